What follows belongs to an exercise in optimizing a design on an open flow for a short achievable clock period and few clock cycles; a production flow would make more cautious choices. At most, simulation tests tie the RTL to the original design; equivalence was not proved. Order is by start time. A run may have started before the one above it ended, and the first run may already hold edits. Not every run is shown, and edits may drop behaviour that the tests do not exercise. For runs 6, 7, 9 to 11, 13 to 17, 19 and 20, only the layout was checked, not whether the RTL still works. The clock cells of runs 7 to 20 come from the design's own scripts or RTL, not from TritonCTS. The clock port is modelled as an ideal driver, which makes a skipped or thinned clock tree look cheaper than it is; a real chip needs a root buffer or a tree. No activity file was given, so power comes from the tool's default toggle rates.

### flow/run.sh
#!/bin/bash
# synth_recipe.tcl (not shown) runs the flow's synth.tcl, then flattens the netlist and writes it again
# the make line also repeats each setting of config.mk as NAME=value (left out here)
make -C /OpenROAD-flow-scripts/flow DESIGN_CONFIG=/design/flow/config.mk WORK_HOME=/design/flow/orfs CLKGATE_MAP_FILE= SYNTH_SCRIPT=/design/flow/synth_recipe.tcl finish
### flow/config.mk
export PLATFORM = sky130hd
export DESIGN_NAME = circuit_layout_top
export DESIGN_NICKNAME = circuit_layout_top
export VERILOG_FILES = /design/flow/design.v
export SDC_FILE = /design/flow/constraint.sdc
export NUM_CORES = 4
export LEC_CHECK = 0
export CAP_MARGIN = 20
export CORE_MARGIN = 2
export CORE_UTILIZATION = 40
export SLEW_MARGIN = 20
### flow/design.v
package circuit_layout_pkg;
	typedef logic [$clog2(32)-1:0] node_idx_t;
	typedef logic [$clog2(12)-1:0] elem_idx_t;
	typedef logic [9:0] xpos_t;
	typedef logic [8:0] ypos_t;
	typedef enum logic [1:0] {
		ELEM_VSRC  = 2'd0,
		ELEM_ISRC  = 2'd1,
		ELEM_RES   = 2'd2,
		ELEM_UNDEF = 2'd3
	} element_type_e;
	typedef struct packed {
		node_idx_t     node_a;
		node_idx_t     node_b;
		element_type_e kind;
		logic [9:0]    exponent;
		logic [9:0]    value;
	} element_rec_t;
	typedef enum logic [8:0] {
		CMD_LINE_FILLED = 9'd0,
		CMD_LINE_DASHED = 9'd1,
		CMD_SPRITE_V    = 9'd2,
		CMD_SPRITE_I    = 9'd3,
		CMD_SPRITE_R    = 9'd4,
		CMD_DOT         = 9'd5
	} draw_kind_e;
	typedef struct packed {
		draw_kind_e kind;
		logic [8:0] height;
		logic [9:0] width;
		ypos_t      top;
		xpos_t      left;
	} draw_cmd_t;
	typedef enum logic [3:0] {
		GEN_IDLE, GEN_PLAN, GEN_PLAN_REL, GEN_LINE, GEN_ROW_A, GEN_ROW_B,
		GEN_SPRITE, GEN_DOT_A, GEN_DOT_B, GEN_CMD_HI, GEN_CMD_LO, GEN_RUN_DONE
	} gen_state_e;
endpackage
`timescale 1ns/1ps
module element_store (
	input  logic                       clk,
	input  logic                       rst,
	input  logic                       elem_req,
	input  circuit_layout_pkg::element_rec_t               elem_rec,
	output logic                       elem_ack,
	input  circuit_layout_pkg::elem_idx_t                  rd_idx_a,
	input  circuit_layout_pkg::elem_idx_t                  rd_idx_b,
	output circuit_layout_pkg::element_rec_t               rd_rec_a,
	output circuit_layout_pkg::element_rec_t               rd_rec_b,
	output logic [$clog2(12):0] num_elements,
	output logic [$clog2(32):0] num_nodes
);
	logic [31:0] elem_table [12];
	logic take;
	logic table_full;
	logic store_ok;
	logic [$clog2(32):0] span_a;
	logic [$clog2(32):0] span_b;
	logic [$clog2(32):0] span_hi;
	assign take = elem_req && !elem_ack;
	assign table_full = (num_elements == 12);
	assign store_ok = take && !table_full && (elem_rec.kind != circuit_layout_pkg::ELEM_UNDEF);
	assign span_a = {1'b0, elem_rec.node_a} + 1'b1;
	assign span_b = {1'b0, elem_rec.node_b} + 1'b1;
	assign span_hi = (span_a > span_b) ? span_a : span_b;
	always_ff @(posedge clk) begin
		if (rst) begin
			elem_ack <= 1'b0;
			num_elements <= '0;
			num_nodes <= '0;
		end else begin
			elem_ack <= elem_req;
			if (store_ok) begin
				num_elements <= num_elements + 1'b1;
				if (span_hi > num_nodes) begin
					num_nodes <= span_hi;
				end
			end
		end
	end
	always_ff @(posedge clk) begin
		if (store_ok) begin
			elem_table[circuit_layout_pkg::elem_idx_t'(num_elements)] <= elem_rec;
		end
	end
	assign rd_rec_a = elem_table[rd_idx_a];
	assign rd_rec_b = elem_table[rd_idx_b];
endmodule
`timescale 1ns/1ps
module node_table_builder (
	input  logic                       clk,
	input  logic                       rst,
	input  logic                       plan_req,
	output logic                       node_ack,
	input  logic [$clog2(12):0] num_elements,
	output circuit_layout_pkg::elem_idx_t                  rd_idx,
	input  circuit_layout_pkg::element_rec_t               rd_rec,
	input  circuit_layout_pkg::node_idx_t                  deg_idx,
	output logic [5:0]                 deg
);
	typedef enum logic [1:0] {
		B_IDLE,
		B_CLEAR,
		B_SCAN,
		B_DONE
	} build_state_e;
	build_state_e state;
	circuit_layout_pkg::elem_idx_t scan_idx;
	logic last_elem;
	logic [5:0] deg_tab [32];
	assign rd_idx = scan_idx;
	assign deg = deg_tab[deg_idx];
	assign node_ack = (state == B_DONE);
	assign last_elem = ({1'b0, scan_idx} == num_elements - 1'b1);
	always_ff @(posedge clk) begin
		if (rst) begin
			state <= B_IDLE;
			scan_idx <= '0;
		end else begin
			case (state)
				B_IDLE: begin
					if (plan_req) begin
						state <= B_CLEAR;
					end
				end
				B_CLEAR: begin
					scan_idx <= '0;
					state <= (num_elements == '0) ? B_DONE : B_SCAN;
				end
				B_SCAN: begin
					if (last_elem) begin
						state <= B_DONE;
					end else begin
						scan_idx <= scan_idx + 1'b1;
					end
				end
				B_DONE: begin
					if (!plan_req) begin
						state <= B_IDLE;
					end
				end
				default: begin
					state <= B_IDLE;
				end
			endcase
		end
	end
	always_ff @(posedge clk) begin
		for (int n = 0; n < 32; n++) begin
			if (state == B_CLEAR) begin
				deg_tab[n] <= '0;
			end else if (state == B_SCAN) begin
				deg_tab[n] <= deg_tab[n]
					+ 6'(rd_rec.node_a == circuit_layout_pkg::node_idx_t'(n))
					+ 6'(rd_rec.node_b == circuit_layout_pkg::node_idx_t'(n));
			end
		end
	end
endmodule
`timescale 1ns/1ps
module layout_planner (
	input  logic                       clk,
	input  logic                       rst,
	input  logic                       plan_req,
	output logic                       layout_ack,
	input  logic [$clog2(12):0] num_elements,
	input  logic [$clog2(32):0] num_nodes,
	input  circuit_layout_pkg::node_idx_t                  node_sel,
	output circuit_layout_pkg::ypos_t                      node_y,
	input  circuit_layout_pkg::elem_idx_t                  elem_sel,
	output circuit_layout_pkg::xpos_t                      elem_x
);
	typedef enum logic [2:0] {
		P_IDLE,
		P_DIV_ROW,
		P_DIV_SLOT,
		P_FILL,
		P_DONE
	} plan_state_e;
	plan_state_e state;
	logic [9:0] rem;
	logic [9:0] divisor;
	logic [9:0] quo;
	logic dividing;
	logic div_step;
	circuit_layout_pkg::ypos_t row_pitch;
	circuit_layout_pkg::xpos_t slot_pitch;
	circuit_layout_pkg::ypos_t y_acc;
	circuit_layout_pkg::xpos_t x_acc;
	circuit_layout_pkg::node_idx_t fill_idx;
	logic [8:0] node_y_tab [32];
	logic [9:0] elem_x_tab [12];
	assign dividing = (state == P_DIV_ROW) || (state == P_DIV_SLOT);
	assign div_step = dividing && (divisor != '0) && (rem >= divisor);
	assign layout_ack = (state == P_DONE);
	always_ff @(posedge clk) begin
		if (rst) begin
			state <= P_IDLE;
			fill_idx <= '0;
		end else begin
			if (div_step) begin
				rem <= rem - divisor;
				quo <= quo + 1'b1;
			end
			case (state)
				P_IDLE: begin
					if (plan_req) begin
						rem <= 10'((480 - 2 * 5));
						divisor <= 10'(num_nodes) + 10'd1;
						quo <= '0;
						state <= P_DIV_ROW;
					end
				end
				P_DIV_ROW: begin
					if (!div_step) begin
						row_pitch <= circuit_layout_pkg::ypos_t'(quo);
						rem <= 10'((640 - 2 * 20));
						divisor <= 10'(num_elements);
						quo <= '0;
						state <= P_DIV_SLOT;
					end
				end
				P_DIV_SLOT: begin
					if (!div_step) begin
						slot_pitch <= circuit_layout_pkg::xpos_t'(quo);
						y_acc <= circuit_layout_pkg::ypos_t'(5) + row_pitch;
						x_acc <= circuit_layout_pkg::xpos_t'(20) + (quo >> 1);
						fill_idx <= '0;
						state <= P_FILL;
					end
				end
				P_FILL: begin
					y_acc <= y_acc + row_pitch;
					x_acc <= x_acc + slot_pitch;
					fill_idx <= fill_idx + 1'b1;
					if (fill_idx == circuit_layout_pkg::node_idx_t'(32 - 1)) begin
						state <= P_DONE;
					end
				end
				P_DONE: begin
					if (!plan_req) begin
						state <= P_IDLE;
					end
				end
				default: begin
					state <= P_IDLE;
				end
			endcase
		end
	end
	always_ff @(posedge clk) begin
		if (state == P_FILL) begin
			node_y_tab[fill_idx] <= y_acc;
			if (fill_idx < 12) begin
				elem_x_tab[circuit_layout_pkg::elem_idx_t'(fill_idx)] <= x_acc;
			end
		end
	end
	assign node_y = node_y_tab[node_sel];
	assign elem_x = elem_x_tab[elem_sel];
endmodule
`timescale 1ns/1ps
module draw_command_gen (
	input  logic                       clk,
	input  logic                       rst,
	input  logic                       run_req,
	output logic                       run_ack,
	output logic                       plan_req,
	input  logic                       node_ack,
	input  logic                       layout_ack,
	input  logic [$clog2(12):0] num_elements,
	input  logic [$clog2(32):0] num_nodes,
	output circuit_layout_pkg::elem_idx_t                  rd_idx,
	input  circuit_layout_pkg::element_rec_t               rd_rec,
	output circuit_layout_pkg::node_idx_t                  deg_idx,
	input  logic [5:0]                 deg,
	output circuit_layout_pkg::node_idx_t                  node_sel,
	input  circuit_layout_pkg::ypos_t                      node_y,
	output circuit_layout_pkg::elem_idx_t                  elem_sel,
	input  circuit_layout_pkg::xpos_t                      elem_x,
	output logic                       cmd_req,
	output circuit_layout_pkg::draw_cmd_t                  cmd,
	input  logic                       cmd_ack
);
	circuit_layout_pkg::gen_state_e state;
	circuit_layout_pkg::gen_state_e issued;
	circuit_layout_pkg::node_idx_t node_cnt;
	circuit_layout_pkg::elem_idx_t elem_cnt;
	circuit_layout_pkg::ypos_t row_a;
	circuit_layout_pkg::ypos_t row_b;
	circuit_layout_pkg::draw_cmd_t next_cmd;
	logic issuing;
	logic last_node;
	logic last_elem;
	logic no_elems;
	assign rd_idx = elem_cnt;
	assign elem_sel = elem_cnt;
	assign deg_idx = node_cnt;
	assign run_ack = (state == circuit_layout_pkg::GEN_RUN_DONE);
	assign no_elems = (num_elements == '0);
	assign last_node = ({1'b0, node_cnt} == num_nodes - 1'b1);
	assign last_elem = ({1'b0, elem_cnt} == num_elements - 1'b1);
	assign issuing = (state == circuit_layout_pkg::GEN_LINE) || (state == circuit_layout_pkg::GEN_SPRITE)
		|| (state == circuit_layout_pkg::GEN_DOT_A) || (state == circuit_layout_pkg::GEN_DOT_B);
	always_comb begin
		case (state)
			circuit_layout_pkg::GEN_ROW_A: node_sel = rd_rec.node_a;
			circuit_layout_pkg::GEN_ROW_B: node_sel = rd_rec.node_b;
			default: node_sel = node_cnt;
		endcase
	end
	always_comb begin
		next_cmd = '0;
		case (state)
			circuit_layout_pkg::GEN_LINE: begin
				next_cmd.kind = (deg >= 6'd2) ? circuit_layout_pkg::CMD_LINE_FILLED : circuit_layout_pkg::CMD_LINE_DASHED;
				next_cmd.height = 9'd1;
				next_cmd.width = 10'((640 - 2 * 20));
				next_cmd.top = node_y;
				next_cmd.left = circuit_layout_pkg::xpos_t'(20);
			end
			circuit_layout_pkg::GEN_SPRITE: begin
				case (rd_rec.kind)
					circuit_layout_pkg::ELEM_VSRC: next_cmd.kind = circuit_layout_pkg::CMD_SPRITE_V;
					circuit_layout_pkg::ELEM_ISRC: next_cmd.kind = circuit_layout_pkg::CMD_SPRITE_I;
					default: next_cmd.kind = circuit_layout_pkg::CMD_SPRITE_R;
				endcase
				next_cmd.left = elem_x - circuit_layout_pkg::xpos_t'(44 / 2);
				next_cmd.width = 10'(44);
				if (row_a < row_b) begin
					next_cmd.top = row_a;
					next_cmd.height = row_b - row_a;
				end else begin
					next_cmd.top = row_b;
					next_cmd.height = row_a - row_b;
				end
			end
			circuit_layout_pkg::GEN_DOT_A, circuit_layout_pkg::GEN_DOT_B: begin
				next_cmd.kind = circuit_layout_pkg::CMD_DOT;
				next_cmd.left = elem_x - circuit_layout_pkg::xpos_t'(6 / 2);
				next_cmd.width = 10'(6);
				next_cmd.height = 9'(10);
				next_cmd.top = ((state == circuit_layout_pkg::GEN_DOT_A) ? row_a : row_b)
					- circuit_layout_pkg::ypos_t'(10 / 2);
			end
			default: begin
			end
		endcase
	end
	always_ff @(posedge clk) begin
		if (rst) begin
			state <= circuit_layout_pkg::GEN_IDLE;
			issued <= circuit_layout_pkg::GEN_IDLE;
			plan_req <= 1'b0;
			cmd_req <= 1'b0;
			node_cnt <= '0;
			elem_cnt <= '0;
		end else begin
			case (state)
				circuit_layout_pkg::GEN_IDLE: begin
					if (run_req) begin
						plan_req <= 1'b1;
						state <= circuit_layout_pkg::GEN_PLAN;
					end
				end
				circuit_layout_pkg::GEN_PLAN: begin
					if (node_ack && layout_ack) begin
						plan_req <= 1'b0;
						node_cnt <= '0;
						elem_cnt <= '0;
						state <= no_elems ? circuit_layout_pkg::GEN_RUN_DONE : circuit_layout_pkg::GEN_LINE;
					end
				end
				circuit_layout_pkg::GEN_ROW_A: begin
					state <= circuit_layout_pkg::GEN_ROW_B;
				end
				circuit_layout_pkg::GEN_ROW_B: begin
					state <= circuit_layout_pkg::GEN_SPRITE;
				end
				circuit_layout_pkg::GEN_LINE, circuit_layout_pkg::GEN_SPRITE, circuit_layout_pkg::GEN_DOT_A, circuit_layout_pkg::GEN_DOT_B: begin
					cmd_req <= 1'b1;
					issued <= state;
					state <= circuit_layout_pkg::GEN_CMD_HI;
				end
				circuit_layout_pkg::GEN_CMD_HI: begin
					if (cmd_ack) begin
						cmd_req <= 1'b0;
						state <= circuit_layout_pkg::GEN_CMD_LO;
					end
				end
				circuit_layout_pkg::GEN_CMD_LO: begin
					if (!cmd_ack) begin
						case (issued)
							circuit_layout_pkg::GEN_LINE: begin
								if (last_node) begin
									state <= circuit_layout_pkg::GEN_ROW_A;
								end else begin
									node_cnt <= node_cnt + 1'b1;
									state <= circuit_layout_pkg::GEN_LINE;
								end
							end
							circuit_layout_pkg::GEN_SPRITE: state <= circuit_layout_pkg::GEN_DOT_A;
							circuit_layout_pkg::GEN_DOT_A: state <= circuit_layout_pkg::GEN_DOT_B;
							default: begin
								if (last_elem) begin
									state <= circuit_layout_pkg::GEN_RUN_DONE;
								end else begin
									elem_cnt <= elem_cnt + 1'b1;
									state <= circuit_layout_pkg::GEN_ROW_A;
								end
							end
						endcase
					end
				end
				circuit_layout_pkg::GEN_RUN_DONE: begin
					if (!run_req) begin
						state <= circuit_layout_pkg::GEN_IDLE;
					end
				end
				default: begin
					state <= circuit_layout_pkg::GEN_IDLE;
				end
			endcase
		end
	end
	always_ff @(posedge clk) begin
		if (state == circuit_layout_pkg::GEN_ROW_A) begin
			row_a <= node_y;
		end
		if (state == circuit_layout_pkg::GEN_ROW_B) begin
			row_b <= node_y;
		end
		if (issuing) begin
			cmd <= next_cmd;
		end
	end
endmodule
`timescale 1ns/1ps
module circuit_layout_top (
	input  logic         clk,
	input  logic         rst,
	input  logic         elem_req,
	input  logic [31:0]  elem_rec,
	output logic         elem_ack,
	input  logic         run_req,
	output logic         run_ack,
	output logic         cmd_req,
	output logic [46:0]  cmd,
	input  logic         cmd_ack
);
	logic [$clog2(12):0] num_elements;
	logic [$clog2(32):0] num_nodes;
	logic plan_req;
	logic node_ack;
	logic layout_ack;
	circuit_layout_pkg::elem_idx_t scan_idx;
	circuit_layout_pkg::element_rec_t scan_rec;
	circuit_layout_pkg::elem_idx_t gen_idx;
	circuit_layout_pkg::element_rec_t gen_rec;
	circuit_layout_pkg::node_idx_t deg_idx;
	logic [5:0] deg;
	circuit_layout_pkg::node_idx_t node_sel;
	circuit_layout_pkg::ypos_t node_y;
	circuit_layout_pkg::elem_idx_t elem_sel;
	circuit_layout_pkg::xpos_t elem_x;
	element_store u_store (
		.clk(clk), .rst(rst),
		.elem_req(elem_req), .elem_rec(elem_rec), .elem_ack(elem_ack),
		.rd_idx_a(scan_idx), .rd_idx_b(gen_idx),
		.rd_rec_a(scan_rec), .rd_rec_b(gen_rec),
		.num_elements(num_elements), .num_nodes(num_nodes)
	);
	node_table_builder u_builder (
		.clk(clk), .rst(rst),
		.plan_req(plan_req), .node_ack(node_ack),
		.num_elements(num_elements),
		.rd_idx(scan_idx), .rd_rec(scan_rec),
		.deg_idx(deg_idx), .deg(deg)
	);
	layout_planner u_planner (
		.clk(clk), .rst(rst),
		.plan_req(plan_req), .layout_ack(layout_ack),
		.num_elements(num_elements), .num_nodes(num_nodes),
		.node_sel(node_sel), .node_y(node_y),
		.elem_sel(elem_sel), .elem_x(elem_x)
	);
	draw_command_gen u_gen (
		.clk(clk), .rst(rst),
		.run_req(run_req), .run_ack(run_ack),
		.plan_req(plan_req), .node_ack(node_ack), .layout_ack(layout_ack),
		.num_elements(num_elements), .num_nodes(num_nodes),
		.rd_idx(gen_idx), .rd_rec(gen_rec),
		.deg_idx(deg_idx), .deg(deg),
		.node_sel(node_sel), .node_y(node_y),
		.elem_sel(elem_sel), .elem_x(elem_x),
		.cmd_req(cmd_req), .cmd(cmd), .cmd_ack(cmd_ack)
	);
endmodule
### flow/constraint.sdc
create_clock -name core_clock -period 5.0 [get_ports {clk}]
set_input_delay 1.0000 -clock core_clock [delete_from_list [all_inputs] [get_ports {clk}]]
set_output_delay 1.0000 -clock core_clock [all_outputs]
set_load 0.01 [all_outputs]
==> flow_summary.ini, run 1 <==
[floorplanning]
dieArea_mm2 = 0.112
die_y_um = 334
pin_count = 87
core_mm2 = 0.109
rows = 121
initial_core_util = 0.402
die_x_um = 334

[cts]
hold_buffers = 0
cts.sinks = 916
root_buffer = clkbuf_16
numCtsBuffers = 98
clock_latency_ps = 690
post_cts_buffers = 0
post_cts_resized = 0
clock_path_buffers = 3
tritoncts = done
cts_max_level = 3
path_clk_slew_ps = 60

[sta]
skew_ps = 25.6
slew_headroom = 0.279
setup_tns_ps = 0
slew_viol_final = 0
hold_viol = 0
tightest_slew_ps = 1050
fin_crit_sh = 0.854
rsz0062_at_grt = no
fmax_mhz = 234
final-setup-viol-count = 0
fin_crit_ps = 4270

[drt]
ant_nets = 0
dr.pass1.iters = 6
vias = 27500
routedWlPerCell_um = 20.6
drtIter0Drc = 2215
totalWireLength_um = 105000
avgViaCountPerCell = 5.41
drt_drc_violations_left = 0

[place]
gp_congestion = 0.823
post-dp-hpwl_um = 69700
portBuffers = 57
postPlaceCellArea_mm2 = 0.0461

[grt]
overflow = 0
grt_pass1_vias = 27200
grt.total_usage = 0.187
grt_pass1_wl_um = 162000
grt_max_degree = 95
antenna_found_initial = 3

[logic_synthesis]
synth_edf_count = 671
async_flop_share = 0
synth_flop_cell = edfxtp_1
synth-simple-area-share = 0.105
synth_comb_area_leader = multiplexers
synth-adder-area-share = 0.0508
syn_area_per_cell_um2 = 12.5
muxShareOfSynthArea = 0.130
synth_compound_area_frac = 0.0668
syn_area_mm2 = 0.0437
seq_area_frac_synth = 0.574
syn_inst = 3504
ys_types = 90
synth_warnings = 5
synth_seq_cells = 916
synth_xor_area_frac = 0.0403

[run]
cap_violations = 0

[min_path]
hold_class = reg -> reg
hp-start = u_builder.deg_tab[6][0]

[worst_setup_path]
path_max_fanout = 7
cp-start-kind = primary input
worstSetupStartpoint = elem_rec[28]
worstPathRequired_ps = 5560
cp_num_buf_inv = 4
end_kind = flip-flop
path_cells = clkdlybuf4s50_1, buf_4, ha_1, ha_1, nor2b_1, o21a_1, o21ai_0, nand2b_1, a21oi_1, nor2b_1, o22ai_1, buf_4, mux2i_1, ha_1, a21oi_1, nor2b_1, o21ai_0, nand2_1, o211ai_1, buf_4, mux2i_1, nor2_1
slowest_delay_ps = 410
critPathTopFamily = compound AO/OA/AOI/OAI gates
cp.arrival_ps = 4830
worstSetupPathType = in -> reg
cp_slowest_cell = clkdlybuf4s50_1

[pwr]
p_leak_nw = 17.8
peakVddDrop_mv = 0.303
powerDensity_mw_per_mm2 = 357

[run_status]
status = no timing/DRC/antenna violations

[cells_and_area]
fill_cells = 9753
fin_area_mm2 = 0.0493
areaGrowthSynthToFinish_pct = 13.0
drive_above_1_share = 0.117
final_nets = 3783
metal layers:
layer  track usage  routed length [um]
met2         0.302               49300
met3        0.0321                5630
met1         0.255               47000
met5             0                   0
met4        0.0645                3060
per-stage QoR:
step / cells / setup slack [ps] / total power [W] / utilization / hold WS (ps)
floorplan: 3512 / 543 / 0.00989 / - / 443
global placement: 4900 / 92.1 / 0.0105 / 0.424 / 463
detailed placement: 4900 / 34.6 / 0.0105 / 0.424 / 471
CTS: 5082 / 668 / 0.0178 / 0.454 / 480
global route: 5087 / 339 / 0.0183 / 0.455 / 496
finish: 5090 / 730 / 0.0176 / 0.455 / 479
layout by cell type (no fill, tap or decap), types with 33 or more instances in the layout:
cell type	Yosys	routed
edfxtp_1	671	671
mux4_2	98	98
fa_1	37	37
nand3_1	47	46
inv_1	127	127
clkdlybuf4s50_1	0	56
o21ai_0	114	113
nor2_1	433	429
nand4_1	84	84
buf_4	23	109
a211oi_1	33	33
xnor2_1	72	72
nor3_1	35	35
dfxtp_1	245	242
mux2i_1	312	312
nand2_1	241	241
ha_1	118	116
a21oi_1	132	132
xor2_1	129	129
clkbuf_16	0	101
state kept, by name, indices dropped and copies added, names as in the netlist, 10 cells and up, named ones only:
name,cells
u_builder.deg_tab,192
u_gen.cmd,36
u_planner.elem_x_tab,120
u_planner.node_y_tab,288
u_planner.quo,10
u_planner.rem,10
u_planner.slot_pitch,10
u_planner.x_acc,10
u_store.elem_table,144
synth_stat cells (98+ instances only):
cell	number	share of area
a21oi_1	132	0.015
clkbuf_1	113	0.0097
dfxtp_1	245	0.11
edfxtp_1	671	0.46
ha_1	118	0.034
inv_1	127	0.011
mux2i_1	312	0.072
mux4_2	98	0.051
nand2_1	241	0.021
nor2_1	433	0.037
o21ai_0	114	0.013
xor2_1	129	0.026
kinds of logic (layout without fill, tap and decap cells):
| kind of cell | Yosys count | in the layout |
|---|---|---|
| buf+inv | 326 | 487 |
| mux | 441 | 441 |
| flops | 916 | 916 |
| other cells | 1 | 12 |
| fa+ha+maj | 155 | 155 |
| compound gates | 458 | 458 |
| simple gates | 1006 | 1006 |
| xor+xnor | 201 | 201 |
worst reg2reg max path: stages (launching register included):
cell and delay (ps):
dfxtp_4 560, buf_4 320, mux4_2 530, mux2i_1 190, a21oi_1 90, nand3_1 350, and2_1 670, mux2i_1 170
mux2_2 320, mux4_2 540, nand2_1 110, o221ai_1 110
layout make-up:
| type | instances | area [um^2] | share of cell area |
|---|---|---|---|
| Antenna cell | 3 | 7.51 | 0.000152 |
| Tap cell | 1414 | 1770 | 0.0359 |
| Sequential cell | 916 | 25100 | 0.508 |
| Clock inverter | 47 | 454 | 0.00920 |
| Multi-Input combinational cell | 2270 | 17300 | 0.350 |
| Timing Repair Buffer | 174 | 1530 | 0.0310 |
| Clock buffer | 135 | 2760 | 0.0558 |
| Inverter | 131 | 492 | 0.00996 |
final timing paths:
kind                                  end  slack [ps]  cells after the start
hold / removal    u_builder.deg_tab[6][0]         480                      2
setup reg to reg            u_gen.cmd[12]         760                     11
setup / recovery     u_store.num_nodes[4]         730                     22
hold reg to reg   u_builder.deg_tab[6][0]         480                      2
power breakdown:
part,internal [W],total [W],switching (W),leakage (nW)
Combinational,0.000671,0.00180,0.00113,8.13
Clock,0.00422,0.00725,0.00303,1.57
Sequential,0.00837,0.00857,0.000201,8.05
Total,0.0133,0.0176,0.00436,17.8
Testbench counts, summed over its fixed seeds: cycles 51,653.
==> inputs of run 2 (changes only) <==
==> flow/design.v (replaced) <==
package circuit_layout_pkg;
	localparam logic [8:0] CMD_LINE_FILLED = 9'd0;
	localparam logic [8:0] CMD_LINE_DASHED = 9'd1;
	localparam logic [8:0] CMD_SPRITE_V    = 9'd2;
	localparam logic [8:0] CMD_SPRITE_I    = 9'd3;
	localparam logic [8:0] CMD_SPRITE_R    = 9'd4;
	localparam logic [8:0] CMD_DOT         = 9'd5;
endpackage
`timescale 1ns/1ps
module circuit_layout_top (
	input  logic         clk,
	input  logic         rst,
	input  logic         elem_req,
	input  logic [31:0]  elem_rec,
	output logic         elem_ack,
	input  logic         run_req,
	output logic         run_ack,
	output logic         cmd_req,
	output logic [46:0]  cmd,
	input  logic         cmd_ack
);
	localparam int NE = 12;
	localparam int NN = 32;
	logic [4:0] in_a;
	logic [4:0] in_b;
	logic [1:0] in_k;
	assign in_a = elem_rec[31:27];
	assign in_b = elem_rec[26:22];
	assign in_k = elem_rec[21:20];
	logic [NE-1:0] neth;
	logic [NN-1:0] th;
	logic [NN-1:0] deg1;
	logic [NN-1:0] deg2;
	logic [NE-1:0][4:0] tab_a;
	logic [NE-1:0][4:0] tab_b;
	logic [NE-1:0][1:0] tab_k;
	logic [2:0] settle;
	logic settled;
	logic store;
	assign store = elem_req && !elem_ack && !neth[NE-1] && (in_k != 2'd3);
	assign settled = settle[2];
	always_ff @(posedge clk) begin
		if (rst) begin
			elem_ack <= 1'b0;
			neth <= '0;
			th <= '0;
			deg1 <= '0;
			deg2 <= '0;
			settle <= '0;
		end else begin
			elem_ack <= elem_req;
			if (store) begin
				settle <= '0;
			end else if (!settle[2]) begin
				settle <= settle + 3'd1;
			end
			if (store) begin
				neth <= {neth[NE-2:0], 1'b1};
				for (int n = 0; n < NN; n++) begin
					th[n] <= th[n] | (in_a >= 5'(n)) | (in_b >= 5'(n));
					deg1[n] <= deg1[n] | (in_a == 5'(n)) | (in_b == 5'(n));
					deg2[n] <= deg2[n] | ((in_a == 5'(n)) & (in_b == 5'(n)))
						| (deg1[n] & ((in_a == 5'(n)) | (in_b == 5'(n))));
				end
			end
		end
	end
	always_ff @(posedge clk) begin
		for (int i = 0; i < NE; i++) begin
			if (store && !neth[i] && (i == 0 || neth[(i == 0) ? 0 : i - 1])) begin
				tab_a[i] <= in_a;
				tab_b[i] <= in_b;
				tab_k[i] <= in_k;
			end
		end
	end
	logic [NN-1:0] moh;
	logic [NE-1:0] noh;
	assign moh = th & ~{1'b0, th[NN-1:1]};
	assign noh = neth & ~{1'b0, neth[NE-1:1]};
	logic [NN-1:0][8:0] row_c;
	logic [8:0] rp_c;
	logic [9:0] sp_c;
	logic [9:0] sl0_c;
	logic [9:0] dl0_c;
	always_comb begin
		for (int n = 0; n < NN; n++) begin
			row_c[n] = '0;
			for (int m = 0; m < NN; m++) begin
				if (n <= m && moh[m]) begin
					row_c[n] = row_c[n] | 9'(5 + (n + 1) * ((480 - 2 * 5) / (m + 2)));
				end
			end
		end
		rp_c = '0;
		for (int m = 0; m < NN; m++) begin
			if (moh[m]) begin
				rp_c = rp_c | 9'((480 - 2 * 5) / (m + 2));
			end
		end
	end
	always_comb begin
		sp_c = '0;
		sl0_c = '0;
		dl0_c = '0;
		for (int i = 0; i < NE; i++) begin
			if (noh[i]) begin
				sp_c = sp_c | 10'((640 - 2 * 20) / (i + 1));
				sl0_c = sl0_c | 10'(20 + ((640 - 2 * 20) / (i + 1)) / 2 - 44 / 2);
				dl0_c = dl0_c | 10'(20 + ((640 - 2 * 20) / (i + 1)) / 2 - 6 / 2);
			end
		end
	end
	logic [NN-1:0][8:0] row_s;
	logic [8:0] rp;
	logic [9:0] sp;
	logic [9:0] sl0;
	logic [9:0] dl0;
	always_ff @(posedge clk) begin
		row_s <= row_c;
		rp <= rp_c;
		sp <= sp_c;
		sl0 <= sl0_c;
		dl0 <= dl0_c;
	end
	logic [8:0] e0_ra, e0_rb;
	logic [1:0] e0_k;
	logic [8:0] e0_top, e0_h, e0_da, e0_db;
	logic [2:0] e0_sk;
	logic [NE-1:0] eoh;
	logic [NE-1:0] peoh;
	logic [4:0] pn_a_c, pn_b_c;
	logic [1:0] pn_k_c;
	logic [4:0] pn_a, pn_b;
	logic [1:0] pn_k, pn_k2;
	logic [8:0] pn_ra, pn_rb;
	logic [8:0] pn_top, pn_h, pn_da, pn_db;
	logic [2:0] pn_sk;
	assign peoh = {eoh[NE-2:0], 1'b0};
	always_comb begin
		pn_a_c = '0;
		pn_b_c = '0;
		pn_k_c = '0;
		for (int i = 0; i < NE; i++) begin
			if (peoh[i]) begin
				pn_a_c = pn_a_c | tab_a[i];
				pn_b_c = pn_b_c | tab_b[i];
				pn_k_c = pn_k_c | tab_k[i];
			end
		end
	end
	function automatic logic [2:0] sprite_kind(input logic [1:0] k);
		case (k)
			2'd0: sprite_kind = 3'd2;
			2'd1: sprite_kind = 3'd3;
			default: sprite_kind = 3'd4;
		endcase
	endfunction
	always_ff @(posedge clk) begin
		e0_ra <= row_s[tab_a[0]];
		e0_rb <= row_s[tab_b[0]];
		e0_k <= tab_k[0];
		e0_sk <= sprite_kind(e0_k);
		if (e0_ra < e0_rb) begin
			e0_top <= e0_ra;
			e0_h <= e0_rb - e0_ra;
		end else begin
			e0_top <= e0_rb;
			e0_h <= e0_ra - e0_rb;
		end
		e0_da <= e0_ra - 9'(10 / 2);
		e0_db <= e0_rb - 9'(10 / 2);
		pn_a <= pn_a_c;
		pn_b <= pn_b_c;
		pn_k <= pn_k_c;
		pn_ra <= row_s[pn_a];
		pn_rb <= row_s[pn_b];
		pn_k2 <= pn_k;
		pn_sk <= sprite_kind(pn_k2);
		if (pn_ra < pn_rb) begin
			pn_top <= pn_ra;
			pn_h <= pn_rb - pn_ra;
		end else begin
			pn_top <= pn_rb;
			pn_h <= pn_ra - pn_rb;
		end
		pn_da <= pn_ra - 9'(10 / 2);
		pn_db <= pn_rb - 9'(10 / 2);
	end
	logic phase;               
	logic [8:0] y;             
	logic [NN-1:0] fs;         
	logic [NN-1:0] ts;         
	logic [1:0] sub;           
	logic [2:0] d_sk;
	logic [8:0] d_top, d_h, d_da, d_db;
	logic [9:0] d_sl, d_dl;
	logic started;
	logic done;
	logic cmd_valid;
	logic cmd_last;
	logic has;
	logic issue;
	logic adv;
	logic last_e;
	logic track;
	assign has = neth[0];
	assign issue = !cmd_req && !cmd_ack && run_req && !run_ack && !done && has && cmd_valid;
	assign adv = (cmd_req && cmd_ack) || !cmd_valid;
	assign last_e = !(|(peoh & neth));
	assign track = !started || !phase || (eoh[0] && sub == 2'd0);
	always_ff @(posedge clk) begin
		if (rst) begin
			cmd_req <= 1'b0;
			run_ack <= 1'b0;
			started <= 1'b0;
			done <= 1'b0;
			cmd_valid <= 1'b0;
		end else begin
			cmd_req <= cmd_req ? !cmd_ack : issue;
			if (issue) begin
				started <= 1'b1;
				if (cmd_last) begin
					done <= 1'b1;
				end
			end
			if (run_ack) begin
				if (!run_req) begin
					run_ack <= 1'b0;
				end
			end else if (run_req && !cmd_req && !cmd_ack && (done || !has)) begin
				run_ack <= 1'b1;
				done <= 1'b0;
				started <= 1'b0;
			end
			if (!started) begin
				cmd_valid <= 1'b1;
			end else if (adv && !cmd_last && phase && !settled) begin
				cmd_valid <= 1'b0;
			end else if (adv && !cmd_last) begin
				cmd_valid <= 1'b1;
			end
		end
	end
	always_ff @(posedge clk) begin
		if (!started) begin
			cmd <= {(deg2[0] ? circuit_layout_pkg::CMD_LINE_FILLED : circuit_layout_pkg::CMD_LINE_DASHED),
				9'd1, 10'((640 - 2 * 20)), row_c[0], 10'(20)};
			cmd_last <= 1'b0;
			phase <= !th[1];
			y <= row_s[1];
			fs <= deg2 >> 1;
			ts <= th >> 2;
			eoh <= NE'(1);
			sub <= 2'd0;
		end else if (adv && !cmd_last) begin
			if (!phase) begin
				cmd <= {(fs[0] ? circuit_layout_pkg::CMD_LINE_FILLED : circuit_layout_pkg::CMD_LINE_DASHED),
					9'd1, 10'((640 - 2 * 20)), y, 10'(20)};
				cmd_last <= 1'b0;
				y <= y + rp;
				fs <= fs >> 1;
				ts <= ts >> 1;
				if (!ts[0]) begin
					phase <= 1'b1;
				end
			end else if (settled) begin
				case (sub)
					2'd0: cmd <= {9'(d_sk), d_h, 10'(44), d_top, d_sl};
					2'd1: cmd <= {circuit_layout_pkg::CMD_DOT, 9'(10), 10'(6), d_da, d_dl};
					default: cmd <= {circuit_layout_pkg::CMD_DOT, 9'(10), 10'(6), d_db, d_dl};
				endcase
				cmd_last <= (sub == 2'd2) && last_e;
				if (sub == 2'd2) begin
					sub <= 2'd0;
					eoh <= peoh;
				end else begin
					sub <= sub + 2'd1;
				end
			end
		end
	end
	always_ff @(posedge clk) begin
		if (track) begin
			d_sk <= e0_sk;
			d_top <= e0_top;
			d_h <= e0_h;
			d_da <= e0_da;
			d_db <= e0_db;
			d_sl <= sl0;
			d_dl <= dl0;
		end else if (adv && !cmd_last && phase && settled && sub == 2'd2) begin
			d_sk <= pn_sk;
			d_top <= pn_top;
			d_h <= pn_h;
			d_da <= pn_da;
			d_db <= pn_db;
			d_sl <= d_sl + sp;
			d_dl <= d_dl + sp;
		end
	end
endmodule
==> run 2 against run 1 <==
Net effect:
- first-iteration DRC count up 75%
- via count grew 12%
- global-route usage grew 7.9 points
- design area decreased by 9.6%
- combinational power grew 110%
- routed wire length up 31%
- clock skew increased by 10 ps
- sequential power about the same
- core utilization fell by 0.16 points
- register-to-register slack better by 840 ps
- largest cell class unchanged
==> flow_summary.ini, run 2 <==
[sta]
fmax_mhz = 294
fin_crit_sh = 0.680
fin_crit_ps = 3400
setup_tns_ps = 0
hold_viol = 0
slew_viol_final = 0
tightest_slew_ps = 1150
slew_headroom = 0.227
skew_ps = 35.9
final-setup-viol-count = 0
rsz0062_at_grt = no

[cts]
cts.sinks = 819
clock_latency_ps = 670
numCtsBuffers = 88
hold_buffers = 0
clock_path_buffers = 3
cts_max_level = 3
post_cts_buffers = 0
post_cts_resized = 0
root_buffer = clkbuf_16
path_clk_slew_ps = 60
tritoncts = done

[drt]
drt_drc_violations_left = 0
vias = 30700
dr.pass1.iters = 6
totalWireLength_um = 138000
drtIter0Drc = 3879
routedWlPerCell_um = 27.1
avgViaCountPerCell = 6.04
ant_nets = 0

[cells_and_area]
largest-register = row_s
layout_common_cells = dfxtp_1 (528), nand2_1 (456), nor2_1 (312), edfxtp_1 (286), a21oi_1 (236)
areaGrowthSynthToFinish_pct = 12.2
largestRegisters = row_s x220, tab_a x60, tab_b x60
final_nets = 3830
largest_reg_flops = 220
final_common_cell = dfxtp_1
drive_above_1_share = 0.159
finalNonFillerCells = 5084

[pwr]
clkPwrFrac = 0.354
intPower_w = 0.0132
powerDensity_mw_per_mm2 = 426
combPwrFrac = 0.196
p_sw_w = 0.00574
pwr-share-seq = 0.450
p_leak_nw = 17.1
swShare = 0.302
peakVddDrop_mv = 0.271

[logic_synthesis]
syn_inst = 3722
synth_edf_count = 286
seq_area_frac_synth = 0.485
ys_types = 82
synthTopCellsByCount = dfxtp_1 (533), nand2_1 (456), nor2_1 (314)
async_flop_share = 0
synth_warnings = 1
synth.top_cell.area_share = 0.268
yosysMostFrequentCell = dfxtp_1
syn_area_per_cell_um2 = 10.7
synth_seq_cells = 819
synth_area_leaders = dfxtp_1 (27%), edfxtp_1 (22%), mux4_2 (12%), nand2_1 (4.3%), a21oi_1 (3.0%)
synth_flop_cell = dfxtp_1
syn_area_mm2 = 0.0397
yosysTopAreaCell = dfxtp_1

[worst_setup_path]
reg2reg_slack_ps = 1600
path_max_fanout = 9
path_cells = nand2b_1, nand2_1, o32ai_1, nor2b_1, nand4_1, o2bb2ai_1
end_kind = flip-flop
cp.arrival_ps = 3800
slowest_delay_ps = 670
cp_num_buf_inv = 0
cp_slowest_cell = o32ai_1
worstPathRequired_ps = 5400
worstSetupPathType = reg -> reg
critPathTopFamily = simple AND/OR/NAND/NOR gates
cp-start-kind = flip-flop

[grt]
grt_pass1_vias = 29200
grt_pass1_wl_um = 201000
antenna_found_initial = 7
grt.total_usage = 0.267
grt_max_degree = 83
overflow = 0

[floorplanning]
rows = 115
pin_count = 87
die_x_um = 319
core_mm2 = 0.0984
die_y_um = 319
initial_core_util = 0.404
dieArea_mm2 = 0.102

[run_status]
status = no timing/DRC/antenna violations

[place]
post-dp-hpwl_um = 100000
gp_congestion = 1.01
portBuffers = 57
place_inst = 4918

[run]
cap_violations = 0

[min_path]
hold_class = reg -> reg
## run 2: cell count changes after synthesis, sizes merged, moves of 63 or more
| cell | change |
|---|---|
| dfxtp | +288 |
| nand2 | +214 |
| nor2 | -115 |
| a21oi | +105 |
| mux4 | +115 |
| xor2 | -112 |
| edfxtp | -385 |
| nand3 | +63 |
| mux2i | -198 |
| mux2 | +66 |
## run 2: final cells by class
cell class	count	area, um^2
timing repair buffer	150	1330
clock buffer	111	2360
antenna	1	2.50
inverter	151	567
tap	1287	1610
fill	9198	53800
sequential	819	19300
clock inverter	54	617
multi-input combinational	2511	18800
## run 2: cells by family (layout without fill, tap and decap cells)
logic type,after synthesis,in the layout,share of synthesized area
other cells,1,10,0.0000944
compound gates,706,706,0.113
xor+xnor,61,61,0.0134
fa+ha+maj,77,77,0.0252
mux,424,424,0.177
buf+inv,400,466,0.0437
flops,819,819,0.485
simple gates,1234,1234,0.143
## run 2: per-layer routing
layer  up-vias  global-route usage  share of wire
li1      13600                   -              -
met1     14900               0.355           0.40
met2      1764               0.408           0.44
met3       401              0.0622           0.10
met4         8               0.131          0.055
met5         -                   0        0.00046
## run 2: final timing paths
path / to / startpoint / depth (start not counted)
max: cmd[13] / th[19] / 6
min: pn_k2[0] / pn_k[0] / 0
max reg2reg: cmd[13] / th[19] / 6
min reg2reg: pn_k2[0] / pn_k[0] / 0
## run 2: through the flow
step,utilization,instance area [um^2],setup WS (ps),hold slack [ps],total power (W)
4_1_cts,0.453,44600,1620,326,0.0190
6_report,0.453,44600,1600,326,0.0190
5_1_grt,0.453,44600,1590,331,0.0196
3_3_place_gp,0.423,41600,1200,314,0.0122
2_1_floorplan,-,39800,42.0,310,0.0108
3_5_place_dp,0.423,41600,1190,312,0.0123
## run 2: power groups by stage
stage | Combinational, W | Sequential, W | Clock (W)
3_5_place_dp | 0.00363 | 0.00865 | 0
6_report | 0.00372 | 0.00855 | 0.00671
5_1_grt | 0.00395 | 0.00862 | 0.00707
4_1_cts | 0.00364 | 0.00851 | 0.00681
2_1_floorplan | 0.00248 | 0.00830 | 0
3_3_place_gp | 0.00362 | 0.00862 | 0
Testbench counts for the RTL of run 2, summed over its fixed seeds: cycles 13,844.
==> inputs of run 3 (changes only) <==
--- a/flow/config.mk
+++ b/flow/config.mk
@@ -5,7 +5,10 @@
 export SDC_FILE = /design/flow/constraint.sdc
 export NUM_CORES = 4
 export LEC_CHECK = 0
+export ABC_CLOCK_PERIOD_IN_PS = 2000
 export CAP_MARGIN = 20
 export CORE_MARGIN = 2
-export CORE_UTILIZATION = 40
+export CORE_UTILIZATION = 50
+export SETUP_SLACK_MARGIN = 3.0
 export SLEW_MARGIN = 20
+export TNS_END_PERCENT = 100
==> run 3 against run 2 <==
Net effect:
- register-to-register slack better by 1100 ps
- still clean on timing, DRC and antenna
- largest cell class is now multi-input combinational cells
- clock skew grew 14 ps
- die area down 20%
- critical path depth is 1 lower
- sequential share of layout area is 5.6 points lower
- synthesized cell count unchanged
- flip-flop and latch count is the same
==> flow_summary.ini, run 3 <==
[run_status]
status = no timing/DRC/antenna violations

[cells_and_area]
largest-register = row_s
seqCellArea_mm2 = 0.0195
fill_cells = 6066
drive_above_1_share = 0.364
largestRegisters = row_s x220, tab_a x60, tab_b x60
largest_reg_flops = 220
areaGrowthSynthToFinish_pct = 30.0
multiInputGateArea_mm2 = 0.0215
layout_common_cells = dfxtp_1 (439), nand2_1 (417), buf_4 (289), edfxtp_1 (286), nor2_1 (254)
final_common_cell = dfxtp_1
final_nets = 4195
postLayoutCoreUtil = 0.655

[logic_synthesis]
syn_inst = 3722
yosysMostFrequentCell = dfxtp_1
syn_area_mm2 = 0.0397
synth_seq_cells = 819
synth_area_leaders = dfxtp_1 (27%), edfxtp_1 (22%), mux4_2 (12%), nand2_1 (4.3%), a21oi_1 (3.0%)
synth_warnings = 1
ys_types = 82
seq_area_frac_synth = 0.485
synthTopCellsByCount = dfxtp_1 (533), nand2_1 (456), nor2_1 (314)
synth.top_cell.area_share = 0.268
synth_flop_cell = dfxtp_1
syn_area_per_cell_um2 = 10.7
async_flop_share = 0
yosysTopAreaCell = dfxtp_1
synth_edf_count = 286

[cts]
clock_latency_ps = 670
clock_path_buffers = 3
numCtsBuffers = 88
path_clk_slew_ps = 60
cts.sinks = 819
tritoncts = done
cts_max_level = 3
root_buffer = clkbuf_16
hold_buffers = 0

[place]
post-dp-hpwl_um = 106000
gp_congestion = 1.00
pre_cts_slack_ps = 1090
portBuffers = 57

[floorplanning]
dieArea_mm2 = 0.0818
die_x_um = 286
rows = 103
core_mm2 = 0.0789
pin_count = 87
die_y_um = 286
initial_core_util = 0.504

[worst_setup_path]
reg2reg_slack_ps = 2690
cp_common_cell = mux4_2
path_cells = buf_12, buf_16, mux4_2, mux4_2, mux2_4
slowest_delay_ps = 580
worstSetupPathType = reg -> reg
cp.arrival_ps = 2840
cp_num_buf_inv = 2
worstPathRequired_ps = 5530
path_max_fanout = 7
cp_slowest_cell = mux4_2
cp-start-kind = flip-flop
critPathTopFamily = multiplexers
end_kind = flip-flop

[grt]
overflow = 0
grt_pass1_wl_um = 230000
grt.total_usage = 0.390
grt_max_degree = 88
antenna_found_initial = 17
grt_pass1_vias = 33000

[sta]
slew_viol_final = 0
hold_viol = 0
setup_tns_ps = 0
fmax_mhz = 432
final-setup-viol-count = 0
fin_crit_ps = 2310
tightest_slew_ps = 1150
slew_headroom = 0.232
finalWorstSetupSlack_ps = 2690
fin_crit_sh = 0.463
skew_ps = 49.9
rsz0062_at_grt = yes

[drt]
ant_nets = 0
drt_drc_violations_left = 0
dr.pass1.iters = 8
avgViaCountPerCell = 6.61
routedWlPerCell_um = 31.4
vias = 34400
totalWireLength_um = 163000
drtIter0Drc = 4203

[pwr]
power_w = 0.0208
powerDensity_mw_per_mm2 = 403
p_leak_nw = 20.2
peakVddDrop_mv = 0.378

[run]
cap_violations = 0

[min_path]
hold_class = reg -> reg
==> run 3: worst paths after layout <==
path	start	end	cells after the start
worst max-delay path	pn_a[0]	pn_ra[4]	5
worst min-delay path	tab_k[0]	e0_k[0]	0
worst min register to register	tab_k[0]	e0_k[0]	0
worst max register to register	pn_a[0]	pn_ra[4]	5
==> run 3: repair_timing <==
item	CTS	global route
setup endpoints to repair	767	331
gates cloned	32	4
resized for setup	751	301
pin swaps	88	95
setup buffers	245	83
hold endpoints to repair	0	0
==> run 3: report_power, final <==
part	switching, W	internal (W)	total, W
Combinational	0.00281	0.00226	0.00507
Sequential	0.000787	0.00781	0.00860
Clock	0.00289	0.00427	0.00716
==> run 3: through the flow <==
step	area, um^2	std cells	hold slack [ps]
2_1_floorplan	40400	3730	310
3_3_place_gp	41700	4682	314
3_5_place_dp	41700	4682	327
4_1_cts	49900	5123	340
5_1_grt	51700	5211	346
6_report	51700	5213	340
==> run 3: cell type report <==
| class | count | share of cell area |
|---|---|---|
| clock inverters | 51 | 0.0148 |
| clock buffers | 113 | 0.0478 |
| diodes | 3 | 0.000145 |
| well taps | 1050 | 0.0254 |
| multi-input cells | 2522 | 0.415 |
| flip-flops and latches | 819 | 0.377 |
| repair buffers | 504 | 0.108 |
| inverters | 151 | 0.0120 |
==> run 3: logic make-up after synthesis <==
group | synth area share
and+or+nand+nor | 0.143
DFF | 0.485
AOI/OAI and AO/OA | 0.113
muxes | 0.177
buffers and inverters | 0.0437
adders and majority gates | 0.0252
xor gates and xnor gates | 0.0134
other | 0.0000944
==> run 3: per-layer routing <==
| layer | track usage | up-vias | routed length [um] |
|---|---|---|---|
| met1 | 0.497 | 16800 | 60400 |
| met2 | 0.589 | 2488 | 70600 |
| met4 | 0.206 | 14 | 11000 |
| met3 | 0.132 | 664 | 21300 |
| met5 | 0 | - | 179 |
| li1 | - | 14400 | - |
==> inputs of run 4 (changes only) <==
--- a/flow/design.v
+++ b/flow/design.v
@@ -29,21 +29,35 @@
 	assign in_k = elem_rec[21:20];
 	logic [NE-1:0] neth;
 	logic [NN-1:0] th;
+	logic [NN-1:0] th_nx;
+	logic [NN-1:0] moh;
 	logic [NN-1:0] deg1;
 	logic [NN-1:0] deg2;
 	logic [NE-1:0][4:0] tab_a;
 	logic [NE-1:0][4:0] tab_b;
 	logic [NE-1:0][1:0] tab_k;
+	logic [NN-1:0] e0_oa;
+	logic [NN-1:0] e0_ob;
 	logic [2:0] settle;
 	logic settled;
+	logic [NN-1:0] hit_a;
+	logic [NN-1:0] hit_b;
 	logic store;
 	assign store = elem_req && !elem_ack && !neth[NE-1] && (in_k != 2'd3);
 	assign settled = settle[2];
+	always_comb begin
+		for (int n = 0; n < NN; n++) begin
+			hit_a[n] = (in_a == 5'(n));
+			hit_b[n] = (in_b == 5'(n));
+			th_nx[n] = th[n] | (in_a >= 5'(n)) | (in_b >= 5'(n));
+		end
+	end
 	always_ff @(posedge clk) begin
 		if (rst) begin
 			elem_ack <= 1'b0;
 			neth <= '0;
 			th <= '0;
+			moh <= '0;
 			deg1 <= '0;
 			deg2 <= '0;
 			settle <= '0;
@@ -56,27 +70,28 @@
 			end
 			if (store) begin
 				neth <= {neth[NE-2:0], 1'b1};
-				for (int n = 0; n < NN; n++) begin
-					th[n] <= th[n] | (in_a >= 5'(n)) | (in_b >= 5'(n));
-					deg1[n] <= deg1[n] | (in_a == 5'(n)) | (in_b == 5'(n));
-					deg2[n] <= deg2[n] | ((in_a == 5'(n)) & (in_b == 5'(n)))
-						| (deg1[n] & ((in_a == 5'(n)) | (in_b == 5'(n))));
-				end
+				th <= th_nx;
+				moh <= th_nx & ~{1'b0, th_nx[NN-1:1]};
+				deg1 <= deg1 | hit_a | hit_b;
+				deg2 <= deg2 | (hit_a & hit_b) | (deg1 & (hit_a | hit_b));
 			end
 		end
 	end
 	always_ff @(posedge clk) begin
-		for (int i = 0; i < NE; i++) begin
-			if (store && !neth[i] && (i == 0 || neth[(i == 0) ? 0 : i - 1])) begin
+		if (store && !neth[0]) begin
+			e0_oa <= hit_a;
+			e0_ob <= hit_b;
+			tab_k[0] <= in_k;
+		end
+		for (int i = 1; i < NE; i++) begin
+			if (store && !neth[i] && neth[i - 1]) begin
 				tab_a[i] <= in_a;
 				tab_b[i] <= in_b;
 				tab_k[i] <= in_k;
 			end
 		end
 	end
-	logic [NN-1:0] moh;
 	logic [NE-1:0] noh;
-	assign moh = th & ~{1'b0, th[NN-1:1]};
 	assign noh = neth & ~{1'b0, neth[NE-1:1]};
 	logic [NN-1:0][8:0] row_c;
 	logic [8:0] rp_c;
@@ -123,8 +138,24 @@
 		sl0 <= sl0_c;
 		dl0 <= dl0_c;
 	end
+	function automatic logic [8:0] row_of(input logic [NN-1:0] oh, input logic [NN-1:0][8:0] rows);
+		logic [8:0] r;
+		r = '0;
+		for (int n = 0; n < NN; n++) begin
+			if (oh[n]) begin
+				r = r | rows[n];
+			end
+		end
+		row_of = r;
+	endfunction
+	function automatic logic [2:0] sprite_kind(input logic [1:0] k);
+		case (k)
+			2'd0: sprite_kind = 3'd2;
+			2'd1: sprite_kind = 3'd3;
+			default: sprite_kind = 3'd4;
+		endcase
+	endfunction
 	logic [8:0] e0_ra, e0_rb;
-	logic [1:0] e0_k;
 	logic [8:0] e0_top, e0_h, e0_da, e0_db;
 	logic [2:0] e0_sk;
 	logic [NE-1:0] eoh;
@@ -132,16 +163,16 @@
 	logic [4:0] pn_a_c, pn_b_c;
 	logic [1:0] pn_k_c;
 	logic [4:0] pn_a, pn_b;
-	logic [1:0] pn_k, pn_k2;
+	logic [NN-1:0] pn_oa, pn_ob;
+	logic [2:0] pn_sk1, pn_sk2, pn_sk;
 	logic [8:0] pn_ra, pn_rb;
 	logic [8:0] pn_top, pn_h, pn_da, pn_db;
-	logic [2:0] pn_sk;
 	assign peoh = {eoh[NE-2:0], 1'b0};
 	always_comb begin
 		pn_a_c = '0;
 		pn_b_c = '0;
 		pn_k_c = '0;
-		for (int i = 0; i < NE; i++) begin
+		for (int i = 1; i < NE; i++) begin
 			if (peoh[i]) begin
 				pn_a_c = pn_a_c | tab_a[i];
 				pn_b_c = pn_b_c | tab_b[i];
@@ -149,18 +180,10 @@
 			end
 		end
 	end
-	function automatic logic [2:0] sprite_kind(input logic [1:0] k);
-		case (k)
-			2'd0: sprite_kind = 3'd2;
-			2'd1: sprite_kind = 3'd3;
-			default: sprite_kind = 3'd4;
-		endcase
-	endfunction
 	always_ff @(posedge clk) begin
-		e0_ra <= row_s[tab_a[0]];
-		e0_rb <= row_s[tab_b[0]];
-		e0_k <= tab_k[0];
-		e0_sk <= sprite_kind(e0_k);
+		e0_ra <= row_of(e0_oa, row_s);
+		e0_rb <= row_of(e0_ob, row_s);
+		e0_sk <= sprite_kind(tab_k[0]);
 		if (e0_ra < e0_rb) begin
 			e0_top <= e0_ra;
 			e0_h <= e0_rb - e0_ra;
@@ -172,11 +195,15 @@
 		e0_db <= e0_rb - 9'(10 / 2);
 		pn_a <= pn_a_c;
 		pn_b <= pn_b_c;
-		pn_k <= pn_k_c;
-		pn_ra <= row_s[pn_a];
-		pn_rb <= row_s[pn_b];
-		pn_k2 <= pn_k;
-		pn_sk <= sprite_kind(pn_k2);
+		pn_sk1 <= sprite_kind(pn_k_c);
+		for (int n = 0; n < NN; n++) begin
+			pn_oa[n] <= (pn_a == 5'(n));
+			pn_ob[n] <= (pn_b == 5'(n));
+		end
+		pn_sk2 <= pn_sk1;
+		pn_ra <= row_of(pn_oa, row_s);
+		pn_rb <= row_of(pn_ob, row_s);
+		pn_sk <= pn_sk2;
 		if (pn_ra < pn_rb) begin
 			pn_top <= pn_ra;
 			pn_h <= pn_rb - pn_ra;
@@ -199,16 +226,35 @@
 	logic done;
 	logic cmd_valid;
 	logic cmd_last;
+	logic step;
 	logic has;
 	logic issue;
-	logic adv;
+	logic ld_try;
+	logic ld_ok;
 	logic last_e;
 	logic track;
+	logic [46:0] nx;
 	assign has = neth[0];
 	assign issue = !cmd_req && !cmd_ack && run_req && !run_ack && !done && has && cmd_valid;
-	assign adv = (cmd_req && cmd_ack) || !cmd_valid;
+	assign ld_try = started && ((cmd_req && cmd_ack) || !cmd_valid) && !cmd_last;
+	assign ld_ok = !phase || settled;
 	assign last_e = !(|(peoh & neth));
 	assign track = !started || !phase || (eoh[0] && sub == 2'd0);
+	always_comb begin
+		if (!started) begin
+			nx = {(deg2[0] ? circuit_layout_pkg::CMD_LINE_FILLED : circuit_layout_pkg::CMD_LINE_DASHED),
+				9'd1, 10'((640 - 2 * 20)), row_s[0], 10'(20)};
+		end else if (!phase) begin
+			nx = {(fs[0] ? circuit_layout_pkg::CMD_LINE_FILLED : circuit_layout_pkg::CMD_LINE_DASHED),
+				9'd1, 10'((640 - 2 * 20)), y, 10'(20)};
+		end else begin
+			case (sub)
+				2'd0: nx = {9'(d_sk), d_h, 10'(44), d_top, d_sl};
+				2'd1: nx = {circuit_layout_pkg::CMD_DOT, 9'(10), 10'(6), d_da, d_dl};
+				default: nx = {circuit_layout_pkg::CMD_DOT, 9'(10), 10'(6), d_db, d_dl};
+			endcase
+		end
+	end
 	always_ff @(posedge clk) begin
 		if (rst) begin
 			cmd_req <= 1'b0;
@@ -216,6 +262,7 @@
 			started <= 1'b0;
 			done <= 1'b0;
 			cmd_valid <= 1'b0;
+			step <= 1'b0;
 		end else begin
 			cmd_req <= cmd_req ? !cmd_ack : issue;
 			if (issue) begin
@@ -233,50 +280,42 @@
 				done <= 1'b0;
 				started <= 1'b0;
 			end
+			step <= 1'b0;
 			if (!started) begin
 				cmd_valid <= 1'b1;
-			end else if (adv && !cmd_last && phase && !settled) begin
-				cmd_valid <= 1'b0;
-			end else if (adv && !cmd_last) begin
-				cmd_valid <= 1'b1;
+			end else if (ld_try) begin
+				cmd_valid <= ld_ok;
+				step <= ld_ok;
 			end
 		end
 	end
 	always_ff @(posedge clk) begin
+		if (!started || (ld_try && ld_ok)) begin
+			cmd <= nx;
+			cmd_last <= started && phase && (sub == 2'd2) && last_e;
+		end
+	end
+	always_ff @(posedge clk) begin
 		if (!started) begin
-			cmd <= {(deg2[0] ? circuit_layout_pkg::CMD_LINE_FILLED : circuit_layout_pkg::CMD_LINE_DASHED),
-				9'd1, 10'((640 - 2 * 20)), row_c[0], 10'(20)};
-			cmd_last <= 1'b0;
 			phase <= !th[1];
 			y <= row_s[1];
 			fs <= deg2 >> 1;
 			ts <= th >> 2;
 			eoh <= NE'(1);
 			sub <= 2'd0;
-		end else if (adv && !cmd_last) begin
+		end else if (step) begin
 			if (!phase) begin
-				cmd <= {(fs[0] ? circuit_layout_pkg::CMD_LINE_FILLED : circuit_layout_pkg::CMD_LINE_DASHED),
-					9'd1, 10'((640 - 2 * 20)), y, 10'(20)};
-				cmd_last <= 1'b0;
 				y <= y + rp;
 				fs <= fs >> 1;
 				ts <= ts >> 1;
 				if (!ts[0]) begin
 					phase <= 1'b1;
 				end
-			end else if (settled) begin
-				case (sub)
-					2'd0: cmd <= {9'(d_sk), d_h, 10'(44), d_top, d_sl};
-					2'd1: cmd <= {circuit_layout_pkg::CMD_DOT, 9'(10), 10'(6), d_da, d_dl};
-					default: cmd <= {circuit_layout_pkg::CMD_DOT, 9'(10), 10'(6), d_db, d_dl};
-				endcase
-				cmd_last <= (sub == 2'd2) && last_e;
-				if (sub == 2'd2) begin
-					sub <= 2'd0;
-					eoh <= peoh;
-				end else begin
-					sub <= sub + 2'd1;
-				end
+			end else if (sub == 2'd2) begin
+				sub <= 2'd0;
+				eoh <= peoh;
+			end else begin
+				sub <= sub + 2'd1;
 			end
 		end
 	end
@@ -289,7 +328,7 @@
 			d_db <= e0_db;
 			d_sl <= sl0;
 			d_dl <= dl0;
-		end else if (adv && !cmd_last && phase && settled && sub == 2'd2) begin
+		end else if (step && phase && sub == 2'd2) begin
 			d_sk <= pn_sk;
 			d_top <= pn_top;
 			d_h <= pn_h;
==> flow/config.mk (replaced) <==
export PLATFORM = sky130hd
export DESIGN_NAME = circuit_layout_top
export DESIGN_NICKNAME = circuit_layout_top
export VERILOG_FILES = /design/flow/design.v
export SDC_FILE = /design/flow/constraint.sdc
export NUM_CORES = 4
export LEC_CHECK = 0
export ABC_CLOCK_PERIOD_IN_PS = 1700
export CAP_MARGIN = 20
export CORE_MARGIN = 2
export CORE_UTILIZATION = 60
export SETUP_SLACK_MARGIN = 3.3
export SLEW_MARGIN = 20
export TNS_END_PERCENT = 100
==> run 4 against run 3 <==
Net effect:
- the run now fails in 5_1_grt
- area after synthesis rose by 1.4%
- synthesized cell count rose by 4.2%
==> flow_summary.ini, run 4 <==
[logic_synthesis]
synth_seq_cells = 967
synth.top_cell.area_share = 0.299
synthTopCellsByCount = dfxtp_1 (602), nand2_1 (390), nor2_1 (378)
syn_area_mm2 = 0.0403
synth_warnings = 1
synth_area_leaders = dfxtp_1 (30%), edfxtp_1 (27%), a22oi_1 (5.0%), nand2_1 (3.6%), nor2_1 (3.5%)
synth_flop_cell = dfxtp_1
yosysMostFrequentCell = dfxtp_1
synth_edf_count = 365
syn_area_per_cell_um2 = 10.4
yosysTopAreaCell = dfxtp_1
async_flop_share = 0
seq_area_frac_synth = 0.571
ys_types = 76
syn_inst = 3880

[grt]
grt_pass1_vias = 53700
grt_pass1_wl_um = 454000
grt.total_usage = 0.903
grt_max_degree = 81
overflow = 1478

[cts]
root_buffer = clkbuf_16
clock_path_buffers = 3
cts_max_level = 3
cts.sinks = 967
numCtsBuffers = 95

[floorplanning]
pin_count = 87
initial_core_util = 0.603
die_x_um = 263
rows = 95
die_y_um = 263

[place]
gp_congestion = 1.20
postPlaceCellArea_mm2 = 0.0431
portBuffers = 57
post-dp-hpwl_um = 130000

[run_status]
lastStage = 5_1_grt
status = did not finish
error = [ERROR GRT-0116] Global routing finished with congestion. Check the congestion regions in the DRC Viewer.
-- run 4: worst min-delay path by stage --
stage	slack, ps	to
after CTS	330	pn_sk2[0]
after detailed placement	310	pn_sk[1]
after global placement	310	pn_sk[2]
after floorplan	310	pn_sk2[0]
-- run 4: logic make-up after synthesis --
| logic type | count (synthesis) | share of synthesized area |
|---|---|---|
| flip-flops | 967 | 0.571 |
| AO/OA/AOI/OAI | 917 | 0.162 |
| adder cells (fa/ha/maj) | 103 | 0.0314 |
| XOR/XNOR | 53 | 0.0115 |
| other | 1 | 0.0000930 |
| multiplexers | 96 | 0.0258 |
| buffers and inverters | 395 | 0.0382 |
| AND/OR/NAND/NOR | 1348 | 0.160 |
-- run 4: power by group through the flow --
stage	Clock, W	Combinational, W	Sequential (W)
after detailed placement	0	0.00301	0.0105
after CTS	0.00746	0.00448	0.0103
after floorplan	0	0.00218	0.00970
after global placement	0	0.00289	0.0106
-- run 4: per-layer routing --
layer  global-route usage  GRT overflow
met1                0.898           129
met2                 1.01           773
met3                0.816           139
met4                0.901           411
met5                0.561            26
-- run 4: through the flow --
step           std cells  worst slack (ps)
4_1_cts             5350              2700
3_5_place_dp        4639              1300
2_1_floorplan       3888              2170
3_3_place_gp        4639              1370
-- run 4: timing repair --
item                        CTS
cloned                       42
hold buffers                  0
pin swaps                   335
setup buffers               491
setup endpoints to repair  1060
gates resized for setup    1272
Testbench counts for the RTL of run 4, summed over its fixed seeds: cycles 13,844.
==> inputs of run 5 (changes only) <==
==> flow/config.mk (replaced) <==
export PLATFORM = sky130hd
export DESIGN_NAME = circuit_layout_top
export DESIGN_NICKNAME = circuit_layout_top
export VERILOG_FILES = /design/flow/design.v
export SDC_FILE = /design/flow/constraint.sdc
export NUM_CORES = 4
export LEC_CHECK = 0
export ABC_CLOCK_PERIOD_IN_PS = 2000
export CAP_MARGIN = 20
export CORE_MARGIN = 2
export CORE_UTILIZATION = 50
export SETUP_SLACK_MARGIN = 3.0
export SLEW_MARGIN = 20
export TNS_END_PERCENT = 100
==> run 5 against run 4 <==
Net effect:
- now clean on timing, DRC and antenna
- synthesized cell count unchanged
- area after synthesis unchanged
==> flow_summary.ini, run 5 <==
[cts]
cts.sinks = 967
cts_max_level = 3
path_clk_slew_ps = 60
clock_latency_ps = 690
hold_buffers = 0
tritoncts = done
numCtsBuffers = 96
clock_path_buffers = 3
root_buffer = clkbuf_16

[grt]
grt_pass1_vias = 35200
overflow = 0
grt_max_degree = 71
grt.total_usage = 0.443
grt_pass1_wl_um = 261000
antenna_found_initial = 9

[drt]
dr.pass1.iters = 20
drt_drc_violations_left = 0
ant_nets = 0
totalWireLength_um = 191000
drtIter0Drc = 5952
avgViaCountPerCell = 7.03
routedWlPerCell_um = 36.3
vias = 37100

[floorplanning]
die_x_um = 288
pin_count = 87
die_y_um = 288
core_mm2 = 0.0802
dieArea_mm2 = 0.0829
rows = 104
initial_core_util = 0.503

[sta]
hold_slack_ps = 328
setup_tns_ps = 0
fmax_mhz = 451
slew_viol_final = 0
slew_headroom = 0.408
final-setup-viol-count = 0
fin_crit_ps = 2220
fin_crit_sh = 0.443
rsz0062_at_grt = yes
tightest_slew_ps = 886
skew_ps = 40.8
hold_viol = 0

[cells_and_area]
largestRegisters = row_s x219, tab_a x55, tab_b x55
drive_above_1_share = 0.262
largest_reg_flops = 219
final_common_cell = dfxtp_1
areaGrowthSynthToFinish_pct = 24.1
final_nets = 4237
layout_common_cells = dfxtp_1 (536), edfxtp_1 (365), nand2_1 (364), nor2_1 (302), buf_4 (294)
largest-register = row_s
fin_area_mm2 = 0.0500

[logic_synthesis]
synth_seq_cells = 967
syn_area_mm2 = 0.0403
synth.top_cell.area_share = 0.299
yosysMostFrequentCell = dfxtp_1
synth_warnings = 1
synth_flop_cell = dfxtp_1
yosysTopAreaCell = dfxtp_1
syn_inst = 3880
syn_area_per_cell_um2 = 10.4
ys_types = 76
seq_area_frac_synth = 0.571
synth_edf_count = 365
async_flop_share = 0
synthTopCellsByCount = dfxtp_1 (602), nand2_1 (390), nor2_1 (378)
synth_area_leaders = dfxtp_1 (30%), edfxtp_1 (27%), a22oi_1 (5.0%), nand2_1 (3.6%), nor2_1 (3.5%)

[worst_setup_path]
path_max_fanout = 1
cp_num_buf_inv = 1
worstSetupPathType = reg -> out
cp-start-kind = flip-flop
cp_slowest_cell = edfxtp_1
end_kind = primary output
cp.arrival_ps = 1220
worstPathRequired_ps = 4000
slowest_delay_ps = 400
path_cells = buf_2
critPathTopFamily = flip-flops

[pwr]
peakVddDrop_mv = 0.320
p_leak_nw = 19.7
powerDensity_mw_per_mm2 = 446
power_w = 0.0223

[place]
postPlaceCellArea_mm2 = 0.0427
post-dp-hpwl_um = 130000
portBuffers = 57
gp_congestion = 1.10

[run_status]
status = no timing/DRC/antenna violations

[run]
cap_violations = 0

[min_path]
hold_class = reg -> reg
run 5: cell counts after synthesis:
Identical to the previous run, type by type.
run 5: cell type report:
type                            instances  area (um^2)
Antenna cell                            5         12.5
Inverter                              129          536
Timing Repair inverter                  1         5.00
Timing Repair Buffer                  399         3490
Sequential cell                       967        23200
Fill cell                            5864        30100
Multi-Input combinational cell       2534        18100
Tap cell                             1060         1330
Clock inverter                         38          518
Clock buffer                          142         2890
run 5: routing by layer:
metal,routed length (um),vias up,GRT usage
met3,25900,832,0.153
li1,-,14900,-
met2,82100,3307,0.669
met4,13500,14,0.241
met1,69600,18100,0.557
met5,96,-,0.00233
run 5: where the power goes:
group	switching [W]	internal (W)	total, W
Sequential	0.00171	0.00907	0.0108
Combinational	0.00215	0.00173	0.00388
Clock	0.00327	0.00439	0.00766
Total	0.00713	0.0152	0.0223
run 5: what timing repair did:
item,in CTS,in global routing
resized for setup,523,200
pin swaps,79,83
endpoints found under the setup margin,874,431
setup buffers,164,93
gates cloned,12,2
run 5: cells by family (layout without fill, tap and decap cells):
logic type / after synthesis / after routing / synth area share
AOI/OAI and AO/OA: 917 / 919 / 0.162
buffers and inverters: 395 / 709 / 0.0382
muxes: 96 / 96 / 0.0258
other: 1 / 14 / 0.0000930
xor gates and xnor gates: 53 / 53 / 0.0115
adders and majority gates: 103 / 103 / 0.0314
DFF: 967 / 967 / 0.571
and+or+nand+nor: 1348 / 1354 / 0.160
run 5: final timing paths:
check / from / end / slack [ps] / cells after the start
max: cmd[16] / cmd[16] / 2780 / 1
min: pn_sk2[1] / pn_sk[1] / 330 / 0
max reg2reg: moh[14] / rp[0] / 2820 / 4
min reg2reg: pn_sk2[1] / pn_sk[1] / 330 / 0
run 5: worst reg2reg max path, stage by stage (launching register included):
cell     delay, ps
dfxtp_1        300
buf_4          220
nor2_1         650
nand4_1        370
or3_4          470
run 5: through the flow:
stage / cells / setup slack (ps) / util
4_1_cts: 5175 / 2760 / 0.605
6_report: 5275 / 2780 / 0.624
2_1_floorplan: 3888 / 2170 / -
5_1_grt: 5270 / 2750 / 0.624
3_3_place_gp: 4819 / 1440 / 0.532
3_5_place_dp: 4819 / 1390 / 0.533
==> inputs of run 6 (changes only) <==
--- a/flow/design.v
+++ b/flow/design.v
@@ -40,16 +40,53 @@
 	logic [NN-1:0] e0_ob;
 	logic [2:0] settle;
 	logic settled;
+	logic [8:0] r0;
+	logic [8:0] r1;
+	function automatic logic [8:0] row0_fast(input logic [32:0] t);
+		logic [8:0] r;
+		r[0] = (t[1] & !t[2]) | (t[3] & !t[5]) | (t[6] & !t[8]) | (t[9] & !t[10]) | (t[11] & !t[12]) | (t[16] & !t[18]) | (t[19] & !t[20]) | (t[21] & !t[22]) | (t[23] & !t[25]) | (t[26] & !t[28]) | (t[30] & !t[32]);
+		r[1] = (t[2] & !t[5]) | (t[6] & !t[7]) | (t[9] & !t[10]) | (t[12] & !t[13]) | (t[14] & !t[15]) | (t[16] & !t[17]) | (t[19] & !t[21]) | (t[23] & !t[26]) | (t[30] & !t[32]);
+		r[2] = (t[6] & !t[7]) | (t[8] & !t[11]) | (t[12] & !t[14]) | (t[16] & !t[19]) | (t[23] & !t[30]);
+		r[3] = (t[2] & !t[3]) | (t[5] & !t[8]) | (t[9] & !t[12]) | (t[16] & !t[23]);
+		r[4] = !t[1] | (t[2] & !t[3]) | (t[4] & !t[5]) | (t[6] & !t[9]) | (t[16] & !t[32]);
+		r[5] = !t[4] | (t[6] & !t[16]);
+		r[6] = !t[1] | (t[2] & !t[6]);
+		r[7] = !t[2];
+		r[8] = 1'b0;
+		row0_fast = r;
+	endfunction
+	function automatic logic [8:0] row1_fast(input logic [32:0] t);
+		logic [8:0] r;
+		r[0] = !t[32];
+		r[1] = (t[2] & !t[3]) | (t[5] & !t[6]) | (t[8] & !t[9]) | (t[10] & !t[11]) | (t[12] & !t[16]) | (t[18] & !t[19]) | (t[20] & !t[21]) | (t[22] & !t[23]) | (t[25] & !t[26]) | (t[28] & !t[30]);
+		r[2] = !t[3] | (t[7] & !t[8]) | (t[11] & !t[13]) | (t[14] & !t[15]) | (t[17] & !t[18]) | (t[20] & !t[22]) | (t[25] & !t[28]);
+		r[3] = !t[3] | (t[5] & !t[8]) | (t[9] & !t[10]) | (t[11] & !t[12]) | (t[14] & !t[17]) | (t[20] & !t[25]);
+		r[4] = !t[2] | (t[6] & !t[7]) | (t[9] & !t[11]) | (t[14] & !t[20]);
+		r[5] = !t[3] | (t[4] & !t[5]) | (t[6] & !t[9]) | (t[14] & !t[32]);
+		r[6] = (t[2] & !t[4]) | (t[6] & !t[14]);
+		r[7] = (t[2] & !t[6]);
+		r[8] = !t[2];
+		row1_fast = r;
+	endfunction
 	logic [NN-1:0] hit_a;
 	logic [NN-1:0] hit_b;
 	logic store;
+	logic st_q;
+	logic [4:0] a_q;
+	logic [4:0] b_q;
+	logic [1:0] k_q;
 	assign store = elem_req && !elem_ack && !neth[NE-1] && (in_k != 2'd3);
-	assign settled = settle[2];
+	assign settled = settle[2] && settle[0];
+	always_ff @(posedge clk) begin
+		a_q <= in_a;
+		b_q <= in_b;
+		k_q <= in_k;
+	end
 	always_comb begin
 		for (int n = 0; n < NN; n++) begin
-			hit_a[n] = (in_a == 5'(n));
-			hit_b[n] = (in_b == 5'(n));
-			th_nx[n] = th[n] | (in_a >= 5'(n)) | (in_b >= 5'(n));
+			hit_a[n] = (a_q == 5'(n));
+			hit_b[n] = (b_q == 5'(n));
+			th_nx[n] = th[n] | (a_q >= 5'(n)) | (b_q >= 5'(n));
 		end
 	end
 	always_ff @(posedge clk) begin
@@ -61,14 +98,20 @@
 			deg1 <= '0;
 			deg2 <= '0;
 			settle <= '0;
+			st_q <= 1'b0;
+			r0 <= '0;
+			r1 <= '0;
 		end else begin
 			elem_ack <= elem_req;
-			if (store) begin
+			st_q <= store;
+			if (st_q) begin
 				settle <= '0;
-			end else if (!settle[2]) begin
+			end else if (!(settle[2] && settle[0])) begin
 				settle <= settle + 3'd1;
 			end
-			if (store) begin
+			if (st_q) begin
+				r0 <= row0_fast({1'b0, th_nx});
+				r1 <= row1_fast({1'b0, th_nx});
 				neth <= {neth[NE-2:0], 1'b1};
 				th <= th_nx;
 				moh <= th_nx & ~{1'b0, th_nx[NN-1:1]};
@@ -78,24 +121,22 @@
 		end
 	end
 	always_ff @(posedge clk) begin
-		if (store && !neth[0]) begin
+		if (st_q && !neth[0]) begin
 			e0_oa <= hit_a;
 			e0_ob <= hit_b;
-			tab_k[0] <= in_k;
+			tab_k[0] <= k_q;
 		end
 		for (int i = 1; i < NE; i++) begin
-			if (store && !neth[i] && neth[i - 1]) begin
-				tab_a[i] <= in_a;
-				tab_b[i] <= in_b;
-				tab_k[i] <= in_k;
+			if (st_q && !neth[i] && neth[i - 1]) begin
+				tab_a[i] <= a_q;
+				tab_b[i] <= b_q;
+				tab_k[i] <= k_q;
 			end
 		end
 	end
 	logic [NE-1:0] noh;
 	assign noh = neth & ~{1'b0, neth[NE-1:1]};
 	logic [NN-1:0][8:0] row_c;
-	logic [8:0] rp_c;
-	logic [9:0] sp_c;
 	logic [9:0] sl0_c;
 	logic [9:0] dl0_c;
 	always_comb begin
@@ -107,34 +148,28 @@
 				end
 			end
 		end
-		rp_c = '0;
-		for (int m = 0; m < NN; m++) begin
-			if (moh[m]) begin
-				rp_c = rp_c | 9'((480 - 2 * 5) / (m + 2));
-			end
-		end
 	end
+	function automatic int sprite_left(input int e, input int ne);
+		sprite_left = 20 + e * ((640 - 2 * 20) / ne) + ((640 - 2 * 20) / ne) / 2 - 44 / 2;
+	endfunction
+	function automatic int dot_left(input int e, input int ne);
+		dot_left = 20 + e * ((640 - 2 * 20) / ne) + ((640 - 2 * 20) / ne) / 2 - 6 / 2;
+	endfunction
 	always_comb begin
-		sp_c = '0;
 		sl0_c = '0;
 		dl0_c = '0;
 		for (int i = 0; i < NE; i++) begin
 			if (noh[i]) begin
-				sp_c = sp_c | 10'((640 - 2 * 20) / (i + 1));
-				sl0_c = sl0_c | 10'(20 + ((640 - 2 * 20) / (i + 1)) / 2 - 44 / 2);
-				dl0_c = dl0_c | 10'(20 + ((640 - 2 * 20) / (i + 1)) / 2 - 6 / 2);
+				sl0_c = sl0_c | 10'(sprite_left(0, i + 1));
+				dl0_c = dl0_c | 10'(dot_left(0, i + 1));
 			end
 		end
 	end
 	logic [NN-1:0][8:0] row_s;
-	logic [8:0] rp;
-	logic [9:0] sp;
 	logic [9:0] sl0;
 	logic [9:0] dl0;
 	always_ff @(posedge clk) begin
 		row_s <= row_c;
-		rp <= rp_c;
-		sp <= sp_c;
 		sl0 <= sl0_c;
 		dl0 <= dl0_c;
 	end
@@ -156,66 +191,79 @@
 		endcase
 	endfunction
 	logic [8:0] e0_ra, e0_rb;
+	logic [8:0] e0_ra2, e0_rb2;
+	logic [9:0] e0_dab, e0_dba;
 	logic [8:0] e0_top, e0_h, e0_da, e0_db;
 	logic [2:0] e0_sk;
 	logic [NE-1:0] eoh;
 	logic [NE-1:0] peoh;
 	logic [4:0] pn_a_c, pn_b_c;
 	logic [1:0] pn_k_c;
+	logic [9:0] pn_sl_c, pn_dl_c;
 	logic [4:0] pn_a, pn_b;
 	logic [NN-1:0] pn_oa, pn_ob;
-	logic [2:0] pn_sk1, pn_sk2, pn_sk;
+	logic [2:0] pn_sk;
+	logic [9:0] pn_sl, pn_dl;
 	logic [8:0] pn_ra, pn_rb;
+	logic [8:0] pn_ra2, pn_rb2;
+	logic [9:0] pn_dab, pn_dba;
 	logic [8:0] pn_top, pn_h, pn_da, pn_db;
 	assign peoh = {eoh[NE-2:0], 1'b0};
 	always_comb begin
 		pn_a_c = '0;
 		pn_b_c = '0;
 		pn_k_c = '0;
+		pn_sl_c = '0;
+		pn_dl_c = '0;
 		for (int i = 1; i < NE; i++) begin
 			if (peoh[i]) begin
 				pn_a_c = pn_a_c | tab_a[i];
 				pn_b_c = pn_b_c | tab_b[i];
 				pn_k_c = pn_k_c | tab_k[i];
 			end
+			for (int j = 0; j < NE; j++) begin
+				if (peoh[i] && noh[j] && i <= j) begin
+					pn_sl_c = pn_sl_c | 10'(sprite_left(i, j + 1));
+					pn_dl_c = pn_dl_c | 10'(dot_left(i, j + 1));
+				end
+			end
 		end
 	end
 	always_ff @(posedge clk) begin
 		e0_ra <= row_of(e0_oa, row_s);
 		e0_rb <= row_of(e0_ob, row_s);
 		e0_sk <= sprite_kind(tab_k[0]);
-		if (e0_ra < e0_rb) begin
-			e0_top <= e0_ra;
-			e0_h <= e0_rb - e0_ra;
-		end else begin
-			e0_top <= e0_rb;
-			e0_h <= e0_ra - e0_rb;
-		end
+		e0_ra2 <= e0_ra;
+		e0_rb2 <= e0_rb;
+		e0_dab <= {1'b0, e0_ra} - {1'b0, e0_rb};
+		e0_dba <= {1'b0, e0_rb} - {1'b0, e0_ra};
 		e0_da <= e0_ra - 9'(10 / 2);
 		e0_db <= e0_rb - 9'(10 / 2);
+		e0_top <= e0_dab[9] ? e0_ra2 : e0_rb2;
+		e0_h <= e0_dab[9] ? e0_dba[8:0] : e0_dab[8:0];
 		pn_a <= pn_a_c;
 		pn_b <= pn_b_c;
-		pn_sk1 <= sprite_kind(pn_k_c);
+		pn_sk <= sprite_kind(pn_k_c);
+		pn_sl <= pn_sl_c;
+		pn_dl <= pn_dl_c;
 		for (int n = 0; n < NN; n++) begin
 			pn_oa[n] <= (pn_a == 5'(n));
 			pn_ob[n] <= (pn_b == 5'(n));
 		end
-		pn_sk2 <= pn_sk1;
 		pn_ra <= row_of(pn_oa, row_s);
 		pn_rb <= row_of(pn_ob, row_s);
-		pn_sk <= pn_sk2;
-		if (pn_ra < pn_rb) begin
-			pn_top <= pn_ra;
-			pn_h <= pn_rb - pn_ra;
-		end else begin
-			pn_top <= pn_rb;
-			pn_h <= pn_ra - pn_rb;
-		end
+		pn_ra2 <= pn_ra;
+		pn_rb2 <= pn_rb;
+		pn_dab <= {1'b0, pn_ra} - {1'b0, pn_rb};
+		pn_dba <= {1'b0, pn_rb} - {1'b0, pn_ra};
 		pn_da <= pn_ra - 9'(10 / 2);
 		pn_db <= pn_rb - 9'(10 / 2);
+		pn_top <= pn_dab[9] ? pn_ra2 : pn_rb2;
+		pn_h <= pn_dab[9] ? pn_dba[8:0] : pn_dab[8:0];
 	end
 	logic phase;               
 	logic [8:0] y;             
+	logic [NN-1:0] lsh;        
 	logic [NN-1:0] fs;         
 	logic [NN-1:0] ts;         
 	logic [1:0] sub;           
@@ -243,7 +291,7 @@
 	always_comb begin
 		if (!started) begin
 			nx = {(deg2[0] ? circuit_layout_pkg::CMD_LINE_FILLED : circuit_layout_pkg::CMD_LINE_DASHED),
-				9'd1, 10'((640 - 2 * 20)), row_s[0], 10'(20)};
+				9'd1, 10'((640 - 2 * 20)), r0, 10'(20)};
 		end else if (!phase) begin
 			nx = {(fs[0] ? circuit_layout_pkg::CMD_LINE_FILLED : circuit_layout_pkg::CMD_LINE_DASHED),
 				9'd1, 10'((640 - 2 * 20)), y, 10'(20)};
@@ -298,14 +346,16 @@
 	always_ff @(posedge clk) begin
 		if (!started) begin
 			phase <= !th[1];
-			y <= row_s[1];
+			y <= r1;
+			lsh <= NN'(4);
 			fs <= deg2 >> 1;
 			ts <= th >> 2;
 			eoh <= NE'(1);
 			sub <= 2'd0;
 		end else if (step) begin
 			if (!phase) begin
-				y <= y + rp;
+				y <= row_of(lsh, row_s);
+				lsh <= lsh << 1;
 				fs <= fs >> 1;
 				ts <= ts >> 1;
 				if (!ts[0]) begin
@@ -334,8 +384,8 @@
 			d_h <= pn_h;
 			d_da <= pn_da;
 			d_db <= pn_db;
-			d_sl <= d_sl + sp;
-			d_dl <= d_dl + sp;
+			d_sl <= pn_sl;
+			d_dl <= pn_dl;
 		end
 	end
 endmodule
==> run 6 against run 5 <==
Net effect:
- via count increased by 14%
- non-clock buffer count decreased by 2
- design area up 9.7%
- setup slack lost 99 ps
- critical path type is now reg -> reg
==> flow_summary.ini, run 6 <==
[run_status]
status = no timing/DRC/antenna violations

[worst_setup_path]
timing.rr.end = r0[4]
slowest_delay_ps = 550
worstSetupPathType = reg -> reg
cp_slowest_cell = or4_4
path_max_fanout = 4
timing.rr.start = a_q[4]
reg2reg_slack_ps = 2680
end_kind = flip-flop
cp-start-kind = flip-flop
path_cells = or4_4, or3_4, nor3_4, buf_4, buf_6, nor2b_4, nor2_4, a311oi_2
cp.arrival_ps = 2950
r2r_cells = 8
worstPathRequired_ps = 5640

[logic_synthesis]
synthTopCellsByCount = dfxtp_1 (735), nor2_1 (433), edfxtp_1 (365)
synth.top_cell.area_share = 0.322
synth_warnings = 1
yosysTopAreaCell = dfxtp_1
syn_area_mm2 = 0.0457
synth_flop_cell = dfxtp_1
synth_edf_count = 365
syn_inst = 4440
syn_area_per_cell_um2 = 10.3
yosysMostFrequentCell = dfxtp_1
ys_types = 79
async_flop_share = 0
synth_seq_cells = 1100
synth_area_leaders = dfxtp_1 (32%), edfxtp_1 (24%), a22oi_1 (5.7%), mux2_2 (3.6%), nor2_1 (3.6%)
seq_area_frac_synth = 0.561

[floorplanning]
initial_core_util = 0.507
core_mm2 = 0.0903
die_x_um = 306
pin_count = 87
rows = 110
die_y_um = 306
dieArea_mm2 = 0.0939

[cells_and_area]
largest_reg_flops = 220
fill_cells = 7233
final_common_cell = dfxtp_1
largest-register = row_s
largestRegisters = row_s x220, tab_a x55, tab_b x55
drive_above_1_share = 0.230
postLayoutCoreUtil = 0.608
layout_common_cells = dfxtp_1 (655), nor2_1 (391), edfxtp_1 (365), a22oi_1 (340), nand2_1 (313)
final_nets = 4694
areaGrowthSynthToFinish_pct = 20.0

[pwr]
power_w = 0.0229
powerDensity_mw_per_mm2 = 416
peakVddDrop_mv = 0.397
p_leak_nw = 21.4

[place]
gp_congestion = 1.13
pre_cts_slack_ps = 1950
post-dp-hpwl_um = 151000
portBuffers = 57

[sta]
fin_crit_ps = 2320
fmax_mhz = 432
slew_viol_final = 0
hold_viol = 0
slew_headroom = 0.315
rsz0062_at_grt = yes
tightest_slew_ps = 1030
setup_tns_ps = 0
final-setup-viol-count = 0
hold_slack_ps = 325
skew_ps = 40.3
fin_crit_sh = 0.463
finalWorstSetupSlack_ps = 2680

[drt]
vias = 42300
routedWlPerCell_um = 37.9
dr.pass1.iters = 9
avgViaCountPerCell = 7.17
drt_drc_violations_left = 0
totalWireLength_um = 223000
ant_nets = 0
drtIter0Drc = 7401

[cts]
numCtsBuffers = 109
clock_latency_ps = 740
clock_path_buffers = 3
cts_max_level = 3
path_clk_slew_ps = 60
cts.sinks = 1100
root_buffer = clkbuf_16
tritoncts = done

[min_path]
whs_path_depth = 0
hold_path_end = e0_h[0]
hold_class = reg -> reg
hp-start = e0_dba[0]

[grt]
grt.total_usage = 0.461
grt_max_degree = 91
overflow = 0
antenna_found_initial = 16
grt_pass1_vias = 39500
grt_pass1_wl_um = 305000

[run]
cap_violations = 0
[run 6: cells by family (layout without fill, tap and decap cells)]
group	Yosys count	count (layout)	share of synthesized area
AOI/OAI and AO/OA	1085	1085	0.169
other	1	15	0.0000820
adders and majority gates	74	74	0.0192
DFF	1100	1100	0.561
and+or+nand+nor	1459	1464	0.155
xor gates and xnor gates	51	51	0.00976
buffers and inverters	478	735	0.0403
muxes	192	192	0.0460
[run 6: area by class of cell]
class	count	area, um^2	area share
Antenna cell	6	15.0	0.000274
Clock buffer	160	3210	0.0585
Multi-Input combinational cell	2875	19800	0.361
Tap cell	1176	1470	0.0268
Timing Repair Buffer	397	3440	0.0626
Clock inverter	47	567	0.0103
Sequential cell	1100	25800	0.471
Inverter	131	520	0.00948
[run 6: critical path: cells and delay by family, from the launching register on]
kind / cells / cell delay (ps)
DFF: 1 / 360
and+or+nand+nor: 5 / 1350
buffers and inverters: 2 / 240
AOI/OAI and AO/OA: 1 / 260
[run 6: where the power goes]
part | switching [W] | total [W] | internal, W
Combinational | 0.00157 | 0.00280 | 0.00122
Sequential | 0.00143 | 0.0115 | 0.0101
Clock | 0.00357 | 0.00856 | 0.00499
[run 6: metrics by stage]
step	std cells	instance area [um^2]
after floorplan	4448	45900
after global placement	5438	47400
after detailed placement	5439	47400
after CTS	5790	53400
after global routing	5886	54900
final	5892	54900
[run 6: worst max-delay path by stage]
stage / startpoint / end / slack [ps]
floorplan: a_q[4] / r0[4] / 2840
global placement: started / d_da[1] / 2020
detailed placement: started / d_h[0] / 1950
CTS: cmd[15] / cmd[15] / 2680
global route: a_q[4] / r0[4] / 2630
finish: a_q[4] / r0[4] / 2680
[run 6: routing by layer]
metal / GRT usage / vias to the layer above / wire [um] / part of all wire
met5: 0 / - / 156 / 0.00070
met1: 0.581 / 20400 / 81300 / 0.36
met4: 0.283 / 20 / 18600 / 0.083
met2: 0.673 / 3799 / 92100 / 0.41
met3: 0.169 / 1130 / 31300 / 0.14
li1: - / 16900 / - / -
[run 6: what timing repair did]
action	in CTS	in global routing
gates resized for setup	478	199
setup buffers	139	92
endpoints found under the setup margin	673	357
pin swaps	44	53
hold buffers	0	0
cloned	5	4
==> inputs of run 7 (changes only) <==
==> flow/flow/run.sh (new file) <==
#!/bin/bash
# ORFS's standard flow with its clock tree step replaced by flow/mytree.tcl.
set -euo pipefail
bash standard.sh PRE_CTS_TCL="$PWD/flow/pre_cts.tcl" finish > standard_flow.log 2>&1
==> flow/flow/mytree.tcl (new file) <==
# Two-level clock tree: the clock port drives a few root buffers, each root
# buffer drives leaf buffers placed at k-means centroids of the flip-flops.
proc mytree_build {leaf_size nroot} {
  set block [ord::get_db_block]
  set db [ord::get_db]
  set clknet [$block findNet clk]
  set master [$db findMaster sky130_fd_sc_hd__clkbuf_16]
  set sinks {}
  foreach it [$clknet getITerms] {
    set inst [$it getInst]
    lassign [$inst getLocation] x y
    set w [[$inst getMaster] getWidth]
    set h [[$inst getMaster] getHeight]
    lappend sinks [list $it [expr {$x + $w / 2}] [expr {$y + $h / 2}]]
  }
  set n [llength $sinks]
  set k [expr {int(ceil(double($n) / $leaf_size))}]
  # k-means, seeded along the sink order sorted by x
  set sorted [lsort -real -index 1 $sinks]
  set cx {}; set cy {}
  for {set i 0} {$i < $k} {incr i} {
    set s [lindex $sorted [expr {int(($i + 0.5) * $n / $k)}]]
    lappend cx [lindex $s 1]; lappend cy [lindex $s 2]
  }
  for {set iter 0} {$iter < 30} {incr iter} {
    set sx [lrepeat $k 0.0]; set sy [lrepeat $k 0.0]; set cnt [lrepeat $k 0]
    set assign {}
    foreach s $sinks {
      set x [lindex $s 1]; set y [lindex $s 2]
      set best 0; set bd 1e30
      for {set i 0} {$i < $k} {incr i} {
        set dx [expr {$x - [lindex $cx $i]}]; set dy [expr {$y - [lindex $cy $i]}]
        set d [expr {$dx*$dx + $dy*$dy}]
        if {$d < $bd} { set bd $d; set best $i }
      }
      lappend assign $best
      lset sx $best [expr {[lindex $sx $best] + $x}]
      lset sy $best [expr {[lindex $sy $best] + $y}]
      lset cnt $best [expr {[lindex $cnt $best] + 1}]
    }
    for {set i 0} {$i < $k} {incr i} {
      if {[lindex $cnt $i] > 0} {
        lset cx $i [expr {[lindex $sx $i] / [lindex $cnt $i]}]
        lset cy $i [expr {[lindex $sy $i] / [lindex $cnt $i]}]
      }
    }
  }
  # leaf buffers
  set leaves {}
  for {set i 0} {$i < $k} {incr i} {
    if {[lindex $cnt $i] == 0} { lappend leaves {}; continue }
    set inst [odb::dbInst_create $block $master "ctsl_$i"]
    $inst setLocation [expr {int([lindex $cx $i])}] [expr {int([lindex $cy $i])}]
    $inst setPlacementStatus PLACED
    set net [odb::dbNet_create $block "clkl_$i"]
    $net setSigType CLOCK
    [$inst findITerm X] connect $net
    lappend leaves [list $inst [lindex $cx $i] [lindex $cy $i]]
  }
  set idx 0
  foreach s $sinks {
    set i [lindex $assign $idx]
    set it [lindex $s 0]
    $it disconnect
    $it connect [$block findNet "clkl_$i"]
    incr idx
  }
  # root buffers: split the leaves by angle around their centre
  set lv {}
  foreach l $leaves { if {$l ne {}} { lappend lv $l } }
  set mx 0.0; set my 0.0
  foreach l $lv { set mx [expr {$mx + [lindex $l 1]}]; set my [expr {$my + [lindex $l 2]}] }
  set mx [expr {$mx / [llength $lv]}]; set my [expr {$my / [llength $lv]}]
  set la {}
  foreach l $lv { lappend la [list [lindex $l 0] [lindex $l 1] [lindex $l 2] [expr {atan2([lindex $l 2] - $my, [lindex $l 1] - $mx)}]] }
  set la [lsort -real -index 3 $la]
  set nl [llength $la]
  for {set r 0} {$r < $nroot} {incr r} {
    set grp [lrange $la [expr {$r * $nl / $nroot}] [expr {($r + 1) * $nl / $nroot - 1}]]
    set gx 0.0; set gy 0.0
    foreach l $grp { set gx [expr {$gx + [lindex $l 1]}]; set gy [expr {$gy + [lindex $l 2]}] }
    set gx [expr {$gx / [llength $grp]}]; set gy [expr {$gy / [llength $grp]}]
    set inst [odb::dbInst_create $block $master "ctsr_$r"]
    $inst setLocation [expr {int($gx)}] [expr {int($gy)}]
    $inst setPlacementStatus PLACED
    set net [odb::dbNet_create $block "clkr_$r"]
    $net setSigType CLOCK
    [$inst findITerm X] connect $net
    [$inst findITerm A] connect $clknet
    foreach l $grp { [[lindex $l 0] findITerm A] connect $net }
  }
  puts "mytree: $n sinks, $nl leaf buffers, $nroot root buffers"
}
==> flow/flow/pre_cts.tcl (new file) <==
# Replace TritonCTS with a two-level tree (mytree.tcl); the rest of ORFS's
# CTS step (legalisation, timing repair) runs unchanged.
source [file join [file dirname [info script]] mytree.tcl]
rename clock_tree_synthesis _orfs_clock_tree_synthesis
proc clock_tree_synthesis {args} {
  mytree_build 20 4
}
==> flow/standard.sh (new file) <==
#!/bin/bash
# synth_recipe.tcl (not shown) runs the flow's synth.tcl, then flattens the netlist and writes it again
# the make line also repeats each setting of config.mk as NAME=value (left out here)
make -C /OpenROAD-flow-scripts/flow DESIGN_CONFIG=/design/flow/config.mk WORK_HOME=/design/flow/orfs CLKGATE_MAP_FILE= SYNTH_SCRIPT=/design/flow/synth_recipe.tcl "${@:-finish}"
removed: flow/run.sh
==> run 7 against run 6 <==
Net effect:
- register-to-register slack lost 20 ps
- first-iteration DRC count down 2.0%
- final cell count shrank 2.2%
- routed wire length shrank 0.75%
- critical path type unchanged
- critical path depth unchanged
- total power down 17%
- core utilization is 2.2 points lower
- die area stayed put
- combinational power decreased by 1%
- clock skew is 22 ps higher
==> flow_summary.ini, run 7 <==
[grt]
grt.total_usage = 0.451
grt_max_degree = 91
antenna_found_initial = 18
grt_pass1_wl_um = 300000
grt_pass1_vias = 38400
overflow = 0

[worst_setup_path]
cp-start-kind = flip-flop
worstPathRequired_ps = 5370
cp.arrival_ps = 2710
worstSetupPathType = reg -> reg
timing.rr.end = r0[4]
reg2reg_slack_ps = 2660
r2r_cells = 8
path_max_fanout = 4
slowest_delay_ps = 550
cp_num_buf_inv = 2
cp_slowest_cell = or4_4
critPathTopFamily = simple AND/OR/NAND/NOR gates
timing.rr.start = b_q[3]
end_kind = flip-flop
path_cells = or4_4, buf_6, or3_4, nor3_4, buf_4, nor2b_4, nor2_1, a311oi_2

[cells_and_area]
largest_reg_flops = 220
postLayoutCoreUtil = 0.586
largest-register = row_s
multiInputGateArea_mm2 = 0.0200
final_common_cell = dfxtp_1
areaGrowthSynthToFinish_pct = 15.6
largestRegisters = row_s x220, tab_a x55, tab_b x55
drive_above_1_share = 0.216
final_nets = 4664
fin_area_mm2 = 0.0529
layout_common_cells = dfxtp_1 (657), nor2_1 (395), edfxtp_1 (365), a22oi_1 (340), nand2_1 (314)
fill_cells = 7465
seqCellArea_mm2 = 0.0259

[logic_synthesis]
syn_area_mm2 = 0.0457
syn_inst = 4440
synth-simple-area-share = 0.155
synthTopCellsByCount = dfxtp_1 (735), nor2_1 (433), edfxtp_1 (365)
synth_edf_count = 365
yosysTopAreaCell = dfxtp_1
synth-adder-area-share = 0.0192
ys_types = 79
synth_warnings = 1
seq_area_frac_synth = 0.561
synth_flop_cell = dfxtp_1
syn_area_per_cell_um2 = 10.3
synth_compound_area_frac = 0.169
synth_xor_area_frac = 0.00976
async_flop_share = 0
synth.top_cell.area_share = 0.322
yosysMostFrequentCell = dfxtp_1
synth_area_leaders = dfxtp_1 (32%), edfxtp_1 (24%), a22oi_1 (5.7%), mux2_2 (3.6%), nor2_1 (3.6%)
muxShareOfSynthArea = 0.0460
synth_comb_area_leader = compound AO/OA/AOI/OAI gates
synth_seq_cells = 1100

[sta]
hold_viol = 0
tightest_slew_ps = 1060
slew_headroom = 0.294
rsz0062_at_grt = yes
fin_crit_ps = 2340
slew_viol_final = 0
fmax_mhz = 427
skew_ps = 62.2
hold_slack_ps = 333
final-setup-viol-count = 0
setup_tns_ps = 0
fin_crit_sh = 0.468

[pwr]
combPwrFrac = 0.145
pwr-share-seq = 0.604
peakVddDrop_mv = 0.320
intPower_w = 0.0133
clkPwrFrac = 0.251
p_sw_w = 0.00567
swShare = 0.298
powerDensity_mw_per_mm2 = 359
p_leak_nw = 20.4

[cts]
path_clk_slew_ps = 90
hold_buffers = 0
clock_latency_ps = 510

[place]
postPlaceCellArea_mm2 = 0.0474
gp_congestion = 1.13
portBuffers = 57
post-dp-hpwl_um = 151000

[floorplanning]
die_y_um = 306
pin_count = 87
rows = 110
die_x_um = 306
initial_core_util = 0.507
core_mm2 = 0.0903
dieArea_mm2 = 0.0939

[drt]
totalWireLength_um = 222000
drtIter0Drc = 7253
ant_nets = 0
drt_drc_violations_left = 0
dr.pass1.iters = 9
avgViaCountPerCell = 7.24
vias = 41700
routedWlPerCell_um = 38.5

[min_path]
hp-start = e0_dba[0]
whs_path_depth = 0
hold_class = reg -> reg
hold_path_end = e0_h[0]

[run_status]
status = no timing/DRC/antenna violations

[run]
cap_violations = 0
[run 7: cell counts after synthesis]
Identical to the previous run, type by type.
[run 7: power by group through the flow]
stage,clock [W],combinational [W],sequential (W)
after floorplan,0,0.00165,0.0107
after global placement,0,0.00224,0.0116
after detailed placement,0,0.00225,0.0115
after CTS,0.00372,0.00251,0.0115
after global routing,0.00508,0.00291,0.0114
final,0.00476,0.00276,0.0115
[run 7: worst max path at each step]
stage / startpoint / endpoint / depth (start not counted)
3_5_place_dp: started / d_h[0] / 5
3_3_place_gp: started / d_da[1] / 5
6_report: b_q[3] / r0[4] / 8
5_1_grt: b_q[3] / r0[4] / 8
4_1_cts: b_q[3] / r0[3] / 7
2_1_floorplan: a_q[4] / r0[4] / 7
[run 7: per-stage QoR]
step / total power (W) / worst slack [ps] / cells
floorplan: 0.0123 / 2840 / 4448
global placement: 0.0138 / 2020 / 5438
detailed placement: 0.0138 / 1950 / 5439
CTS: 0.0178 / 2710 / 5628
global route: 0.0194 / 2590 / 5758
finish: 0.0190 / 2660 / 5761
[run 7: area by class of cell]
cell class,count,area share
multi-input cells,2883,0.377
inverters,131,0.00953
flip-flops and latches,1100,0.489
well taps,1176,0.0278
plain buffers,59,0.0279
diodes,3,0.000142
repair buffers,409,0.0684
[run 7: logic make-up after synthesis]
| family | Yosys count |
|---|---|
| simple gates | 1459 |
| flops | 1100 |
| compound gates | 1085 |
| buf+inv | 478 |
| mux | 192 |
| fa+ha+maj | 74 |
| xor+xnor | 51 |
| other cells | 1 |
[run 7: routing by layer]
layer  vias up  GRT usage  share of wire
met5         -          0        0.00051
met4        16      0.256          0.078
met3      1053      0.156           0.14
met2      3723      0.664           0.42
met1     20200      0.576           0.36
li1      16700          -              -
[run 7: repair_timing]
action                     in CTS  in global routing
gates resized for setup       323                309
setup endpoints to repair     699                319
setup buffers                 118                122
gates cloned                   12                  8
pin swaps                      57                 72
==> inputs of run 8 (changes only) <==
--- a/flow/design.v
+++ b/flow/design.v
@@ -76,18 +76,22 @@
 	logic [4:0] b_q;
 	logic [1:0] k_q;
 	assign store = elem_req && !elem_ack && !neth[NE-1] && (in_k != 2'd3);
-	assign settled = settle[2] && settle[0];
+	assign settled = settle[2] && settle[1];
+	logic [NN-1:0] tin_q;
 	always_ff @(posedge clk) begin
 		a_q <= in_a;
 		b_q <= in_b;
 		k_q <= in_k;
+		for (int n = 0; n < NN; n++) begin
+			tin_q[n] <= (in_a >= 5'(n)) | (in_b >= 5'(n));
+		end
 	end
 	always_comb begin
 		for (int n = 0; n < NN; n++) begin
 			hit_a[n] = (a_q == 5'(n));
 			hit_b[n] = (b_q == 5'(n));
-			th_nx[n] = th[n] | (a_q >= 5'(n)) | (b_q >= 5'(n));
 		end
+		th_nx = th | tin_q;
 	end
 	always_ff @(posedge clk) begin
 		if (rst) begin
@@ -106,7 +110,7 @@
 			st_q <= store;
 			if (st_q) begin
 				settle <= '0;
-			end else if (!(settle[2] && settle[0])) begin
+			end else if (!(settle[2] && settle[1])) begin
 				settle <= settle + 3'd1;
 			end
 			if (st_q) begin
@@ -183,6 +187,21 @@
 		end
 		row_of = r;
 	endfunction
+	function automatic logic [17:0] row_of2(input logic [NN-1:0] oh, input logic [NN-1:0][8:0] rows);
+		logic [8:0] lo;
+		logic [8:0] hi;
+		lo = '0;
+		hi = '0;
+		for (int n = 0; n < NN / 2; n++) begin
+			if (oh[n]) begin
+				lo = lo | rows[n];
+			end
+			if (oh[n + NN / 2]) begin
+				hi = hi | rows[n + NN / 2];
+			end
+		end
+		row_of2 = {hi, lo};
+	endfunction
 	function automatic logic [2:0] sprite_kind(input logic [1:0] k);
 		case (k)
 			2'd0: sprite_kind = 3'd2;
@@ -190,6 +209,7 @@
 			default: sprite_kind = 3'd4;
 		endcase
 	endfunction
+	logic [17:0] e0_pa, e0_pb;
 	logic [8:0] e0_ra, e0_rb;
 	logic [8:0] e0_ra2, e0_rb2;
 	logic [9:0] e0_dab, e0_dba;
@@ -197,13 +217,14 @@
 	logic [2:0] e0_sk;
 	logic [NE-1:0] eoh;
 	logic [NE-1:0] peoh;
+	logic [NE-1:0] pn_e;
 	logic [4:0] pn_a_c, pn_b_c;
 	logic [1:0] pn_k_c;
 	logic [9:0] pn_sl_c, pn_dl_c;
-	logic [4:0] pn_a, pn_b;
 	logic [NN-1:0] pn_oa, pn_ob;
 	logic [2:0] pn_sk;
 	logic [9:0] pn_sl, pn_dl;
+	logic [17:0] pn_pa, pn_pb;
 	logic [8:0] pn_ra, pn_rb;
 	logic [8:0] pn_ra2, pn_rb2;
 	logic [9:0] pn_dab, pn_dba;
@@ -213,16 +234,18 @@
 		pn_a_c = '0;
 		pn_b_c = '0;
 		pn_k_c = '0;
-		pn_sl_c = '0;
-		pn_dl_c = '0;
 		for (int i = 1; i < NE; i++) begin
 			if (peoh[i]) begin
 				pn_a_c = pn_a_c | tab_a[i];
 				pn_b_c = pn_b_c | tab_b[i];
 				pn_k_c = pn_k_c | tab_k[i];
 			end
+		end
+		pn_sl_c = '0;
+		pn_dl_c = '0;
+		for (int i = 1; i < NE; i++) begin
 			for (int j = 0; j < NE; j++) begin
-				if (peoh[i] && noh[j] && i <= j) begin
+				if (pn_e[i] && noh[j] && i <= j) begin
 					pn_sl_c = pn_sl_c | 10'(sprite_left(i, j + 1));
 					pn_dl_c = pn_dl_c | 10'(dot_left(i, j + 1));
 				end
@@ -230,8 +253,10 @@
 		end
 	end
 	always_ff @(posedge clk) begin
-		e0_ra <= row_of(e0_oa, row_s);
-		e0_rb <= row_of(e0_ob, row_s);
+		e0_pa <= row_of2(e0_oa, row_s);
+		e0_pb <= row_of2(e0_ob, row_s);
+		e0_ra <= e0_pa[17:9] | e0_pa[8:0];
+		e0_rb <= e0_pb[17:9] | e0_pb[8:0];
 		e0_sk <= sprite_kind(tab_k[0]);
 		e0_ra2 <= e0_ra;
 		e0_rb2 <= e0_rb;
@@ -241,17 +266,18 @@
 		e0_db <= e0_rb - 9'(10 / 2);
 		e0_top <= e0_dab[9] ? e0_ra2 : e0_rb2;
 		e0_h <= e0_dab[9] ? e0_dba[8:0] : e0_dab[8:0];
-		pn_a <= pn_a_c;
-		pn_b <= pn_b_c;
+		pn_e <= peoh;
+		for (int n = 0; n < NN; n++) begin
+			pn_oa[n] <= (pn_a_c == 5'(n));
+			pn_ob[n] <= (pn_b_c == 5'(n));
+		end
 		pn_sk <= sprite_kind(pn_k_c);
 		pn_sl <= pn_sl_c;
 		pn_dl <= pn_dl_c;
-		for (int n = 0; n < NN; n++) begin
-			pn_oa[n] <= (pn_a == 5'(n));
-			pn_ob[n] <= (pn_b == 5'(n));
-		end
-		pn_ra <= row_of(pn_oa, row_s);
-		pn_rb <= row_of(pn_ob, row_s);
+		pn_pa <= row_of2(pn_oa, row_s);
+		pn_pb <= row_of2(pn_ob, row_s);
+		pn_ra <= pn_pa[17:9] | pn_pa[8:0];
+		pn_rb <= pn_pb[17:9] | pn_pb[8:0];
 		pn_ra2 <= pn_ra;
 		pn_rb2 <= pn_rb;
 		pn_dab <= {1'b0, pn_ra} - {1'b0, pn_rb};
@@ -263,6 +289,7 @@
 	end
 	logic phase;               
 	logic [8:0] y;             
+	logic [8:0] y_nx;          
 	logic [NN-1:0] lsh;        
 	logic [NN-1:0] fs;         
 	logic [NN-1:0] ts;         
@@ -337,13 +364,20 @@
 			end
 		end
 	end
+	logic cmd_ld;
+	logic [46:0] cmd_ldm;
+	assign cmd_ld = !started || (ld_try && ld_ok);
+	assign cmd_ldm = {47{cmd_ld}};
 	always_ff @(posedge clk) begin
-		if (!started || (ld_try && ld_ok)) begin
-			cmd <= nx;
+		cmd <= (cmd_ldm & nx) | (~cmd_ldm & cmd);
+		if (cmd_ld) begin
 			cmd_last <= started && phase && (sub == 2'd2) && last_e;
 		end
 	end
 	always_ff @(posedge clk) begin
+		y_nx <= row_of(lsh, row_s);
+	end
+	always_ff @(posedge clk) begin
 		if (!started) begin
 			phase <= !th[1];
 			y <= r1;
@@ -354,7 +388,7 @@
 			sub <= 2'd0;
 		end else if (step) begin
 			if (!phase) begin
-				y <= row_of(lsh, row_s);
+				y <= y_nx;
 				lsh <= lsh << 1;
 				fs <= fs >> 1;
 				ts <= ts >> 1;
==> run 8 against run 7 <==
Net effect:
- still clean
- total power increased by 11%
- worst hold slack got worse by 3.4 ps
- maximum frequency increased by 11%
- area after synthesis increased by 6.3%
- die area increased by 6.3%
- critical endpoint is now cmd_req
==> flow_summary.ini, run 8 <==
[sta]
skew_ps = 98.5
final-setup-viol-count = 0
fin_crit_sh = 0.422
slew_headroom = 0.328
fmax_mhz = 474
fin_crit_ps = 2110
slew_viol_final = 0
setup_tns_ps = 0
rsz0062_at_grt = yes
hold_viol = 0
tightest_slew_ps = 1010

[logic_synthesis]
synthTopCellsByCount = dfxtp_1 (857), nor2_1 (402), edfxtp_1 (365)
synth_area_leaders = dfxtp_1 (35%), edfxtp_1 (23%), mux2_2 (3.6%), a221oi_1 (3.4%), a22oi_1 (3.4%)
seq_area_frac_synth = 0.578
syn_area_per_cell_um2 = 10.7
syn_area_mm2 = 0.0487
ys_types = 82
synth_seq_cells = 1222
synth.top_cell.area_share = 0.353
synth_warnings = 1
synth_edf_count = 365
yosysMostFrequentCell = dfxtp_1
yosysTopAreaCell = dfxtp_1
async_flop_share = 0
synth_flop_cell = dfxtp_1
syn_inst = 4568

[pwr]
intPower_w = 0.0147
p_sw_w = 0.00627
clkPwrFrac = 0.252
pwr-share-seq = 0.620
peakVddDrop_mv = 0.296
p_leak_nw = 21.1
swShare = 0.298
combPwrFrac = 0.128
powerDensity_mw_per_mm2 = 384

[grt]
grt_max_degree = 96
overflow = 0
grt_pass1_vias = 37100
grt.total_usage = 0.403
antenna_found_initial = 21
grt_pass1_wl_um = 286000

[place]
gp_congestion = 1.12
post-dp-hpwl_um = 139000
portBuffers = 66
place_inst = 5634

[cells_and_area]
final_nets = 4677
final_common_cell = dfxtp_1
finalNonFillerCells = 5887
areaGrowthSynthToFinish_pct = 12.6
drive_above_1_share = 0.183
largestRegisters = row_s x220, tab_a x55, tab_b x55
largest-register = row_s
largest_reg_flops = 220
layout_common_cells = dfxtp_1 (782), nor2_1 (382), edfxtp_1 (365), nand2_1 (322), a21oi_1 (222)

[worst_setup_path]
cp.arrival_ps = 1110
cp_num_buf_inv = 1
slowest_delay_ps = 420
critPathTopFamily = flip-flops
end_kind = primary output
worstSetupPathType = reg -> out
cp_slowest_cell = dfxtp_2
path_max_fanout = 5
cp-start-kind = flip-flop
worstPathRequired_ps = 4000
path_cells = dlymetal6s2s_1

[floorplanning]
die_y_um = 316
pin_count = 87
rows = 114
core_mm2 = 0.0966
initial_core_util = 0.504
dieArea_mm2 = 0.0998
die_x_um = 316

[drt]
ant_nets = 0
avgViaCountPerCell = 6.94
drtIter0Drc = 6998
routedWlPerCell_um = 35.5
dr.pass1.iters = 8
drt_drc_violations_left = 0
vias = 40800
totalWireLength_um = 209000

[run_status]
status = no timing/DRC/antenna violations

[cts]
clock_latency_ps = 520
path_clk_slew_ps = 80
hold_buffers = 0

[min_path]
hold_class = reg -> reg

[run]
cap_violations = 0
[run 8: changes by cell type in the layout (fill, tap and decap cells not counted), sizes merged, moves of 23 or more]
cell / before / now
a22oi: 350 / 218
buf: 352 / 228
dfxtp: 735 / 857
a221oi: 128 / 190
a22o: 115 / 176
and3: 19 / 57
or2: 37 / 69
nor2: 438 / 412
nand3: 158 / 135
or3: 60 / 37
[run 8: worst paths after layout]
path | start | slack [ps] | cells after the start | to
worst max register to register | phase | 2900 | 7 | d_db[3]
worst min-delay path | pn_dba[0] | 330 | 0 | pn_h[0]
worst min register to register | pn_dba[0] | 330 | 0 | pn_h[0]
worst max-delay path | cmd_req | 2890 | 1 | cmd_req
[run 8: through the flow]
stage	hold WS (ps)	total power [W]	setup WS [ps]	util	cell area (um^2)
global placement	312	0.0154	1240	0.520	50200
detailed placement	313	0.0153	1140	0.520	50200
finish	330	0.0210	2890	0.567	54800
global route	340	0.0214	2850	0.567	54700
floorplan	310	0.0136	2600	-	48800
CTS	313	0.0196	2660	0.554	53500
[run 8: final cells by class]
type,count,area (um^2)
Fill cell,8210,41800
Antenna cell,16,40.0
Tap cell,1276,1600
Buffer,66,1650
Inverter,143,588
Timing Repair Buffer,281,2630
Timing Repair inverter,1,7.51
Multi-Input combinational cell,2882,20000
Sequential cell,1222,28300
[run 8: what timing repair did]
| action | CTS | global route |
|---|---|---|
| pin swaps | 49 | 49 |
| setup endpoints to repair | 751 | 454 |
| setup buffers | 69 | 83 |
| hold endpoints to repair | 0 | 0 |
| gates resized for setup | 322 | 293 |
| cloned | 11 | 8 |
[run 8: logic make-up after synthesis]
logic type	share of synthesized area
AO/OA/AOI/OAI	0.164
XOR/XNOR	0.00882
adder cells (fa/ha/maj)	0.0183
buffers and inverters	0.0371
flip-flops	0.578
multiplexers	0.0447
AND/OR/NAND/NOR	0.149
[run 8: power by group through the flow]
stage / Sequential (W) / Clock (W) / Combinational (W)
2_1_floorplan: 0.0118 / 0 / 0.00176
3_3_place_gp: 0.0130 / 0 / 0.00236
3_5_place_dp: 0.0130 / 0 / 0.00236
4_1_cts: 0.0130 / 0.00415 / 0.00251
5_1_grt: 0.0129 / 0.00566 / 0.00288
6_report: 0.0130 / 0.00529 / 0.00270
[run 8: metal layers]
layer	GRT usage	wire, um	share of wire
met5	0.0128	260	0.0012
met3	0.131	26000	0.12
met1	0.523	78700	0.38
met4	0.221	16500	0.079
met2	0.595	87500	0.42
Testbench counts for the RTL of run 8, summed over its fixed seeds: cycles 13,860.
==> inputs of run 9 (changes only) <==
--- a/flow/design.v
+++ b/flow/design.v
@@ -30,7 +30,6 @@
 	logic [NE-1:0] neth;
 	logic [NN-1:0] th;
 	logic [NN-1:0] th_nx;
-	logic [NN-1:0] moh;
 	logic [NN-1:0] deg1;
 	logic [NN-1:0] deg2;
 	logic [NE-1:0][4:0] tab_a;
@@ -68,6 +67,298 @@
 		r[8] = !t[2];
 		row1_fast = r;
 	endfunction
+	function automatic logic [287:0] rows_all(input logic [32:0] t);
+		logic [287:0] r;
+		r[0] = (t[1] & !t[2]) | (t[3] & !t[5]) | (t[6] & !t[8]) | (t[9] & !t[10]) | (t[11] & !t[12]) | (t[16] & !t[18]) | (t[19] & !t[20]) | (t[21] & !t[22]) | (t[23] & !t[25]) | (t[26] & !t[28]) | (t[30] & !t[32]);
+		r[1] = (t[2] & !t[5]) | (t[6] & !t[7]) | (t[9] & !t[10]) | (t[12] & !t[13]) | (t[14] & !t[15]) | (t[16] & !t[17]) | (t[19] & !t[21]) | (t[23] & !t[26]) | (t[30] & !t[32]);
+		r[2] = (t[6] & !t[7]) | (t[8] & !t[11]) | (t[12] & !t[14]) | (t[16] & !t[19]) | (t[23] & !t[30]);
+		r[3] = (t[2] & !t[3]) | (t[5] & !t[8]) | (t[9] & !t[12]) | (t[16] & !t[23]);
+		r[4] = !t[1] | (t[2] & !t[3]) | (t[4] & !t[5]) | (t[6] & !t[9]) | (t[16] & !t[32]);
+		r[5] = !t[4] | (t[6] & !t[16]);
+		r[6] = !t[1] | (t[2] & !t[6]);
+		r[7] = !t[2];
+		r[8] = 1'b0;
+		r[9] = !t[32];
+		r[10] = (t[2] & !t[3]) | (t[5] & !t[6]) | (t[8] & !t[9]) | (t[10] & !t[11]) | (t[12] & !t[16]) | (t[18] & !t[19]) | (t[20] & !t[21]) | (t[22] & !t[23]) | (t[25] & !t[26]) | (t[28] & !t[30]);
+		r[11] = !t[3] | (t[7] & !t[8]) | (t[11] & !t[13]) | (t[14] & !t[15]) | (t[17] & !t[18]) | (t[20] & !t[22]) | (t[25] & !t[28]);
+		r[12] = !t[3] | (t[5] & !t[8]) | (t[9] & !t[10]) | (t[11] & !t[12]) | (t[14] & !t[17]) | (t[20] & !t[25]);
+		r[13] = !t[2] | (t[6] & !t[7]) | (t[9] & !t[11]) | (t[14] & !t[20]);
+		r[14] = !t[3] | (t[4] & !t[5]) | (t[6] & !t[9]) | (t[14] & !t[32]);
+		r[15] = (t[2] & !t[4]) | (t[6] & !t[14]);
+		r[16] = (t[2] & !t[6]);
+		r[17] = !t[2];
+		r[18] = (t[3] & !t[5]) | (t[6] & !t[8]) | (t[9] & !t[10]) | (t[11] & !t[12]) | (t[16] & !t[18]) | (t[19] & !t[20]) | (t[21] & !t[22]) | (t[23] & !t[25]) | (t[26] & !t[28]) | (t[30] & !t[32]);
+		r[19] = (t[3] & !t[7]) | (t[8] & !t[11]) | (t[13] & !t[14]) | (t[15] & !t[17]) | (t[18] & !t[20]) | (t[22] & !t[25]) | (t[28] & !t[32]);
+		r[20] = !t[6] | (t[14] & !t[16]) | (t[17] & !t[18]) | (t[19] & !t[21]) | (t[22] & !t[23]) | (t[26] & !t[28]) | (t[30] & !t[32]);
+		r[21] = (t[3] & !t[6]) | (t[10] & !t[11]) | (t[12] & !t[13]) | (t[14] & !t[15]) | (t[17] & !t[19]) | (t[22] & !t[26]) | (t[30] & !t[32]);
+		r[22] = (t[3] & !t[4]) | (t[6] & !t[7]) | (t[8] & !t[9]) | (t[10] & !t[12]) | (t[14] & !t[17]) | (t[22] & !t[30]);
+		r[23] = !t[3] | (t[4] & !t[5]) | (t[6] & !t[8]) | (t[10] & !t[14]) | (t[22] & !t[32]);
+		r[24] = !t[3] | (t[4] & !t[6]) | (t[10] & !t[22]);
+		r[25] = (t[4] & !t[10]);
+		r[26] = !t[4];
+		r[27] = !t[32];
+		r[28] = 1'b0;
+		r[29] = !t[5] | (t[6] & !t[8]) | (t[9] & !t[10]) | (t[11] & !t[12]) | (t[16] & !t[18]) | (t[19] & !t[20]) | (t[21] & !t[22]) | (t[23] & !t[25]) | (t[26] & !t[28]) | (t[30] & !t[32]);
+		r[30] = !t[5] | (t[6] & !t[7]) | (t[9] & !t[10]) | (t[12] & !t[13]) | (t[14] & !t[15]) | (t[16] & !t[17]) | (t[19] & !t[21]) | (t[23] & !t[26]) | (t[30] & !t[32]);
+		r[31] = !t[6] | (t[7] & !t[8]) | (t[11] & !t[12]) | (t[14] & !t[16]) | (t[19] & !t[23]) | (t[30] & !t[32]);
+		r[32] = !t[5] | (t[6] & !t[7]) | (t[9] & !t[11]) | (t[14] & !t[19]) | (t[30] & !t[32]);
+		r[33] = !t[4] | (t[6] & !t[9]) | (t[14] & !t[30]);
+		r[34] = (t[6] & !t[14]);
+		r[35] = !t[6];
+		r[36] = !t[5] | (t[6] & !t[8]) | (t[9] & !t[10]) | (t[11] & !t[12]) | (t[16] & !t[18]) | (t[19] & !t[20]) | (t[21] & !t[22]) | (t[23] & !t[25]) | (t[26] & !t[28]) | (t[30] & !t[32]);
+		r[37] = !t[5] | (t[6] & !t[7]) | (t[9] & !t[10]) | (t[12] & !t[13]) | (t[14] & !t[15]) | (t[16] & !t[17]) | (t[19] & !t[21]) | (t[23] & !t[26]) | (t[30] & !t[32]);
+		r[38] = (t[5] & !t[7]) | (t[9] & !t[10]) | (t[14] & !t[18]) | (t[20] & !t[21]) | (t[22] & !t[25]) | (t[26] & !t[28]);
+		r[39] = !t[5] | (t[7] & !t[8]) | (t[10] & !t[13]) | (t[15] & !t[16]) | (t[17] & !t[19]) | (t[20] & !t[22]) | (t[23] & !t[26]) | (t[30] & !t[32]);
+		r[40] = (t[5] & !t[6]) | (t[8] & !t[10]) | (t[11] & !t[12]) | (t[14] & !t[15]) | (t[17] & !t[20]) | (t[23] & !t[30]);
+		r[41] = (t[6] & !t[7]) | (t[8] & !t[9]) | (t[11] & !t[14]) | (t[17] & !t[23]);
+		r[42] = (t[5] & !t[6]) | (t[8] & !t[11]) | (t[17] & !t[32]);
+		r[43] = !t[5] | (t[8] & !t[17]);
+		r[44] = !t[8];
+		r[45] = !t[32];
+		r[46] = !t[6] | (t[8] & !t[9]) | (t[10] & !t[11]) | (t[12] & !t[16]) | (t[18] & !t[19]) | (t[20] & !t[21]) | (t[22] & !t[23]) | (t[25] & !t[26]) | (t[28] & !t[30]);
+		r[47] = !t[6] | (t[7] & !t[9]) | (t[10] & !t[12]) | (t[13] & !t[14]) | (t[15] & !t[16]) | (t[17] & !t[19]) | (t[21] & !t[23]) | (t[26] & !t[30]);
+		r[48] = (t[7] & !t[9]) | (t[10] & !t[14]) | (t[18] & !t[20]) | (t[21] & !t[22]) | (t[25] & !t[26]) | (t[28] & !t[32]);
+		r[49] = !t[6] | (t[7] & !t[9]) | (t[11] & !t[12]) | (t[13] & !t[15]) | (t[17] & !t[18]) | (t[21] & !t[25]) | (t[28] & !t[32]);
+		r[50] = (t[6] & !t[8]) | (t[10] & !t[11]) | (t[13] & !t[17]) | (t[21] & !t[28]);
+		r[51] = (t[6] & !t[7]) | (t[10] & !t[13]) | (t[21] & !t[32]);
+		r[52] = !t[6] | (t[10] & !t[21]);
+		r[53] = !t[10];
+		r[54] = !t[8] | (t[9] & !t[10]) | (t[11] & !t[12]) | (t[16] & !t[18]) | (t[19] & !t[20]) | (t[21] & !t[22]) | (t[23] & !t[25]) | (t[26] & !t[28]) | (t[30] & !t[32]);
+		r[55] = !t[7] | (t[8] & !t[11]) | (t[13] & !t[14]) | (t[15] & !t[17]) | (t[18] & !t[20]) | (t[22] & !t[25]) | (t[28] & !t[32]);
+		r[56] = (t[8] & !t[9]) | (t[10] & !t[11]) | (t[12] & !t[14]) | (t[17] & !t[20]) | (t[25] & !t[32]);
+		r[57] = !t[7] | (t[8] & !t[10]) | (t[12] & !t[14]) | (t[16] & !t[18]) | (t[19] & !t[21]) | (t[22] & !t[23]) | (t[25] & !t[26]) | (t[28] & !t[30]);
+		r[58] = !t[8] | (t[10] & !t[11]) | (t[13] & !t[15]) | (t[16] & !t[17]) | (t[19] & !t[22]) | (t[25] & !t[28]);
+		r[59] = (t[7] & !t[8]) | (t[9] & !t[10]) | (t[12] & !t[13]) | (t[16] & !t[19]) | (t[25] & !t[32]);
+		r[60] = (t[7] & !t[9]) | (t[12] & !t[16]) | (t[25] & !t[32]);
+		r[61] = !t[7] | (t[12] & !t[25]);
+		r[62] = !t[12];
+		r[63] = !t[32];
+		r[64] = 1'b0;
+		r[65] = !t[32];
+		r[66] = (t[8] & !t[9]) | (t[10] & !t[11]) | (t[12] & !t[16]) | (t[18] & !t[19]) | (t[20] & !t[21]) | (t[22] & !t[23]) | (t[25] & !t[26]) | (t[28] & !t[30]);
+		r[67] = (t[8] & !t[11]) | (t[13] & !t[14]) | (t[15] & !t[17]) | (t[18] & !t[20]) | (t[22] & !t[25]) | (t[28] & !t[32]);
+		r[68] = !t[9] | (t[10] & !t[12]) | (t[13] & !t[15]) | (t[18] & !t[22]) | (t[28] & !t[32]);
+		r[69] = (t[8] & !t[10]) | (t[13] & !t[18]) | (t[28] & !t[32]);
+		r[70] = !t[8] | (t[13] & !t[28]);
+		r[71] = !t[13];
+		r[72] = (t[9] & !t[10]) | (t[11] & !t[12]) | (t[16] & !t[18]) | (t[19] & !t[20]) | (t[21] & !t[22]) | (t[23] & !t[25]) | (t[26] & !t[28]) | (t[30] & !t[32]);
+		r[73] = (t[9] & !t[10]) | (t[12] & !t[13]) | (t[14] & !t[15]) | (t[16] & !t[17]) | (t[19] & !t[21]) | (t[23] & !t[26]) | (t[30] & !t[32]);
+		r[74] = !t[11] | (t[12] & !t[14]) | (t[16] & !t[19]) | (t[23] & !t[30]);
+		r[75] = !t[10] | (t[11] & !t[18]) | (t[19] & !t[20]) | (t[21] & !t[22]) | (t[25] & !t[26]) | (t[28] & !t[30]);
+		r[76] = (t[9] & !t[10]) | (t[13] & !t[14]) | (t[15] & !t[16]) | (t[17] & !t[19]) | (t[21] & !t[23]) | (t[25] & !t[28]);
+		r[77] = !t[11] | (t[12] & !t[13]) | (t[15] & !t[17]) | (t[21] & !t[25]);
+		r[78] = (t[9] & !t[12]) | (t[15] & !t[21]);
+		r[79] = !t[9] | (t[15] & !t[32]);
+		r[80] = !t[15];
+		r[81] = !t[32];
+		r[82] = (t[10] & !t[11]) | (t[12] & !t[16]) | (t[18] & !t[19]) | (t[20] & !t[21]) | (t[22] & !t[23]) | (t[25] & !t[26]) | (t[28] & !t[30]);
+		r[83] = (t[11] & !t[13]) | (t[14] & !t[15]) | (t[17] & !t[18]) | (t[20] & !t[22]) | (t[25] & !t[28]);
+		r[84] = !t[14] | (t[16] & !t[17]) | (t[18] & !t[19]) | (t[21] & !t[22]) | (t[23] & !t[26]) | (t[28] & !t[30]);
+		r[85] = (t[13] & !t[14]) | (t[15] & !t[16]) | (t[17] & !t[18]) | (t[20] & !t[21]) | (t[23] & !t[25]) | (t[28] & !t[32]);
+		r[86] = !t[10] | (t[11] & !t[12]) | (t[13] & !t[15]) | (t[17] & !t[20]) | (t[23] & !t[28]);
+		r[87] = (t[11] & !t[13]) | (t[17] & !t[23]);
+		r[88] = !t[11] | (t[17] & !t[32]);
+		r[89] = !t[17];
+		r[90] = (t[11] & !t[12]) | (t[16] & !t[18]) | (t[19] & !t[20]) | (t[21] & !t[22]) | (t[23] & !t[25]) | (t[26] & !t[28]) | (t[30] & !t[32]);
+		r[91] = !t[11] | (t[13] & !t[14]) | (t[15] & !t[17]) | (t[18] & !t[20]) | (t[22] & !t[25]) | (t[28] & !t[32]);
+		r[92] = (t[14] & !t[16]) | (t[17] & !t[18]) | (t[19] & !t[21]) | (t[22] & !t[23]) | (t[26] & !t[28]) | (t[30] & !t[32]);
+		r[93] = (t[13] & !t[14]) | (t[15] & !t[16]) | (t[17] & !t[18]) | (t[20] & !t[21]) | (t[23] & !t[25]) | (t[28] & !t[32]);
+		r[94] = !t[14] | (t[19] & !t[20]) | (t[22] & !t[23]) | (t[26] & !t[28]) | (t[30] & !t[32]);
+		r[95] = !t[11] | (t[12] & !t[13]) | (t[15] & !t[17]) | (t[19] & !t[22]) | (t[26] & !t[30]);
+		r[96] = (t[12] & !t[15]) | (t[19] & !t[26]);
+		r[97] = !t[12] | (t[19] & !t[32]);
+		r[98] = !t[19];
+		r[99] = !t[32];
+		r[100] = 1'b0;
+		r[101] = !t[12] | (t[16] & !t[18]) | (t[19] & !t[20]) | (t[21] & !t[22]) | (t[23] & !t[25]) | (t[26] & !t[28]) | (t[30] & !t[32]);
+		r[102] = (t[13] & !t[14]) | (t[15] & !t[17]) | (t[18] & !t[20]) | (t[22] & !t[25]) | (t[28] & !t[32]);
+		r[103] = !t[14] | (t[16] & !t[17]) | (t[18] & !t[19]) | (t[21] & !t[22]) | (t[23] & !t[26]) | (t[28] & !t[30]);
+		r[104] = !t[12] | (t[13] & !t[15]) | (t[16] & !t[18]) | (t[21] & !t[23]) | (t[28] & !t[32]);
+		r[105] = (t[13] & !t[16]) | (t[21] & !t[28]);
+		r[106] = !t[13] | (t[21] & !t[32]);
+		r[107] = !t[21];
+		r[108] = (t[16] & !t[18]) | (t[19] & !t[20]) | (t[21] & !t[22]) | (t[23] & !t[25]) | (t[26] & !t[28]) | (t[30] & !t[32]);
+		r[109] = !t[13] | (t[14] & !t[15]) | (t[16] & !t[17]) | (t[19] & !t[21]) | (t[23] & !t[26]) | (t[30] & !t[32]);
+		r[110] = (t[14] & !t[18]) | (t[20] & !t[21]) | (t[22] & !t[25]) | (t[26] & !t[28]);
+		r[111] = (t[13] & !t[15]) | (t[17] & !t[18]) | (t[21] & !t[25]) | (t[28] & !t[32]);
+		r[112] = !t[15] | (t[16] & !t[19]) | (t[20] & !t[21]) | (t[22] & !t[23]) | (t[26] & !t[28]) | (t[30] & !t[32]);
+		r[113] = !t[13] | (t[14] & !t[16]) | (t[17] & !t[20]) | (t[22] & !t[26]) | (t[30] & !t[32]);
+		r[114] = (t[14] & !t[17]) | (t[22] & !t[30]);
+		r[115] = !t[14] | (t[22] & !t[32]);
+		r[116] = !t[22];
+		r[117] = !t[32];
+		r[118] = !t[16] | (t[18] & !t[19]) | (t[20] & !t[21]) | (t[22] & !t[23]) | (t[25] & !t[26]) | (t[28] & !t[30]);
+		r[119] = !t[14] | (t[15] & !t[16]) | (t[17] & !t[19]) | (t[21] & !t[23]) | (t[26] & !t[30]);
+		r[120] = (t[14] & !t[16]) | (t[19] & !t[23]) | (t[30] & !t[32]);
+		r[121] = !t[18] | (t[19] & !t[20]) | (t[21] & !t[22]) | (t[25] & !t[26]) | (t[28] & !t[30]);
+		r[122] = !t[14] | (t[15] & !t[17]) | (t[19] & !t[21]) | (t[25] & !t[28]);
+		r[123] = (t[15] & !t[19]) | (t[25] & !t[32]);
+		r[124] = !t[15] | (t[25] & !t[32]);
+		r[125] = !t[25];
+		r[126] = (t[16] & !t[18]) | (t[19] & !t[20]) | (t[21] & !t[22]) | (t[23] & !t[25]) | (t[26] & !t[28]) | (t[30] & !t[32]);
+		r[127] = (t[15] & !t[17]) | (t[18] & !t[20]) | (t[22] & !t[25]) | (t[28] & !t[32]);
+		r[128] = (t[17] & !t[20]) | (t[25] & !t[32]);
+		r[129] = !t[20];
+		r[130] = !t[16] | (t[18] & !t[19]) | (t[21] & !t[22]) | (t[23] & !t[25]) | (t[26] & !t[28]) | (t[30] & !t[32]);
+		r[131] = !t[15] | (t[17] & !t[18]) | (t[21] & !t[23]) | (t[26] & !t[30]);
+		r[132] = (t[17] & !t[21]) | (t[26] & !t[32]);
+		r[133] = !t[17] | (t[26] & !t[32]);
+		r[134] = !t[26];
+		r[135] = !t[32];
+		r[136] = 1'b0;
+		r[137] = !t[32];
+		r[138] = 1'b0;
+		r[139] = !t[16] | (t[18] & !t[19]) | (t[20] & !t[21]) | (t[22] & !t[23]) | (t[25] & !t[26]) | (t[28] & !t[30]);
+		r[140] = !t[17] | (t[18] & !t[20]) | (t[22] & !t[25]) | (t[28] & !t[32]);
+		r[141] = (t[18] & !t[22]) | (t[28] & !t[32]);
+		r[142] = !t[18] | (t[28] & !t[32]);
+		r[143] = !t[28];
+		r[144] = !t[18] | (t[19] & !t[20]) | (t[21] & !t[22]) | (t[23] & !t[25]) | (t[26] & !t[28]) | (t[30] & !t[32]);
+		r[145] = !t[17] | (t[19] & !t[21]) | (t[23] & !t[26]) | (t[30] & !t[32]);
+		r[146] = !t[19] | (t[23] & !t[30]);
+		r[147] = !t[23];
+		r[148] = !t[18] | (t[19] & !t[20]) | (t[21] & !t[22]) | (t[23] & !t[25]) | (t[26] & !t[28]) | (t[30] & !t[32]);
+		r[149] = !t[17] | (t[19] & !t[21]) | (t[23] & !t[26]) | (t[30] & !t[32]);
+		r[150] = (t[19] & !t[23]) | (t[30] & !t[32]);
+		r[151] = !t[19] | (t[30] & !t[32]);
+		r[152] = !t[30];
+		r[153] = !t[32];
+		r[154] = (t[18] & !t[19]) | (t[20] & !t[21]) | (t[22] & !t[23]) | (t[25] & !t[26]) | (t[28] & !t[30]);
+		r[155] = !t[18] | (t[20] & !t[22]) | (t[25] & !t[28]);
+		r[156] = (t[20] & !t[25]);
+		r[157] = !t[18] | (t[19] & !t[21]) | (t[22] & !t[23]) | (t[25] & !t[26]) | (t[28] & !t[30]);
+		r[158] = !t[19] | (t[20] & !t[22]) | (t[25] & !t[28]);
+		r[159] = (t[20] & !t[25]);
+		r[160] = !t[20];
+		r[161] = !t[32];
+		r[162] = (t[19] & !t[20]) | (t[21] & !t[22]) | (t[23] & !t[25]) | (t[26] & !t[28]) | (t[30] & !t[32]);
+		r[163] = !t[20] | (t[22] & !t[25]) | (t[28] & !t[32]);
+		r[164] = (t[19] & !t[21]) | (t[22] & !t[23]) | (t[26] & !t[28]) | (t[30] & !t[32]);
+		r[165] = !t[19] | (t[22] & !t[26]) | (t[30] & !t[32]);
+		r[166] = !t[19] | (t[20] & !t[21]) | (t[23] & !t[25]) | (t[26] & !t[28]);
+		r[167] = !t[20] | (t[22] & !t[23]) | (t[26] & !t[30]);
+		r[168] = (t[22] & !t[26]);
+		r[169] = !t[22];
+		r[170] = !t[32];
+		r[171] = !t[32];
+		r[172] = 1'b0;
+		r[173] = !t[20] | (t[21] & !t[22]) | (t[23] & !t[25]) | (t[26] & !t[28]) | (t[30] & !t[32]);
+		r[174] = !t[21] | (t[23] & !t[26]) | (t[30] & !t[32]);
+		r[175] = !t[20] | (t[21] & !t[22]) | (t[25] & !t[26]) | (t[28] & !t[32]);
+		r[176] = !t[21] | (t[23] & !t[25]) | (t[28] & !t[30]);
+		r[177] = (t[23] & !t[28]);
+		r[178] = !t[23];
+		r[179] = !t[32];
+		r[180] = (t[21] & !t[22]) | (t[23] & !t[25]) | (t[26] & !t[28]) | (t[30] & !t[32]);
+		r[181] = !t[21] | (t[23] & !t[26]) | (t[30] & !t[32]);
+		r[182] = !t[21] | (t[22] & !t[25]) | (t[26] & !t[28]);
+		r[183] = !t[22] | (t[23] & !t[26]) | (t[30] & !t[32]);
+		r[184] = !t[21] | (t[22] & !t[25]) | (t[26] & !t[28]);
+		r[185] = !t[22] | (t[23] & !t[26]) | (t[30] & !t[32]);
+		r[186] = (t[23] & !t[30]);
+		r[187] = !t[23];
+		r[188] = !t[32];
+		r[189] = !t[32];
+		r[190] = (t[22] & !t[23]) | (t[25] & !t[26]) | (t[28] & !t[30]);
+		r[191] = !t[23] | (t[26] & !t[30]);
+		r[192] = !t[22] | (t[25] & !t[26]) | (t[28] & !t[32]);
+		r[193] = !t[22] | (t[23] & !t[26]) | (t[30] & !t[32]);
+		r[194] = !t[23] | (t[25] & !t[28]) | (t[30] & !t[32]);
+		r[195] = (t[25] & !t[30]);
+		r[196] = !t[25];
+		r[197] = !t[32];
+		r[198] = (t[23] & !t[25]) | (t[26] & !t[28]) | (t[30] & !t[32]);
+		r[199] = !t[25] | (t[28] & !t[32]);
+		r[200] = (t[25] & !t[32]);
+		r[201] = !t[23] | (t[25] & !t[26]) | (t[28] & !t[30]);
+		r[202] = !t[23] | (t[26] & !t[30]);
+		r[203] = !t[25] | (t[26] & !t[28]);
+		r[204] = (t[26] & !t[32]);
+		r[205] = !t[26];
+		r[206] = !t[32];
+		r[207] = !t[32];
+		r[208] = 1'b0;
+		r[209] = !t[32];
+		r[210] = (t[25] & !t[26]) | (t[28] & !t[30]);
+		r[211] = !t[26] | (t[30] & !t[32]);
+		r[212] = !t[25] | (t[28] & !t[30]);
+		r[213] = (t[28] & !t[32]);
+		r[214] = !t[28];
+		r[215] = !t[32];
+		r[216] = !t[25] | (t[26] & !t[28]) | (t[30] & !t[32]);
+		r[217] = !t[26] | (t[30] & !t[32]);
+		r[218] = !t[30];
+		r[219] = (t[25] & !t[26]) | (t[28] & !t[30]);
+		r[220] = (t[26] & !t[30]);
+		r[221] = (t[25] & !t[26]) | (t[28] & !t[32]);
+		r[222] = !t[25] | (t[28] & !t[32]);
+		r[223] = !t[28];
+		r[224] = !t[32];
+		r[225] = !t[32];
+		r[226] = !t[26] | (t[28] & !t[30]);
+		r[227] = !t[28];
+		r[228] = !t[26] | (t[28] & !t[30]);
+		r[229] = !t[26] | (t[30] & !t[32]);
+		r[230] = !t[28] | (t[30] & !t[32]);
+		r[231] = (t[30] & !t[32]);
+		r[232] = !t[30];
+		r[233] = !t[32];
+		r[234] = !t[28] | (t[30] & !t[32]);
+		r[235] = (t[28] & !t[32]);
+		r[236] = !t[28] | (t[30] & !t[32]);
+		r[237] = (t[28] & !t[32]);
+		r[238] = !t[32];
+		r[239] = !t[28] | (t[30] & !t[32]);
+		r[240] = (t[30] & !t[32]);
+		r[241] = !t[30];
+		r[242] = !t[32];
+		r[243] = !t[32];
+		r[244] = 1'b0;
+		r[245] = !t[28] | (t[30] & !t[32]);
+		r[246] = (t[28] & !t[32]);
+		r[247] = 1'b0;
+		r[248] = (t[28] & !t[30]);
+		r[249] = !t[28];
+		r[250] = !t[32];
+		r[251] = !t[32];
+		r[252] = (t[30] & !t[32]);
+		r[253] = (t[30] & !t[32]);
+		r[254] = 1'b0;
+		r[255] = !t[32];
+		r[256] = !t[32];
+		r[257] = !t[30];
+		r[258] = 1'b0;
+		r[259] = !t[32];
+		r[260] = !t[32];
+		r[261] = !t[32];
+		r[262] = !t[30];
+		r[263] = !t[30];
+		r[264] = (t[30] & !t[32]);
+		r[265] = 1'b0;
+		r[266] = (t[30] & !t[32]);
+		r[267] = !t[30];
+		r[268] = !t[32];
+		r[269] = !t[32];
+		r[270] = !t[32];
+		r[271] = !t[32];
+		r[272] = !t[32];
+		r[273] = 1'b0;
+		r[274] = !t[32];
+		r[275] = !t[32];
+		r[276] = 1'b0;
+		r[277] = !t[32];
+		r[278] = !t[32];
+		r[279] = !t[32];
+		r[280] = 1'b0;
+		r[281] = !t[32];
+		r[282] = 1'b0;
+		r[283] = 1'b0;
+		r[284] = 1'b0;
+		r[285] = !t[32];
+		r[286] = !t[32];
+		r[287] = !t[32];
+		rows_all = r;
+	endfunction
 	logic [NN-1:0] hit_a;
 	logic [NN-1:0] hit_b;
 	logic store;
@@ -98,7 +389,6 @@
 			elem_ack <= 1'b0;
 			neth <= '0;
 			th <= '0;
-			moh <= '0;
 			deg1 <= '0;
 			deg2 <= '0;
 			settle <= '0;
@@ -118,7 +408,6 @@
 				r1 <= row1_fast({1'b0, th_nx});
 				neth <= {neth[NE-2:0], 1'b1};
 				th <= th_nx;
-				moh <= th_nx & ~{1'b0, th_nx[NN-1:1]};
 				deg1 <= deg1 | hit_a | hit_b;
 				deg2 <= deg2 | (hit_a & hit_b) | (deg1 & (hit_a | hit_b));
 			end
@@ -143,16 +432,7 @@
 	logic [NN-1:0][8:0] row_c;
 	logic [9:0] sl0_c;
 	logic [9:0] dl0_c;
-	always_comb begin
-		for (int n = 0; n < NN; n++) begin
-			row_c[n] = '0;
-			for (int m = 0; m < NN; m++) begin
-				if (n <= m && moh[m]) begin
-					row_c[n] = row_c[n] | 9'(5 + (n + 1) * ((480 - 2 * 5) / (m + 2)));
-				end
-			end
-		end
-	end
+	assign row_c = rows_all({1'b0, th});
 	function automatic int sprite_left(input int e, input int ne);
 		sprite_left = 20 + e * ((640 - 2 * 20) / ne) + ((640 - 2 * 20) / ne) / 2 - 44 / 2;
 	endfunction
@@ -308,6 +588,8 @@
 	logic ld_ok;
 	logic last_e;
 	logic track;
+	logic track_q;
+	logic dstep;
 	logic [46:0] nx;
 	assign has = neth[0];
 	assign issue = !cmd_req && !cmd_ack && run_req && !run_ack && !done && has && cmd_valid;
@@ -315,6 +597,7 @@
 	assign ld_ok = !phase || settled;
 	assign last_e = !(|(peoh & neth));
 	assign track = !started || !phase || (eoh[0] && sub == 2'd0);
+	assign dstep = step && phase && sub == 2'd2;
 	always_comb begin
 		if (!started) begin
 			nx = {(deg2[0] ? circuit_layout_pkg::CMD_LINE_FILLED : circuit_layout_pkg::CMD_LINE_DASHED),
@@ -404,7 +687,10 @@
 		end
 	end
 	always_ff @(posedge clk) begin
-		if (track) begin
+		track_q <= track;
+	end
+	always_ff @(posedge clk) begin
+		if (track_q) begin
 			d_sk <= e0_sk;
 			d_top <= e0_top;
 			d_h <= e0_h;
@@ -412,7 +698,7 @@
 			d_db <= e0_db;
 			d_sl <= sl0;
 			d_dl <= dl0;
-		end else if (step && phase && sub == 2'd2) begin
+		end else if (dstep) begin
 			d_sk <= pn_sk;
 			d_top <= pn_top;
 			d_h <= pn_h;
--- a/flow/flow/pre_cts.tcl
+++ b/flow/flow/pre_cts.tcl
@@ -3,5 +3,5 @@
 source [file join [file dirname [info script]] mytree.tcl]
 rename clock_tree_synthesis _orfs_clock_tree_synthesis
 proc clock_tree_synthesis {args} {
-  mytree_build 20 4
+  mytree_build 16 4
 }
==> run 9 against run 8 <==
Net effect:
- synthesized cell count down 4.7%
- still clean on timing, DRC and antenna
- clock power rose by 4.0%
- design area is 8.0% lower
- setup slack lost 94 ps
- highest routed layer unchanged
- final cell count is 6.9% lower
- via count is 9.3% lower
==> flow_summary.ini, run 9 <==
[run_status]
status = no timing/DRC/antenna violations

[grt]
grt_max_degree = 71
antenna_found_initial = 15
grt_pass1_vias = 34700
overflow = 0
grt.total_usage = 0.368
grt_pass1_wl_um = 253000

[pwr]
p_leak_nw = 18.7
powerDensity_mw_per_mm2 = 342
power_w = 0.0172
peakVddDrop_mv = 0.310

[place]
pre_cts_slack_ps = 1780
gp_congestion = 1.04
postPlaceCellArea_mm2 = 0.0471
portBuffers = 66
post-dp-hpwl_um = 124000

[min_path]
whs_path_depth = 0
hp-start = pn_dba[0]
hold_path_end = pn_h[0]
hold_class = reg -> reg

[sta]
setup_tns_ps = 0
slew_viol_final = 0
hold_viol = 0
skew_ps = 73.4
fin_crit_ps = 2200
tightest_slew_ps = 1100
final-setup-viol-count = 0
finalWorstSetupSlack_ps = 2800
slew_headroom = 0.269
rsz0062_at_grt = yes
fin_crit_sh = 0.441
fmax_mhz = 454

[logic_synthesis]
synth_flop_cell = dfxtp_1
synth_edf_count = 365
ys_types = 80
syn_inst = 4352
synthTopCellsByCount = dfxtp_1 (778), edfxtp_1 (365), nor2_1 (358)
synth_warnings = 1
yosysTopAreaCell = dfxtp_1
synth.top_cell.area_share = 0.339
synth_area_leaders = dfxtp_1 (34%), edfxtp_1 (24%), mux2_2 (3.2%), nor2_1 (2.9%), a22oi_1 (2.9%)
yosysMostFrequentCell = dfxtp_1
async_flop_share = 0
syn_area_mm2 = 0.0459
syn_area_per_cell_um2 = 10.5
seq_area_frac_synth = 0.578
synth_seq_cells = 1143

[cells_and_area]
fill_cells = 7952
layout_common_cells = dfxtp_1 (704), edfxtp_1 (365), nor2_1 (349), nand2_1 (344), a21oi_1 (220)
final_common_cell = dfxtp_1
largest_reg_flops = 171
largest-register = row_s
fin_area_mm2 = 0.0504
largestRegisters = row_s x171, tab_a x55, tab_b x55
final_nets = 4361
areaGrowthSynthToFinish_pct = 9.74
drive_above_1_share = 0.153

[floorplanning]
core_mm2 = 0.0912
die_y_um = 307
initial_core_util = 0.503
die_x_um = 307
pin_count = 87
dieArea_mm2 = 0.0942
rows = 111

[drt]
totalWireLength_um = 179000
routedWlPerCell_um = 32.7
ant_nets = 0
drtIter0Drc = 5750
avgViaCountPerCell = 6.76
vias = 37000
drt_drc_violations_left = 0
dr.pass1.iters = 10

[worst_setup_path]
path_cells = buf_6, buf_2
cp-start-kind = flip-flop
timing.rr.end = pn_sl[3]
slowest_delay_ps = 420
reg2reg_slack_ps = 2990
worstSetupPathType = reg -> out
end_kind = primary output
path_max_fanout = 2
cp.arrival_ps = 1200
cp_slowest_cell = edfxtp_1
timing.rr.start = pn_e[8]
worstPathRequired_ps = 4000
r2r_cells = 4

[cts]
path_clk_slew_ps = 80
clock_latency_ps = 530

[run]
cap_violations = 0
-- run 9: cells by family (layout without fill, tap and decap cells) --
group | after synthesis | in the layout | share of synthesized area
buffers and inverters | 470 | 390 | 0.0404
other | 0 | 14 | 0
XOR/XNOR | 38 | 38 | 0.00725
multiplexers | 170 | 170 | 0.0407
AO/OA/AOI/OAI | 1099 | 1099 | 0.169
AND/OR/NAND/NOR | 1357 | 1364 | 0.145
adder cells (fa/ha/maj) | 75 | 75 | 0.0194
flip-flops | 1143 | 1143 | 0.578
-- run 9: power breakdown --
part           leakage (nW)  total [W]  switching (W)  internal (W)
Clock                 0.937    0.00550        0.00285       0.00264
Combinational          7.71    0.00107       0.000642      0.000430
Sequential             10.0     0.0107       0.000710       0.00994
Total                  18.7     0.0172        0.00421        0.0130
-- run 9: critical path: cells and delay by family, from the launching register on --
kind / cells / cell delay, ps
buffers and inverters: 2 / 270
flip-flops: 1 / 420
-- run 9: metal layers --
metal | vias up | share of wire | global-route usage
met5 | - | 0.00023 | 0
met4 | 6 | 0.077 | 0.229
met3 | 706 | 0.11 | 0.0866
met2 | 2573 | 0.42 | 0.538
met1 | 17800 | 0.40 | 0.491
li1 | 15900 | - | -
-- run 9: repair_timing --
item / in CTS / in global routing
gates resized for setup: 252 / 239
setup buffers: 38 / 22
endpoints found under the setup margin: 635 / 379
hold buffers: 0 / 0
pin swaps: 22 / 24
cloned: 12 / 2
-- run 9: area by class of cell --
| class | count | area, um^2 | share of cell area |
|---|---|---|---|
| antenna | 14 | 35.0 | 0.000696 |
| sequential | 1143 | 26700 | 0.530 |
| inverter | 143 | 583 | 0.0116 |
| tap | 1186 | 1480 | 0.0295 |
| multi-input combinational | 2746 | 18100 | 0.360 |
| timing repair buffer | 171 | 1560 | 0.0310 |
| buffer | 76 | 1900 | 0.0378 |
-- run 9: stage by stage --
step                      hold WS (ps)  std cells  utilization
after global routing               337       5465        0.552
after detailed placement           313       5315        0.516
after global placement             310       5315        0.516
after floorplan                    310       4352            -
final                              328       5479        0.552
after CTS                          312       5441        0.548
-- run 9: how the worst max path moves through the flow --
stage,to,slack [ps],cells past startpoint
after floorplan,flip-flop,2610,6
after global placement,flip-flop,1760,7
after detailed placement,flip-flop,1780,7
after CTS,flip-flop,2610,8
after global routing,cmd[25],2760,2
final,cmd[25],2800,2
==> inputs of run 10 (changes only) <==
--- a/flow/design.v
+++ b/flow/design.v
@@ -577,6 +577,8 @@
 	logic [2:0] d_sk;
 	logic [8:0] d_top, d_h, d_da, d_db;
 	logic [9:0] d_sl, d_dl;
+	logic cr;
+	logic ra;
 	logic started;
 	logic done;
 	logic cmd_valid;
@@ -592,8 +594,8 @@
 	logic dstep;
 	logic [46:0] nx;
 	assign has = neth[0];
-	assign issue = !cmd_req && !cmd_ack && run_req && !run_ack && !done && has && cmd_valid;
-	assign ld_try = started && ((cmd_req && cmd_ack) || !cmd_valid) && !cmd_last;
+	assign issue = !cr && !cmd_ack && run_req && !ra && !done && has && cmd_valid;
+	assign ld_try = started && ((cr && cmd_ack) || !cmd_valid) && !cmd_last;
 	assign ld_ok = !phase || settled;
 	assign last_e = !(|(peoh & neth));
 	assign track = !started || !phase || (eoh[0] && sub == 2'd0);
@@ -617,11 +619,14 @@
 		if (rst) begin
 			cmd_req <= 1'b0;
 			run_ack <= 1'b0;
+			cr <= 1'b0;
+			ra <= 1'b0;
 			started <= 1'b0;
 			done <= 1'b0;
 			cmd_valid <= 1'b0;
 			step <= 1'b0;
 		end else begin
+			cr <= cr ? !cmd_ack : issue;
 			cmd_req <= cmd_req ? !cmd_ack : issue;
 			if (issue) begin
 				started <= 1'b1;
@@ -633,8 +638,15 @@
 				if (!run_req) begin
 					run_ack <= 1'b0;
 				end
-			end else if (run_req && !cmd_req && !cmd_ack && (done || !has)) begin
+			end else if (run_req && !cr && !cmd_ack && (done || !has)) begin
 				run_ack <= 1'b1;
+			end
+			if (ra) begin
+				if (!run_req) begin
+					ra <= 1'b0;
+				end
+			end else if (run_req && !cr && !cmd_ack && (done || !has)) begin
+				ra <= 1'b1;
 				done <= 1'b0;
 				started <= 1'b0;
 			end
==> run 10 against run 9 <==
Net effect:
- still clean
- worst hold slack improved by 0.84 ps
- clock power barely moved
- critical path depth fell by 1
- critical endpoint is now cmd[8]
- largest cell class unchanged
- highest routed layer unchanged
==> flow_summary.ini, run 10 <==
[run_status]
status = no timing/DRC/antenna violations

[sta]
rsz0062_at_grt = yes
fin_crit_sh = 0.420
setup_tns_ps = 0
final-setup-viol-count = 0
fmax_mhz = 476
slew_headroom = 0.164
skew_ps = 55.6
fin_crit_ps = 2100
hold_viol = 0
tightest_slew_ps = 1250
slew_viol_final = 0

[min_path]
hold_path_end = pn_h[0]
whs_path_depth = 0
hp-start = pn_dba[0]
hold_class = reg -> reg

[cells_and_area]
areaGrowthSynthToFinish_pct = 9.46
fill_cells = 7797
largest_reg_flops = 171
layout_common_cells = dfxtp_1 (715), edfxtp_1 (365), nor2_1 (363), nand2_1 (347), a21oi_1 (225)
fin_area_mm2 = 0.0499
drive_above_1_share = 0.143
largest-register = row_s
final_common_cell = dfxtp_1
postLayoutCoreUtil = 0.553
final_nets = 4306
largestRegisters = row_s x171, tab_a x55, tab_b x55

[logic_synthesis]
ys_types = 76
synth_warnings = 1
syn_area_per_cell_um2 = 10.5
yosysTopAreaCell = dfxtp_1
syn_area_mm2 = 0.0456
seq_area_frac_synth = 0.583
synth_edf_count = 365
synth.top_cell.area_share = 0.343
synth_seq_cells = 1145
async_flop_share = 0
synthTopCellsByCount = dfxtp_1 (780), nor2_1 (375), edfxtp_1 (365)
yosysMostFrequentCell = dfxtp_1
synth_flop_cell = dfxtp_1
synth_area_leaders = dfxtp_1 (34%), edfxtp_1 (24%), mux2_2 (3.2%), nor2_1 (3.1%), nand2_1 (3.0%)
syn_inst = 4322

[floorplanning]
die_x_um = 306
rows = 110
core_mm2 = 0.0901
pin_count = 87
die_y_um = 306
dieArea_mm2 = 0.0935
initial_core_util = 0.505

[pwr]
p_sw_w = 0.00422
swShare = 0.246
clkPwrFrac = 0.320
p_leak_nw = 18.3
intPower_w = 0.0129
powerDensity_mw_per_mm2 = 344
combPwrFrac = 0.054
pwr-share-seq = 0.627
peakVddDrop_mv = 0.310

[grt]
grt_pass1_vias = 34400
antenna_found_initial = 16
grt_max_degree = 70
grt_pass1_wl_um = 254000
overflow = 0
grt.total_usage = 0.373

[worst_setup_path]
timing.rr.start = neth[11]
cp_num_buf_inv = 1
r2r_cells = 6
cp.arrival_ps = 1100
cp-start-kind = flip-flop
path_max_fanout = 1
path_depth = 1
critPathTopFamily = flip-flops
worstPathRequired_ps = 4000
cp_slowest_cell = edfxtp_1
timing.rr.end = pn_dl[6]
slowest_delay_ps = 390
worstSetupPathType = reg -> out
end_kind = primary output
path_cells = dlymetal6s2s_1
reg2reg_slack_ps = 2960

[drt]
totalWireLength_um = 180000
dr.pass1.iters = 10
vias = 37000
drt_drc_violations_left = 0
ant_nets = 0
avgViaCountPerCell = 6.84
routedWlPerCell_um = 33.2
drtIter0Drc = 5911

[cts]
hold_buffers = 0
path_clk_slew_ps = 80
clock_latency_ps = 520

[run]
cap_violations = 0

[place]
post-dp-hpwl_um = 120000
portBuffers = 66
gp_congestion = 1.12
postPlaceCellArea_mm2 = 0.0469
## run 10: cell types whose count changed in the layout (fill, tap and decap cells not counted), moves of 14 or more
| cell | before | now |
|---|---|---|
| nand3_1 | 122 | 103 |
| o21ai_1 | 9 | 26 |
| buf_4 | 78 | 64 |
| nor2_1 | 349 | 363 |
| o21a_1 | 3 | 17 |
| xnor2_1 | 34 | 48 |
## run 10: what timing repair did
action / in CTS / in global routing
cloned: 8 / 1
gates resized for setup: 219 / 219
pin swaps: 8 / 8
setup buffers: 21 / 16
setup endpoints to repair: 579 / 491
## run 10: cell families (layout without fill, tap and decap cells)
family          Yosys count  after routing  synth area share
simple gates           1327           1332             0.139
flops                  1145           1145             0.583
compound gates         1098           1098             0.170
buf+inv                 462            359            0.0384
mux                     161            161            0.0389
fa+ha+maj                75             75            0.0195
xor+xnor                 54             54            0.0104
other cells               0             13                 0
## run 10: cell type report
| type | instances | area (um^2) | area share |
|---|---|---|---|
| inverter | 130 | 517 | 0.0104 |
| tap | 1176 | 1470 | 0.0295 |
| antenna | 13 | 32.5 | 0.000652 |
| timing repair inverter | 1 | 7.51 | 0.000151 |
| timing repair buffer | 152 | 1340 | 0.0268 |
| buffer | 76 | 1900 | 0.0381 |
| multi-input combinational | 2720 | 17900 | 0.359 |
| sequential | 1145 | 26700 | 0.535 |
## run 10: layer usage
layer  part of all wire  vias up  track usage
li1                   -    15700            -
met1               0.40    17800        0.496
met2               0.41     2712        0.539
met3               0.12      739        0.115
met4              0.075        4        0.207
met5            0.00017        -      0.00207
## run 10: per-stage QoR
| stage | cells | power, W | hold WS, ps | setup WS (ps) |
|---|---|---|---|---|
| detailed placement | 5278 | 0.0117 | 313 | 1170 |
| global placement | 5278 | 0.0117 | 312 | 1250 |
| global route | 5401 | 0.0176 | 335 | 2850 |
| CTS | 5383 | 0.0162 | 313 | 2630 |
| finish | 5413 | 0.0172 | 329 | 2900 |
| floorplan | 4322 | 0.0110 | 310 | 2600 |
## run 10: how the worst max path moves through the flow
| stage | start | end | slack [ps] |
|---|---|---|---|
| global placement | cmd_ack | flip-flop | 1250 |
| finish | flip-flop | cmd[8] | 2900 |
| CTS | cmd_ack | cmd_last | 2630 |
| detailed placement | cmd_ack | cmd_last | 1170 |
| floorplan | cmd_ack | flip-flop | 2600 |
| global route | flip-flop | cmd[8] | 2850 |
## run 10: power groups by stage
stage | registers, W | logic, W | clock network [W]
3_3_place_gp | 0.0108 | 0.000850 | 0
6_report | 0.0108 | 0.000921 | 0.00549
2_1_floorplan | 0.0103 | 0.000672 | 0
5_1_grt | 0.0107 | 0.000996 | 0.00589
4_1_cts | 0.0108 | 0.000886 | 0.00445
3_5_place_dp | 0.0108 | 0.000852 | 0
==> inputs of run 11 (changes only) <==
--- a/flow/design.v
+++ b/flow/design.v
@@ -660,16 +660,22 @@
 		end
 	end
 	logic cmd_ld;
-	logic [46:0] cmd_ldm;
+	logic [46:0] cmd_hold;
 	assign cmd_ld = !started || (ld_try && ld_ok);
-	assign cmd_ldm = {47{cmd_ld}};
 	always_ff @(posedge clk) begin
-		cmd <= (cmd_ldm & nx) | (~cmd_ldm & cmd);
+		cmd <= cmd_ld ? nx : cmd_hold;
 		if (cmd_ld) begin
 			cmd_last <= started && phase && (sub == 2'd2) && last_e;
 		end
 	end
 	always_ff @(posedge clk) begin
+		if (rst) begin
+			cmd_hold <= '0;
+		end else if (cmd_ld) begin
+			cmd_hold <= nx;
+		end
+	end
+	always_ff @(posedge clk) begin
 		y_nx <= row_of(lsh, row_s);
 	end
 	always_ff @(posedge clk) begin
==> run 11 against run 10 <==
Net effect:
- die area rose by 3.1%
- design area increased by 4.6%
- via count rose by 2.1%
- largest cell class unchanged
- largest power group unchanged
==> flow_summary.ini, run 11 <==
[place]
post-dp-hpwl_um = 121000
gp_congestion = 1.07
place_inst = 5522
postPlaceCellArea_mm2 = 0.0485
pre_cts_slack_ps = 1710
portBuffers = 66

[cells_and_area]
fin_area_mm2 = 0.0522
largest-register = row_s
largestRegisters = row_s x171, tab_a x55, tab_b x55
largest_reg_flops = 171
finalNonFillerCells = 5686
layout_common_cells = dfxtp_1 (794), nor2_1 (358), edfxtp_1 (329), nand2_1 (321), a21oi_1 (225)
final_common_cell = dfxtp_1
drive_above_1_share = 0.155
postLayoutCoreUtil = 0.560
areaGrowthSynthToFinish_pct = 11.0
final_nets = 4509

[floorplanning]
pin_count = 87
initial_core_util = 0.504
die_y_um = 311
die_x_um = 311
core_mm2 = 0.0932
dieArea_mm2 = 0.0965
rows = 112

[logic_synthesis]
synth_edf_count = 329
yosysMostFrequentCell = dfxtp_1
synth.top_cell.area_share = 0.368
syn_area_mm2 = 0.0470
syn_area_per_cell_um2 = 10.5
yosysTopAreaCell = dfxtp_1
synth_warnings = 1
async_flop_share = 0
synth_seq_cells = 1194
seq_area_frac_synth = 0.579
synth_flop_cell = dfxtp_1
ys_types = 82
syn_inst = 4485
synth_area_leaders = dfxtp_1 (37%), edfxtp_1 (21%), mux2_2 (3.3%), a22oi_1 (3.0%), nor2_1 (3.0%)
synthTopCellsByCount = dfxtp_1 (865), nor2_1 (370), nand2_1 (334)

[sta]
setup_tns_ps = 0
hold_viol = 0
slew_headroom = 0.278
slew_viol_final = 0
fmax_mhz = 478
tightest_slew_ps = 1080
fin_crit_ps = 2090
rsz0062_at_grt = yes
final-setup-viol-count = 0
fin_crit_sh = 0.418
finalWorstSetupSlack_ps = 2910
skew_ps = 98.0

[worst_setup_path]
path_cells = buf_6, a21boi_4, or4_4, nor2_4, buf_12, buf_16, a21o_1, nor2b_1
worstSetupPathType = reg -> reg
cp-start-kind = flip-flop
r2r_cells = 8
path_max_fanout = 8
worstPathRequired_ps = 5450
cp_slowest_cell = or4_4
slowest_delay_ps = 550
end_kind = flip-flop
cp.arrival_ps = 2550

[drt]
drtIter0Drc = 5726
avgViaCountPerCell = 6.65
vias = 37800
dr.pass1.iters = 10
drt_drc_violations_left = 0
routedWlPerCell_um = 30.8
ant_nets = 0
totalWireLength_um = 175000

[min_path]
whs_path_depth = 0
hold_class = reg -> reg

[cts]
path_clk_slew_ps = 100
clock_latency_ps = 570
hold_buffers = 0

[grt]
grt_pass1_wl_um = 252000
antenna_found_initial = 7
grt.total_usage = 0.348
overflow = 0
grt_max_degree = 70
grt_pass1_vias = 36000

[pwr]
peakVddDrop_mv = 0.303
p_leak_nw = 19.4
powerDensity_mw_per_mm2 = 338

[run_status]
status = no timing/DRC/antenna violations

[run]
cap_violations = 0
## run 11: layer usage
metal	part of all wire	up-vias	track usage
met1	0.39	18100	0.451
met5	0.00027	-	0
li1	-	16400	-
met2	0.43	2564	0.528
met3	0.12	732	0.0974
met4	0.069	8	0.187
## run 11: power breakdown
| group | switching, W | internal, W | total [W] |
|---|---|---|---|
| Clock | 0.00297 | 0.00274 | 0.00571 |
| Sequential | 0.000656 | 0.0103 | 0.0109 |
| Combinational | 0.000584 | 0.000412 | 0.000996 |
## run 11: area by class of cell
cell class	count	area, um^2
antenna	5	12.5
buffer	79	1980
fill	8150	41000
inverter	150	581
multi-input combinational	2816	18800
sequential	1194	27300
tap	1254	1570
timing repair buffer	188	1860
## run 11: final timing paths
check	from	endpoint	slack, ps
worst max-delay path	phase	cmd_hold[24]	2910
worst min-delay path	e0_dba[0]	e0_h[0]	330
worst max register to register	phase	cmd_hold[24]	2910
worst min register to register	e0_dba[0]	e0_h[0]	330
## run 11: stage by stage
| step | hold WS (ps) | total power, W |
|---|---|---|
| floorplan | 310 | 0.0114 |
| detailed placement | 315 | 0.0120 |
| finish | 329 | 0.0176 |
| global placement | 313 | 0.0120 |
| global route | 336 | 0.0181 |
| CTS | 315 | 0.0167 |
## run 11: what timing repair did
item,4_1_cts,5_1_grt
resized for setup,248,250
cloned,14,2
setup buffers,40,24
hold endpoints to repair,0,0
pin swaps,42,24
endpoints found under the setup margin,598,413
## run 11: logic make-up (layout without fill, tap and decap cells)
family          Yosys count  count (layout)  synth area share
mux                     159             159            0.0375
xor+xnor                 39              39           0.00727
simple gates           1386            1392             0.145
other cells               0               5                 0
buf+inv                 481             417            0.0390
flops                  1194            1194             0.579
compound gates         1151            1151             0.174
fa+ha+maj                75              75            0.0189
## run 11: critical path, delay by kind of cell, from the launching register on
kind / cells / cell delay (ps)
and+or+nand+nor: 3 / 840
DFF: 1 / 480
AOI/OAI and AO/OA: 2 / 240
buffers and inverters: 3 / 410
==> inputs of run 12 (changes only) <==
==> flow/design.v (replaced) <==
package circuit_layout_pkg;
	localparam logic [8:0] CMD_LINE_FILLED = 9'd0;
	localparam logic [8:0] CMD_LINE_DASHED = 9'd1;
	localparam logic [8:0] CMD_SPRITE_V    = 9'd2;
	localparam logic [8:0] CMD_SPRITE_I    = 9'd3;
	localparam logic [8:0] CMD_SPRITE_R    = 9'd4;
	localparam logic [8:0] CMD_DOT         = 9'd5;
endpackage
`timescale 1ns/1ps
module circuit_layout_top (
	input  logic         clk,
	input  logic         rst,
	input  logic         elem_req,
	input  logic [31:0]  elem_rec,
	output logic         elem_ack,
	input  logic         run_req,
	output logic         run_ack,
	output logic         cmd_req,
	output logic [46:0]  cmd,
	input  logic         cmd_ack
);
	localparam int NE = 12;
	localparam int NN = 32;
	logic [4:0] in_a;
	logic [4:0] in_b;
	logic [1:0] in_k;
	assign in_a = elem_rec[31:27];
	assign in_b = elem_rec[26:22];
	assign in_k = elem_rec[21:20];
	logic [NE-1:0] neth;
	logic [NN-1:0] th;
	logic [NN-1:0] th_nx;
	logic [NN-1:0] moh;
	logic [NN-1:0] deg1;
	logic [NN-1:0] deg2;
	logic [NE-1:0][4:0] tab_a;
	logic [NE-1:0][4:0] tab_b;
	logic [NE-1:0][1:0] tab_k;
	logic [NN-1:0] e0_oa;
	logic [NN-1:0] e0_ob;
	logic [2:0] settle;
	logic settled;
	logic [8:0] r0;
	logic [8:0] r1;
	function automatic logic [8:0] row0_fast(input logic [32:0] t);
		logic [8:0] r;
		r[0] = (t[1] & !t[2]) | (t[3] & !t[5]) | (t[6] & !t[8]) | (t[9] & !t[10]) | (t[11] & !t[12]) | (t[16] & !t[18]) | (t[19] & !t[20]) | (t[21] & !t[22]) | (t[23] & !t[25]) | (t[26] & !t[28]) | (t[30] & !t[32]);
		r[1] = (t[2] & !t[5]) | (t[6] & !t[7]) | (t[9] & !t[10]) | (t[12] & !t[13]) | (t[14] & !t[15]) | (t[16] & !t[17]) | (t[19] & !t[21]) | (t[23] & !t[26]) | (t[30] & !t[32]);
		r[2] = (t[6] & !t[7]) | (t[8] & !t[11]) | (t[12] & !t[14]) | (t[16] & !t[19]) | (t[23] & !t[30]);
		r[3] = (t[2] & !t[3]) | (t[5] & !t[8]) | (t[9] & !t[12]) | (t[16] & !t[23]);
		r[4] = !t[1] | (t[2] & !t[3]) | (t[4] & !t[5]) | (t[6] & !t[9]) | (t[16] & !t[32]);
		r[5] = !t[4] | (t[6] & !t[16]);
		r[6] = !t[1] | (t[2] & !t[6]);
		r[7] = !t[2];
		r[8] = 1'b0;
		row0_fast = r;
	endfunction
	function automatic logic [8:0] row1_fast(input logic [32:0] t);
		logic [8:0] r;
		r[0] = !t[32];
		r[1] = (t[2] & !t[3]) | (t[5] & !t[6]) | (t[8] & !t[9]) | (t[10] & !t[11]) | (t[12] & !t[16]) | (t[18] & !t[19]) | (t[20] & !t[21]) | (t[22] & !t[23]) | (t[25] & !t[26]) | (t[28] & !t[30]);
		r[2] = !t[3] | (t[7] & !t[8]) | (t[11] & !t[13]) | (t[14] & !t[15]) | (t[17] & !t[18]) | (t[20] & !t[22]) | (t[25] & !t[28]);
		r[3] = !t[3] | (t[5] & !t[8]) | (t[9] & !t[10]) | (t[11] & !t[12]) | (t[14] & !t[17]) | (t[20] & !t[25]);
		r[4] = !t[2] | (t[6] & !t[7]) | (t[9] & !t[11]) | (t[14] & !t[20]);
		r[5] = !t[3] | (t[4] & !t[5]) | (t[6] & !t[9]) | (t[14] & !t[32]);
		r[6] = (t[2] & !t[4]) | (t[6] & !t[14]);
		r[7] = (t[2] & !t[6]);
		r[8] = !t[2];
		row1_fast = r;
	endfunction
	logic [NN-1:0] hit_a;
	logic [NN-1:0] hit_b;
	logic store;
	logic st_q;
	logic [4:0] a_q;
	logic [4:0] b_q;
	logic [1:0] k_q;
	assign store = elem_req && !elem_ack && !neth[NE-1] && (in_k != 2'd3);
	assign settled = settle[2] && settle[1];
	logic [NN-1:0] tin_q;
	always_ff @(posedge clk) begin
		a_q <= in_a;
		b_q <= in_b;
		k_q <= in_k;
		for (int n = 0; n < NN; n++) begin
			tin_q[n] <= (in_a >= 5'(n)) | (in_b >= 5'(n));
		end
	end
	always_comb begin
		for (int n = 0; n < NN; n++) begin
			hit_a[n] = (a_q == 5'(n));
			hit_b[n] = (b_q == 5'(n));
		end
		th_nx = th | tin_q;
	end
	always_ff @(posedge clk) begin
		if (rst) begin
			elem_ack <= 1'b0;
			neth <= '0;
			th <= '0;
			moh <= '0;
			deg1 <= '0;
			deg2 <= '0;
			settle <= '0;
			st_q <= 1'b0;
			r0 <= '0;
			r1 <= '0;
		end else begin
			elem_ack <= elem_req;
			st_q <= store;
			if (st_q) begin
				settle <= '0;
			end else if (!(settle[2] && settle[1])) begin
				settle <= settle + 3'd1;
			end
			if (st_q) begin
				r0 <= row0_fast({1'b0, th_nx});
				r1 <= row1_fast({1'b0, th_nx});
				neth <= {neth[NE-2:0], 1'b1};
				th <= th_nx;
				moh <= th_nx & ~{1'b0, th_nx[NN-1:1]};
				deg1 <= deg1 | hit_a | hit_b;
				deg2 <= deg2 | (hit_a & hit_b) | (deg1 & (hit_a | hit_b));
			end
		end
	end
	always_ff @(posedge clk) begin
		if (st_q && !neth[0]) begin
			e0_oa <= hit_a;
			e0_ob <= hit_b;
			tab_k[0] <= k_q;
		end
		for (int i = 1; i < NE; i++) begin
			if (st_q && !neth[i] && neth[i - 1]) begin
				tab_a[i] <= a_q;
				tab_b[i] <= b_q;
				tab_k[i] <= k_q;
			end
		end
	end
	logic [NE-1:0] noh;
	assign noh = neth & ~{1'b0, neth[NE-1:1]};
	logic [NN-1:0][8:0] row_c;
	logic [9:0] sl0_c;
	logic [9:0] dl0_c;
	always_comb begin
		for (int n = 0; n < NN; n++) begin
			row_c[n] = '0;
			for (int m = 0; m < NN; m++) begin
				if (n <= m && moh[m]) begin
					row_c[n] = row_c[n] | 9'(5 + (n + 1) * ((480 - 2 * 5) / (m + 2)));
				end
			end
		end
	end
	function automatic int sprite_left(input int e, input int ne);
		sprite_left = 20 + e * ((640 - 2 * 20) / ne) + ((640 - 2 * 20) / ne) / 2 - 44 / 2;
	endfunction
	function automatic int dot_left(input int e, input int ne);
		dot_left = 20 + e * ((640 - 2 * 20) / ne) + ((640 - 2 * 20) / ne) / 2 - 6 / 2;
	endfunction
	always_comb begin
		sl0_c = '0;
		dl0_c = '0;
		for (int i = 0; i < NE; i++) begin
			if (noh[i]) begin
				sl0_c = sl0_c | 10'(sprite_left(0, i + 1));
				dl0_c = dl0_c | 10'(dot_left(0, i + 1));
			end
		end
	end
	logic [NN-1:0][8:0] row_s;
	logic [9:0] sl0;
	logic [9:0] dl0;
	always_ff @(posedge clk) begin
		row_s <= row_c;
		sl0 <= sl0_c;
		dl0 <= dl0_c;
	end
	function automatic logic [8:0] row_of(input logic [NN-1:0] oh, input logic [NN-1:0][8:0] rows);
		logic [8:0] r;
		r = '0;
		for (int n = 0; n < NN; n++) begin
			if (oh[n]) begin
				r = r | rows[n];
			end
		end
		row_of = r;
	endfunction
	function automatic logic [17:0] row_of2(input logic [NN-1:0] oh, input logic [NN-1:0][8:0] rows);
		logic [8:0] lo;
		logic [8:0] hi;
		lo = '0;
		hi = '0;
		for (int n = 0; n < NN / 2; n++) begin
			if (oh[n]) begin
				lo = lo | rows[n];
			end
			if (oh[n + NN / 2]) begin
				hi = hi | rows[n + NN / 2];
			end
		end
		row_of2 = {hi, lo};
	endfunction
	function automatic logic [2:0] sprite_kind(input logic [1:0] k);
		case (k)
			2'd0: sprite_kind = 3'd2;
			2'd1: sprite_kind = 3'd3;
			default: sprite_kind = 3'd4;
		endcase
	endfunction
	logic [17:0] e0_pa, e0_pb;
	logic [8:0] e0_ra, e0_rb;
	logic [8:0] e0_ra2, e0_rb2;
	logic [9:0] e0_dab, e0_dba;
	logic [8:0] e0_top, e0_h, e0_da, e0_db;
	logic [2:0] e0_sk;
	logic [NE-1:0] eoh;
	logic [NE-1:0] peoh;
	logic [NE-1:0] pn_e;
	logic [4:0] pn_a_c, pn_b_c;
	logic [1:0] pn_k_c;
	logic [9:0] pn_sl_c, pn_dl_c;
	logic [NN-1:0] pn_oa, pn_ob;
	logic [2:0] pn_sk;
	logic [9:0] pn_sl, pn_dl;
	logic [17:0] pn_pa, pn_pb;
	logic [8:0] pn_ra, pn_rb;
	logic [8:0] pn_ra2, pn_rb2;
	logic [9:0] pn_dab, pn_dba;
	logic [8:0] pn_top, pn_h, pn_da, pn_db;
	assign peoh = {eoh[NE-2:0], 1'b0};
	always_comb begin
		pn_a_c = '0;
		pn_b_c = '0;
		pn_k_c = '0;
		for (int i = 1; i < NE; i++) begin
			if (peoh[i]) begin
				pn_a_c = pn_a_c | tab_a[i];
				pn_b_c = pn_b_c | tab_b[i];
				pn_k_c = pn_k_c | tab_k[i];
			end
		end
		pn_sl_c = '0;
		pn_dl_c = '0;
		for (int i = 1; i < NE; i++) begin
			for (int j = 0; j < NE; j++) begin
				if (pn_e[i] && noh[j] && i <= j) begin
					pn_sl_c = pn_sl_c | 10'(sprite_left(i, j + 1));
					pn_dl_c = pn_dl_c | 10'(dot_left(i, j + 1));
				end
			end
		end
	end
	always_ff @(posedge clk) begin
		e0_pa <= row_of2(e0_oa, row_s);
		e0_pb <= row_of2(e0_ob, row_s);
		e0_ra <= e0_pa[17:9] | e0_pa[8:0];
		e0_rb <= e0_pb[17:9] | e0_pb[8:0];
		e0_sk <= sprite_kind(tab_k[0]);
		e0_ra2 <= e0_ra;
		e0_rb2 <= e0_rb;
		e0_dab <= {1'b0, e0_ra} - {1'b0, e0_rb};
		e0_dba <= {1'b0, e0_rb} - {1'b0, e0_ra};
		e0_da <= e0_ra - 9'(10 / 2);
		e0_db <= e0_rb - 9'(10 / 2);
		e0_top <= e0_dab[9] ? e0_ra2 : e0_rb2;
		e0_h <= e0_dab[9] ? e0_dba[8:0] : e0_dab[8:0];
		pn_e <= peoh;
		for (int n = 0; n < NN; n++) begin
			pn_oa[n] <= (pn_a_c == 5'(n));
			pn_ob[n] <= (pn_b_c == 5'(n));
		end
		pn_sk <= sprite_kind(pn_k_c);
		pn_sl <= pn_sl_c;
		pn_dl <= pn_dl_c;
		pn_pa <= row_of2(pn_oa, row_s);
		pn_pb <= row_of2(pn_ob, row_s);
		pn_ra <= pn_pa[17:9] | pn_pa[8:0];
		pn_rb <= pn_pb[17:9] | pn_pb[8:0];
		pn_ra2 <= pn_ra;
		pn_rb2 <= pn_rb;
		pn_dab <= {1'b0, pn_ra} - {1'b0, pn_rb};
		pn_dba <= {1'b0, pn_rb} - {1'b0, pn_ra};
		pn_da <= pn_ra - 9'(10 / 2);
		pn_db <= pn_rb - 9'(10 / 2);
		pn_top <= pn_dab[9] ? pn_ra2 : pn_rb2;
		pn_h <= pn_dab[9] ? pn_dba[8:0] : pn_dab[8:0];
	end
	logic phase;               
	logic [8:0] y;             
	logic [8:0] y_nx;          
	logic [NN-1:0] lsh;        
	logic [NN-1:0] fs;         
	logic [NN-1:0] ts;         
	logic [1:0] sub;           
	logic [2:0] d_sk;
	logic [8:0] d_top, d_h, d_da, d_db;
	logic [9:0] d_sl, d_dl;
	logic started;
	logic done;
	logic cmd_valid;
	logic cmd_last;
	logic step;
	logic has;
	logic issue;
	logic ld_try;
	logic ld_ok;
	logic last_e;
	logic track;
	logic track_q;
	logic dstep;
	logic [46:0] nx;
	assign has = neth[0];
	assign issue = !cmd_req && !cmd_ack && run_req && !run_ack && !done && has && cmd_valid;
	assign ld_try = started && ((cmd_req && cmd_ack) || !cmd_valid) && !cmd_last;
	assign ld_ok = !phase || settled;
	assign last_e = !(|(peoh & neth));
	assign track = !started || !phase || (eoh[0] && sub == 2'd0);
	assign dstep = step && phase && sub == 2'd2;
	always_comb begin
		if (!started) begin
			nx = {(deg2[0] ? circuit_layout_pkg::CMD_LINE_FILLED : circuit_layout_pkg::CMD_LINE_DASHED),
				9'd1, 10'((640 - 2 * 20)), r0, 10'(20)};
		end else if (!phase) begin
			nx = {(fs[0] ? circuit_layout_pkg::CMD_LINE_FILLED : circuit_layout_pkg::CMD_LINE_DASHED),
				9'd1, 10'((640 - 2 * 20)), y, 10'(20)};
		end else begin
			case (sub)
				2'd0: nx = {9'(d_sk), d_h, 10'(44), d_top, d_sl};
				2'd1: nx = {circuit_layout_pkg::CMD_DOT, 9'(10), 10'(6), d_da, d_dl};
				default: nx = {circuit_layout_pkg::CMD_DOT, 9'(10), 10'(6), d_db, d_dl};
			endcase
		end
	end
	always_ff @(posedge clk) begin
		if (rst) begin
			cmd_req <= 1'b0;
			run_ack <= 1'b0;
			started <= 1'b0;
			done <= 1'b0;
			cmd_valid <= 1'b0;
			step <= 1'b0;
		end else begin
			cmd_req <= cmd_req ? !cmd_ack : issue;
			if (issue) begin
				started <= 1'b1;
				if (cmd_last) begin
					done <= 1'b1;
				end
			end
			if (run_ack) begin
				if (!run_req) begin
					run_ack <= 1'b0;
				end
			end else if (run_req && !cmd_req && !cmd_ack && (done || !has)) begin
				run_ack <= 1'b1;
				done <= 1'b0;
				started <= 1'b0;
			end
			step <= 1'b0;
			if (!started) begin
				cmd_valid <= 1'b1;
			end else if (ld_try) begin
				cmd_valid <= ld_ok;
				step <= ld_ok;
			end
		end
	end
	logic cmd_ld;
	logic [46:0] cmd_ldm;
	assign cmd_ld = !started || (ld_try && ld_ok);
	assign cmd_ldm = {47{cmd_ld}};
	always_ff @(posedge clk) begin
		cmd <= (cmd_ldm & nx) | (~cmd_ldm & cmd);
		if (cmd_ld) begin
			cmd_last <= started && phase && (sub == 2'd2) && last_e;
		end
	end
	always_ff @(posedge clk) begin
		y_nx <= row_of(lsh, row_s);
	end
	always_ff @(posedge clk) begin
		if (!started) begin
			phase <= !th[1];
			y <= r1;
			lsh <= NN'(4);
			fs <= deg2 >> 1;
			ts <= th >> 2;
			eoh <= NE'(1);
			sub <= 2'd0;
		end else if (step) begin
			if (!phase) begin
				y <= y_nx;
				lsh <= lsh << 1;
				fs <= fs >> 1;
				ts <= ts >> 1;
				if (!ts[0]) begin
					phase <= 1'b1;
				end
			end else if (sub == 2'd2) begin
				sub <= 2'd0;
				eoh <= peoh;
			end else begin
				sub <= sub + 2'd1;
			end
		end
	end
	always_ff @(posedge clk) begin
		track_q <= track;
	end
	always_ff @(posedge clk) begin
		if (track_q) begin
			d_sk <= e0_sk;
			d_top <= e0_top;
			d_h <= e0_h;
			d_da <= e0_da;
			d_db <= e0_db;
			d_sl <= sl0;
			d_dl <= dl0;
		end else if (dstep) begin
			d_sk <= pn_sk;
			d_top <= pn_top;
			d_h <= pn_h;
			d_da <= pn_da;
			d_db <= pn_db;
			d_sl <= pn_sl;
			d_dl <= pn_dl;
		end
	end
endmodule
==> run 12 against run 11 <==
Net effect:
- critical path type is now reg -> out
- global-route usage increased by 5.9 points
- largest power group unchanged
- sequential share of layout area increased by 0.19 points
- worst hold slack better by 8.0 ps
- flip-flop and latch count is 29 higher
- area after synthesis increased by 3.7%
- setup slack improved by 17 ps
- total power up 23%
- sequential power rose by about 20%
- die area up 3.6%
==> flow_summary.ini, run 12 <==
[run_status]
status = no timing/DRC/antenna violations

[grt]
grt_pass1_vias = 37400
overflow = 0
grt_max_degree = 86
antenna_found_initial = 17
grt_pass1_wl_um = 288000
grt.total_usage = 0.406

[worst_setup_path]
cp_slowest_cell = edfxtp_1
cp.arrival_ps = 1080
path_max_fanout = 1
cp_num_buf_inv = 1
path_cells = clkbuf_2
cp-start-kind = flip-flop
worstPathRequired_ps = 4000
worstSetupPathType = reg -> out
slowest_delay_ps = 420
critPathTopFamily = flip-flops
end_kind = primary output
reg2reg_slack_ps = 2950

[pwr]
clkPwrFrac = 0.273
powerDensity_mw_per_mm2 = 401
pwr-share-seq = 0.607
power_w = 0.0216
peakVddDrop_mv = 0.314
swShare = 0.298
p_leak_nw = 20.6
p_sw_w = 0.00643
combPwrFrac = 0.120
intPower_w = 0.0152

[floorplanning]
dieArea_mm2 = 0.100
die_x_um = 316
rows = 114
die_y_um = 316
pin_count = 87
core_mm2 = 0.0966
initial_core_util = 0.505

[logic_synthesis]
syn_area_mm2 = 0.0487
async_flop_share = 0
synthTopCellsByCount = dfxtp_1 (858), nor2_1 (440), edfxtp_1 (365)
yosysTopAreaCell = dfxtp_1
synth_flop_cell = dfxtp_1
syn_inst = 4571
synth_area_leaders = dfxtp_1 (35%), edfxtp_1 (22%), mux2_2 (3.6%), a22oi_1 (3.5%), a221oi_1 (3.5%)
synth_warnings = 1
seq_area_frac_synth = 0.577
synth.top_cell.area_share = 0.353
yosysMostFrequentCell = dfxtp_1
ys_types = 86
syn_area_per_cell_um2 = 10.7
synth_edf_count = 365
synth_seq_cells = 1223

[sta]
setup_tns_ps = 0
rsz0062_at_grt = yes
fmax_mhz = 482
slew_headroom = 0.284
final-setup-viol-count = 0
fin_crit_ps = 2080
finalWorstSetupSlack_ps = 2920
hold_viol = 0
skew_ps = 96.9
slew_viol_final = 0
fin_crit_sh = 0.415
tightest_slew_ps = 1070

[run]
cap_violations = 0

[cells_and_area]
largest-register = row_s
largest_reg_flops = 220
seqCellArea_mm2 = 0.0283
layout_common_cells = dfxtp_1 (780), nor2_1 (409), edfxtp_1 (365), nand2_1 (275), a22oi_1 (220)
final_common_cell = dfxtp_1
areaGrowthSynthToFinish_pct = 10.5
drive_above_1_share = 0.171
largestRegisters = row_s x220, tab_a x55, tab_b x55
fill_cells = 8301
final_nets = 4607
multiInputGateArea_mm2 = 0.0198

[place]
gp_congestion = 1.12
portBuffers = 66
post-dp-hpwl_um = 144000
pre_cts_slack_ps = 1090

[drt]
totalWireLength_um = 210000
routedWlPerCell_um = 36.2
avgViaCountPerCell = 7.01
vias = 40700
dr.pass1.iters = 12
drtIter0Drc = 6173
ant_nets = 0
drt_drc_violations_left = 0

[cts]
path_clk_slew_ps = 100
clock_latency_ps = 570

[min_path]
hold_class = reg -> reg
## run 12: changes by cell type after synthesis, moves of 23 or more
cell      before  now
nor2_1       370  440
o21ai_0      198  135
nand2_1      334  291
a221oi_1     150  192
a22oi_1      189  226
edfxtp_1     329  365
nor2b_1       67   33
a22o_1       155  185
nand4_1      109  134
mux2i_1       23   47
or3_1         18   41
## run 12: cells by family (layout without fill, tap and decap cells)
kind of cell    Yosys count  after routing  synth area share
simple gates           1446           1450             0.147
xor+xnor                 49             49           0.00881
buf+inv                 463            413            0.0363
compound gates         1113           1113             0.166
fa+ha+maj                75             75            0.0182
other cells               0              6                 0
mux                     202            202            0.0455
flops                  1223           1223             0.577
## run 12: layout make-up
type / instances / area share
Timing Repair Buffer: 189 / 0.0289
Inverter: 142 / 0.0103
Buffer: 81 / 0.0377
Multi-Input combinational cell: 2889 / 0.367
Tap cell: 1276 / 0.0297
Antenna cell: 6 / 0.000279
Sequential cell: 1223 / 0.526
Timing Repair inverter: 1 / 0.000139
## run 12: worst paths after layout
check	cells after the start	start	to
min	0	e0_dba[0]	e0_h[0]
max reg2reg	3	row_s[112]	y_nx[4]
min reg2reg	0	e0_dba[0]	e0_h[0]
max	1	flip-flop	cmd[11]
## run 12: power groups by stage
stage	sequential, W	combinational [W]	clock, W
3_3_place_gp	0.0131	0.00236	0
3_5_place_dp	0.0131	0.00237	0
4_1_cts	0.0131	0.00249	0.00474
5_1_grt	0.0130	0.00279	0.00624
2_1_floorplan	0.0118	0.00176	0
6_report	0.0131	0.00260	0.00590
## run 12: repair_timing
action | in CTS | in global routing
setup endpoints to repair | 716 | 366
pin swaps | 26 | 21
cloned | 7 | 0
setup buffers | 46 | 24
hold endpoints to repair | 0 | 0
hold buffers | 0 | 0
gates resized for setup | 270 | 273
## run 12: metal layers
metal,up-vias,global-route usage,routed length (um)
met4,14,0.227,16300
met5,-,0.00379,101
met1,19800,0.514,79100
met2,3183,0.602,87500
li1,16900,-,-
met3,806,0.148,27200
## run 12: per-stage QoR
step / util / instance area, um^2 / hold slack, ps / cells
6_report: 0.557 / 53800 / 337 / 5807
4_1_cts: 0.552 / 53400 / 316 / 5777
5_1_grt: 0.557 / 53800 / 347 / 5801
3_5_place_dp: 0.520 / 50200 / 316 / 5643
3_3_place_gp: 0.520 / 50200 / 312 / 5643
2_1_floorplan: - / 48800 / 310 / 4571
Testbench counts for the RTL of run 12, summed over its fixed seeds: cycles 13,860.
==> inputs of run 13 (changes only) <==
==> flow/design.v: back to that of run 11 <==
--- a/flow/config.mk
+++ b/flow/config.mk
@@ -8,7 +8,8 @@
 export ABC_CLOCK_PERIOD_IN_PS = 2000
 export CAP_MARGIN = 20
 export CORE_MARGIN = 2
-export CORE_UTILIZATION = 50
+export CORE_UTILIZATION = 55
+export PLACE_DENSITY = 0.7
 export SETUP_SLACK_MARGIN = 3.0
 export SLEW_MARGIN = 20
 export TNS_END_PERCENT = 100
==> run 13 against run 12 <==
Net effect:
- still clean
- first-iteration DRC count grew 3.4%
- core utilization grew 5.2 points
- area after synthesis is 3.5% lower
- sequential power fell by 17%
- via count fell by 6.5%
- total power fell by 19%
- clock power fell by 3%
- synthesized cell count decreased by 1.9%
- critical endpoint is now y_nx[5]
==> flow_summary.ini, run 13 <==
[grt]
met3_usage = 0.0932
busiest_layer = met2
met2_usage = 0.577
grt.total_usage = 0.374
grt_pass1_vias = 35500
grt_pass1_wl_um = 243000
grt_max_degree = 93
antenna_found_initial = 9
grt_use_met1 = 0.488
overflow = 0

[drt]
avgViaCountPerCell = 6.86
totalWireLength_um = 170000
dr.pass1.iters = 11
routedWlPerCell_um = 30.5
drtIter0Drc = 6382
drt_drc_violations_left = 0
ant_nets = 0
vias = 38100

[logic_synthesis]
synth.top_cell.area_share = 0.368
seq_area_frac_synth = 0.579
syn_area_per_cell_um2 = 10.5
async_flop_share = 0
ys_types = 82
synth_flop_cell = dfxtp_1
synth_edf_count = 329
syn_inst = 4485
synth_seq_cells = 1194
syn_area_mm2 = 0.0470
synth_area_leaders = dfxtp_1 (37%), edfxtp_1 (21%), mux2_2 (3.3%), a22oi_1 (3.0%), nor2_1 (3.0%)
yosysTopAreaCell = dfxtp_1
yosysMostFrequentCell = dfxtp_1
synth_warnings = 1
synthTopCellsByCount = dfxtp_1 (865), nor2_1 (370), nand2_1 (334)

[sta]
hold_slack_ps = 319
setup_tns_ps = 0
slew_headroom = 0.244
slew_viol_final = 0
tightest_slew_ps = 1130
fin_crit_ps = 2060
hold_viol = 0
final-setup-viol-count = 0
skew_ps = 59.5
fin_crit_sh = 0.413
rsz0062_at_grt = yes
fmax_mhz = 485

[floorplanning]
pin_count = 87
initial_core_util = 0.554
dieArea_mm2 = 0.0878
rows = 107
core_mm2 = 0.0849
die_x_um = 296
die_y_um = 296

[cts]
clock_latency_ps = 540
path_clk_slew_ps = 90

[cells_and_area]
drive_above_1_share = 0.147
postLayoutCoreUtil = 0.609
finalNonFillerCells = 5556
largestRegisters = row_s x171, tab_a x55, tab_b x55
layout_common_cells = dfxtp_1 (808), nor2_1 (355), edfxtp_1 (329), nand2_1 (322), a21oi_1 (222)
largest_reg_flops = 171
largest-register = row_s
final_nets = 4492
areaGrowthSynthToFinish_pct = 10.1
final_common_cell = dfxtp_1

[pwr]
combPwrFrac = 0.054
power_w = 0.0176
intPower_w = 0.0134
p_leak_nw = 19.3
powerDensity_mw_per_mm2 = 340
p_sw_w = 0.00419
clkPwrFrac = 0.324
peakVddDrop_mv = 0.337
pwr-share-seq = 0.622
swShare = 0.238

[place]
portBuffers = 66
place_inst = 5407
gp_congestion = 1.09
post-dp-hpwl_um = 118000

[worst_setup_path]
path_max_fanout = 19
cp.arrival_ps = 2440
worstSetupPathType = reg -> reg
cp-start-kind = flip-flop
worstPathRequired_ps = 5370
end_kind = flip-flop

[min_path]
hold_class = reg -> reg

[run_status]
status = no timing/DRC/antenna violations

[run]
cap_violations = 0
[run 13: cell count changes in the layout (fill, tap and decap cells not counted), sizes merged, moves of 36 or more]
| cell | before | now |
|---|---|---|
| nor2 | 448 | 374 |
| a221oi | 192 | 150 |
| edfxtp | 365 | 329 |
| nand2 | 293 | 335 |
| o21ai | 135 | 198 |
| a22oi | 226 | 189 |
[run 13: worst max-delay path, stage by stage (launching register included)]
cell	delay, ps
dfxtp_1	690
a22oi_1	400
nand3_1	180
or4_1	630
[run 13: kinds of logic (layout without fill, tap and decap cells)]
kind of cell,count (synthesis),in the layout,synth area share
other,0,2,0
flip-flops,1194,1194,0.579
AND/OR/NAND/NOR,1386,1393,0.145
AO/OA/AOI/OAI,1151,1151,0.174
adder cells (fa/ha/maj),75,75,0.0189
buffers and inverters,481,399,0.0390
XOR/XNOR,39,39,0.00727
multiplexers,159,159,0.0375
[run 13: final timing paths]
check | startpoint | end | slack (ps) | depth (start not counted)
hold reg to reg | pn_dba[0] | pn_h[0] | 320 | 0
setup / recovery | row_s[266] | y_nx[5] | 2940 | 3
hold / removal | pn_dba[0] | pn_h[0] | 320 | 0
setup reg to reg | row_s[266] | y_nx[5] | 2940 | 3
[run 13: layout make-up]
class	instances	area, um^2
Multi-Input combinational cell	2817	18900
Buffer	79	1980
Fill cell	7003	33200
Tap cell	1144	1430
Timing Repair Buffer	170	1540
Sequential cell	1194	27300
Antenna cell	2	5.00
Inverter	150	599
[run 13: per-stage QoR]
| step | area, um^2 | worst slack (ps) |
|---|---|---|
| global route | 51700 | 2940 |
| CTS | 51200 | 2510 |
| floorplan | 47300 | 2830 |
| global placement | 48300 | 1890 |
| detailed placement | 48300 | 1840 |
| finish | 51700 | 2940 |
[run 13: power groups by stage]
stage               sequential, W  clock, W  combinational (W)
finish                     0.0109   0.00570           0.000959
global route               0.0109   0.00610            0.00103
CTS                        0.0111   0.00463           0.000906
detailed placement         0.0111         0           0.000865
global placement           0.0111         0           0.000856
floorplan                  0.0107         0           0.000694
[run 13: metal layers]
metal / part of all wire / up-vias
li1: - / 16400
met4: 0.067 / 12
met2: 0.44 / 2852
met5: 0.00046 / -
met3: 0.12 / 717
met1: 0.37 / 18100
[run 13: repair_timing]
item / in CTS / in global routing
cloned: 10 / 2
pin swaps: 52 / 21
hold buffers: 0 / 0
gates resized for setup: 235 / 227
setup buffers: 32 / 24
endpoints found under the setup margin: 623 / 391
==> inputs of run 14 (changes only) <==
--- a/flow/design.v
+++ b/flow/design.v
@@ -501,11 +501,12 @@
 	logic [4:0] pn_a_c, pn_b_c;
 	logic [1:0] pn_k_c;
 	logic [9:0] pn_sl_c, pn_dl_c;
+	logic [4:0] pn_a, pn_b;
+	logic [1:0] pn_k;
 	logic [NN-1:0] pn_oa, pn_ob;
 	logic [2:0] pn_sk;
 	logic [9:0] pn_sl, pn_dl;
 	logic [17:0] pn_pa, pn_pb;
-	logic [8:0] pn_ra, pn_rb;
 	logic [8:0] pn_ra2, pn_rb2;
 	logic [9:0] pn_dab, pn_dba;
 	logic [8:0] pn_top, pn_h, pn_da, pn_db;
@@ -547,23 +548,24 @@
 		e0_top <= e0_dab[9] ? e0_ra2 : e0_rb2;
 		e0_h <= e0_dab[9] ? e0_dba[8:0] : e0_dab[8:0];
 		pn_e <= peoh;
+		pn_a <= pn_a_c;
+		pn_b <= pn_b_c;
+		pn_k <= pn_k_c;
 		for (int n = 0; n < NN; n++) begin
-			pn_oa[n] <= (pn_a_c == 5'(n));
-			pn_ob[n] <= (pn_b_c == 5'(n));
+			pn_oa[n] <= (pn_a == 5'(n));
+			pn_ob[n] <= (pn_b == 5'(n));
 		end
-		pn_sk <= sprite_kind(pn_k_c);
+		pn_sk <= sprite_kind(pn_k);
 		pn_sl <= pn_sl_c;
 		pn_dl <= pn_dl_c;
 		pn_pa <= row_of2(pn_oa, row_s);
 		pn_pb <= row_of2(pn_ob, row_s);
-		pn_ra <= pn_pa[17:9] | pn_pa[8:0];
-		pn_rb <= pn_pb[17:9] | pn_pb[8:0];
-		pn_ra2 <= pn_ra;
-		pn_rb2 <= pn_rb;
-		pn_dab <= {1'b0, pn_ra} - {1'b0, pn_rb};
-		pn_dba <= {1'b0, pn_rb} - {1'b0, pn_ra};
-		pn_da <= pn_ra - 9'(10 / 2);
-		pn_db <= pn_rb - 9'(10 / 2);
+		pn_ra2 <= pn_pa[17:9] | pn_pa[8:0];
+		pn_rb2 <= pn_pb[17:9] | pn_pb[8:0];
+		pn_dab <= {1'b0, pn_pa[17:9] | pn_pa[8:0]} - {1'b0, pn_pb[17:9] | pn_pb[8:0]};
+		pn_dba <= {1'b0, pn_pb[17:9] | pn_pb[8:0]} - {1'b0, pn_pa[17:9] | pn_pa[8:0]};
+		pn_da <= (pn_pa[17:9] | pn_pa[8:0]) - 9'(10 / 2);
+		pn_db <= (pn_pb[17:9] | pn_pb[8:0]) - 9'(10 / 2);
 		pn_top <= pn_dab[9] ? pn_ra2 : pn_rb2;
 		pn_h <= pn_dab[9] ? pn_dba[8:0] : pn_dab[8:0];
 	end
==> run 14 against run 13 <==
Net effect:
- still clean
- die area down 0.37%
- clock power about the same
- maximum frequency down 10%
- synthesized cell count down 0.33%
- first-iteration DRC count down 0.61%
- design area up 1.1%
- core utilization up 0.77 points
- largest cell class unchanged
==> flow_summary.ini, run 14 <==
[run_status]
status = no timing/DRC/antenna violations

[worst_setup_path]
end_kind = flip-flop
timing.rr.start = neth[2]
cp.arrival_ps = 2640
cp_slowest_cell = or4_4
worstPathRequired_ps = 5350
slowest_delay_ps = 530
worstSetupPathType = reg -> reg
worstSetupStartpoint = neth[2]
path_cells = nor2b_4, buf_6, or4_4, a222oi_1, nand3_1, or4_4
cp_common_cell = or4_4
path_max_fanout = 2
cp-start-kind = flip-flop

[logic_synthesis]
synthTopCellsByCount = dfxtp_1 (859), nor2_1 (394), edfxtp_1 (329)
synth_seq_cells = 1188
synth_edf_count = 329
synth_area_leaders = dfxtp_1 (37%), edfxtp_1 (21%), mux2_2 (3.2%), nor2_1 (3.2%), a221oi_1 (2.9%)
async_flop_share = 0
ys_types = 81
synth-adder-area-share = 0.0190
yosysTopAreaCell = dfxtp_1
syn_inst = 4470
seq_area_frac_synth = 0.578
synth_compound_area_frac = 0.173
synth.top_cell.area_share = 0.367
syn_area_mm2 = 0.0468
synth_xor_area_frac = 0.00748
synth_comb_area_leader = compound AO/OA/AOI/OAI gates
synth_warnings = 1
yosysMostFrequentCell = dfxtp_1
muxShareOfSynthArea = 0.0387
synth-simple-area-share = 0.144
synth_flop_cell = dfxtp_1
syn_area_per_cell_um2 = 10.5

[grt]
overflow = 0
antenna_found_initial = 11
grt_pass1_wl_um = 258000
grt.total_usage = 0.407
grt_max_degree = 87
grt_pass1_vias = 36000

[drt]
ant_nets = 0
drt_drc_violations_left = 0
top_layer_used = met5
met3_length_um = 23000
totalWireLength_um = 186000
dr_wl_met2_um = 81200
dr.pass1.iters = 10
vias = 38400
routedWlPerCell_um = 33.4
drtIter0Drc = 6343
avgViaCountPerCell = 6.89
wl_met1_um = 69100

[min_path]
hp-start = e0_dba[0]
hold_class = reg -> reg

[place]
post-dp-hpwl_um = 125000
place_inst = 5387
pre_cts_slack_ps = 1840
gp_congestion = 1.04
postPlaceCellArea_mm2 = 0.0482
portBuffers = 66

[sta]
tightest_slew_ps = 1270
fmax_mhz = 436
rsz0062_at_grt = yes
slew_viol_final = 0
hold_viol = 0
slew_headroom = 0.154
final-setup-viol-count = 0
fin_crit_ps = 2290
finalWorstSetupSlack_ps = 2710
fin_crit_sh = 0.459
skew_ps = 78.3
setup_tns_ps = 0

[cells_and_area]
areaGrowthSynthToFinish_pct = 11.7
largest-register = row_s
finalNonFillerCells = 5574
fin_area_mm2 = 0.0523
final_common_cell = dfxtp_1
fill_cells = 6806
drive_above_1_share = 0.159
final_nets = 4506
largestRegisters = row_s x171, tab_a x55, tab_b x55
layout_common_cells = dfxtp_1 (793), nor2_1 (362), edfxtp_1 (329), nand2_1 (306), a21oi_1 (213)
largest_reg_flops = 171

[floorplanning]
core_mm2 = 0.0847
rows = 107
pin_count = 87
die_y_um = 296
initial_core_util = 0.552
dieArea_mm2 = 0.0875
die_x_um = 296

[cts]
hold_buffers = 0
path_clk_slew_ps = 100
clock_latency_ps = 540

[pwr]
peakVddDrop_mv = 0.417
powerDensity_mw_per_mm2 = 338
p_leak_nw = 19.6

[run]
cap_violations = 0
run 14: changes by cell type in the layout (fill, tap and decap cells not counted), moves of 14 or more:
cell | previous run | this run
a221oi_1 | 141 | 157
clkbuf_2 | 29 | 14
a22oi_1 | 185 | 160
dfxtp_2 | 39 | 54
dfxtp_1 | 808 | 793
buf_6 | 22 | 42
nand2_1 | 322 | 306
or2_2 | 51 | 36
nor2b_1 | 56 | 42
run 14: critical path: cells and delay by family (launching register included):
| family | cells | cell delay, ps |
|---|---|---|
| and+or+nand+nor | 4 | 1290 |
| AOI/OAI and AO/OA | 1 | 420 |
| DFF | 1 | 340 |
| buffers and inverters | 1 | 110 |
run 14: metal layers:
| metal | up-vias | GRT usage |
|---|---|---|
| met4 | 14 | 0.221 |
| li1 | 16300 | - |
| met5 | - | 0.00721 |
| met1 | 18500 | 0.521 |
| met2 | 2792 | 0.620 |
| met3 | 724 | 0.120 |
run 14: cell families after synthesis:
logic type	Yosys count
AND/OR/NAND/NOR	1380
flip-flops	1188
AO/OA/AOI/OAI	1137
buffers and inverters	486
multiplexers	164
adder cells (fa/ha/maj)	75
XOR/XNOR	40
run 14: path summary, 6_finish.rpt:
path,end,slack [ps],cells after the start
worst max-delay path,pn_sl[4],2710,6
worst min-delay path,e0_h[0],340,0
worst max register to register,pn_sl[4],2710,6
worst min register to register,e0_h[0],340,0
run 14: what timing repair did:
| action | 4_1_cts | 5_1_grt |
|---|---|---|
| cloned | 10 | 5 |
| pin swaps | 54 | 55 |
| setup buffers | 43 | 44 |
| setup endpoints to repair | 586 | 330 |
| gates resized for setup | 249 | 283 |
run 14: per-stage QoR:
step | hold WS, ps | util | power [W]
floorplan | 310 | - | 0.0113
global placement | 311 | 0.568 | 0.0119
detailed placement | 313 | 0.568 | 0.0119
CTS | 313 | 0.605 | 0.0166
global route | 334 | 0.617 | 0.0181
finish | 336 | 0.617 | 0.0177
run 14: cell type report:
cell class	count	area, um^2	share of cell area
flip-flops and latches	1188	27200	0.520
inverters	148	586	0.0112
plain buffers	79	1980	0.0378
well taps	1144	1430	0.0274
diodes	6	15.0	0.000287
multi-input cells	2805	19000	0.364
repair buffers	204	2070	0.0397
run 14: power by group:
group | switching, W | internal (W)
Clock | 0.00296 | 0.00275
Sequential | 0.000667 | 0.0102
Combinational | 0.000631 | 0.000435
==> inputs of run 15 (changes only) <==
--- a/flow/design.v
+++ b/flow/design.v
@@ -572,7 +572,8 @@
 	logic phase;               
 	logic [8:0] y;             
 	logic [8:0] y_nx;          
-	logic [NN-1:0] lsh;        
+	logic first;               
+	logic [8:0] rp;            
 	logic [NN-1:0] fs;         
 	logic [NN-1:0] ts;         
 	logic [1:0] sub;           
@@ -678,21 +679,22 @@
 		end
 	end
 	always_ff @(posedge clk) begin
-		y_nx <= row_of(lsh, row_s);
+		rp <= row_s[1] - row_s[0];
 	end
 	always_ff @(posedge clk) begin
 		if (!started) begin
 			phase <= !th[1];
 			y <= r1;
-			lsh <= NN'(4);
+			first <= 1'b1;
 			fs <= deg2 >> 1;
 			ts <= th >> 2;
 			eoh <= NE'(1);
 			sub <= 2'd0;
 		end else if (step) begin
 			if (!phase) begin
-				y <= y_nx;
-				lsh <= lsh << 1;
+				first <= 1'b0;
+				y <= first ? row_s[2] : y_nx;
+				y_nx <= first ? row_s[3] : y_nx + rp;
 				fs <= fs >> 1;
 				ts <= ts >> 1;
 				if (!ts[0]) begin
--- a/flow/config.mk
+++ b/flow/config.mk
@@ -8,8 +8,7 @@
 export ABC_CLOCK_PERIOD_IN_PS = 2000
 export CAP_MARGIN = 20
 export CORE_MARGIN = 2
-export CORE_UTILIZATION = 55
-export PLACE_DENSITY = 0.7
+export CORE_UTILIZATION = 50
 export SETUP_SLACK_MARGIN = 3.0
 export SLEW_MARGIN = 20
 export TNS_END_PERCENT = 100
==> run 15 against run 14 <==
Net effect:
- clock power shrank 2%
- final cell count shrank 1.7%
- sequential share of layout area is 0.30 points higher
- critical endpoint is now ts[0]
- largest cell class unchanged
- largest power group unchanged
==> flow_summary.ini, run 15 <==
[run_status]
status = no timing/DRC/antenna violations

[cts]
path_clk_slew_ps = 80
clock_latency_ps = 550
hold_buffers = 0

[logic_synthesis]
synth_warnings = 1
ys_types = 84
synth_flop_cell = dfxtp_1
synth.top_cell.area_share = 0.363
yosysTopAreaCell = dfxtp_1
synth_area_leaders = dfxtp_1 (36%), edfxtp_1 (22%), nor2_1 (3.3%), mux2_2 (3.0%), a22o_1 (2.7%)
syn_area_per_cell_um2 = 10.6
async_flop_share = 0
syn_inst = 4298
yosysMostFrequentCell = dfxtp_1
syn_area_mm2 = 0.0457
synth_seq_cells = 1168
seq_area_frac_synth = 0.585
synth_edf_count = 338
synthTopCellsByCount = dfxtp_1 (830), nor2_1 (407), edfxtp_1 (338)

[worst_setup_path]
end_kind = flip-flop
worstSetupPathType = reg -> reg
cp_slowest_cell = o21ai_0
worstPathRequired_ps = 5160
cp-start-kind = flip-flop
reg2reg_slack_ps = 2900
cp_num_buf_inv = 1
path_max_fanout = 7
cp.arrival_ps = 2260
critPathTopFamily = compound AO/OA/AOI/OAI gates
slowest_delay_ps = 900
path_cells = inv_1, o21ai_0

[run]
cap_violations = 0

[floorplanning]
initial_core_util = 0.506
die_y_um = 306
dieArea_mm2 = 0.0939
core_mm2 = 0.0903
pin_count = 87
die_x_um = 306
rows = 110

[pwr]
powerDensity_mw_per_mm2 = 344
peakVddDrop_mv = 0.304
p_leak_nw = 19.5

[cells_and_area]
largest-register = row_s
final_nets = 4398
layout_common_cells = dfxtp_1 (771), nor2_1 (385), edfxtp_1 (338), nand2_1 (275)
drive_above_1_share = 0.163
areaGrowthSynthToFinish_pct = 12.5
largestRegisters = row_s x171, tab_a x55, tab_b x55
final_common_cell = dfxtp_1
largest_reg_flops = 171

[sta]
skew_ps = 72.9
slew_headroom = 0.263
slew_viol_final = 0
fin_crit_sh = 0.421
tightest_slew_ps = 1100
fmax_mhz = 475
setup_tns_ps = 0
final-setup-viol-count = 0
hold_slack_ps = 330
fin_crit_ps = 2100
rsz0062_at_grt = yes
hold_viol = 0

[drt]
vias = 35900
drt_drc_violations_left = 0
ant_nets = 0
routedWlPerCell_um = 30.0
drtIter0Drc = 5581
avgViaCountPerCell = 6.56
dr.pass1.iters = 10
totalWireLength_um = 165000

[place]
post-dp-hpwl_um = 114000
gp_congestion = 1.01
portBuffers = 66

[grt]
grt_max_degree = 75
grt.total_usage = 0.336
overflow = 0
antenna_found_initial = 8
grt_pass1_wl_um = 235000
grt_pass1_vias = 33800

[min_path]
hold_class = reg -> reg
[run 15: metal layers]
metal / routed length, um / vias to the layer above / track usage
met5: 54 / - / 0
met4: 9700 / 8 / 0.148
met3: 16400 / 592 / 0.0718
met2: 71600 / 2263 / 0.524
met1: 66700 / 17300 / 0.452
li1: - / 15700 / -
[run 15: final timing paths]
check            start  endpoint  cells past startpoint
max reg2reg      th[2]     ts[0]                      2
min          e0_dba[0]   e0_h[0]                      0
max              th[2]     ts[0]                      2
min reg2reg  e0_dba[0]   e0_h[0]                      0
[run 15: area by class of cell]
type	instances	area, um^2
Multi-Input combinational cell	2688	18300
Tap cell	1176	1470
Fill cell	7727	38900
Inverter	150	603
Sequential cell	1168	26900
Buffer	77	1930
Antenna cell	2	5.00
Timing Repair Buffer	216	2210
[run 15: metrics by stage]
step / cells / area (um^2) / setup WS, ps / total power, W / util
final: 5477 / 51400 / 2900 / 0.0177 / 0.570
after global routing: 5475 / 51400 / 2840 / 0.0182 / 0.570
after CTS: 5430 / 50700 / 2510 / 0.0167 / 0.562
after detailed placement: 5280 / 47100 / 1640 / 0.0121 / 0.522
after global placement: 5279 / 47100 / 1720 / 0.0121 / 0.522
after floorplan: 4298 / 45900 / 2520 / 0.0114 / -
[run 15: power breakdown]
group / switching (W) / total, W / internal [W] / leakage, nW
clock: 0.00289 / 0.00557 / 0.00268 / 0.949
combinational: 0.000786 / 0.00136 / 0.000578 / 8.49
sequential: 0.000623 / 0.0107 / 0.0101 / 10.1
total: 0.00430 / 0.0177 / 0.0134 / 19.5
[run 15: kinds of logic after synthesis]
family | synth area share
AOI/OAI and AO/OA | 0.164
xor gates and xnor gates | 0.0103
adders and majority gates | 0.0244
buffers and inverters | 0.0379
DFF | 0.585
muxes | 0.0393
and+or+nand+nor | 0.139
[run 15: repair_timing]
action,4_1_cts,5_1_grt
pin swaps,75,31
gates cloned,17,3
setup buffers,56,42
resized for setup,319,232
setup endpoints to repair,622,405
==> inputs of run 16 (changes only) <==
--- a/flow/design.v
+++ b/flow/design.v
@@ -439,11 +439,14 @@
 	function automatic int dot_left(input int e, input int ne);
 		dot_left = 20 + e * ((640 - 2 * 20) / ne) + ((640 - 2 * 20) / ne) / 2 - 6 / 2;
 	endfunction
+	logic [9:0] sp_c;
 	always_comb begin
+		sp_c = '0;
 		sl0_c = '0;
 		dl0_c = '0;
 		for (int i = 0; i < NE; i++) begin
 			if (noh[i]) begin
+				sp_c = sp_c | 10'((640 - 2 * 20) / (i + 1));
 				sl0_c = sl0_c | 10'(sprite_left(0, i + 1));
 				dl0_c = dl0_c | 10'(dot_left(0, i + 1));
 			end
@@ -452,10 +455,12 @@
 	logic [NN-1:0][8:0] row_s;
 	logic [9:0] sl0;
 	logic [9:0] dl0;
+	logic [9:0] sp;
 	always_ff @(posedge clk) begin
 		row_s <= row_c;
 		sl0 <= sl0_c;
 		dl0 <= dl0_c;
+		sp <= sp_c;
 	end
 	function automatic logic [8:0] row_of(input logic [NN-1:0] oh, input logic [NN-1:0][8:0] rows);
 		logic [8:0] r;
@@ -500,7 +505,6 @@
 	logic [NE-1:0] pn_e;
 	logic [4:0] pn_a_c, pn_b_c;
 	logic [1:0] pn_k_c;
-	logic [9:0] pn_sl_c, pn_dl_c;
 	logic [4:0] pn_a, pn_b;
 	logic [1:0] pn_k;
 	logic [NN-1:0] pn_oa, pn_ob;
@@ -522,16 +526,6 @@
 				pn_k_c = pn_k_c | tab_k[i];
 			end
 		end
-		pn_sl_c = '0;
-		pn_dl_c = '0;
-		for (int i = 1; i < NE; i++) begin
-			for (int j = 0; j < NE; j++) begin
-				if (pn_e[i] && noh[j] && i <= j) begin
-					pn_sl_c = pn_sl_c | 10'(sprite_left(i, j + 1));
-					pn_dl_c = pn_dl_c | 10'(dot_left(i, j + 1));
-				end
-			end
-		end
 	end
 	always_ff @(posedge clk) begin
 		e0_pa <= row_of2(e0_oa, row_s);
@@ -556,8 +550,6 @@
 			pn_ob[n] <= (pn_b == 5'(n));
 		end
 		pn_sk <= sprite_kind(pn_k);
-		pn_sl <= pn_sl_c;
-		pn_dl <= pn_dl_c;
 		pn_pa <= row_of2(pn_oa, row_s);
 		pn_pb <= row_of2(pn_ob, row_s);
 		pn_ra2 <= pn_pa[17:9] | pn_pa[8:0];
@@ -589,8 +581,10 @@
 	logic step;
 	logic has;
 	logic issue;
-	logic ld_try;
-	logic ld_ok;
+	logic ld_want;
+	logic okq;
+	logic phase_nx;
+	logic settled_nx;
 	logic last_e;
 	logic track;
 	logic track_q;
@@ -598,8 +592,9 @@
 	logic [46:0] nx;
 	assign has = neth[0];
 	assign issue = !cr && !cmd_ack && run_req && !ra && !done && has && cmd_valid;
-	assign ld_try = started && ((cr && cmd_ack) || !cmd_valid) && !cmd_last;
-	assign ld_ok = !phase || settled;
+	assign ld_want = (cr && cmd_ack) || !cmd_valid;
+	assign phase_nx = !started ? !th[1] : (phase || (step && !phase && !ts[0]));
+	assign settled_nx = !st_q && (settled || settle == 3'd5);
 	assign last_e = !(|(peoh & neth));
 	assign track = !started || !phase || (eoh[0] && sub == 2'd0);
 	assign dstep = step && phase && sub == 2'd2;
@@ -628,6 +623,7 @@
 			done <= 1'b0;
 			cmd_valid <= 1'b0;
 			step <= 1'b0;
+			okq <= 1'b0;
 		end else begin
 			cr <= cr ? !cmd_ack : issue;
 			cmd_req <= cmd_req ? !cmd_ack : issue;
@@ -654,17 +650,19 @@
 				started <= 1'b0;
 			end
 			step <= 1'b0;
+			okq <= (started && !cmd_last) && (!phase_nx || settled_nx);
 			if (!started) begin
 				cmd_valid <= 1'b1;
-			end else if (ld_try) begin
-				cmd_valid <= ld_ok;
-				step <= ld_ok;
+				okq <= !phase_nx || settled_nx;
+			end else if (ld_want) begin
+				cmd_valid <= okq;
+				step <= okq;
 			end
 		end
 	end
 	logic cmd_ld;
 	logic [46:0] cmd_hold;
-	assign cmd_ld = !started || (ld_try && ld_ok);
+	assign cmd_ld = !started || (ld_want && okq);
 	always_ff @(posedge clk) begin
 		cmd <= cmd_ld ? nx : cmd_hold;
 		if (cmd_ld) begin
@@ -710,6 +708,8 @@
 	end
 	always_ff @(posedge clk) begin
 		track_q <= track;
+		pn_sl <= d_sl + sp;
+		pn_dl <= d_dl + sp;
 	end
 	always_ff @(posedge clk) begin
 		if (track_q) begin
==> run 16 against run 15 <==
Net effect:
- still clean
- register-to-register slack better by 20 ps
- combinational power hardly changed
- critical path depth is 1 lower
- global-route usage is 1.7 points lower
- setup slack worse by 18 ps
==> flow_summary.ini, run 16 <==
[place]
postPlaceCellArea_mm2 = 0.0462
gp_congestion = 1.04
post-dp-hpwl_um = 107000
portBuffers = 66
pre_cts_slack_ps = 1930

[sta]
skew_ps = 94.2
slew_headroom = 0.214
fmax_mhz = 471
final-setup-viol-count = 0
fin_crit_sh = 0.425
rsz0062_at_grt = yes
slew_viol_final = 0
tightest_slew_ps = 1180
fin_crit_ps = 2120
finalWorstSetupSlack_ps = 2880
setup_tns_ps = 0
hold_viol = 0

[min_path]
hold_class = reg -> reg
hp-start = pn_dab[0]
hold_path_end = pn_h[0]
whs_path_depth = 0

[worst_setup_path]
cp_slowest_cell = dfxtp_4
critPathTopFamily = flip-flops
slowest_delay_ps = 430
end_kind = primary output
reg2reg_slack_ps = 2920
worstSetupPathType = reg -> out
cp_num_buf_inv = 1
cp-start-kind = flip-flop
timing.rr.start = th[16]
worstPathRequired_ps = 4000
r2r_cells = 3
timing.rr.end = r0[5]
path_cells = dlymetal6s2s_1
path_max_fanout = 1
cp.arrival_ps = 1120

[cells_and_area]
largest_reg_flops = 171
fin_area_mm2 = 0.0498
layout_common_cells = dfxtp_1 (770), nor2_1 (372), edfxtp_1 (338), nand2_1 (221), a21oi_1 (188)
areaGrowthSynthToFinish_pct = 11.0
final_common_cell = dfxtp_1
drive_above_1_share = 0.148
largestRegisters = row_s x171, tab_a x55, tab_b x55
final_nets = 4201
largest-register = row_s

[cts]
clock_latency_ps = 560
hold_buffers = 0
path_clk_slew_ps = 80

[pwr]
peakVddDrop_mv = 0.300
p_leak_nw = 18.9
powerDensity_mw_per_mm2 = 354

[logic_synthesis]
synth_seq_cells = 1163
yosysTopAreaCell = dfxtp_1
synth_flop_cell = dfxtp_1
synthTopCellsByCount = dfxtp_1 (825), nor2_1 (392), edfxtp_1 (338)
seq_area_frac_synth = 0.594
async_flop_share = 0
synth.top_cell.area_share = 0.368
syn_inst = 4102
syn_area_per_cell_um2 = 10.9
ys_types = 81
syn_area_mm2 = 0.0449
synth_warnings = 1
synth_edf_count = 338
yosysMostFrequentCell = dfxtp_1
synth_area_leaders = dfxtp_1 (37%), edfxtp_1 (23%), nor2_1 (3.3%), mux2_2 (3.1%), a22o_1 (2.8%)

[run_status]
status = no timing/DRC/antenna violations

[drt]
avgViaCountPerCell = 6.35
drtIter0Drc = 4292
routedWlPerCell_um = 28.8
ant_nets = 0
totalWireLength_um = 151000
drt_drc_violations_left = 0
vias = 33300
dr.pass1.iters = 8

[floorplanning]
initial_core_util = 0.506
pin_count = 87
die_x_um = 304
core_mm2 = 0.0886
dieArea_mm2 = 0.0921
rows = 109
die_y_um = 304

[grt]
grt.total_usage = 0.320
grt_pass1_wl_um = 218000
grt_max_degree = 104
antenna_found_initial = 5
overflow = 0
grt_pass1_vias = 31800

[run]
cap_violations = 0
==> run 16: kinds of logic after synthesis <==
group | Yosys count | share of synthesized area
mux | 166 | 0.0404
xor+xnor | 75 | 0.0146
compound gates | 969 | 0.151
fa+ha+maj | 113 | 0.0311
simple gates | 1189 | 0.131
flops | 1163 | 0.594
buf+inv | 427 | 0.0373
==> run 16: worst max path at each step <==
stage | cells past startpoint | slack [ps] | to | from
after floorplan | 3 | 2750 | fs[0] | phase
after global placement | 6 | 1930 | cmd_hold[22] | cmd_ack
after detailed placement | 6 | 1930 | cmd_hold[22] | cmd_ack
after CTS | 9 | 2670 | cmd_hold[36] | cmd_ack
after global routing | 1 | 2840 | cmd[18] | cmd[18]
final | 1 | 2880 | cmd[18] | cmd[18]
==> run 16: per-stage QoR <==
step,util,std cells,hold slack [ps],power [W]
6_report,0.562,5248,327,0.0176
5_1_grt,0.561,5246,338,0.0181
3_5_place_dp,0.522,5098,315,0.0120
2_1_floorplan,-,4102,310,0.0114
4_1_cts,0.558,5230,315,0.0167
3_3_place_gp,0.521,5097,312,0.0120
==> run 16: cell type report <==
cell class	count	area [um^2]
Multi-Input combinational cell	2516	17300
Sequential cell	1163	26800
Inverter	162	636
Timing Repair Buffer	163	1690
Antenna cell	2	5.00
Tap cell	1165	1460
Fill cell	7588	38900
Buffer	77	1930
==> run 16: metal layers <==
| layer | share of wire | track usage | up-vias |
|---|---|---|---|
| li1 | - | - | 14900 |
| met1 | 0.41 | 0.429 | 16100 |
| met2 | 0.44 | 0.501 | 1865 |
| met3 | 0.092 | 0.0612 | 475 |
| met4 | 0.059 | 0.151 | 2 |
| met5 | 0.000086 | 0 | - |
==> run 16: power breakdown <==
group	internal, W	switching [W]	total (W)
Sequential	0.0101	0.000608	0.0107
Clock	0.00268	0.00289	0.00557
Combinational	0.000567	0.000778	0.00135
Total	0.0133	0.00428	0.0176
==> run 16: repair_timing <==
item	in CTS	in global routing
gates cloned	11	0
resized for setup	282	218
endpoints found under the setup margin	581	302
setup buffers	44	16
pin swaps	60	27
==> inputs of run 17 (changes only) <==
--- a/flow/design.v
+++ b/flow/design.v
@@ -566,6 +566,7 @@
 	logic [8:0] y_nx;          
 	logic first;               
 	logic [8:0] rp;            
+	logic [8:0] y_add;         
 	logic [NN-1:0] fs;         
 	logic [NN-1:0] ts;         
 	logic [1:0] sub;           
@@ -678,6 +679,7 @@
 	end
 	always_ff @(posedge clk) begin
 		rp <= row_s[1] - row_s[0];
+		y_add <= y_nx + rp;
 	end
 	always_ff @(posedge clk) begin
 		if (!started) begin
@@ -692,7 +694,7 @@
 			if (!phase) begin
 				first <= 1'b0;
 				y <= first ? row_s[2] : y_nx;
-				y_nx <= first ? row_s[3] : y_nx + rp;
+				y_nx <= first ? row_s[3] : y_add;
 				fs <= fs >> 1;
 				ts <= ts >> 1;
 				if (!ts[0]) begin
==> run 17 against run 16 <==
Net effect:
- synthesized cell count up 0.12%
- register-to-register slack about the same
- flip-flop and latch count up 9
- clock power up 1%
- via count up 0.53%
- global-route usage about the same
- die area up 0.52%
- design area up 0.58%
- clock skew down 29 ps
- total power up 1.1%
- largest cell class unchanged
==> flow_summary.ini, run 17 <==
[grt]
grt_pass1_wl_um = 222000
grt_pass1_vias = 32400
grt_max_degree = 78
grt.total_usage = 0.319
antenna_found_initial = 6
overflow = 0

[sta]
slew_headroom = 0.189
skew_ps = 65.3
fin_crit_sh = 0.416
rsz0062_at_grt = yes
fmax_mhz = 480
hold_viol = 0
fin_crit_ps = 2080
hold_slack_ps = 329
final-setup-viol-count = 0
setup_tns_ps = 0
tightest_slew_ps = 1220
slew_viol_final = 0
finalWorstSetupSlack_ps = 2920

[min_path]
hold_path_end = pn_h[0]
whs_path_depth = 0
hp-start = pn_dab[0]
hold_class = reg -> reg

[drt]
avgViaCountPerCell = 6.34
dr.pass1.iters = 6
routedWlPerCell_um = 29.0
ant_nets = 0
totalWireLength_um = 153000
vias = 33500
drt_drc_violations_left = 0
drtIter0Drc = 4013

[worst_setup_path]
r2r_cells = 6
reg2reg_slack_ps = 2920
end_kind = flip-flop
cp.arrival_ps = 2510
cp-start-kind = flip-flop
timing.rr.end = pn_dab[7]
path_max_fanout = 4
worstSetupStartpoint = pn_pa[12]
worstPathRequired_ps = 5430
worstSetupPathType = reg -> reg
timing.rr.start = pn_pa[12]

[floorplanning]
dieArea_mm2 = 0.0926
initial_core_util = 0.503
pin_count = 87
die_y_um = 304
rows = 110
die_x_um = 304
core_mm2 = 0.0897

[logic_synthesis]
syn_area_mm2 = 0.0451
synth_flop_cell = dfxtp_1
synth.top_cell.area_share = 0.370
synth_area_leaders = dfxtp_1 (37%), edfxtp_1 (23%), mux2_2 (3.3%), nor2_1 (3.2%), a221oi_1 (2.8%)
synth_seq_cells = 1172
synthTopCellsByCount = dfxtp_1 (834), nor2_1 (382), edfxtp_1 (338)
synth_warnings = 1
syn_inst = 4107
syn_area_per_cell_um2 = 11.0
yosysMostFrequentCell = dfxtp_1
ys_types = 78
async_flop_share = 0
seq_area_frac_synth = 0.595
synth_edf_count = 338
yosysTopAreaCell = dfxtp_1

[run_status]
status = no timing/DRC/antenna violations

[cts]
path_clk_slew_ps = 80
hold_buffers = 0
clock_latency_ps = 540

[place]
gp_congestion = 1.02
portBuffers = 66
post-dp-hpwl_um = 108000
pre_cts_slack_ps = 1620

[pwr]
powerDensity_mw_per_mm2 = 356
p_leak_nw = 19.0
peakVddDrop_mv = 0.346

[cells_and_area]
largestRegisters = row_s x171, tab_a x55, tab_b x55
areaGrowthSynthToFinish_pct = 11.0
largest_reg_flops = 171
largest-register = row_s
final_nets = 4226
drive_above_1_share = 0.149
final_common_cell = dfxtp_1
layout_common_cells = dfxtp_1 (787), nor2_1 (363), edfxtp_1 (338), nand2_1 (231), a21oi_1 (202)

[run]
cap_violations = 0
[run 17: cell count changes after synthesis, moves of 10 or more]
| cell | previous run | this run |
|---|---|---|
| a21oi_1 | 198 | 208 |
| buf_2 | 31 | 18 |
| nor2_1 | 392 | 382 |
| and2_1 | 31 | 20 |
| nor2b_1 | 80 | 66 |
| inv_1 | 150 | 165 |
| nand3_1 | 82 | 102 |
| o21ai_0 | 193 | 161 |
[run 17: per-layer routing]
metal	GRT usage	vias to the layer above	share of wire
met2	0.499	1841	0.44
met5	0	-	0.000085
met4	0.132	2	0.050
met3	0.0529	438	0.089
met1	0.442	16300	0.42
li1	-	14900	-
[run 17: critical path, cell delays in order, from the launching register on]
cell and delay (ps):
dfxtp_1 320, nor2_1 340, inv_1 190, ha_1 300
or4_4 550, a31oi_4 190, xnor2_1 130
[run 17: metrics by stage]
step | std cells | area (um^2) | util | power [W]
floorplan | 4107 | 45200 | - | 0.0116
global route | 5282 | 50100 | 0.558 | 0.0184
detailed placement | 5113 | 46500 | 0.518 | 0.0122
finish | 5284 | 50100 | 0.558 | 0.0178
CTS | 5267 | 49800 | 0.555 | 0.0169
global placement | 5113 | 46500 | 0.518 | 0.0122
[run 17: worst max-delay path by stage]
stage,end,slack [ps],cells past startpoint
global route,pn_dab[7],2830,8
floorplan,tin_q[5],2900,6
CTS,cmd_hold[36],2710,7
finish,pn_dab[7],2920,6
detailed placement,cmd_hold[41],1620,7
global placement,cmd_hold[42],1630,7
[run 17: kinds of logic (layout without fill, tap and decap cells)]
logic type,after synthesis,after routing,synth area share
buf+inv,441,433,0.0378
flops,1172,1172,0.595
simple gates,1161,1168,0.126
other cells,0,2,0
fa+ha+maj,113,113,0.0309
xor+xnor,77,77,0.0150
mux,178,178,0.0431
compound gates,965,965,0.152
[run 17: where the power goes]
group	total [W]	switching [W]	leakage [nW]	internal (W)
logic	0.00137	0.000782	7.93	0.000590
clock network	0.00563	0.00291	0.961	0.00271
registers	0.0108	0.000620	10.1	0.0102
total	0.0178	0.00432	19.0	0.0135
[run 17: final cells by class]
type                       count  area (um^2)
sequential                  1172        26900
inverter                     174          681
buffer                        78         1950
antenna                        2         5.00
fill                        7751        39700
timing repair inverter         1         11.3
multi-input combinational   2501        17300
tap                         1176         1470
timing repair buffer         180         1680
[run 17: what timing repair did]
action,4_1_cts,5_1_grt
setup endpoints to repair,596,301
gates cloned,8,1
resized for setup,263,202
pin swaps,53,22
setup buffers,68,14
==> inputs of run 18 (changes only) <==
--- a/flow/design.v
+++ b/flow/design.v
@@ -566,7 +566,6 @@
 	logic [8:0] y_nx;          
 	logic first;               
 	logic [8:0] rp;            
-	logic [8:0] y_add;         
 	logic [NN-1:0] fs;         
 	logic [NN-1:0] ts;         
 	logic [1:0] sub;           
@@ -582,10 +581,8 @@
 	logic step;
 	logic has;
 	logic issue;
-	logic ld_want;
-	logic okq;
-	logic phase_nx;
-	logic settled_nx;
+	logic ld_try;
+	logic ld_ok;
 	logic last_e;
 	logic track;
 	logic track_q;
@@ -593,9 +590,8 @@
 	logic [46:0] nx;
 	assign has = neth[0];
 	assign issue = !cr && !cmd_ack && run_req && !ra && !done && has && cmd_valid;
-	assign ld_want = (cr && cmd_ack) || !cmd_valid;
-	assign phase_nx = !started ? !th[1] : (phase || (step && !phase && !ts[0]));
-	assign settled_nx = !st_q && (settled || settle == 3'd5);
+	assign ld_try = started && ((cr && cmd_ack) || !cmd_valid) && !cmd_last;
+	assign ld_ok = !phase || settled;
 	assign last_e = !(|(peoh & neth));
 	assign track = !started || !phase || (eoh[0] && sub == 2'd0);
 	assign dstep = step && phase && sub == 2'd2;
@@ -624,7 +620,6 @@
 			done <= 1'b0;
 			cmd_valid <= 1'b0;
 			step <= 1'b0;
-			okq <= 1'b0;
 		end else begin
 			cr <= cr ? !cmd_ack : issue;
 			cmd_req <= cmd_req ? !cmd_ack : issue;
@@ -651,19 +646,17 @@
 				started <= 1'b0;
 			end
 			step <= 1'b0;
-			okq <= (started && !cmd_last) && (!phase_nx || settled_nx);
 			if (!started) begin
 				cmd_valid <= 1'b1;
-				okq <= !phase_nx || settled_nx;
-			end else if (ld_want) begin
-				cmd_valid <= okq;
-				step <= okq;
+			end else if (ld_try) begin
+				cmd_valid <= ld_ok;
+				step <= ld_ok;
 			end
 		end
 	end
 	logic cmd_ld;
 	logic [46:0] cmd_hold;
-	assign cmd_ld = !started || (ld_want && okq);
+	assign cmd_ld = !started || (ld_try && ld_ok);
 	always_ff @(posedge clk) begin
 		cmd <= cmd_ld ? nx : cmd_hold;
 		if (cmd_ld) begin
@@ -679,7 +672,6 @@
 	end
 	always_ff @(posedge clk) begin
 		rp <= row_s[1] - row_s[0];
-		y_add <= y_nx + rp;
 	end
 	always_ff @(posedge clk) begin
 		if (!started) begin
@@ -694,7 +686,7 @@
 			if (!phase) begin
 				first <= 1'b0;
 				y <= first ? row_s[2] : y_nx;
-				y_nx <= first ? row_s[3] : y_add;
+				y_nx <= first ? row_s[3] : y_nx + rp;
 				fs <= fs >> 1;
 				ts <= ts >> 1;
 				if (!ts[0]) begin
==> run 18 against run 17 <==
Net effect:
- combinational power is 4% lower
- critical path type unchanged
- clock power is 0.7% lower
- register-to-register slack better by 80 ps
- clock skew is 39 ps higher
- first-iteration DRC count is 5.8% higher
- setup slack better by 83 ps
- sequential power hardly changed
- worst hold slack better by 0.77 ps
- highest routed layer unchanged
- synthesized cell count is 0.90% lower
==> flow_summary.ini, run 18 <==
[run_status]
status = no timing/DRC/antenna violations

[floorplanning]
initial_core_util = 0.505
pin_count = 87
rows = 109
die_y_um = 303
die_x_um = 303
dieArea_mm2 = 0.0918
core_mm2 = 0.0885

[logic_synthesis]
ys_types = 71
synth_xor_area_frac = 0.0155
yosysTopAreaCell = dfxtp_1
synth-adder-area-share = 0.0309
synth.top_cell.area_share = 0.369
muxShareOfSynthArea = 0.0376
synth-simple-area-share = 0.130
synthTopCellsByCount = dfxtp_1 (824), nor2_1 (389), edfxtp_1 (338)
syn_area_mm2 = 0.0447
synth_compound_area_frac = 0.153
synth_seq_cells = 1162
seq_area_frac_synth = 0.596
synth_edf_count = 338
async_flop_share = 0
synth_warnings = 1
synth_comb_area_leader = compound AO/OA/AOI/OAI gates
syn_area_per_cell_um2 = 11.0
synth_area_leaders = dfxtp_1 (37%), edfxtp_1 (23%), nor2_1 (3.3%), mux2_2 (3.2%), a22o_1 (2.9%)
yosysMostFrequentCell = dfxtp_1
syn_inst = 4070
synth_flop_cell = dfxtp_1

[cells_and_area]
layout_common_cells = dfxtp_1 (763), nor2_1 (369), edfxtp_1 (338), nand2_1 (203), a21oi_1 (190)
final_common_cell = dfxtp_1
largest-register = row_s
fill_cells = 7591
areaGrowthSynthToFinish_pct = 10.8
drive_above_1_share = 0.150
final_nets = 4180
largestRegisters = row_s x171, tab_a x55, tab_b x55
postLayoutCoreUtil = 0.560
largest_reg_flops = 171

[drt]
dr.pass1.iters = 26
drtIter0Drc = 4246
vias = 33600
routedWlPerCell_um = 29.6
totalWireLength_um = 155000
ant_nets = 0
avgViaCountPerCell = 6.42
drt_drc_violations_left = 0

[worst_setup_path]
cp.arrival_ps = 2370
slowest_delay_ps = 650
end_kind = flip-flop
worstPathRequired_ps = 5370
cp_slowest_cell = dfxtp_1
path_cells = or2_2, o21ai_0, nor4_4, nor3_1
path_max_fanout = 11
cp-start-kind = flip-flop
worstSetupPathType = reg -> reg

[place]
portBuffers = 66
post-dp-hpwl_um = 108000
pre_cts_slack_ps = 1120
gp_congestion = 1.02

[run]
cap_violations = 0

[pwr]
p_leak_nw = 18.7
clkPwrFrac = 0.318
intPower_w = 0.0133
powerDensity_mw_per_mm2 = 355
power_w = 0.0176
pwr-share-seq = 0.608
p_sw_w = 0.00428
peakVddDrop_mv = 0.345
swShare = 0.243
combPwrFrac = 0.074

[sta]
slew_headroom = 0.253
tightest_slew_ps = 1120
final-setup-viol-count = 0
fin_crit_ps = 2000
fmax_mhz = 501
hold_viol = 0
hold_slack_ps = 329
fin_crit_sh = 0.400
skew_ps = 104
slew_viol_final = 0
setup_tns_ps = 0
rsz0062_at_grt = yes
finalWorstSetupSlack_ps = 3000

[grt]
grt.total_usage = 0.327
grt_pass1_vias = 32200
overflow = 0
antenna_found_initial = 3
grt_max_degree = 71
grt_pass1_wl_um = 222000

[cts]
path_clk_slew_ps = 80
clock_latency_ps = 570
hold_buffers = 0

[min_path]
hold_class = reg -> reg
run 18: power groups by stage:
stage / Sequential, W / Combinational (W) / Clock, W
finish: 0.0107 / 0.00131 / 0.00559
CTS: 0.0109 / 0.00123 / 0.00451
floorplan: 0.0105 / 0.000903 / 0
global placement: 0.0109 / 0.00114 / 0
detailed placement: 0.0109 / 0.00115 / 0
global route: 0.0107 / 0.00143 / 0.00598
run 18: logic make-up after synthesis:
family / after synthesis
and+or+nand+nor: 1168
DFF: 1162
AOI/OAI and AO/OA: 964
buffers and inverters: 433
muxes: 152
adders and majority gates: 112
xor gates and xnor gates: 79
run 18: timing repair:
item                                    CTS  global route
pin swaps                                54            30
gates resized for setup                 235           234
gates cloned                             12             1
setup buffers                            40            30
endpoints found under the setup margin  607           358
run 18: final cells by class:
| cell class | count | area [um^2] | area share |
|---|---|---|---|
| buffer | 77 | 1930 | 0.0389 |
| antenna | 2 | 5.00 | 0.000101 |
| multi-input combinational | 2485 | 17200 | 0.348 |
| timing repair buffer | 168 | 1530 | 0.0308 |
| tap | 1165 | 1460 | 0.0294 |
| inverter | 169 | 654 | 0.0132 |
| sequential | 1162 | 26700 | 0.540 |
run 18: final timing paths:
path / from / endpoint / cells after the start / slack (ps)
setup / recovery: th[11] / r0[2] / 4 / 3000
setup reg to reg: th[11] / r0[2] / 4 / 3000
hold reg to reg: e0_dba[0] / e0_h[0] / 0 / 330
hold / removal: e0_dba[0] / e0_h[0] / 0 / 330
run 18: stage by stage:
| stage | cell area, um^2 | std cells |
|---|---|---|
| floorplan | 44800 | 4070 |
| global placement | 46100 | 5066 |
| detailed placement | 46100 | 5066 |
| CTS | 49000 | 5195 |
| global route | 49500 | 5226 |
| finish | 49500 | 5228 |
run 18: metal layers:
metal	GRT usage	part of all wire	vias up
met2	0.518	0.45	1901
met5	0.0119	0.0011	-
met3	0.0721	0.097	482
met1	0.427	0.40	16400
met4	0.150	0.057	4
li1	-	-	14800
run 18: critical path, delay by kind of cell, from the launching register on:
| family | cells | cell delay [ps] |
|---|---|---|
| AO/OA/AOI/OAI | 1 | 160 |
| flip-flops | 1 | 650 |
| AND/OR/NAND/NOR | 3 | 1030 |
Testbench counts for the RTL of run 18, summed over its fixed seeds: cycles 13,860.
==> inputs of run 19 (changes only) <==
--- a/flow/design.v
+++ b/flow/design.v
@@ -30,6 +30,8 @@
 	logic [NE-1:0] neth;
 	logic [NN-1:0] th;
 	logic [NN-1:0] th_nx;
+	logic [NN-1:0] th_r;
+	logic [NN-1:0] th_r_nx;
 	logic [NN-1:0] deg1;
 	logic [NN-1:0] deg2;
 	logic [NE-1:0][4:0] tab_a;
@@ -383,6 +385,7 @@
 			hit_b[n] = (b_q == 5'(n));
 		end
 		th_nx = th | tin_q;
+		th_r_nx = (neth[0] ? th_r : '0) | tin_q;
 	end
 	always_ff @(posedge clk) begin
 		if (rst) begin
@@ -404,8 +407,8 @@
 				settle <= settle + 3'd1;
 			end
 			if (st_q) begin
-				r0 <= row0_fast({1'b0, th_nx});
-				r1 <= row1_fast({1'b0, th_nx});
+				r0 <= row0_fast({1'b0, th_r_nx});
+				r1 <= row1_fast({1'b0, th_r_nx});
 				neth <= {neth[NE-2:0], 1'b1};
 				th <= th_nx;
 				deg1 <= deg1 | hit_a | hit_b;
@@ -414,6 +417,11 @@
 		end
 	end
 	always_ff @(posedge clk) begin
+		if (st_q) begin
+			th_r <= th_r_nx;
+		end
+	end
+	always_ff @(posedge clk) begin
 		if (st_q && !neth[0]) begin
 			e0_oa <= hit_a;
 			e0_ob <= hit_b;
@@ -566,6 +574,7 @@
 	logic [8:0] y_nx;          
 	logic first;               
 	logic [8:0] rp;            
+	logic [8:0] y_add;         
 	logic [NN-1:0] fs;         
 	logic [NN-1:0] ts;         
 	logic [1:0] sub;           
@@ -672,6 +681,7 @@
 	end
 	always_ff @(posedge clk) begin
 		rp <= row_s[1] - row_s[0];
+		y_add <= y_nx + rp;
 	end
 	always_ff @(posedge clk) begin
 		if (!started) begin
@@ -686,7 +696,7 @@
 			if (!phase) begin
 				first <= 1'b0;
 				y <= first ? row_s[2] : y_nx;
-				y_nx <= first ? row_s[3] : y_nx + rp;
+				y_nx <= first ? row_s[3] : y_add;
 				fs <= fs >> 1;
 				ts <= ts >> 1;
 				if (!ts[0]) begin
==> run 19 against run 18 <==
Net effect:
- still clean on timing, DRC and antenna
- register-to-register slack got worse by 50 ps
- total power is 3.4% higher
- area after synthesis rose by 2.6%
- sequential share of layout area is 0.42 points higher
- highest routed layer unchanged
- final cell count increased by 1.7%
- clock power up 3%
- flip-flop and latch count is 36 higher
- global-route usage rose by 0.54 points
- die area increased by 2.6%
==> flow_summary.ini, run 19 <==
[grt]
grt_pass1_vias = 32200
antenna_found_initial = 4
grt.total_usage = 0.332
grt_pass1_wl_um = 230000
overflow = 0
grt_max_degree = 111

[logic_synthesis]
synth_flop_cell = dfxtp_1
synth_edf_count = 365
syn_inst = 4129
synth_warnings = 1
seq_area_frac_synth = 0.603
async_flop_share = 0
yosysTopAreaCell = dfxtp_1
synthTopCellsByCount = dfxtp_1 (833), nor2_1 (372), edfxtp_1 (365)
synth_seq_cells = 1198
syn_area_mm2 = 0.0459
yosysMostFrequentCell = dfxtp_1
syn_area_per_cell_um2 = 11.1
ys_types = 72
synth.top_cell.area_share = 0.364
synth_area_leaders = dfxtp_1 (36%), edfxtp_1 (24%), mux2_2 (3.5%), nor2_1 (3.0%), a22o_1 (2.9%)

[drt]
drtIter0Drc = 4761
drt_drc_violations_left = 0
dr.pass1.iters = 10
avgViaCountPerCell = 6.38
totalWireLength_um = 161000
ant_nets = 0
routedWlPerCell_um = 30.3
vias = 33900

[min_path]
hold_class = reg -> reg
whs_path_depth = 0
hold_path_end = e0_h[0]
hp-start = e0_dba[0]

[cells_and_area]
largest-register = row_s
finalNonFillerCells = 5317
drive_above_1_share = 0.149
largestRegisters = row_s x171, tab_a x55, tab_b x55
layout_common_cells = dfxtp_1 (788), edfxtp_1 (365), nor2_1 (344), nand2_1 (221), a21oi_1 (218)
final_nets = 4249
areaGrowthSynthToFinish_pct = 11.1
final_common_cell = dfxtp_1
largest_reg_flops = 171

[run_status]
status = no timing/DRC/antenna violations

[pwr]
swShare = 0.243
p_sw_w = 0.00443
p_leak_nw = 19.2
combPwrFrac = 0.075
intPower_w = 0.0138
peakVddDrop_mv = 0.324
clkPwrFrac = 0.315
pwr-share-seq = 0.610
powerDensity_mw_per_mm2 = 357

[floorplanning]
dieArea_mm2 = 0.0941
rows = 111
die_x_um = 307
pin_count = 87
initial_core_util = 0.503
core_mm2 = 0.0912
die_y_um = 307

[worst_setup_path]
cp-start-kind = flip-flop
cp.arrival_ps = 1080
worstSetupPathType = reg -> out
critPathTopFamily = flip-flops
cp_slowest_cell = dfxtp_1
path_max_fanout = 1
cp_num_buf_inv = 1
reg2reg_slack_ps = 2950
timing.rr.end = pn_dab[6]
path_cells = dlymetal6s2s_1
end_kind = primary output
slowest_delay_ps = 410
timing.rr.start = pn_pb[0]
worstPathRequired_ps = 4000
r2r_cells = 11

[cts]
hold_buffers = 0
clock_latency_ps = 560
path_clk_slew_ps = 60

[sta]
hold_slack_ps = 323
slew_viol_final = 0
fin_crit_ps = 2080
fmax_mhz = 480
hold_viol = 0
skew_ps = 81.7
final-setup-viol-count = 0
tightest_slew_ps = 940
finalWorstSetupSlack_ps = 2920
rsz0062_at_grt = yes
slew_headroom = 0.373
setup_tns_ps = 0
fin_crit_sh = 0.417

[place]
gp_congestion = 1.03
pre_cts_slack_ps = 1400
post-dp-hpwl_um = 115000
place_inst = 5155
portBuffers = 66

[run]
cap_violations = 0
run 19: cell types whose count changed in the layout (fill, tap and decap cells not counted), sizes merged, moves of 10 or more:
cell,before,now
and3,35,24
o21ai,179,168
edfxtp,338,365
nor3,60,34
nand2,208,234
a21oi,200,233
mux2,128,144
nand3,86,96
buf,132,119
nor2,390,374
nor2b,82,72
run 19: cells by family after synthesis:
group                      after synthesis  share of synthesized area
AOI/OAI and AO/OA                     1012                      0.155
xor gates and xnor gates                76                     0.0145
adders and majority gates              112                     0.0301
buffers and inverters                  434                     0.0360
DFF                                   1198                      0.603
muxes                                  163                     0.0395
and+or+nand+nor                       1134                      0.122
run 19: final cells by class:
cell class,count,area (um^2)
repair buffers,170,1670
plain buffers,79,1980
inverters,179,697
diodes,1,2.50
fillers,7749,40300
well taps,1186,1480
flip-flops and latches,1198,27700
multi-input cells,2504,17400
run 19: layer usage:
| metal | track usage | routed length [um] |
|---|---|---|
| met1 | 0.453 | 66700 |
| met2 | 0.523 | 71400 |
| met3 | 0.0701 | 15300 |
| met4 | 0.122 | 7680 |
| met5 | 0 | 27 |
run 19: stage by stage:
step / util / power (W) / instance area [um^2]
CTS: 0.555 / 0.0172 / 50600
detailed placement: 0.519 / 0.0125 / 47400
global placement: 0.519 / 0.0125 / 47400
finish: 0.558 / 0.0182 / 51000
floorplan: - / 0.0118 / 46000
global route: 0.558 / 0.0187 / 50900
run 19: worst max-delay path by stage:
stage,depth (start not counted),from,slack (ps),to
3_3_place_gp,7,cmd_ack,1440,cmd_hold[44]
6_report,1,cmd[4],2920,cmd[4]
4_1_cts,8,cmd_ack,2550,cmd_hold[33]
3_5_place_dp,7,cmd_ack,1400,cmd_hold[44]
5_1_grt,11,pn_pb[0],2860,pn_dab[6]
2_1_floorplan,4,st_q,2560,e0_oa[0]
run 19: what timing repair did:
| action | CTS | global route |
|---|---|---|
| resized for setup | 261 | 186 |
| endpoints found under the setup margin | 557 | 207 |
| cloned | 11 | 0 |
| setup buffers | 57 | 14 |
| pin swaps | 43 | 18 |
run 19: power groups by stage:
stage	Clock, W	Combinational (W)	Sequential, W
2_1_floorplan	0	0.000924	0.0109
3_3_place_gp	0	0.00120	0.0113
3_5_place_dp	0	0.00122	0.0113
4_1_cts	0.00463	0.00132	0.0113
5_1_grt	0.00614	0.00148	0.0111
6_report	0.00573	0.00137	0.0111
run 19: worst register-to-register path, cell delays in order (launching register included):
cell and delay [ps]:
dfxtp_2 330, nor2_4 200, buf_6 140, inv_4 30, ha_4 160, fa_2 420, nor2b_4 150, o21ai_4 90
a21oi_2 160, buf_4 130, o21ai_0 60, o2111ai_1 90
==> inputs of run 20 (changes only) <==
--- a/flow/design.v
+++ b/flow/design.v
@@ -521,7 +521,8 @@
 	logic [17:0] pn_pa, pn_pb;
 	logic [8:0] pn_ra2, pn_rb2;
 	logic [9:0] pn_dab, pn_dba;
-	logic [8:0] pn_top, pn_h, pn_da, pn_db;
+	logic [8:0] pn_ra, pn_rb;
+	logic [8:0] pn_da, pn_db;
 	assign peoh = {eoh[NE-2:0], 1'b0};
 	always_comb begin
 		pn_a_c = '0;
@@ -560,14 +561,14 @@
 		pn_sk <= sprite_kind(pn_k);
 		pn_pa <= row_of2(pn_oa, row_s);
 		pn_pb <= row_of2(pn_ob, row_s);
-		pn_ra2 <= pn_pa[17:9] | pn_pa[8:0];
-		pn_rb2 <= pn_pb[17:9] | pn_pb[8:0];
-		pn_dab <= {1'b0, pn_pa[17:9] | pn_pa[8:0]} - {1'b0, pn_pb[17:9] | pn_pb[8:0]};
-		pn_dba <= {1'b0, pn_pb[17:9] | pn_pb[8:0]} - {1'b0, pn_pa[17:9] | pn_pa[8:0]};
-		pn_da <= (pn_pa[17:9] | pn_pa[8:0]) - 9'(10 / 2);
-		pn_db <= (pn_pb[17:9] | pn_pb[8:0]) - 9'(10 / 2);
-		pn_top <= pn_dab[9] ? pn_ra2 : pn_rb2;
-		pn_h <= pn_dab[9] ? pn_dba[8:0] : pn_dab[8:0];
+		pn_ra <= pn_pa[17:9] | pn_pa[8:0];
+		pn_rb <= pn_pb[17:9] | pn_pb[8:0];
+		pn_ra2 <= pn_ra;
+		pn_rb2 <= pn_rb;
+		pn_dab <= {1'b0, pn_ra} - {1'b0, pn_rb};
+		pn_dba <= {1'b0, pn_rb} - {1'b0, pn_ra};
+		pn_da <= pn_ra - 9'(10 / 2);
+		pn_db <= pn_rb - 9'(10 / 2);
 	end
 	logic phase;               
 	logic [8:0] y;             
@@ -726,8 +727,8 @@
 			d_dl <= dl0;
 		end else if (dstep) begin
 			d_sk <= pn_sk;
-			d_top <= pn_top;
-			d_h <= pn_h;
+			d_top <= pn_dab[9] ? pn_ra2 : pn_rb2;
+			d_h <= pn_dab[9] ? pn_dba[8:0] : pn_dab[8:0];
 			d_da <= pn_da;
 			d_db <= pn_db;
 			d_sl <= pn_sl;
==> run 20 against run 19 <==
Net effect:
- still clean on timing, DRC and antenna
- flip-flop and latch count unchanged
- setup slack improved by 20 ps
- sequential power about the same
- sequential share of layout area increased by 0.63 points
- synthesized cell count about the same
- core utilization about the same
- register-to-register slack about the same
- highest routed layer unchanged
==> flow_summary.ini, run 20 <==
[grt]
grt_pass1_vias = 32100
antenna_found_initial = 10
grt_pass1_wl_um = 225000
overflow = 0
grt_max_degree = 84
grt.total_usage = 0.324

[sta]
setup_tns_ps = 0
fin_crit_sh = 0.413
hold_viol = 0
tightest_slew_ps = 1130
fmax_mhz = 484
fin_crit_ps = 2060
final-setup-viol-count = 0
rsz0062_at_grt = yes
finalWorstSetupSlack_ps = 2940
skew_ps = 63.2
slew_headroom = 0.244
slew_viol_final = 0

[logic_synthesis]
synth_warnings = 1
async_flop_share = 0
syn_area_per_cell_um2 = 11.1
synth.top_cell.area_share = 0.365
synthTopCellsByCount = dfxtp_1 (833), edfxtp_1 (365), nor2_1 (361)
syn_area_mm2 = 0.0457
yosysTopAreaCell = dfxtp_1
ys_types = 74
yosysMostFrequentCell = dfxtp_1
synth_edf_count = 365
synth_area_leaders = dfxtp_1 (36%), edfxtp_1 (24%), nor2_1 (3.0%), a22o_1 (2.8%), a221oi_1 (2.8%)
syn_inst = 4133
synth_seq_cells = 1198
synth_flop_cell = dfxtp_1
seq_area_frac_synth = 0.605

[floorplanning]
pin_count = 87
core_mm2 = 0.0903
initial_core_util = 0.506
die_y_um = 306
dieArea_mm2 = 0.0939
rows = 110
die_x_um = 306

[pwr]
p_leak_nw = 19.2
peakVddDrop_mv = 0.328
powerDensity_mw_per_mm2 = 359

[run]
cap_violations = 0

[place]
place_inst = 5146
gp_congestion = 1.02
pre_cts_slack_ps = 1580
portBuffers = 66
post-dp-hpwl_um = 112000

[min_path]
hold_class = reg -> reg
whs_path_depth = 0

[worst_setup_path]
cp_common_cell = nor2_1
worstSetupPathType = reg -> reg
r2r_cells = 5
path_cells = inv_1, nor2_1, nor2_1, and2_1, o2111ai_1
end_kind = flip-flop
cp.arrival_ps = 2510
cp_slowest_cell = dfxtp_1
cp-start-kind = flip-flop
worstPathRequired_ps = 5440
path_max_fanout = 10
slowest_delay_ps = 810

[cells_and_area]
areaGrowthSynthToFinish_pct = 10.3
largest-register = row_s
final_nets = 4230
largest_reg_flops = 171
finalNonFillerCells = 5290
layout_common_cells = dfxtp_1 (781), edfxtp_1 (365), nor2_1 (348), nand2_1 (237), a21oi_1 (230)
largestRegisters = row_s x171, tab_a x55, tab_b x55
final_common_cell = dfxtp_1
drive_above_1_share = 0.130

[drt]
avgViaCountPerCell = 6.40
totalWireLength_um = 158000
routedWlPerCell_um = 29.8
vias = 33800
drt_drc_violations_left = 0
dr.pass1.iters = 9
drtIter0Drc = 4222
ant_nets = 0

[run_status]
status = no timing/DRC/antenna violations

[cts]
clock_latency_ps = 540
path_clk_slew_ps = 80
hold_buffers = 0
[run 20: changes by cell type in the layout (fill, tap and decap cells not counted), moves of 11 or more]
cell / delta
nor2_4: -11
nand3_1: +11
nand2_1: +16
or2_2: +15
mux2_2: -40
inv_1: +14
nor2b_1: -15
o21ai_0: +16
dfxtp_4: +11
mux2i_1: +19
a21oi_1: +12
buf_6: -18
[run 20: final timing paths]
path	start	endpoint	slack, ps
setup / recovery	th[11]	row_s[0]	2940
hold / removal	e0_dba[0]	e0_h[0]	330
setup reg to reg	th[11]	row_s[0]	2940
hold reg to reg	e0_dba[0]	e0_h[0]	330
[run 20: cells by family after synthesis]
family	count (synthesis)	share of synthesized area
and+or+nand+nor	1137	0.122
muxes	142	0.0339
DFF	1198	0.605
adders and majority gates	112	0.0302
AOI/OAI and AO/OA	1011	0.156
buffers and inverters	456	0.0382
xor gates and xnor gates	77	0.0148
[run 20: final cells by class]
cell class,instances,area (um^2)
Fill cell,7774,39900
Tap cell,1176,1470
Antenna cell,3,7.51
Sequential cell,1198,27800
Inverter,195,768
Multi-Input combinational cell,2482,16900
Timing Repair Buffer,157,1560
Buffer,79,1980
[run 20: timing repair]
| item | 4_1_cts | 5_1_grt |
|---|---|---|
| setup buffers | 39 | 15 |
| endpoints found under the setup margin | 574 | 400 |
| pin swaps | 33 | 14 |
| gates resized for setup | 195 | 158 |
| cloned | 8 | 0 |
[run 20: per-layer routing]
metal,share of wire,global-route usage,vias to the layer above,wire length (um)
met5,0.00038,0.00258,-,60
met1,0.41,0.441,16500,64600
li1,-,-,15000,-
met4,0.052,0.129,10,8140
met2,0.44,0.508,1945,69700
met3,0.095,0.0656,429,14900
[run 20: through the flow]
| step | hold slack [ps] | util | area, um^2 | total power, W |
|---|---|---|---|---|
| 6_report | 329 | 0.559 | 50400 | 0.0181 |
| 5_1_grt | 351 | 0.558 | 50400 | 0.0187 |
| 4_1_cts | 315 | 0.556 | 50200 | 0.0172 |
| 3_5_place_dp | 315 | 0.523 | 47300 | 0.0124 |
| 3_3_place_gp | 312 | 0.523 | 47300 | 0.0124 |
| 2_1_floorplan | 310 | - | 45900 | 0.0118 |
[run 20: power by group]
group	internal [W]	total (W)	switching, W
registers	0.0104	0.0111	0.000634
logic	0.000549	0.00133	0.000785
clock network	0.00275	0.00572	0.00297
total	0.0137	0.0181	0.00439
[run 20: worst max-delay path, delay by kind of cell (launching register included)]
family | cells | cell delay (ps)
AOI/OAI and AO/OA | 1 | 120
DFF | 1 | 810
buffers and inverters | 1 | 410
and+or+nand+nor | 3 | 640

==> re-timing with driven ports <==
In the flow no input, the clock included, has a driving cell. The finished layouts below were timed again as built, in two steps. Step 1 (the two cells are an assumption about what drives the block):
set clk [get_ports {clk}]
set_driving_cell -lib_cell sky130_fd_sc_hd__clkbuf_16 $clk
set_driving_cell -lib_cell sky130_fd_sc_hd__buf_2 [delete_from_list [all_inputs] $clk]
Step 2 moves the port delays by t, midway between the first and last clock arrival at a register: inputs arrive t later, outputs are due t later. That takes back most of the time a late clock gives input paths. a / b / c = ideal ports / drivers / drivers and shift; a / b = the first two.
| run | t (ns) | setup WS [ns] | hold WS [ns] | slew at the worst register clock pin (ns) |
|---|---|---|---|---|
| run 1 | 0.745 | 0.730 / 0.757 / 0.029 | 0.479 / 0.479 / 0.479 | 0.07 / 0.07 |
| run 2 | 0.730 | 1.599 / 1.599 / 1.203 | 0.326 / 0.326 / 0.326 | 0.07 / 0.07 |
| run 3 | 0.715 | 2.685 / 2.685 / 2.383 | 0.340 / 0.340 / 0.340 | 0.08 / 0.08 |
| run 5 | 0.740 | 2.784 / 2.711 / 2.197 | 0.328 / 0.328 / 0.328 | 0.08 / 0.08 |
| run 6 | 0.788 | 2.685 / 2.632 / 2.226 | 0.325 / 0.325 / 0.325 | 0.07 / 0.07 |
| run 7 | 0.648 | 2.660 / 2.660 / 2.660 | 0.333 / 0.333 / 0.333 | 0.11 / 0.11 |
| run 8 | 0.638 | 2.890 / 2.723 / 2.625 | 0.330 / 0.330 / 0.330 | 0.12 / 0.12 |
| run 9 | 0.663 | 2.796 / 2.632 / 2.573 | 0.328 / 0.328 / 0.328 | 0.11 / 0.11 |
| run 10 | 0.653 | 2.901 / 2.738 / 2.548 | 0.329 / 0.329 / 0.329 | 0.09 / 0.09 |
| run 11 | 0.675 | 2.908 / 2.850 / 2.518 | 0.329 / 0.329 / 0.329 | 0.10 / 0.10 |
| run 12 | 0.689 | 2.925 / 2.755 / 2.630 | 0.337 / 0.337 / 0.337 | 0.11 / 0.11 |
| run 13 | 0.662 | 2.936 / 2.862 / 2.443 | 0.319 / 0.319 / 0.319 | 0.10 / 0.10 |
| run 14 | 0.669 | 2.707 / 2.707 / 2.400 | 0.336 / 0.336 / 0.336 | 0.11 / 0.11 |
| run 15 | 0.668 | 2.895 / 2.802 / 2.442 | 0.330 / 0.330 / 0.330 | 0.10 / 0.10 |
| run 16 | 0.668 | 2.877 / 2.724 / 2.542 | 0.327 / 0.327 / 0.327 | 0.12 / 0.12 |
| run 17 | 0.665 | 2.919 / 2.821 / 2.645 | 0.329 / 0.329 / 0.329 | 0.10 / 0.10 |
| run 18 | 0.677 | 3.002 / 2.849 / 2.516 | 0.329 / 0.329 / 0.329 | 0.11 / 0.11 |
| run 19 | 0.675 | 2.915 / 2.753 / 2.487 | 0.323 / 0.323 / 0.323 | 0.10 / 0.10 |
| run 20 | 0.674 | 2.936 / 2.801 / 2.463 | 0.329 / 0.329 / 0.329 | 0.10 / 0.10 |
After both steps every run listed still meets setup and hold. For run 1, which loses most, drivers alone change the setup slack by +0.027 ns; drivers and shift together by -0.701 ns.
